What follows belongs to an exercise in optimizing a design on an open flow for small area, a short achievable clock period and few clock cycles; a production flow would make more cautious choices.
At most, simulation tests tie the RTL to the original design; equivalence was not proved.
Order is by start time. A run may have started before the one above it ended, and the first run may already hold edits.
Not every run is shown, and edits may drop behaviour that the tests do not exercise.
Function not checked in runs 2, 4, 5 and 19: the RTL went through the layout flow alone.

==> design.v <==
`timescale 1ns / 1ps
package aalr_pkg;
    localparam logic REQ_START = 1'b0;
    localparam logic REQ_STEP  = 1'b1;
    typedef enum logic [3:0] {
        S_IDLE,
        S_DXSQ,
        S_DYSQ,
        S_SUM,
        S_TGT,
        S_TGT2,
        S_CSQ,
        S_CPROD,
        S_CMP,
        S_COV0,
        S_COV1,
        S_COV2,
        S_COV3,
        S_EMIT
    } state_t;
endpackage
`timescale 1ns / 1ps
module antialiased_line_rasterizer_core #(
    parameter int COORD_BITS = 12,
    parameter int FRAC_BITS  = 12
) (
    input  logic clk,
    input  logic rst_n,
    input  logic s_axis_tvalid,
    output logic s_axis_tready,
    input  logic [((4*COORD_BITS+7)/8)*8-1:0] s_axis_tdata,
    input  logic s_axis_tuser,
    output logic m_axis_tvalid,
    input  logic m_axis_tready,
    output logic [((2*COORD_BITS+48+7)/8)*8-1:0] m_axis_tdata,
    output logic m_axis_tlast,
    input  logic cfg_we,
    input  logic [23:0] cfg_wdata
);
    localparam int C    = COORD_BITS;
    localparam int F    = FRAC_BITS;
    localparam int MW   = (2*C+1 > 2*F+1) ? 2*C+1 : 2*F+1;
    localparam int PW   = 2*MW;
    localparam int DW   = F+4;
    localparam int DECW = C+3;
    localparam int BW   = $clog2(F+1);
    localparam int OW   = ((2*C+48+7)/8)*8;
    localparam logic [F:0]      ONE_Q = {1'b1, {F{1'b0}}};
    localparam logic [PW-1:0]   ONE_T = {{(PW-2*F-1){1'b0}}, 1'b1, {(2*F){1'b0}}};
    localparam logic signed [DW+1:0] DMAX = {3'b000, {(DW-1){1'b1}}};
    localparam logic signed [DW+1:0] DMIN = {3'b111, {(DW-1){1'b0}}};
    aalr_pkg::state_t state_reg, state_next;
    logic [23:0]      stroke_reg;
    logic             active_reg, active_next;
    logic [C-1:0]     cur_x_reg, cur_x_next, cur_y_reg, cur_y_next, end_x_reg, end_x_next;
    logic signed [DECW-1:0] dec_reg, dec_next;
    logic signed [DW-1:0]   dist_reg, dist_next;
    logic [F:0]       across_reg, across_next, along_reg, along_next;
    logic [C-1:0]     dx_reg, dx_next, dy_reg, dy_next;
    logic [2*C:0]     sq_reg, sq_next;
    logic [PW-1:0]    tgt_reg, tgt_next;
    logic [F:0]       q_reg, q_next;
    logic [BW-1:0]    bit_reg, bit_next;
    logic             sel_reg, sel_next;
    logic [7:0]       a_up_reg, a_up_next, a_mid_reg, a_mid_next;
    logic [PW-1:0]    prod_reg;
    logic [MW-1:0]    mul_a, mul_b;
    logic             out_valid_reg, out_valid_next;
    logic [OW-1:0]    out_data_reg, out_data_next;
    logic             out_last_reg, out_last_next;
    logic [C-1:0] in_xs, in_ys, in_xe, in_ye;
    assign in_xs = s_axis_tdata[C-1:0];
    assign in_ys = s_axis_tdata[2*C-1:C];
    assign in_xe = s_axis_tdata[3*C-1:2*C];
    assign in_ye = s_axis_tdata[4*C-1:3*C];
    logic in_acc, emit_go, start_ok, at_end;
    logic [C-1:0] in_dx, in_dy;
    assign s_axis_tready = (state_reg == aalr_pkg::S_IDLE);
    assign in_acc  = s_axis_tvalid && s_axis_tready;
    assign emit_go = !out_valid_reg || m_axis_tready;
    assign in_dx   = in_xe - in_xs;
    assign in_dy   = in_ye - in_ys;
    assign start_ok = (in_xe >= in_xs) && (in_ye >= in_ys) && (in_dy <= in_dx);
    assign at_end  = (cur_x_reg == end_x_reg);
    logic [F:0] cand;
    assign cand = q_reg | (ONE_Q >> (F[BW-1:0] - bit_reg));
    logic signed [DW:0] r_up, r_mid, r_dn;
    logic [DW:0] m_up, m_mid, m_dn;
    assign r_up  = {dist_reg[DW-1], dist_reg} + $signed({1'b0, {(DW-F-1){1'b0}}, across_reg});
    assign r_mid = {dist_reg[DW-1], dist_reg};
    assign r_dn  = {dist_reg[DW-1], dist_reg} - $signed({1'b0, {(DW-F-1){1'b0}}, across_reg});
    assign m_up  = r_up[DW]  ? -r_up  : r_up;
    assign m_mid = r_mid[DW] ? -r_mid : r_mid;
    assign m_dn  = r_dn[DW]  ? -r_dn  : r_dn;
    logic [2*F:0]   cov_d;
    logic [2*F+8:0] cov_x;
    logic [7:0]     alpha;
    assign cov_d = ONE_T[2*F:0] - prod_reg[2*F:0];
    assign cov_x = {cov_d, 8'd0} - {8'd0, cov_d};
    assign alpha = (prod_reg >= ONE_T) ? 8'd0 : cov_x[2*F+7:2*F];
    logic signed [DW+1:0] dsum;
    logic signed [DECW-1:0] two_dy, two_dx;
    assign two_dy = $signed({2'b00, dy_reg, 1'b0});
    assign two_dx = $signed({2'b00, dx_reg, 1'b0});
    assign dsum = {{2{dist_reg[DW-1]}}, dist_reg}
                + $signed({{(DW+1-F){1'b0}}, along_reg})
                - ((dec_reg > 0) ? $signed({{(DW+1-F){1'b0}}, across_reg})
                                 : $signed({(DW+2){1'b0}}));
    always_ff @(posedge clk)
    begin
        prod_reg <= mul_a * mul_b;
    end
    always_comb
    begin
        state_next = state_reg;
        active_next = active_reg;
        cur_x_next = cur_x_reg;
        cur_y_next = cur_y_reg;
        end_x_next = end_x_reg;
        dec_next = dec_reg;
        dist_next = dist_reg;
        across_next = across_reg;
        along_next = along_reg;
        dx_next = dx_reg;
        dy_next = dy_reg;
        sq_next = sq_reg;
        tgt_next = tgt_reg;
        q_next = q_reg;
        bit_next = bit_reg;
        sel_next = sel_reg;
        a_up_next = a_up_reg;
        a_mid_next = a_mid_reg;
        out_valid_next = out_valid_reg && !m_axis_tready;
        out_data_next = out_data_reg;
        out_last_next = out_last_reg;
        mul_a = '0;
        mul_b = '0;
        case (state_reg)
            aalr_pkg::S_IDLE:
            begin
                if (in_acc)
                begin
                    if (s_axis_tuser == aalr_pkg::REQ_START)
                    begin
                        if (start_ok)
                        begin
                            dx_next = in_dx;
                            dy_next = in_dy;
                            cur_x_next = in_xs;
                            cur_y_next = in_ys;
                            end_x_next = in_xe;
                            dec_next = $signed({2'b00, in_dy, 1'b0}) - $signed({3'b000, in_dx});
                            dist_next = '0;
                            active_next = 1'b1;
                            state_next = aalr_pkg::S_DXSQ;
                        end
                    end
                    else if (active_reg)
                    begin
                        state_next = aalr_pkg::S_COV0;
                    end
                end
            end
            aalr_pkg::S_DXSQ:
            begin
                mul_a = MW'(dx_reg);
                mul_b = MW'(dx_reg);
                state_next = aalr_pkg::S_DYSQ;
            end
            aalr_pkg::S_DYSQ:
            begin
                mul_a = MW'(dy_reg);
                mul_b = MW'(dy_reg);
                sq_next = prod_reg[2*C:0];
                state_next = aalr_pkg::S_SUM;
            end
            aalr_pkg::S_SUM:
            begin
                sq_next = sq_reg + prod_reg[2*C:0];
                sel_next = 1'b0;
                state_next = aalr_pkg::S_TGT;
            end
            aalr_pkg::S_TGT:
            begin
                mul_a = MW'(sel_reg ? dy_reg : dx_reg);
                mul_b = MW'(sel_reg ? dy_reg : dx_reg);
                state_next = aalr_pkg::S_TGT2;
            end
            aalr_pkg::S_TGT2:
            begin
                tgt_next = PW'({prod_reg[2*C-1:0], {(2*F){1'b0}}});
                q_next = '0;
                bit_next = F[BW-1:0];
                state_next = aalr_pkg::S_CSQ;
            end
            aalr_pkg::S_CSQ:
            begin
                mul_a = MW'(cand);
                mul_b = MW'(cand);
                state_next = aalr_pkg::S_CPROD;
            end
            aalr_pkg::S_CPROD:
            begin
                mul_a = prod_reg[MW-1:0];
                mul_b = MW'(sq_reg);
                state_next = aalr_pkg::S_CMP;
            end
            aalr_pkg::S_CMP:
            begin
                if ((cand <= ONE_Q) && (prod_reg <= tgt_reg) && (sq_reg != '0))
                begin
                    q_next = cand;
                end
                if (bit_reg == '0)
                begin
                    if (!sel_reg)
                    begin
                        across_next = q_next;
                        sel_next = 1'b1;
                        state_next = aalr_pkg::S_TGT;
                    end
                    else
                    begin
                        along_next = q_next;
                        state_next = aalr_pkg::S_IDLE;
                    end
                end
                else
                begin
                    bit_next = bit_reg - 1'b1;
                    state_next = aalr_pkg::S_CSQ;
                end
            end
            aalr_pkg::S_COV0:
            begin
                mul_a = MW'(m_up);
                mul_b = MW'(m_up);
                state_next = aalr_pkg::S_COV1;
            end
            aalr_pkg::S_COV1:
            begin
                mul_a = MW'(m_mid);
                mul_b = MW'(m_mid);
                a_up_next = alpha;
                state_next = aalr_pkg::S_COV2;
            end
            aalr_pkg::S_COV2:
            begin
                mul_a = MW'(m_dn);
                mul_b = MW'(m_dn);
                a_mid_next = alpha;
                state_next = aalr_pkg::S_COV3;
            end
            aalr_pkg::S_COV3:
            begin
                state_next = aalr_pkg::S_EMIT;
                mul_a = MW'(m_dn);
                mul_b = MW'(m_dn);
            end
            aalr_pkg::S_EMIT:
            begin
                mul_a = MW'(m_dn);
                mul_b = MW'(m_dn);
                if (emit_go)
                begin
                    out_valid_next = 1'b1;
                    out_last_next = at_end;
                    out_data_next = OW'({stroke_reg, alpha, a_mid_reg, a_up_reg,
                                         cur_y_reg, cur_x_reg});
                    if (at_end)
                    begin
                        active_next = 1'b0;
                    end
                    else
                    begin
                        cur_x_next = cur_x_reg + 1'b1;
                        if (dsum > DMAX)
                            dist_next = DMAX[DW-1:0];
                        else if (dsum < DMIN)
                            dist_next = DMIN[DW-1:0];
                        else
                            dist_next = dsum[DW-1:0];
                        if (dec_reg <= 0)
                        begin
                            dec_next = dec_reg + two_dy;
                        end
                        else
                        begin
                            dec_next = dec_reg + two_dy - two_dx;
                            cur_y_next = cur_y_reg + 1'b1;
                        end
                    end
                    state_next = aalr_pkg::S_IDLE;
                end
            end
            default:
            begin
                state_next = aalr_pkg::S_IDLE;
            end
        endcase
    end
    always_ff @(posedge clk or negedge rst_n)
    begin
        if (!rst_n)
        begin
            state_reg <= aalr_pkg::S_IDLE;
            stroke_reg <= '0;
            active_reg <= 1'b0;
            cur_x_reg <= '0;
            cur_y_reg <= '0;
            end_x_reg <= '0;
            dec_reg <= '0;
            dist_reg <= '0;
            across_reg <= '0;
            along_reg <= '0;
            dx_reg <= '0;
            dy_reg <= '0;
            out_valid_reg <= 1'b0;
        end
        else
        begin
            state_reg <= state_next;
            if (cfg_we)
            begin
                stroke_reg <= cfg_wdata;
            end
            active_reg <= active_next;
            cur_x_reg <= cur_x_next;
            cur_y_reg <= cur_y_next;
            end_x_reg <= end_x_next;
            dec_reg <= dec_next;
            dist_reg <= dist_next;
            across_reg <= across_next;
            along_reg <= along_next;
            dx_reg <= dx_next;
            dy_reg <= dy_next;
            out_valid_reg <= out_valid_next;
        end
    end
    always_ff @(posedge clk)
    begin
        sq_reg <= sq_next;
        tgt_reg <= tgt_next;
        q_reg <= q_next;
        bit_reg <= bit_next;
        sel_reg <= sel_next;
        a_up_reg <= a_up_next;
        a_mid_reg <= a_mid_next;
        out_data_reg <= out_data_next;
        out_last_reg <= out_last_next;
    end
    assign m_axis_tvalid = out_valid_reg;
    assign m_axis_tdata  = out_data_reg;
    assign m_axis_tlast  = out_last_reg;
endmodule
==> run.sh <==
#!/bin/bash
# synth_recipe.tcl (not shown) runs the flow's synth.tcl, then flattens the netlist and writes it again
# the make line also repeats each setting of config.mk as NAME=value (left out here)
make -C /OpenROAD-flow-scripts/flow DESIGN_CONFIG=/design/flow/config.mk WORK_HOME=/design/flow/orfs CLKGATE_MAP_FILE= SYNTH_SCRIPT=/design/flow/synth_recipe.tcl finish
==> config.mk <==
export PLATFORM = sky130hd
export DESIGN_NAME = antialiased_line_rasterizer_core
export DESIGN_NICKNAME = antialiased_line_rasterizer_core
export VERILOG_FILES = /design/flow/design.v
export SDC_FILE = /design/flow/constraint.sdc
export NUM_CORES = 4
export LEC_CHECK = 0
export CAP_MARGIN = 20
export CORE_MARGIN = 2
export CORE_UTILIZATION = 40
export SLEW_MARGIN = 20
==> constraint.sdc <==
create_clock -name core_clock -period 10.5 [get_ports {clk}]
set_input_delay 2.1000 -clock core_clock [delete_from_list [all_inputs] [get_ports {clk}]]
set_output_delay 2.1000 -clock core_clock [all_outputs]
set_load 0.01 [all_outputs]
==> results.toml, run 1 <==
[hold_path]
hold_class = "reg2reg"
hold_depth = 0

[layout]
drive_above_1_share = 0.0828
num-nets-final = 6152
areaGrowthSynthToFinish_pct = 13.4
diodes = 0
largest_reg_flops = 72
layout.cells.non_filler = 6667

[clock_network]
cts-root-buf = "clkbuf_16"
clk_latency_ns = 0.62
cts_made_buffers = 41
path_clk_slew_ns = 0.06
cts_tree = "built"
clockBufferDepth = 3
cts_max_level = 2
cts.sinks = 353

[route]
drt-initial-drc-count = 3219
drtPass1Iterations = 7
drcViolationCount = 0
vias_per_cell = 5.48
wl_per_cell_um = 21.4
antenna_left = 0
vias = 36500
drt_wl_total_um = 142000

[place]
dp_hpwl_um = 115000
io_buffers = 152
dp_cells = 6573
place.gp.congestion = 0.949

[power_and_ir_drop]
finalPower_w = 0.0146
p_per_area_nw_per_um2 = 290
peakVddDrop_mv = 0.198
p_leak_nw = 23.7

[grt]
grt_pass1_vias = 36900
track_usage = 0.253
grt_pass1_wl_um = 221000
antenna_found_initial = 3
grt_start_max_net_pins = 93
grt-ovfl-total = 0

[synth]
yosysSeqAreaShare = 0.212
ys_warn_count = 1
synth-main-ff-cell = "edfxtp_1"
avgSynthCellArea_um2 = 8.92
yosysUniqueCellTypes = 95
netlist_instances = 4962
synth_area_um2 = 44200
synth_seq_cells = 353
syn_nets = 5968
synthArstFlopShare = 0.416
synth_edf_count = 156

[timing]
setup_viol = 0
relSlewSlack = 0.236
slew_viol_final = 0
tightest_slew_ns = 1.13
hold_ws_ns = 0.417
fin_skew_ns = 0.0584
fmax_ghz = 0.0974
period_share = 0.978
hold_violations = 0
fin_crit_ns = 10.27

[worst_setup_path]
crit_path_frequent_cell = "fa_1"
worstSetupStartpointType = "register"
end_kind = "register"
crit_required_ns = 11.01
critPathMaxFanout = 9
crit_arrival_ns = 10.78
critPathMaxStageDelay_ns = 0.56
path_class = "reg2reg"
cpMaxStageDelayCell = "fa_1"
reg2regPathDepth = 40

[floorplanning]
die_x_um = 337
ios = 153
start_util = 0.401
std_cell_rows = 122
fp.dieH_um = 337
die_area_um2 = 113000
coreArea_um2 = 110000

[outcome]
outcome = "no timing/DRC/antenna violations"

[run]
maxCapViolCount = 0
[cells by family after synthesis]
family / Yosys count / share of synthesized area
buf+inv: 1063 / 0.0914
fa+ha+maj: 928 / 0.355
xor+xnor: 215 / 0.0426
mux: 66 / 0.0165
compound gates: 914 / 0.135
simple gates: 1423 / 0.148
flops: 353 / 0.212
[power by group]
group | total [W] | internal [W] | switching (W)
Sequential | 0.00235 | 0.00189 | 0.000461
Combinational | 0.0107 | 0.00402 | 0.00668
Clock | 0.00150 | 0.000851 | 0.000650
Total | 0.0146 | 0.00676 | 0.00779
[area by class of cell]
| class | instances | area, um2 |
|---|---|---|
| Inverter | 859 | 3220 |
| Sequential cell | 353 | 9360 |
| Tap cell | 1488 | 1860 |
| Timing Repair Buffer | 344 | 3110 |
| Clock buffer | 58 | 1180 |
| Fill cell | 10800 | 60000 |
| Multi-Input combinational cell | 3547 | 31200 |
| Clock inverter | 18 | 213 |
[layer usage]
metal / global-route usage / wire [um] / vias to the layer above
met1: 0.365 / 63100 / 18200
li1: - / - / 16600
met4: 0.0692 / 4440 / 2
met5: 0 / 13 / -
met2: 0.388 / 62000 / 1505
met3: 0.0454 / 12900 / 235
[placed cells by master (no fill, tap or decap), drive strengths merged, types with 58 or more instances in the layout]
cell type / n
clkbuf: 58
xor2: 71
edfxtp: 156
nand2: 609
xnor2: 144
ha: 381
o21ai: 179
and2: 104
buf: 194
inv: 862
a21oi: 287
fa: 547
dfrtp: 147
nor2: 307
nand3: 82
clkdlybuf4s50: 150
a21o: 114
nor3: 68
[cells in the mapped netlist, types with 12 or more instances]
| cell type | number | area share |
|---|---|---|
| o21ai_0 | 174 | 0.020 |
| o211ai_1 | 14 | 0.0024 |
| dfxtp_1 | 50 | 0.023 |
| a21oi_1 | 286 | 0.032 |
| dfrtp_1 | 147 | 0.083 |
| o22ai_1 | 22 | 0.0031 |
| mux2_2 | 56 | 0.014 |
| o21bai_1 | 23 | 0.0039 |
| and2_1 | 101 | 0.014 |
| nand2b_1 | 35 | 0.0049 |
| or3_1 | 26 | 0.0037 |
| nor2_1 | 306 | 0.026 |
| o31ai_1 | 19 | 0.0032 |
| xor2_1 | 71 | 0.014 |
| nand4_1 | 26 | 0.0037 |
| and3_1 | 47 | 0.0066 |
| or2_2 | 15 | 0.0021 |
| fa_1 | 547 | 0.25 |
| a211oi_1 | 28 | 0.0048 |
| nand2_1 | 606 | 0.051 |
| inv_1 | 858 | 0.073 |
| ha_1 | 381 | 0.11 |
| a221o_1 | 20 | 0.0045 |
| buf_2 | 34 | 0.0038 |
| clkbuf_1 | 147 | 0.012 |
| xnor2_1 | 144 | 0.029 |
| a21o_1 | 114 | 0.019 |
| nor4_1 | 32 | 0.0045 |
| buf_1 | 20 | 0.0017 |
| nor2b_1 | 36 | 0.0051 |
| nor3_1 | 65 | 0.0074 |
| a31oi_1 | 48 | 0.0068 |
| nand3_1 | 81 | 0.0092 |
| edfxtp_1 | 156 | 0.11 |
| a211o_1 | 12 | 0.0024 |
| o21a_1 | 24 | 0.0041 |
[path summary, 6_finish.rpt]
check                         startpoint          endpoint  slack, ns
hold / removal               a_up_reg[7]  out_data_reg[31]       0.42
setup / recovery           across_reg[0]      prod_reg[43]       0.23
hold reg to reg              a_up_reg[7]  out_data_reg[31]       0.42
max in group asynchronous          rst_n      state_reg[2]       7.54
setup reg to reg           across_reg[0]      prod_reg[43]       0.23
min in group asynchronous          rst_n      cur_y_reg[5]       1.60
[timing repair]
item	4_1_cts	5_1_grt
setup buffers	0	16
hold endpoints to repair	0	0
hold buffers	0	0
cloned	0	2
endpoints found under the setup margin	7	19
pin swaps	0	13
gates resized for setup	6	70
[through the flow]
step,TNS [ns],utilization,cell area (um2),worst slack [ns]
2_1_floorplan,0,-,44200,0.978
3_3_place_gp,0,0.438,48300,0.0440
3_5_place_dp,-0.0699,0.438,48300,-0.0394
4_1_cts,0,0.451,49700,0.00959
5_1_grt,-0.136,0.455,50200,-0.0564
6_report,0,0.455,50200,0.234
[critical path: cells and delay by family (launching register included)]
kind,cells,cell delay (ns)
compound gates,10,1.96
fa+ha+maj,10,4.28
buf+inv,10,1.15
xor+xnor,1,0.14
flops,1,0.37
mux,1,0.38
simple gates,8,1.88
Testbench counts, summed over its fixed seeds: cycles 146,258.
==> inputs of run 2 (changes only) <==
==> design.v (replaced) <==
`timescale 1ns / 1ps
package aalr_pkg;
    localparam logic REQ_START = 1'b0;
    localparam logic REQ_STEP  = 1'b1;
    typedef enum logic [3:0] {
        S_IDLE,
        S_DXSQ,
        S_DYSQ,
        S_SUM,
        S_TGT,
        S_TGT2,
        S_CSQ,
        S_CPROD,
        S_CMP,
        S_COV0,
        S_COV1,
        S_COV2,
        S_COV3,
        S_EMIT
    } state_t;
endpackage
`timescale 1ns / 1ps
module antialiased_line_rasterizer_core #(
    parameter int COORD_BITS = 12,
    parameter int FRAC_BITS  = 12
) (
    input  logic clk,
    input  logic rst_n,
    input  logic s_axis_tvalid,
    output logic s_axis_tready,
    input  logic [((4*COORD_BITS+7)/8)*8-1:0] s_axis_tdata,
    input  logic s_axis_tuser,
    output logic m_axis_tvalid,
    input  logic m_axis_tready,
    output logic [((2*COORD_BITS+48+7)/8)*8-1:0] m_axis_tdata,
    output logic m_axis_tlast,
    input  logic cfg_we,
    input  logic [23:0] cfg_wdata
);
    logic [23:0] stroke_reg;
    always_ff @(posedge clk or negedge rst_n)
    begin
        if (!rst_n)
            stroke_reg <= '0;
        else if (cfg_we)
            stroke_reg <= cfg_wdata;
    end
    logic        f1_v, f1_user;
    logic [47:0] f1_d;
    logic        p_occ;
    logic [12:0] fe_rem;         
    logic [12:0] p_owed, a_owed;
    logic        s1_v, out_v;
    logic [4:0]  e_ph;           
    logic f1_go;
    assign f1_go = f1_user || !p_occ;
    assign s_axis_tready = !f1_v || f1_go;
    logic [11:0] f_xs, f_ys, f_xe, f_ye, f_dx, f_dy;
    logic        f_ok;
    assign f_xs = f1_d[11:0];
    assign f_ys = f1_d[23:12];
    assign f_xe = f1_d[35:24];
    assign f_ye = f1_d[47:36];
    assign f_dx = f_xe - f_xs;
    assign f_dy = f_ye - f_ys;
    assign f_ok = (f_xe >= f_xs) && (f_ye >= f_ys) && (f_dy <= f_dx);
    logic p_load, step_inc, inc_p, inc_a;
    assign p_load   = f1_v && !f1_user && !p_occ && f_ok;
    assign step_inc = f1_v && f1_user && (fe_rem != '0);
    assign inc_p    = step_inc && p_occ;
    assign inc_a    = step_inc && !p_occ;
    logic en, issue, e_done, xfer;
    assign en     = !out_v || m_axis_tready;
    assign issue  = en && (a_owed != '0);
    assign e_done = e_ph[4];
    assign xfer   = p_occ && e_done && ((a_owed == '0) || ((a_owed == 13'd1) && en));
    always_ff @(posedge clk or negedge rst_n)
    begin
        if (!rst_n)
        begin
            f1_v   <= 1'b0;
            f1_user <= 1'b0;
            p_occ  <= 1'b0;
            fe_rem <= '0;
            p_owed <= '0;
            a_owed <= '0;
            s1_v   <= 1'b0;
            out_v  <= 1'b0;
        end
        else
        begin
            if (s_axis_tready)
            begin
                f1_v <= s_axis_tvalid;
                f1_user <= s_axis_tuser;
            end
            if (p_load)
                fe_rem <= {1'b0, f_dx} + 13'd1;
            else if (step_inc)
                fe_rem <= fe_rem - 13'd1;
            if (p_load)
                p_occ <= 1'b1;
            else if (xfer)
                p_occ <= 1'b0;
            if (p_load || xfer)
                p_owed <= '0;
            else if (inc_p)
                p_owed <= p_owed + 13'd1;
            if (xfer)
                a_owed <= p_owed + {12'd0, inc_p};
            else
                a_owed <= a_owed - {12'd0, issue} + {12'd0, inc_a};
            if (en)
            begin
                s1_v <= issue;
                out_v <= s1_v;
            end
        end
    end
    always_ff @(posedge clk)
    begin
        if (s_axis_tready)
            f1_d <= s_axis_tdata;
    end
    logic [11:0] p_xs, p_ys, p_dx, p_dy;
    logic [24:0] e_R, e_S;
    logic [1:0]  e_pair;
    logic [11:0] e_rx, e_ry;
    logic [12:0] e_remx, e_remy;
    logic [11:0] sq_in;
    logic [23:0] sq_out;
    assign sq_in  = e_ph[0] ? p_dy : p_dx;
    assign sq_out = sq_in * sq_in;
    logic [26:0] dv1, dv2;
    logic [24:0] dr1, dr2;
    logic        dq1, dq2;
    assign dv1 = {1'b0, e_R, 1'b0} - {2'b00, e_S};
    assign dq1 = !dv1[26];
    assign dr1 = dq1 ? dv1[24:0] : {e_R[23:0], 1'b0};
    assign dv2 = {1'b0, dr1, 1'b0} - {2'b00, e_S};
    assign dq2 = !dv2[26];
    assign dr2 = dq2 ? dv2[24:0] : {dr1[23:0], 1'b0};
    logic [14:0] sx_r, sy_r;
    logic [15:0] sx_d, sy_d;
    logic        sx_ok, sy_ok;
    assign sx_r  = {e_remx, e_pair};
    assign sy_r  = {e_remy, ~e_pair};
    assign sx_d  = {1'b0, sx_r} - {2'b00, e_rx, 2'b01};
    assign sy_d  = {1'b0, sy_r} - {2'b00, e_ry, 2'b01};
    assign sx_ok = !sx_d[15];
    assign sy_ok = !sy_d[15];
    always_ff @(posedge clk)
    begin
        if (p_load)
        begin
            p_xs <= f_xs;
            p_ys <= f_ys;
            p_dx <= f_dx;
            p_dy <= f_dy;
            e_ph <= '0;
        end
        else if (!e_done)
        begin
            e_ph <= e_ph + 5'd1;
            case (e_ph)
                5'd0: e_R <= {1'b0, sq_out};
                5'd1: e_S <= {1'b0, sq_out};
                5'd2:
                begin
                    e_S <= e_S + e_R;
                    e_rx <= '0;
                    e_ry <= '0;
                    e_remx <= '0;
                    e_remy <= '0;
                end
                default: ;
            endcase
            if (e_ph >= 5'd3 && e_ph <= 5'd14)
            begin
                e_R <= dr2;
                e_pair <= {dq1, dq2};
            end
            if (e_ph >= 5'd4)
            begin
                e_remx <= sx_ok ? sx_d[12:0] : sx_r[12:0];
                e_rx <= {e_rx[10:0], sx_ok};
                e_remy <= sy_ok ? sy_d[12:0] : sy_r[12:0];
                e_ry <= {e_ry[10:0], sy_ok};
            end
        end
    end
    logic        p_dy0, p_dx0, y_inc;
    logic [12:0] u_across, u_along;
    assign p_dy0 = (p_dy == '0);
    assign p_dx0 = (p_dx == '0);
    assign y_inc = (e_R == '0) && (e_remy == {e_ry, 1'b0});
    assign u_across = p_dy0 ? (p_dx0 ? 13'd0 : 13'd4096) : {1'b0, e_rx};
    assign u_along  = p_dy0 ? 13'd0 : ({1'b0, e_ry} + {12'd0, y_inc});
    logic [11:0] a_x, a_y, a_rem, a_dy;
    logic signed [14:0] a_dec;
    logic signed [12:0] a_dmdx;
    logic signed [15:0] a_d;
    logic [12:0] a_across, a_along;
    logic signed [13:0] a_k1;
    logic a_pos;
    assign a_pos = !a_dec[14] && (a_dec != '0);
    logic signed [16:0] d_sum;
    logic signed [15:0] d_next;
    assign d_sum = {a_d[15], a_d} + (a_pos ? {{3{a_k1[13]}}, a_k1} : {4'd0, a_along});
    assign d_next = (d_sum > 17'sd32767) ? 16'sh7fff :
                    (d_sum < -17'sd32768) ? 16'sh8000 : d_sum[15:0];
    always_ff @(posedge clk)
    begin
        if (xfer)
        begin
            a_x <= p_xs;
            a_y <= p_ys;
            a_rem <= p_dx;
            a_dy <= p_dy;
            a_dmdx <= $signed({1'b0, p_dy}) - $signed({1'b0, p_dx});
            a_dec <= $signed({2'b00, p_dy, 1'b0}) - $signed({3'b000, p_dx});
            a_d <= '0;
            a_across <= u_across;
            a_along <= u_along;
            a_k1 <= $signed({1'b0, u_along}) - $signed({1'b0, u_across});
        end
        else if (issue)
        begin
            a_x <= a_x + 12'd1;
            a_rem <= a_rem - 12'd1;
            a_d <= d_next;
            if (a_pos)
            begin
                a_y <= a_y + 12'd1;
                a_dec <= a_dec + {a_dmdx[12], a_dmdx, 1'b0};
            end
            else
                a_dec <= a_dec + {2'b00, a_dy, 1'b0};
        end
    end
    logic signed [16:0] r_up, r_dn;
    assign r_up = {a_d[15], a_d} + $signed({4'd0, a_across});
    assign r_dn = {a_d[15], a_d} - $signed({4'd0, a_across});
    function automatic logic [12:0] mag(input logic signed [16:0] r);
        logic [16:0] m;
        m = r[16] ? -r : r;
        mag = {(m[16:12] != '0), m[11:0]};
    endfunction
    logic [12:0] i_up, i_mid, i_dn;
    assign i_up  = mag(r_up);
    assign i_mid = mag({a_d[15], a_d});
    assign i_dn  = mag(r_dn);
    logic [12:0] s1_up, s1_mid, s1_dn;
    logic [11:0] s1_x, s1_y;
    logic        s1_last;
    function automatic logic [7:0] cov(input logic [12:0] m);
        logic [23:0] t;
        logic [24:0] u;
        logic [32:0] w;
        t = m[11:0] * m[11:0];
        u = 25'h1000000 - {1'b0, t};
        w = {u, 8'd0} - {8'd0, u};
        cov = m[12] ? 8'd0 : w[31:24];
    endfunction
    logic [7:0]  o_up, o_mid, o_dn;
    logic [11:0] o_x, o_y;
    logic        o_last;
    always_ff @(posedge clk)
    begin
        if (en)
        begin
            s1_up <= i_up;
            s1_mid <= i_mid;
            s1_dn <= i_dn;
            s1_x <= a_x;
            s1_y <= a_y;
            s1_last <= (a_rem == '0);
            o_up <= cov(s1_up);
            o_mid <= cov(s1_mid);
            o_dn <= cov(s1_dn);
            o_x <= s1_x;
            o_y <= s1_y;
            o_last <= s1_last;
        end
    end
    assign m_axis_tvalid = out_v;
    assign m_axis_tdata  = {stroke_reg, o_dn, o_mid, o_up, o_y, o_x};
    assign m_axis_tlast  = o_last;
endmodule
==> run 2 against run 1 <==
  * Sequential share of layout area is 7.8 points higher
  * Count of clock-buffer cells in the layout up 15
  * Critical endpoint is now o_mid[6]
  * Critical path depth shrank 9
  * Non-clock buffer count fell by 154
  * Still clean
  * Global-route usage is 7.6 points lower
  * Die area increased by 14%
  * Cell count increased by 8.4%
==> results.toml, run 2 <==
[outcome]
outcome = "no timing/DRC/antenna violations"

[grt]
grt_pass1_vias = 37300
grt_pass1_wl_um = 189000
grt_start_max_net_pins = 70
track_usage = 0.177
grt-ovfl-total = 0
antenna_found_initial = 0

[worst_setup_path]
critPathTopFamily = "adder cells"
crit_path_frequent_cell = "inv_1"
crit_buf_inv = 5
path_class = "reg2reg"
crit_required_ns = 10.90
cpMaxStageDelayCell = "edfxtp_1"
critPathMaxFanout = 18
crit_arrival_ns = 8.63
worstSetupStartpointType = "register"
end_kind = "register"
critPathMaxStageDelay_ns = 0.75

[timing]
setup_viol = 0
setup_tns_ns = 0
fin_skew_ns = 0.0453
fin_crit_ns = 8.23
rsz0062_at_grt = "false"
relSlewSlack = 0.221
period_share = 0.784
fmax_ghz = 0.122
hold_violations = 0
tightest_slew_ns = 1.17
slew_viol_final = 0

[place]
place.gp.congestion = 0.857
io_buffers = 152
dp_hpwl_um = 89000

[hold_path]
hold_class = "reg2reg"

[route]
wl_per_cell_um = 15.7
drt_wl_total_um = 113000
vias = 36500
drt-initial-drc-count = 1776
antenna_left = 0
drcViolationCount = 0
vias_per_cell = 5.05
drtPass1Iterations = 6

[floorplanning]
std_cell_rows = 130
fp.dieH_um = 359
ios = 153
die_area_um2 = 129000
coreArea_um2 = 125000
die_x_um = 359
start_util = 0.402

[synth]
synth-main-ff-cell = "edfxtp_1"
yosysTopAreaCell = "edfxtp_1"
ys_warn_count = 1
synth_area_um2 = 50400
yosysSeqAreaShare = 0.296
synthTopCellsByArea = "edfxtp_1 25%, ha_1 15%, fa_1 13%"
synthArstFlopShare = 0.132
avgSynthCellArea_um2 = 9.36
syn_nets = 6394
synth_edf_count = 426
netlist_instances = 5390
yosysUniqueCellTypes = 87
synth_top_area_share = 0.254
yosysMostFrequentCell = "inv_1"
synth_seq_cells = 515
synth_common_cells = "968 x inv_1, 586 x ha_1, 427 x nor2_1"

[layout]
final_common_cell = "inv_1"
areaGrowthSynthToFinish_pct = 11.5
nFillCells = 12000
layout_common_cells = "965 x inv_1, 586 x ha_1, 427 x nor2_1"
drive_above_1_share = 0.0520
largest_reg_flops = 48
num-nets-final = 6525
diodes = 0
ff_latch_area_um2 = 14900
multiInputGateArea_um2 = 31500

[clock_network]
cts_hold_buffers = 0
cts.sinks = 515
cts_resized = 0
clk_latency_ns = 0.67
cts_max_level = 3
cts_tree = "built"
cts_setup_buffers = 0
cts-root-buf = "clkbuf_16"
path_clk_slew_ns = 0.07
cts_made_buffers = 66
clockBufferDepth = 3

[run]
maxCapViolCount = 0
[run 2: cell count changes after synthesis, moves of 29 or more]
cell and change:
xor2_1 +103, ha_1 +205, buf_2 -30, mux2i_1 +39, dfxtp_1 -29, inv_1 +110
xnor2_1 +81, edfxtp_1 +270, clkbuf_1 -37, dfrtp_1 -79, nand2_1 -217, nor2_1 +121
fa_1 -207, o21ai_0 +56
[run 2: cell type report]
class / count / share of cell area
Clock inverter: 48 / 0.0116
Tap cell: 1650 / 0.0367
Inverter: 968 / 0.0647
Sequential cell: 515 / 0.265
Clock buffer: 73 / 0.0306
Multi-Input combinational cell: 3780 / 0.559
Timing Repair Buffer: 190 / 0.0320
[run 2: metal layers]
metal / up-vias / global-route usage / share of wire
met5: - / 0 / 0
met4: 0 / 0.0592 / 0.033
met3: 177 / 0.0250 / 0.038
met2: 585 / 0.304 / 0.47
met1: 17400 / 0.228 / 0.45
li1: 18300 / - / -
[run 2: final timing paths]
path / startpoint / end / slack (ns) / cells after the start
worst max-delay path: s1_mid[0] / o_mid[6] / 2.27 / 31
worst min-delay path: s1_y[3] / o_y[3] / 0.42 / 0
worst max register to register: s1_mid[0] / o_mid[6] / 2.27 / 31
worst min register to register: s1_y[3] / o_y[3] / 0.42 / 0
max in group asynchronous: rst_n / p_owed[11] / 8.33 / 1
min in group asynchronous: rst_n / stroke_reg[7] / 1.53 / 1
[run 2: kinds of logic (layout without fill, tap and decap cells)]
| group | count (synthesis) | after routing | share of synthesized area |
|---|---|---|---|
| xor gates and xnor gates | 399 | 399 | 0.0693 |
| and+or+nand+nor | 1400 | 1400 | 0.131 |
| buffers and inverters | 1095 | 1279 | 0.0818 |
| AOI/OAI and AO/OA | 945 | 945 | 0.119 |
| adders and majority gates | 929 | 929 | 0.281 |
| muxes | 107 | 107 | 0.0227 |
| DFF | 515 | 515 | 0.296 |
[run 2: per-stage QoR]
step	hold slack, ns	cell area (um2)	utilization	worst slack [ns]	cells
2_1_floorplan	0.400	50400	-	3.03	5390
3_3_place_gp	0.404	53900	0.430	2.44	7103
3_5_place_dp	0.405	53900	0.430	2.26	7103
4_1_cts	0.418	56300	0.449	2.26	7224
5_1_grt	0.422	56300	0.449	1.71	7224
6_report	0.417	56300	0.449	2.27	7224
Power of run 2 is left out: the tool's default activity adds up to more than one toggle a clock period on the data nets, which glitch-free logic cannot reach.
==> inputs of run 3 (changes only) <==
--- a/design.v
+++ b/design.v
@@ -1,24 +1,168 @@
 `timescale 1ns / 1ps
-package aalr_pkg;
-    localparam logic REQ_START = 1'b0;
-    localparam logic REQ_STEP  = 1'b1;
-    typedef enum logic [3:0] {
-        S_IDLE,
-        S_DXSQ,
-        S_DYSQ,
-        S_SUM,
-        S_TGT,
-        S_TGT2,
-        S_CSQ,
-        S_CPROD,
-        S_CMP,
-        S_COV0,
-        S_COV1,
-        S_COV2,
-        S_COV3,
-        S_EMIT
-    } state_t;
-endpackage
+module aalr_sqr12 (
+    input  logic [11:0] m,
+    output logic [23:0] t
+);
+    wire pp0_1 = m[0] & m[1];
+    wire pp0_2 = m[0] & m[2];
+    wire pp0_3 = m[0] & m[3];
+    wire pp0_4 = m[0] & m[4];
+    wire pp0_5 = m[0] & m[5];
+    wire pp0_6 = m[0] & m[6];
+    wire pp0_7 = m[0] & m[7];
+    wire pp0_8 = m[0] & m[8];
+    wire pp0_9 = m[0] & m[9];
+    wire pp0_10 = m[0] & m[10];
+    wire pp0_11 = m[0] & m[11];
+    wire pp1_2 = m[1] & m[2];
+    wire pp1_3 = m[1] & m[3];
+    wire pp1_4 = m[1] & m[4];
+    wire pp1_5 = m[1] & m[5];
+    wire pp1_6 = m[1] & m[6];
+    wire pp1_7 = m[1] & m[7];
+    wire pp1_8 = m[1] & m[8];
+    wire pp1_9 = m[1] & m[9];
+    wire pp1_10 = m[1] & m[10];
+    wire pp1_11 = m[1] & m[11];
+    wire pp2_3 = m[2] & m[3];
+    wire pp2_4 = m[2] & m[4];
+    wire pp2_5 = m[2] & m[5];
+    wire pp2_6 = m[2] & m[6];
+    wire pp2_7 = m[2] & m[7];
+    wire pp2_8 = m[2] & m[8];
+    wire pp2_9 = m[2] & m[9];
+    wire pp2_10 = m[2] & m[10];
+    wire pp2_11 = m[2] & m[11];
+    wire pp3_4 = m[3] & m[4];
+    wire pp3_5 = m[3] & m[5];
+    wire pp3_6 = m[3] & m[6];
+    wire pp3_7 = m[3] & m[7];
+    wire pp3_8 = m[3] & m[8];
+    wire pp3_9 = m[3] & m[9];
+    wire pp3_10 = m[3] & m[10];
+    wire pp3_11 = m[3] & m[11];
+    wire pp4_5 = m[4] & m[5];
+    wire pp4_6 = m[4] & m[6];
+    wire pp4_7 = m[4] & m[7];
+    wire pp4_8 = m[4] & m[8];
+    wire pp4_9 = m[4] & m[9];
+    wire pp4_10 = m[4] & m[10];
+    wire pp4_11 = m[4] & m[11];
+    wire pp5_6 = m[5] & m[6];
+    wire pp5_7 = m[5] & m[7];
+    wire pp5_8 = m[5] & m[8];
+    wire pp5_9 = m[5] & m[9];
+    wire pp5_10 = m[5] & m[10];
+    wire pp5_11 = m[5] & m[11];
+    wire pp6_7 = m[6] & m[7];
+    wire pp6_8 = m[6] & m[8];
+    wire pp6_9 = m[6] & m[9];
+    wire pp6_10 = m[6] & m[10];
+    wire pp6_11 = m[6] & m[11];
+    wire pp7_8 = m[7] & m[8];
+    wire pp7_9 = m[7] & m[9];
+    wire pp7_10 = m[7] & m[10];
+    wire pp7_11 = m[7] & m[11];
+    wire pp8_9 = m[8] & m[9];
+    wire pp8_10 = m[8] & m[10];
+    wire pp8_11 = m[8] & m[11];
+    wire pp9_10 = m[9] & m[10];
+    wire pp9_11 = m[9] & m[11];
+    wire pp10_11 = m[10] & m[11];
+    wire c1 = pp0_11 ^ pp1_10;
+    wire c2 = pp0_11 & pp1_10;
+    wire c3 = pp0_7 ^ pp1_6;
+    wire c4 = pp0_7 & pp1_6;
+    wire c5 = pp0_8 ^ pp1_7;
+    wire c6 = pp0_8 & pp1_7;
+    wire c7 = pp0_9 ^ pp1_8 ^ pp2_7;
+    wire c8 = (pp0_9 & pp1_8) | (pp0_9 & pp2_7) | (pp1_8 & pp2_7);
+    wire c9 = pp3_6 ^ pp4_5;
+    wire c10 = pp3_6 & pp4_5;
+    wire c11 = pp0_10 ^ pp1_9 ^ pp2_8;
+    wire c12 = (pp0_10 & pp1_9) | (pp0_10 & pp2_8) | (pp1_9 & pp2_8);
+    wire c13 = pp3_7 ^ pp4_6;
+    wire c14 = pp3_7 & pp4_6;
+    wire c15 = pp2_9 ^ pp3_8 ^ pp4_7;
+    wire c16 = (pp2_9 & pp3_8) | (pp2_9 & pp4_7) | (pp3_8 & pp4_7);
+    wire c17 = pp5_6 ^ m[6] ^ c1;
+    wire c18 = (pp5_6 & m[6]) | (pp5_6 & c1) | (m[6] & c1);
+    wire c19 = pp1_11 ^ pp2_10 ^ pp3_9;
+    wire c20 = (pp1_11 & pp2_10) | (pp1_11 & pp3_9) | (pp2_10 & pp3_9);
+    wire c21 = pp4_8 ^ pp5_7 ^ c2;
+    wire c22 = (pp4_8 & pp5_7) | (pp4_8 & c2) | (pp5_7 & c2);
+    wire c23 = pp2_11 ^ pp3_10 ^ pp4_9;
+    wire c24 = (pp2_11 & pp3_10) | (pp2_11 & pp4_9) | (pp3_10 & pp4_9);
+    wire c25 = pp5_8 ^ pp6_7 ^ m[7];
+    wire c26 = (pp5_8 & pp6_7) | (pp5_8 & m[7]) | (pp6_7 & m[7]);
+    wire c27 = pp3_11 ^ pp4_10 ^ pp5_9;
+    wire c28 = (pp3_11 & pp4_10) | (pp3_11 & pp5_9) | (pp4_10 & pp5_9);
+    wire c29 = pp4_11 ^ pp5_10 ^ pp6_9;
+    wire c30 = (pp4_11 & pp5_10) | (pp4_11 & pp6_9) | (pp5_10 & pp6_9);
+    wire c31 = pp0_5 ^ pp1_4;
+    wire c32 = pp0_5 & pp1_4;
+    wire c33 = pp0_6 ^ pp1_5;
+    wire c34 = pp0_6 & pp1_5;
+    wire c35 = pp2_5 ^ pp3_4 ^ m[4];
+    wire c36 = (pp2_5 & pp3_4) | (pp2_5 & m[4]) | (pp3_4 & m[4]);
+    wire c37 = pp2_6 ^ pp3_5 ^ c4;
+    wire c38 = (pp2_6 & pp3_5) | (pp2_6 & c4) | (pp3_5 & c4);
+    wire c39 = m[5] ^ c6 ^ c7;
+    wire c40 = (m[5] & c6) | (m[5] & c7) | (c6 & c7);
+    wire c41 = c8 ^ c10 ^ c11;
+    wire c42 = (c8 & c10) | (c8 & c11) | (c10 & c11);
+    wire c43 = c12 ^ c14 ^ c15;
+    wire c44 = (c12 & c14) | (c12 & c15) | (c14 & c15);
+    wire c45 = c16 ^ c18 ^ c19;
+    wire c46 = (c16 & c18) | (c16 & c19) | (c18 & c19);
+    wire c47 = c20 ^ c22 ^ c23;
+    wire c48 = (c20 & c22) | (c20 & c23) | (c22 & c23);
+    wire c49 = pp6_8 ^ c24 ^ c26;
+    wire c50 = (pp6_8 & c24) | (pp6_8 & c26) | (c24 & c26);
+    wire c51 = pp7_8 ^ m[8] ^ c28;
+    wire c52 = (pp7_8 & m[8]) | (pp7_8 & c28) | (m[8] & c28);
+    wire c53 = pp5_11 ^ pp6_10 ^ pp7_9;
+    wire c54 = (pp5_11 & pp6_10) | (pp5_11 & pp7_9) | (pp6_10 & pp7_9);
+    wire c55 = pp6_11 ^ pp7_10 ^ pp8_9;
+    wire c56 = (pp6_11 & pp7_10) | (pp6_11 & pp8_9) | (pp7_10 & pp8_9);
+    wire c57 = pp0_3 ^ pp1_2;
+    wire c58 = pp0_3 & pp1_2;
+    wire c59 = pp0_4 ^ pp1_3;
+    wire c60 = pp0_4 & pp1_3;
+    wire c61 = pp2_3 ^ m[3] ^ c31;
+    wire c62 = (pp2_3 & m[3]) | (pp2_3 & c31) | (m[3] & c31);
+    wire c63 = pp2_4 ^ c32 ^ c33;
+    wire c64 = (pp2_4 & c32) | (pp2_4 & c33) | (c32 & c33);
+    wire c65 = c3 ^ c34 ^ c35;
+    wire c66 = (c3 & c34) | (c3 & c35) | (c34 & c35);
+    wire c67 = c5 ^ c36 ^ c37;
+    wire c68 = (c5 & c36) | (c5 & c37) | (c36 & c37);
+    wire c69 = c9 ^ c38 ^ c39;
+    wire c70 = (c9 & c38) | (c9 & c39) | (c38 & c39);
+    wire c71 = c13 ^ c40 ^ c41;
+    wire c72 = (c13 & c40) | (c13 & c41) | (c40 & c41);
+    wire c73 = c17 ^ c42 ^ c43;
+    wire c74 = (c17 & c42) | (c17 & c43) | (c42 & c43);
+    wire c75 = c21 ^ c44 ^ c45;
+    wire c76 = (c21 & c44) | (c21 & c45) | (c44 & c45);
+    wire c77 = c25 ^ c46 ^ c47;
+    wire c78 = (c25 & c46) | (c25 & c47) | (c46 & c47);
+    wire c79 = c27 ^ c48 ^ c49;
+    wire c80 = (c27 & c48) | (c27 & c49) | (c48 & c49);
+    wire c81 = c29 ^ c50 ^ c51;
+    wire c82 = (c29 & c50) | (c29 & c51) | (c50 & c51);
+    wire c83 = c30 ^ c52 ^ c53;
+    wire c84 = (c30 & c52) | (c30 & c53) | (c52 & c53);
+    wire c85 = m[9] ^ c54 ^ c55;
+    wire c86 = (m[9] & c54) | (m[9] & c55) | (c54 & c55);
+    wire c87 = pp7_11 ^ pp8_10 ^ c56;
+    wire c88 = (pp7_11 & pp8_10) | (pp7_11 & c56) | (pp8_10 & c56);
+    wire c89 = pp8_11 ^ pp9_10 ^ m[10];
+    wire c90 = (pp8_11 & pp9_10) | (pp8_11 & m[10]) | (pp9_10 & m[10]);
+    wire [23:0] ra = {1'b0, pp10_11, pp9_11, c88, c86, c84, c82, c80, c78, c76, c74, c72, c70, c68, c66, c64, c62, c60, c58, m[2], pp0_2, pp0_1, 1'b0, m[0]};
+    wire [23:0] rb = {1'b0, m[11], c90, c89, c87, c85, c83, c81, c79, c77, c75, c73, c71, c69, c67, c65, c63, c61, c59, c57, 1'b0, m[1], 1'b0, 1'b0};
+    assign t = ra + rb;
+endmodule
 `timescale 1ns / 1ps
 module antialiased_line_rasterizer_core #(
     parameter int COORD_BITS = 12,
@@ -130,7 +274,7 @@
     logic [11:0] sq_in;
     logic [23:0] sq_out;
     assign sq_in  = e_ph[0] ? p_dy : p_dx;
-    assign sq_out = sq_in * sq_in;
+    aalr_sqr12 u_esq (.m(sq_in), .t(sq_out));
     logic [26:0] dv1, dv2;
     logic [24:0] dr1, dr2;
     logic        dq1, dq2;
@@ -253,15 +397,13 @@
     logic [12:0] s1_up, s1_mid, s1_dn;
     logic [11:0] s1_x, s1_y;
     logic        s1_last;
-    function automatic logic [7:0] cov(input logic [12:0] m);
-        logic [23:0] t;
-        logic [24:0] u;
-        logic [32:0] w;
-        t = m[11:0] * m[11:0];
-        u = 25'h1000000 - {1'b0, t};
-        w = {u, 8'd0} - {8'd0, u};
-        cov = m[12] ? 8'd0 : w[31:24];
+    function automatic logic [7:0] cov(input logic big, input logic [23:0] t);
+        cov = big ? 8'd0 : (~t[23:16] - {7'd0, (t[15:0] > t[23:8])});
     endfunction
+    logic [23:0] t_up, t_mid, t_dn;
+    aalr_sqr12 u_sq_up  (.m(s1_up[11:0]),  .t(t_up));
+    aalr_sqr12 u_sq_mid (.m(s1_mid[11:0]), .t(t_mid));
+    aalr_sqr12 u_sq_dn  (.m(s1_dn[11:0]),  .t(t_dn));
     logic [7:0]  o_up, o_mid, o_dn;
     logic [11:0] o_x, o_y;
     logic        o_last;
@@ -275,9 +417,9 @@
             s1_x <= a_x;
             s1_y <= a_y;
             s1_last <= (a_rem == '0);
-            o_up <= cov(s1_up);
-            o_mid <= cov(s1_mid);
-            o_dn <= cov(s1_dn);
+            o_up <= cov(s1_up[12], t_up);
+            o_mid <= cov(s1_mid[12], t_mid);
+            o_dn <= cov(s1_dn[12], t_dn);
             o_x <= s1_x;
             o_y <= s1_y;
             o_last <= s1_last;
--- a/config.mk
+++ b/config.mk
@@ -5,7 +5,9 @@
 export SDC_FILE = /design/flow/constraint.sdc
 export NUM_CORES = 4
 export LEC_CHECK = 0
+export ABC_CLOCK_PERIOD_IN_PS = 4500
 export CAP_MARGIN = 20
 export CORE_MARGIN = 2
 export CORE_UTILIZATION = 40
+export SETUP_SLACK_MARGIN = 5
 export SLEW_MARGIN = 20
==> run 3 against run 2 <==
  * Wire length shrank 1.2%
  * Clock skew rose by 0.018 ns
  * Highest routed layer unchanged
  * Synthesized cell count is 15% lower
  * Still clean
  * Cell count is 12% lower
  * Fmax up 30%
  * Hold slack gained 0.0036 ns
  * Worst setup slack improved by 1.9 ns
  * Sequential cell count did not move
  * Sequential share of layout area rose by 2.2 points
==> results.toml, run 3 <==
[route]
vias_per_cell = 5.30
antenna_left = 0
wl_per_cell_um = 17.6
drt-initial-drc-count = 1991
drt_wl_total_um = 112000
drcViolationCount = 0
drtPass1Iterations = 5
vias = 33700

[place]
dp_hpwl_um = 80300
place.gp.congestion = 0.860
io_buffers = 152
pre_cts_ws_ns = 3.68

[synth]
synthArstFlopShare = 0.132
synth_top_area_share = 0.297
synth_edf_count = 426
syn_nets = 5222
yosysUniqueCellTypes = 102
synth-main-ff-cell = "edfxtp_1"
synth_area_um2 = 43100
yosysSeqAreaShare = 0.346
yosysMostFrequentCell = "inv_1"
synth_common_cells = "487 x inv_1, 437 x nor2_1, 427 x ha_1"
synthTopCellsByArea = "edfxtp_1 30%, ha_1 12%, fa_1 6.1%"
ys_warn_count = 1
synth_seq_cells = 515
avgSynthCellArea_um2 = 9.39
netlist_instances = 4585
yosysTopAreaCell = "edfxtp_1"

[timing]
tightest_slew_ns = 1.02
setup_viol = 0
fmax_ghz = 0.158
fin_crit_ns = 6.34
fin_ws_ns = 4.16
fin_skew_ns = 0.0629
hold_violations = 0
period_share = 0.604
slew_viol_final = 0
setup_tns_ns = 0
rsz0062_at_grt = "true"
relSlewSlack = 0.321

[clock_network]
cts_hold_buffers = 0
cts.sinks = 515
clockBufferDepth = 3
clk_latency_ns = 0.68
cts_made_buffers = 60
cts-root-buf = "clkbuf_16"
cts_tree = "built"
path_clk_slew_ns = 0.06
cts_max_level = 2

[hold_path]
hold_end = "o_y[0]"
min_from = "s1_y[0]"
hold_depth = 0
hold_class = "reg2reg"

[grt]
antenna_found_initial = 1
grt_pass1_vias = 33600
grt_pass1_wl_um = 178000
grt_start_max_net_pins = 79
track_usage = 0.196
grt-ovfl-total = 0

[layout]
areaGrowthSynthToFinish_pct = 20.6
post-route-util = 0.486
largest_reg_flops = 48
layout_common_cells = "455 x inv_1, 426 x edfxtp_1, 416 x nor2_1"
nFillCells = 9919
num-nets-final = 5542
drive_above_1_share = 0.151
final_common_cell = "inv_1"

[worst_setup_path]
crit_buf_inv = 7
cpMaxStageDelayCell = "fa_1"
critPathTopFamily = "adder cells"
path_class = "reg2reg"
r2r-start = "s1_mid[9]"
worstSetupStartpointType = "register"
end_kind = "register"
reg2reg_setup_slack_ns = 4.16
timing.rr.end = "o_mid[6]"
crit_arrival_ns = 6.70
critPathMaxStageDelay_ns = 0.53
crit_required_ns = 10.87
reg2regPathDepth = 31
critPathMaxFanout = 6

[floorplanning]
die_x_um = 332
start_util = 0.403
fp.dieH_um = 332
die_area_um2 = 110000
coreArea_um2 = 107000
ios = 153
std_cell_rows = 120

[outcome]
outcome = "no timing/DRC/antenna violations"

[run]
maxCapViolCount = 0
run 3: changes by cell type after synthesis, sizes merged, moves of 39 or more:
cell and change:
a21o -39, a21oi -42, and2 +87, fa -208, ha -159, inv -479
nand2 -99, xor2 -41
run 3: layer usage:
layer,share of wire,global-route usage,vias up
li1,-,-,16700
met1,0.45,0.252,16300
met2,0.50,0.350,606
met3,0.038,0.0253,140
met4,0.018,0.0431,0
met5,0,0,-
run 3: how the worst max path moves through the flow:
stage,cells after the start,startpoint,to
3_3_place_gp,21,e_R[1],e_R[7]
3_5_place_dp,21,e_R[1],e_R[7]
4_1_cts,26,s1_mid[9],o_mid[7]
5_1_grt,27,s1_mid[9],o_mid[7]
6_report,31,s1_mid[9],o_mid[6]
2_1_floorplan,28,s1_mid[2],o_mid[6]
run 3: logic make-up (layout without fill, tap and decap cells):
family	Yosys count	after routing	share of synthesized area
compound gates	916	916	0.137
xor+xnor	382	382	0.0784
fa+ha+maj	577	577	0.190
buf+inv	628	998	0.0556
flops	515	515	0.346
mux	107	107	0.0266
other cells	0	1	0
simple gates	1460	1462	0.166
run 3: through the flow:
step	std cells	cell area [um2]	hold slack, ns
final	6361	51900	0.420
after global routing	6361	51900	0.424
after CTS	6295	50700	0.421
after detailed placement	6035	46400	0.407
after global placement	6035	46400	0.401
after floorplan	4585	43500	0.400
run 3: what timing repair did:
item                                    in CTS  in global routing
setup buffers                              140                 63
pin swaps                                  117                115
resized for setup                          183                163
endpoints found under the setup margin     154                165
gates cloned                                 6                  2
run 3: area by class of cell:
cell class	instances	area [um2]	share of cell area
inverter	491	1870	0.0360
tap	1403	1760	0.0338
timing repair buffer	393	3640	0.0701
sequential	515	14900	0.287
clock buffer	73	1580	0.0304
antenna	1	2.50	0.0000482
multi-input combinational	3444	27600	0.533
clock inverter	41	503	0.00969
Testbench counts for the RTL of run 3, summed over its fixed seeds: cycles 19,500.
Power of run 3 is left out for the same reason.
==> inputs of run 4 (changes only) <==
--- a/design.v
+++ b/design.v
@@ -163,6 +163,213 @@
     wire [23:0] rb = {1'b0, m[11], c90, c89, c87, c85, c83, c81, c79, c77, c75, c73, c71, c69, c67, c65, c63, c61, c59, c57, 1'b0, m[1], 1'b0, 1'b0};
     assign t = ra + rb;
 endmodule
+module aalr_sqadd12 (
+    input  logic [11:0] m,
+    input  logic [23:0] a,
+    output logic [24:0] t
+);
+    wire pp0_1 = m[0] & m[1];
+    wire pp0_2 = m[0] & m[2];
+    wire pp0_3 = m[0] & m[3];
+    wire pp0_4 = m[0] & m[4];
+    wire pp0_5 = m[0] & m[5];
+    wire pp0_6 = m[0] & m[6];
+    wire pp0_7 = m[0] & m[7];
+    wire pp0_8 = m[0] & m[8];
+    wire pp0_9 = m[0] & m[9];
+    wire pp0_10 = m[0] & m[10];
+    wire pp0_11 = m[0] & m[11];
+    wire pp1_2 = m[1] & m[2];
+    wire pp1_3 = m[1] & m[3];
+    wire pp1_4 = m[1] & m[4];
+    wire pp1_5 = m[1] & m[5];
+    wire pp1_6 = m[1] & m[6];
+    wire pp1_7 = m[1] & m[7];
+    wire pp1_8 = m[1] & m[8];
+    wire pp1_9 = m[1] & m[9];
+    wire pp1_10 = m[1] & m[10];
+    wire pp1_11 = m[1] & m[11];
+    wire pp2_3 = m[2] & m[3];
+    wire pp2_4 = m[2] & m[4];
+    wire pp2_5 = m[2] & m[5];
+    wire pp2_6 = m[2] & m[6];
+    wire pp2_7 = m[2] & m[7];
+    wire pp2_8 = m[2] & m[8];
+    wire pp2_9 = m[2] & m[9];
+    wire pp2_10 = m[2] & m[10];
+    wire pp2_11 = m[2] & m[11];
+    wire pp3_4 = m[3] & m[4];
+    wire pp3_5 = m[3] & m[5];
+    wire pp3_6 = m[3] & m[6];
+    wire pp3_7 = m[3] & m[7];
+    wire pp3_8 = m[3] & m[8];
+    wire pp3_9 = m[3] & m[9];
+    wire pp3_10 = m[3] & m[10];
+    wire pp3_11 = m[3] & m[11];
+    wire pp4_5 = m[4] & m[5];
+    wire pp4_6 = m[4] & m[6];
+    wire pp4_7 = m[4] & m[7];
+    wire pp4_8 = m[4] & m[8];
+    wire pp4_9 = m[4] & m[9];
+    wire pp4_10 = m[4] & m[10];
+    wire pp4_11 = m[4] & m[11];
+    wire pp5_6 = m[5] & m[6];
+    wire pp5_7 = m[5] & m[7];
+    wire pp5_8 = m[5] & m[8];
+    wire pp5_9 = m[5] & m[9];
+    wire pp5_10 = m[5] & m[10];
+    wire pp5_11 = m[5] & m[11];
+    wire pp6_7 = m[6] & m[7];
+    wire pp6_8 = m[6] & m[8];
+    wire pp6_9 = m[6] & m[9];
+    wire pp6_10 = m[6] & m[10];
+    wire pp6_11 = m[6] & m[11];
+    wire pp7_8 = m[7] & m[8];
+    wire pp7_9 = m[7] & m[9];
+    wire pp7_10 = m[7] & m[10];
+    wire pp7_11 = m[7] & m[11];
+    wire pp8_9 = m[8] & m[9];
+    wire pp8_10 = m[8] & m[10];
+    wire pp8_11 = m[8] & m[11];
+    wire pp9_10 = m[9] & m[10];
+    wire pp9_11 = m[9] & m[11];
+    wire pp10_11 = m[10] & m[11];
+    wire c1 = pp0_9 ^ pp1_8;
+    wire c2 = pp0_9 & pp1_8;
+    wire c3 = pp0_10 ^ pp1_9;
+    wire c4 = pp0_10 & pp1_9;
+    wire c5 = pp0_11 ^ pp1_10 ^ pp2_9;
+    wire c6 = (pp0_11 & pp1_10) | (pp0_11 & pp2_9) | (pp1_10 & pp2_9);
+    wire c7 = pp3_8 ^ pp4_7;
+    wire c8 = pp3_8 & pp4_7;
+    wire c9 = pp1_11 ^ pp2_10 ^ pp3_9;
+    wire c10 = (pp1_11 & pp2_10) | (pp1_11 & pp3_9) | (pp2_10 & pp3_9);
+    wire c11 = pp2_11 ^ pp3_10 ^ pp4_9;
+    wire c12 = (pp2_11 & pp3_10) | (pp2_11 & pp4_9) | (pp3_10 & pp4_9);
+    wire c13 = pp0_5 ^ pp1_4;
+    wire c14 = pp0_5 & pp1_4;
+    wire c15 = pp0_6 ^ pp1_5;
+    wire c16 = pp0_6 & pp1_5;
+    wire c17 = pp0_7 ^ pp1_6 ^ pp2_5;
+    wire c18 = (pp0_7 & pp1_6) | (pp0_7 & pp2_5) | (pp1_6 & pp2_5);
+    wire c19 = pp3_4 ^ m[4];
+    wire c20 = pp3_4 & m[4];
+    wire c21 = pp0_8 ^ pp1_7 ^ pp2_6;
+    wire c22 = (pp0_8 & pp1_7) | (pp0_8 & pp2_6) | (pp1_7 & pp2_6);
+    wire c23 = pp3_5 ^ a[9];
+    wire c24 = pp3_5 & a[9];
+    wire c25 = pp2_7 ^ pp3_6 ^ pp4_5;
+    wire c26 = (pp2_7 & pp3_6) | (pp2_7 & pp4_5) | (pp3_6 & pp4_5);
+    wire c27 = m[5] ^ a[10] ^ c1;
+    wire c28 = (m[5] & a[10]) | (m[5] & c1) | (a[10] & c1);
+    wire c29 = pp2_8 ^ pp3_7 ^ pp4_6;
+    wire c30 = (pp2_8 & pp3_7) | (pp2_8 & pp4_6) | (pp3_7 & pp4_6);
+    wire c31 = a[11] ^ c2 ^ c3;
+    wire c32 = (a[11] & c2) | (a[11] & c3) | (c2 & c3);
+    wire c33 = pp5_6 ^ m[6] ^ a[12];
+    wire c34 = (pp5_6 & m[6]) | (pp5_6 & a[12]) | (m[6] & a[12]);
+    wire c35 = c4 ^ c5 ^ c7;
+    wire c36 = (c4 & c5) | (c4 & c7) | (c5 & c7);
+    wire c37 = pp4_8 ^ pp5_7 ^ a[13];
+    wire c38 = (pp4_8 & pp5_7) | (pp4_8 & a[13]) | (pp5_7 & a[13]);
+    wire c39 = c6 ^ c8 ^ c9;
+    wire c40 = (c6 & c8) | (c6 & c9) | (c8 & c9);
+    wire c41 = pp5_8 ^ pp6_7 ^ m[7];
+    wire c42 = (pp5_8 & pp6_7) | (pp5_8 & m[7]) | (pp6_7 & m[7]);
+    wire c43 = a[14] ^ c10 ^ c11;
+    wire c44 = (a[14] & c10) | (a[14] & c11) | (c10 & c11);
+    wire c45 = pp3_11 ^ pp4_10 ^ pp5_9;
+    wire c46 = (pp3_11 & pp4_10) | (pp3_11 & pp5_9) | (pp4_10 & pp5_9);
+    wire c47 = pp6_8 ^ a[15] ^ c12;
+    wire c48 = (pp6_8 & a[15]) | (pp6_8 & c12) | (a[15] & c12);
+    wire c49 = pp4_11 ^ pp5_10 ^ pp6_9;
+    wire c50 = (pp4_11 & pp5_10) | (pp4_11 & pp6_9) | (pp5_10 & pp6_9);
+    wire c51 = pp7_8 ^ m[8] ^ a[16];
+    wire c52 = (pp7_8 & m[8]) | (pp7_8 & a[16]) | (m[8] & a[16]);
+    wire c53 = pp5_11 ^ pp6_10 ^ pp7_9;
+    wire c54 = (pp5_11 & pp6_10) | (pp5_11 & pp7_9) | (pp6_10 & pp7_9);
+    wire c55 = pp6_11 ^ pp7_10 ^ pp8_9;
+    wire c56 = (pp6_11 & pp7_10) | (pp6_11 & pp8_9) | (pp7_10 & pp8_9);
+    wire c57 = pp0_3 ^ pp1_2;
+    wire c58 = pp0_3 & pp1_2;
+    wire c59 = pp0_4 ^ pp1_3;
+    wire c60 = pp0_4 & pp1_3;
+    wire c61 = pp2_3 ^ m[3] ^ a[6];
+    wire c62 = (pp2_3 & m[3]) | (pp2_3 & a[6]) | (m[3] & a[6]);
+    wire c63 = pp2_4 ^ a[7] ^ c14;
+    wire c64 = (pp2_4 & a[7]) | (pp2_4 & c14) | (a[7] & c14);
+    wire c65 = a[8] ^ c16 ^ c17;
+    wire c66 = (a[8] & c16) | (a[8] & c17) | (c16 & c17);
+    wire c67 = c18 ^ c20 ^ c21;
+    wire c68 = (c18 & c20) | (c18 & c21) | (c20 & c21);
+    wire c69 = c22 ^ c24 ^ c25;
+    wire c70 = (c22 & c24) | (c22 & c25) | (c24 & c25);
+    wire c71 = c26 ^ c28 ^ c29;
+    wire c72 = (c26 & c28) | (c26 & c29) | (c28 & c29);
+    wire c73 = c30 ^ c32 ^ c33;
+    wire c74 = (c30 & c32) | (c30 & c33) | (c32 & c33);
+    wire c75 = c34 ^ c36 ^ c37;
+    wire c76 = (c34 & c36) | (c34 & c37) | (c36 & c37);
+    wire c77 = c38 ^ c40 ^ c41;
+    wire c78 = (c38 & c40) | (c38 & c41) | (c40 & c41);
+    wire c79 = c42 ^ c44 ^ c45;
+    wire c80 = (c42 & c44) | (c42 & c45) | (c44 & c45);
+    wire c81 = c46 ^ c48 ^ c49;
+    wire c82 = (c46 & c48) | (c46 & c49) | (c48 & c49);
+    wire c83 = a[17] ^ c50 ^ c52;
+    wire c84 = (a[17] & c50) | (a[17] & c52) | (c50 & c52);
+    wire c85 = m[9] ^ a[18] ^ c54;
+    wire c86 = (m[9] & a[18]) | (m[9] & c54) | (a[18] & c54);
+    wire c87 = pp7_11 ^ pp8_10 ^ a[19];
+    wire c88 = (pp7_11 & pp8_10) | (pp7_11 & a[19]) | (pp8_10 & a[19]);
+    wire c89 = pp8_11 ^ pp9_10 ^ m[10];
+    wire c90 = (pp8_11 & pp9_10) | (pp8_11 & m[10]) | (pp9_10 & m[10]);
+    wire c91 = pp0_1 ^ m[1];
+    wire c92 = pp0_1 & m[1];
+    wire c93 = pp0_2 ^ a[3];
+    wire c94 = pp0_2 & a[3];
+    wire c95 = m[2] ^ a[4] ^ c57;
+    wire c96 = (m[2] & a[4]) | (m[2] & c57) | (a[4] & c57);
+    wire c97 = a[5] ^ c58 ^ c59;
+    wire c98 = (a[5] & c58) | (a[5] & c59) | (c58 & c59);
+    wire c99 = c13 ^ c60 ^ c61;
+    wire c100 = (c13 & c60) | (c13 & c61) | (c60 & c61);
+    wire c101 = c15 ^ c62 ^ c63;
+    wire c102 = (c15 & c62) | (c15 & c63) | (c62 & c63);
+    wire c103 = c19 ^ c64 ^ c65;
+    wire c104 = (c19 & c64) | (c19 & c65) | (c64 & c65);
+    wire c105 = c23 ^ c66 ^ c67;
+    wire c106 = (c23 & c66) | (c23 & c67) | (c66 & c67);
+    wire c107 = c27 ^ c68 ^ c69;
+    wire c108 = (c27 & c68) | (c27 & c69) | (c68 & c69);
+    wire c109 = c31 ^ c70 ^ c71;
+    wire c110 = (c31 & c70) | (c31 & c71) | (c70 & c71);
+    wire c111 = c35 ^ c72 ^ c73;
+    wire c112 = (c35 & c72) | (c35 & c73) | (c72 & c73);
+    wire c113 = c39 ^ c74 ^ c75;
+    wire c114 = (c39 & c74) | (c39 & c75) | (c74 & c75);
+    wire c115 = c43 ^ c76 ^ c77;
+    wire c116 = (c43 & c76) | (c43 & c77) | (c76 & c77);
+    wire c117 = c47 ^ c78 ^ c79;
+    wire c118 = (c47 & c78) | (c47 & c79) | (c78 & c79);
+    wire c119 = c51 ^ c80 ^ c81;
+    wire c120 = (c51 & c80) | (c51 & c81) | (c80 & c81);
+    wire c121 = c53 ^ c82 ^ c83;
+    wire c122 = (c53 & c82) | (c53 & c83) | (c82 & c83);
+    wire c123 = c55 ^ c84 ^ c85;
+    wire c124 = (c55 & c84) | (c55 & c85) | (c84 & c85);
+    wire c125 = c56 ^ c86 ^ c87;
+    wire c126 = (c56 & c86) | (c56 & c87) | (c86 & c87);
+    wire c127 = a[20] ^ c88 ^ c89;
+    wire c128 = (a[20] & c88) | (a[20] & c89) | (c88 & c89);
+    wire c129 = pp9_11 ^ a[21] ^ c90;
+    wire c130 = (pp9_11 & a[21]) | (pp9_11 & c90) | (a[21] & c90);
+    wire c131 = pp10_11 ^ m[11] ^ a[22];
+    wire c132 = (pp10_11 & m[11]) | (pp10_11 & a[22]) | (m[11] & a[22]);
+    wire [24:0] ra = {1'b0, a[23], c130, c128, c126, c124, c122, c120, c118, c116, c114, c112, c110, c108, c106, c104, c102, c100, c98, c96, c94, c92, a[2], a[1], m[0]};
+    wire [24:0] rb = {1'b0, c132, c131, c129, c127, c125, c123, c121, c119, c117, c115, c113, c111, c109, c107, c105, c103, c101, c99, c97, c95, c93, c91, 1'b0, a[0]};
+    assign t = ra + rb;
+endmodule
 `timescale 1ns / 1ps
 module antialiased_line_rasterizer_core #(
     parameter int COORD_BITS = 12,
@@ -190,34 +397,33 @@
             stroke_reg <= cfg_wdata;
     end
     logic        f1_v, f1_user;
-    logic [47:0] f1_d;
     logic        p_occ;
     logic [12:0] fe_rem;         
     logic [12:0] p_owed, a_owed;
     logic        s1_v, out_v;
-    logic [4:0]  e_ph;           
-    logic f1_go;
-    assign f1_go = f1_user || !p_occ;
-    assign s_axis_tready = !f1_v || f1_go;
-    logic [11:0] f_xs, f_ys, f_xe, f_ye, f_dx, f_dy;
+    logic [3:0]  e_ph;           
+    logic        e_done;
+    logic f1_start, p_busy;
+    assign f1_start = f1_v && !f1_user;
+    assign p_busy   = p_occ || f1_start;
+    assign s_axis_tready = s_axis_tuser || !p_busy;
+    logic in_acc;
+    assign in_acc = s_axis_tvalid && s_axis_tready;
+    logic [11:0] p_xs, p_ys, p_dx, p_dy;
+    logic [11:0] f_dx, f_dy;
     logic        f_ok;
-    assign f_xs = f1_d[11:0];
-    assign f_ys = f1_d[23:12];
-    assign f_xe = f1_d[35:24];
-    assign f_ye = f1_d[47:36];
-    assign f_dx = f_xe - f_xs;
-    assign f_dy = f_ye - f_ys;
-    assign f_ok = (f_xe >= f_xs) && (f_ye >= f_ys) && (f_dy <= f_dx);
+    assign f_dx = p_dx - p_xs;
+    assign f_dy = p_dy - p_ys;
+    assign f_ok = (p_dx >= p_xs) && (p_dy >= p_ys) && (f_dy <= f_dx);
     logic p_load, step_inc, inc_p, inc_a;
-    assign p_load   = f1_v && !f1_user && !p_occ && f_ok;
+    assign p_load   = f1_start && f_ok;
     assign step_inc = f1_v && f1_user && (fe_rem != '0);
     assign inc_p    = step_inc && p_occ;
     assign inc_a    = step_inc && !p_occ;
-    logic en, issue, e_done, xfer;
-    assign en     = !out_v || m_axis_tready;
-    assign issue  = en && (a_owed != '0);
-    assign e_done = e_ph[4];
-    assign xfer   = p_occ && e_done && ((a_owed == '0) || ((a_owed == 13'd1) && en));
+    logic en, issue, xfer;
+    assign en    = !out_v || m_axis_tready;
+    assign issue = en && (a_owed != '0);
+    assign xfer  = p_occ && e_done && ((a_owed == '0) || ((a_owed == 13'd1) && en));
     always_ff @(posedge clk or negedge rst_n)
     begin
         if (!rst_n)
@@ -233,11 +439,8 @@
         end
         else
         begin
-            if (s_axis_tready)
-            begin
-                f1_v <= s_axis_tvalid;
-                f1_user <= s_axis_tuser;
-            end
+            f1_v <= in_acc;
+            f1_user <= s_axis_tuser;
             if (p_load)
                 fe_rem <= {1'b0, f_dx} + 13'd1;
             else if (step_inc)
@@ -261,20 +464,16 @@
             end
         end
     end
-    always_ff @(posedge clk)
-    begin
-        if (s_axis_tready)
-            f1_d <= s_axis_tdata;
-    end
-    logic [11:0] p_xs, p_ys, p_dx, p_dy;
     logic [24:0] e_R, e_S;
     logic [1:0]  e_pair;
     logic [11:0] e_rx, e_ry;
     logic [12:0] e_remx, e_remy;
-    logic [11:0] sq_in;
-    logic [23:0] sq_out;
-    assign sq_in  = e_ph[0] ? p_dy : p_dx;
-    aalr_sqr12 u_esq (.m(sq_in), .t(sq_out));
+    logic [24:0] sq_out;
+    aalr_sqadd12 u_esq (
+        .m(e_ph[0] ? p_dy : p_dx),
+        .a(e_ph[0] ? e_R[23:0] : 24'd0),
+        .t(sq_out)
+    );
     logic [26:0] dv1, dv2;
     logic [24:0] dr1, dr2;
     logic        dq1, dq2;
@@ -295,36 +494,42 @@
     assign sy_ok = !sy_d[15];
     always_ff @(posedge clk)
     begin
-        if (p_load)
+        if (!p_busy)
+        begin
+            p_xs <= s_axis_tdata[11:0];
+            p_ys <= s_axis_tdata[23:12];
+            p_dx <= s_axis_tdata[35:24];
+            p_dy <= s_axis_tdata[47:36];
+        end
+        else if (p_load)
         begin
-            p_xs <= f_xs;
-            p_ys <= f_ys;
             p_dx <= f_dx;
             p_dy <= f_dy;
+        end
+        if (p_load)
+        begin
             e_ph <= '0;
+            e_done <= 1'b0;
+            e_rx <= '0;
+            e_ry <= '0;
+            e_remx <= '0;
+            e_remy <= '0;
         end
         else if (!e_done)
         begin
-            e_ph <= e_ph + 5'd1;
-            case (e_ph)
-                5'd0: e_R <= {1'b0, sq_out};
-                5'd1: e_S <= {1'b0, sq_out};
-                5'd2:
-                begin
-                    e_S <= e_S + e_R;
-                    e_rx <= '0;
-                    e_ry <= '0;
-                    e_remx <= '0;
-                    e_remy <= '0;
-                end
-                default: ;
-            endcase
-            if (e_ph >= 5'd3 && e_ph <= 5'd14)
+            e_ph <= e_ph + 4'd1;
+            if (e_ph == 4'd14)
+                e_done <= 1'b1;
+            if (e_ph == 4'd0)
+                e_R <= sq_out;
+            else if (e_ph == 4'd1)
+                e_S <= sq_out;
+            else if (e_ph <= 4'd13)
             begin
                 e_R <= dr2;
                 e_pair <= {dq1, dq2};
             end
-            if (e_ph >= 5'd4)
+            if (e_ph >= 4'd3)
             begin
                 e_remx <= sx_ok ? sx_d[12:0] : sx_r[12:0];
                 e_rx <= {e_rx[10:0], sx_ok};
@@ -385,47 +590,49 @@
     logic signed [16:0] r_up, r_dn;
     assign r_up = {a_d[15], a_d} + $signed({4'd0, a_across});
     assign r_dn = {a_d[15], a_d} - $signed({4'd0, a_across});
-    function automatic logic [12:0] mag(input logic signed [16:0] r);
-        logic [16:0] m;
-        m = r[16] ? -r : r;
-        mag = {(m[16:12] != '0), m[11:0]};
+    function automatic logic [12:0] mag(input logic [16:0] r);
+        logic [11:0] n;
+        n = ~r[11:0] + 12'd1;
+        if (r[16])
+            mag = {!((&r[15:12]) && (|r[11:0])), n};
+        else
+            mag = {(|r[15:12]), r[11:0]};
     endfunction
-    logic [12:0] i_up, i_mid, i_dn;
-    assign i_up  = mag(r_up);
-    assign i_mid = mag({a_d[15], a_d});
-    assign i_dn  = mag(r_dn);
     logic [12:0] s1_up, s1_mid, s1_dn;
     logic [11:0] s1_x, s1_y;
     logic        s1_last;
-    function automatic logic [7:0] cov(input logic big, input logic [23:0] t);
-        cov = big ? 8'd0 : (~t[23:16] - {7'd0, (t[15:0] > t[23:8])});
-    endfunction
     logic [23:0] t_up, t_mid, t_dn;
     aalr_sqr12 u_sq_up  (.m(s1_up[11:0]),  .t(t_up));
     aalr_sqr12 u_sq_mid (.m(s1_mid[11:0]), .t(t_mid));
     aalr_sqr12 u_sq_dn  (.m(s1_dn[11:0]),  .t(t_dn));
-    logic [7:0]  o_up, o_mid, o_dn;
+    function automatic logic [9:0] covq(input logic big, input logic [23:0] t);
+        covq = {big, (t[15:0] > t[23:8]), t[23:16]};
+    endfunction
+    function automatic logic [7:0] alpha(input logic [9:0] q);
+        alpha = q[9] ? 8'd0 : (~q[7:0] - {7'd0, q[8]});
+    endfunction
+    logic [9:0]  o_up, o_mid, o_dn;
     logic [11:0] o_x, o_y;
     logic        o_last;
     always_ff @(posedge clk)
     begin
         if (en)
         begin
-            s1_up <= i_up;
-            s1_mid <= i_mid;
-            s1_dn <= i_dn;
+            s1_up <= mag(r_up);
+            s1_mid <= mag({a_d[15], a_d});
+            s1_dn <= mag(r_dn);
             s1_x <= a_x;
             s1_y <= a_y;
             s1_last <= (a_rem == '0);
-            o_up <= cov(s1_up[12], t_up);
-            o_mid <= cov(s1_mid[12], t_mid);
-            o_dn <= cov(s1_dn[12], t_dn);
+            o_up <= covq(s1_up[12], t_up);
+            o_mid <= covq(s1_mid[12], t_mid);
+            o_dn <= covq(s1_dn[12], t_dn);
             o_x <= s1_x;
             o_y <= s1_y;
             o_last <= s1_last;
         end
     end
     assign m_axis_tvalid = out_v;
-    assign m_axis_tdata  = {stroke_reg, o_dn, o_mid, o_up, o_y, o_x};
+    assign m_axis_tdata  = {stroke_reg, alpha(o_dn), alpha(o_mid), alpha(o_up), o_y, o_x};
     assign m_axis_tlast  = o_last;
 endmodule
==> run 4 against run 3 <==
  * Global-route usage decreased by 0.68 points
  * Synthesized area decreased by 3.8%
  * Die area decreased by 3.7%
  * Worst setup slack improved by 0.78 ns
  * Cell count decreased by 3.0%
  * Non-clock buffer count decreased by 66
  * Sequential share of layout area decreased by 1.7 points
  * Fmax increased by 14%
  * Critical endpoint is now e_R[11]
==> results.toml, run 4 <==
[grt]
antenna_found_initial = 1
grt-ovfl-total = 0
grt_pass1_vias = 31500
grt_start_max_net_pins = 94
track_usage = 0.189
grt_pass1_wl_um = 165000

[worst_setup_path]
reg2regPathDepth = 22
cp.depth = 22
worstSetupStartpoint = "e_S[1]"
path_cells = "inv_2 > fa_2 > a21o_1 > a22oi_2 > a31oi_4 > or4b_4 > a41oi_4 > o31ai_4 > buf_12 > clkbuf_16 > mux2_2 > ha_1 > nand3_2 > nor3_2 > o21ai_2 > a211oi_2 > nor2_1 > a211o_1 > o2111ai_4 > buf_12 > mux2_2 > mux2_4"
r2r-start = "e_S[1]"
worstSetupStartpointType = "register"
critPathTopFamily = "compound AO/OA/AOI/OAI gates"
timing.rr.end = "e_R[11]"
endpoint = "e_R[11]"
critPathMaxStageDelay_ns = 0.51
cpMaxStageDelayCell = "or4b_4"
crit_required_ns = 10.91
path_class = "reg2reg"
crit_buf_inv = 4
crit_arrival_ns = 5.96
critPathMaxFanout = 5
end_kind = "register"
reg2reg_setup_slack_ns = 4.95

[layout]
final_common_cell = "inv_1"
areaGrowthSynthToFinish_pct = 17.5
drive_above_1_share = 0.122
layout_common_cells = "483 x inv_1, 394 x nor2_1, 375 x ha_1"
num-nets-final = 5384
layout.cells.non_filler = 6171

[synth]
synthTopCellsByArea = "edfxtp_1 24%, ha_1 13%, fa_1 7.2%"
synth_common_cells = "492 x inv_1, 414 x ha_1, 405 x nor2_1"
syn_nets = 5143
yosysTopAreaCell = "edfxtp_1"
synth-main-ff-cell = "edfxtp_1"
synth_seq_cells = 473
yosysUniqueCellTypes = 86
synthArstFlopShare = 0.144
avgSynthCellArea_um2 = 9.21
yosysMostFrequentCell = "inv_1"
yosysSeqAreaShare = 0.317
ys_warn_count = 1
synth_area_um2 = 41400
netlist_instances = 4501
synth_top_area_share = 0.242
synth_edf_count = 334

[clock_network]
cts_max_level = 2
cts_hold_buffers = 0
cts_tree = "built"
cts.sinks = 473
cts_made_buffers = 56
cts-root-buf = "clkbuf_16"
path_clk_slew_ns = 0.07
clockBufferDepth = 3
clk_latency_ns = 0.67

[timing]
tightest_slew_ns = 0.947
relSlewSlack = 0.369
fin_skew_ns = 0.0364
setup_viol = 0
slew_viol_final = 0
fmax_ghz = 0.180
fin_crit_ns = 5.55
rsz0062_at_grt = "true"
period_share = 0.529
hold_violations = 0
setup_tns_ns = 0

[floorplanning]
die_area_um2 = 106000
ios = 153
fp.dieH_um = 326
start_util = 0.401
std_cell_rows = 118
die_x_um = 326
coreArea_um2 = 103000

[route]
drtPass1Iterations = 5
vias = 32500
vias_per_cell = 5.27
wl_per_cell_um = 16.9
drt-initial-drc-count = 1983
drcViolationCount = 0
drt_wl_total_um = 104000
antenna_left = 0

[place]
io_buffers = 152
place.gp.congestion = 0.892
dp_cells = 5913
dp_hpwl_um = 76100

[run]
maxCapViolCount = 0

[outcome]
outcome = "no timing/DRC/antenna violations"

[hold_path]
hold_class = "reg2reg"
run 4: worst min-delay path by stage:
stage,from,end,slack [ns],cells past startpoint
after global routing,s1_x[0],o_x[0],0.42,0
after detailed placement,s1_x[9],o_x[9],0.40,0
after global placement,s1_mid[12],o_mid[9],0.40,0
final,s1_x[9],o_x[9],0.41,0
after CTS,s1_x[9],o_x[9],0.41,0
after floorplan,s1_dn[12],o_dn[9],0.40,0
run 4: area by class of cell:
| class | count | area, um2 |
|---|---|---|
| clock inverter | 29 | 335 |
| fill | 9780 | 54500 |
| timing repair buffer | 327 | 3010 |
| multi-input combinational | 3391 | 27000 |
| clock buffer | 77 | 1550 |
| antenna | 1 | 2.50 |
| tap | 1380 | 1730 |
| inverter | 493 | 1860 |
| sequential | 473 | 13200 |
run 4: cell families after synthesis:
family / Yosys count / share of synthesized area
mux: 142 / 0.0374
flops: 473 / 0.317
simple gates: 1401 / 0.165
compound gates: 872 / 0.137
fa+ha+maj: 579 / 0.201
xor+xnor: 395 / 0.0835
buf+inv: 639 / 0.0584
run 4: timing repair:
action                                  in CTS  in global routing
resized for setup                           77                170
setup buffers                               84                 63
endpoints found under the setup margin     122                117
cloned                                       1                  3
pin swaps                                   16                 86
run 4: metal layers:
metal  track usage  up-vias  wire, um
met5             0        -         0
li1              -    16100         -
met1         0.249    15500     46900
met2         0.322      681     49900
met4        0.0623        0      3390
met3        0.0241      164      4260
run 4: metrics by stage:
stage,hold WS [ns],area (um2),setup slack (ns),utilization
global placement,0.402,44400,4.01,0.430
floorplan,0.400,41400,5.02,-
finish,0.414,48700,4.95,0.472
global route,0.422,48700,4.80,0.472
CTS,0.413,47300,5.00,0.458
detailed placement,0.405,44400,3.94,0.430
Power of run 4 is left out for the same reason.
==> inputs of run 5 (changes only) <==
--- a/design.v
+++ b/design.v
@@ -402,11 +402,14 @@
     logic [12:0] p_owed, a_owed;
     logic        s1_v, out_v;
     logic [3:0]  e_ph;           
-    logic        e_done;
-    logic f1_start, p_busy;
+    logic        e_done, e_last;
+    assign e_last = (e_ph == 4'd14);        
+    assign e_done = (e_ph[3:1] == 3'b111);   
+    logic f1_start, p_busy, p_free;
     assign f1_start = f1_v && !f1_user;
     assign p_busy   = p_occ || f1_start;
-    assign s_axis_tready = s_axis_tuser || !p_busy;
+    assign p_free   = !p_busy || (p_occ && e_done && (a_owed == '0));
+    assign s_axis_tready = s_axis_tuser || p_free;
     logic in_acc;
     assign in_acc = s_axis_tvalid && s_axis_tready;
     logic [11:0] p_xs, p_ys, p_dx, p_dy;
@@ -494,7 +497,7 @@
     assign sy_ok = !sy_d[15];
     always_ff @(posedge clk)
     begin
-        if (!p_busy)
+        if (p_free)
         begin
             p_xs <= s_axis_tdata[11:0];
             p_ys <= s_axis_tdata[23:12];
@@ -509,17 +512,14 @@
         if (p_load)
         begin
             e_ph <= '0;
-            e_done <= 1'b0;
             e_rx <= '0;
             e_ry <= '0;
             e_remx <= '0;
             e_remy <= '0;
         end
-        else if (!e_done)
+        else if (e_ph != 4'd15)
         begin
             e_ph <= e_ph + 4'd1;
-            if (e_ph == 4'd14)
-                e_done <= 1'b1;
             if (e_ph == 4'd0)
                 e_R <= sq_out;
             else if (e_ph == 4'd1)
@@ -538,24 +538,28 @@
             end
         end
     end
-    logic        p_dy0, p_dx0, y_inc;
-    logic [12:0] u_across, u_along;
+    logic [11:0] f_rx, f_ry;
+    assign f_rx = e_last ? {e_rx[10:0], sx_ok} : e_rx;
+    assign f_ry = e_last ? {e_ry[10:0], sy_ok} : e_ry;
+    logic        p_dy0, p_dx0;
+    logic [12:0] u_across;
+    logic [11:0] u_along;
     assign p_dy0 = (p_dy == '0);
     assign p_dx0 = (p_dx == '0);
-    assign y_inc = (e_R == '0) && (e_remy == {e_ry, 1'b0});
-    assign u_across = p_dy0 ? (p_dx0 ? 13'd0 : 13'd4096) : {1'b0, e_rx};
-    assign u_along  = p_dy0 ? 13'd0 : ({1'b0, e_ry} + {12'd0, y_inc});
+    assign u_across = p_dy0 ? (p_dx0 ? 13'd0 : 13'd4096) : {1'b0, f_rx};
+    assign u_along  = p_dy0 ? 12'd0 : f_ry;
     logic [11:0] a_x, a_y, a_rem, a_dy;
     logic signed [14:0] a_dec;
     logic signed [12:0] a_dmdx;
     logic signed [15:0] a_d;
-    logic [12:0] a_across, a_along;
-    logic signed [13:0] a_k1;
+    logic [12:0] a_across;
+    logic [11:0] a_along;
     logic a_pos;
     assign a_pos = !a_dec[14] && (a_dec != '0);
     logic signed [16:0] d_sum;
     logic signed [15:0] d_next;
-    assign d_sum = {a_d[15], a_d} + (a_pos ? {{3{a_k1[13]}}, a_k1} : {4'd0, a_along});
+    assign d_sum = {a_d[15], a_d} + {5'd0, a_along}
+                 + (a_pos ? ~{4'd0, a_across} : 17'd0) + {16'd0, a_pos};
     assign d_next = (d_sum > 17'sd32767) ? 16'sh7fff :
                     (d_sum < -17'sd32768) ? 16'sh8000 : d_sum[15:0];
     always_ff @(posedge clk)
@@ -571,7 +575,6 @@
             a_d <= '0;
             a_across <= u_across;
             a_along <= u_along;
-            a_k1 <= $signed({1'b0, u_along}) - $signed({1'b0, u_across});
         end
         else if (issue)
         begin
--- a/config.mk
+++ b/config.mk
@@ -8,6 +8,6 @@
 export ABC_CLOCK_PERIOD_IN_PS = 4500
 export CAP_MARGIN = 20
 export CORE_MARGIN = 2
-export CORE_UTILIZATION = 40
+export CORE_UTILIZATION = 60
 export SETUP_SLACK_MARGIN = 5
 export SLEW_MARGIN = 20
==> run 5 against run 4 <==
  * Sequential cell count decreased by 16
  * Synthesized cell count down 2.2%
  * Non-clock buffer count is 67 lower
  * Wire length down 9.0%
  * Cell count down 11%
  * Synthesized area is 4.0% lower
  * Via count decreased by 4.3%
  * Fmax is 3.2% lower
  * Critical path type unchanged
  * Largest cell class unchanged
==> results.toml, run 5 <==
[worst_setup_path]
worstSetupStartpoint = "s1_up[9]"
path_class = "reg2reg"
critPathMaxStageDelay_ns = 0.55
worstSetupStartpointType = "register"
r2r-start = "s1_up[9]"
cpMaxStageDelayCell = "fa_1"
crit_required_ns = 10.88
critPathMaxFanout = 6
path_cells = "and2_4 > fa_1 > inv_1 > fa_1 > fa_1 > inv_2 > ha_4 > or4_1 > o221a_4 > o21a_1 > or4_4 > a31oi_4 > o21bai_4 > xnor2_2 > ha_1 > nand2_1 > nor2_2 > and3_4 > a2111oi_4 > o21ai_1 > o221a_2"
crit_path_frequent_cell = "fa_1"
crit_arrival_ns = 6.12
crit_buf_inv = 2
critPathTopFamily = "adder cells"
end_kind = "register"

[route]
drt_wl_total_um = 95000
drcViolationCount = 0
drtPass1Iterations = 5
vias = 31100
drt-initial-drc-count = 1968
vias_per_cell = 5.68
wl_per_cell_um = 17.3
antenna_left = 0

[synth]
yosysMostFrequentCell = "inv_1"
yosysTopAreaCell = "edfxtp_1"
avgSynthCellArea_um2 = 9.04
syn_nets = 5043
synth_seq_cells = 457
synthArstFlopShare = 0.149
yosysUniqueCellTypes = 87
synthTopCellsByArea = "edfxtp_1 24%, ha_1 13%, fa_1 8.1%"
ys_warn_count = 1
yosysSeqAreaShare = 0.319
synth_top_area_share = 0.241
synth_edf_count = 319
synth-main-ff-cell = "edfxtp_1"
netlist_instances = 4400
synth_area_um2 = 39800
synth_common_cells = "468 x inv_1, 452 x nand2_1, 404 x ha_1"

[timing]
setup_tns_ns = 0
setup_viol = 0
tightest_slew_ns = 1.04
relSlewSlack = 0.310
hold_violations = 0
fin_ws_ns = 4.76
fin_crit_ns = 5.74
rsz0062_at_grt = "true"
period_share = 0.546
fin_skew_ns = 0.0665
slew_viol_final = 0
fmax_ghz = 0.174

[layout]
areaGrowthSynthToFinish_pct = 14.2
num-nets-final = 5218
layout_common_cells = "457 x inv_1, 450 x nand2_1, 387 x ha_1"
diodes = 0
final_common_cell = "inv_1"
nFillCells = 5334
drive_above_1_share = 0.0901

[grt]
grt-ovfl-total = 0
grt_pass1_wl_um = 153000
antenna_found_initial = 0
track_usage = 0.277
grt_pass1_vias = 30200
grt_start_max_net_pins = 77

[floorplanning]
start_util = 0.605
std_cell_rows = 94
coreArea_um2 = 65700
ios = 153
die_x_um = 262
die_area_um2 = 68400
fp.dieH_um = 262

[hold_path]
min_from = "s1_y[9]"
hold_class = "reg2reg"

[clock_network]
cts_tree = "built"
path_clk_slew_ns = 0.06
cts_made_buffers = 52
cts.sinks = 457
clk_latency_ns = 0.64
cts_max_level = 2
cts_hold_buffers = 0
cts-root-buf = "clkbuf_16"
clockBufferDepth = 3

[place]
pre_cts_ws_ns = 3.86
dp_hpwl_um = 71400
io_buffers = 152
place.gp.congestion = 0.919

[outcome]
outcome = "no timing/DRC/antenna violations"

[run]
maxCapViolCount = 0
[run 5: path summary, 6_finish.rpt]
check / endpoint / slack, ns / cells after the start
max: o_up[8] / 4.76 / 21
min in group asynchronous: stroke_reg[0] / 1.59 / 1
min: o_y[9] / 0.42 / 0
max in group asynchronous: p_owed[8] / 8.29 / 1
min reg2reg: o_y[9] / 0.42 / 0
max reg2reg: o_up[8] / 4.76 / 21
[run 5: cell type report]
type                       instances  area (um2)  area share
multi-input combinational       3333       25600       0.565
sequential                       457       12700       0.279
timing repair buffer             260        2450      0.0539
inverter                         471        1780      0.0391
clock buffer                      62        1410      0.0310
tap                              864        1080      0.0238
clock inverter                    36         380     0.00837
[run 5: per-stage QoR]
stage / hold WS (ns) / util / instance area, um2 / std cells
2_1_floorplan: 0.400 / - / 39900 / 4400
3_3_place_gp: 0.402 / 0.641 / 42200 / 5301
3_5_place_dp: 0.405 / 0.641 / 42200 / 5301
4_1_cts: 0.418 / 0.680 / 44700 / 5463
5_1_grt: 0.420 / 0.691 / 45400 / 5483
6_report: 0.415 / 0.691 / 45400 / 5483
[run 5: worst reg2reg max path: stages (launching register included)]
cell	delay [ns]
edfxtp_1	0.48
and2_4	0.21
fa_1	0.53
inv_1	0.05
fa_1	0.47
fa_1	0.55
inv_2	0.05
ha_4	0.17
or4_1	0.54
o221a_4	0.24
o21a_1	0.19
or4_4	0.44
a31oi_4	0.24
o21bai_4	0.09
xnor2_2	0.18
ha_1	0.26
nand2_1	0.08
nor2_2	0.05
and3_4	0.17
a2111oi_4	0.27
o21ai_1	0.10
o221a_2	0.14
[run 5: kinds of logic (layout without fill, tap and decap cells)]
| logic type | count (synthesis) | in the layout | synth area share |
|---|---|---|---|
| muxes | 83 | 83 | 0.0220 |
| DFF | 457 | 457 | 0.319 |
| adders and majority gates | 569 | 569 | 0.209 |
| and+or+nand+nor | 1445 | 1446 | 0.174 |
| buffers and inverters | 611 | 829 | 0.0580 |
| xor gates and xnor gates | 366 | 366 | 0.0806 |
| AOI/OAI and AO/OA | 869 | 869 | 0.138 |
[run 5: what timing repair did]
| action | 4_1_cts | 5_1_grt |
|---|---|---|
| endpoints found under the hold margin | 0 | 0 |
| pin swaps | 37 | 48 |
| gates resized for setup | 65 | 108 |
| setup endpoints to repair | 108 | 100 |
| cloned | 2 | 1 |
| setup buffers | 62 | 19 |
[run 5: metal layers]
metal,track usage,wire length [um]
met1,0.351,41000
met2,0.500,47700
met3,0.0299,3620
met4,0.0750,2680
met5,0,0
Power of run 5 is left out for the same reason.
==> inputs of run 6 (changes only) <==
--- a/design.v
+++ b/design.v
@@ -427,6 +427,9 @@
     assign en    = !out_v || m_axis_tready;
     assign issue = en && (a_owed != '0);
     assign xfer  = p_occ && e_done && ((a_owed == '0) || ((a_owed == 13'd1) && en));
+    logic [12:0] a_owed_inc, a_owed_dec;
+    assign a_owed_inc = a_owed + {12'd0, inc_a};
+    assign a_owed_dec = inc_a ? a_owed : (a_owed - 13'd1);
     always_ff @(posedge clk or negedge rst_n)
     begin
         if (!rst_n)
@@ -458,8 +461,10 @@
                 p_owed <= p_owed + 13'd1;
             if (xfer)
                 a_owed <= p_owed + {12'd0, inc_p};
+            else if (issue)
+                a_owed <= a_owed_dec;
             else
-                a_owed <= a_owed - {12'd0, issue} + {12'd0, inc_a};
+                a_owed <= a_owed_inc;
             if (en)
             begin
                 s1_v <= issue;
@@ -593,28 +598,28 @@
     logic signed [16:0] r_up, r_dn;
     assign r_up = {a_d[15], a_d} + $signed({4'd0, a_across});
     assign r_dn = {a_d[15], a_d} - $signed({4'd0, a_across});
-    function automatic logic [12:0] mag(input logic [16:0] r);
+    function automatic logic [11:0] mag(input logic [16:0] r);
         logic [11:0] n;
         n = ~r[11:0] + 12'd1;
         if (r[16])
-            mag = {!((&r[15:12]) && (|r[11:0])), n};
+            mag = ((&r[15:12]) && (|r[11:0])) ? n : 12'hfff;
         else
-            mag = {(|r[15:12]), r[11:0]};
+            mag = (|r[15:12]) ? 12'hfff : r[11:0];
     endfunction
-    logic [12:0] s1_up, s1_mid, s1_dn;
+    logic [11:0] s1_up, s1_mid, s1_dn;
     logic [11:0] s1_x, s1_y;
     logic        s1_last;
     logic [23:0] t_up, t_mid, t_dn;
-    aalr_sqr12 u_sq_up  (.m(s1_up[11:0]),  .t(t_up));
-    aalr_sqr12 u_sq_mid (.m(s1_mid[11:0]), .t(t_mid));
-    aalr_sqr12 u_sq_dn  (.m(s1_dn[11:0]),  .t(t_dn));
-    function automatic logic [9:0] covq(input logic big, input logic [23:0] t);
-        covq = {big, (t[15:0] > t[23:8]), t[23:16]};
+    aalr_sqr12 u_sq_up  (.m(s1_up),  .t(t_up));
+    aalr_sqr12 u_sq_mid (.m(s1_mid), .t(t_mid));
+    aalr_sqr12 u_sq_dn  (.m(s1_dn),  .t(t_dn));
+    function automatic logic [8:0] covq(input logic [23:0] t);
+        covq = {(t[15:0] > t[23:8]), t[23:16]};
     endfunction
-    function automatic logic [7:0] alpha(input logic [9:0] q);
-        alpha = q[9] ? 8'd0 : (~q[7:0] - {7'd0, q[8]});
+    function automatic logic [7:0] alpha(input logic [8:0] q);
+        alpha = ~q[7:0] - {7'd0, q[8]};
     endfunction
-    logic [9:0]  o_up, o_mid, o_dn;
+    logic [8:0]  o_up, o_mid, o_dn;
     logic [11:0] o_x, o_y;
     logic        o_last;
     always_ff @(posedge clk)
@@ -627,9 +632,9 @@
             s1_x <= a_x;
             s1_y <= a_y;
             s1_last <= (a_rem == '0);
-            o_up <= covq(s1_up[12], t_up);
-            o_mid <= covq(s1_mid[12], t_mid);
-            o_dn <= covq(s1_dn[12], t_dn);
+            o_up <= covq(t_up);
+            o_mid <= covq(t_mid);
+            o_dn <= covq(t_dn);
             o_x <= s1_x;
             o_y <= s1_y;
             o_last <= s1_last;
==> run 6 against run 5 <==
  * Still clean on timing, DRC and antenna
  * Synthesized area barely moved
  * Die area about the same
  * Clock skew down 0.0062 ns
  * Cell count up 0.69%
  * Critical path depth did not move
  * Sequential share of layout area fell by 0.38 points
  * Highest routed layer is now met5
==> results.toml, run 6 <==
[outcome]
outcome = "no timing/DRC/antenna violations"

[grt]
grt-ovfl-total = 0
grt_pass1_vias = 30600
antenna_found_initial = 2
grt_pass1_wl_um = 156000
grt_start_max_net_pins = 86
track_usage = 0.282

[floorplanning]
fp.dieH_um = 262
ios = 153
die_area_um2 = 68400
coreArea_um2 = 65700
die_x_um = 262
start_util = 0.606
std_cell_rows = 94

[worst_setup_path]
path_class = "reg2reg"
critPathTopFamily = "adder cells"
crit_path_frequent_cell = "fa_1"
end_kind = "register"
reg2regPathDepth = 21
crit_arrival_ns = 5.77
critPathMaxFanout = 5
worstSetupStartpointType = "register"
critPathMaxStageDelay_ns = 0.55
path_cells = "and2_1 > fa_1 > inv_1 > fa_1 > fa_1 > inv_2 > ha_4 > o2111ai_1 > a211oi_1 > o311ai_0 > nand2b_1 > and2_1 > o21bai_1 > a31o_2 > xor2_2 > ha_1 > a21o_1 > a211oi_1 > o21ai_1 > a21oi_1 > a31oi_1"
crit_required_ns = 10.86
cp.depth = 21
cpMaxStageDelayCell = "fa_1"
crit_buf_inv = 2

[route]
antenna_left = 0
vias = 31900
wl_per_cell_um = 17.9
drcViolationCount = 0
drt-initial-drc-count = 2082
drtPass1Iterations = 5
drt_wl_total_um = 99100
vias_per_cell = 5.78

[synth]
synth_area_um2 = 39800
synth_common_cells = "448 x inv_1, 440 x nand2_1, 390 x ha_1"
synth-main-ff-cell = "edfxtp_1"
synth_edf_count = 314
syn_nets = 5057
avgSynthCellArea_um2 = 8.99
synth_seq_cells = 452
synthArstFlopShare = 0.150
yosysSeqAreaShare = 0.315
synth_top_area_share = 0.237
ys_warn_count = 1
yosysUniqueCellTypes = 93
yosysTopAreaCell = "edfxtp_1"
synthTopCellsByArea = "edfxtp_1 24%, ha_1 12%, fa_1 8.0%"
netlist_instances = 4429
yosysMostFrequentCell = "inv_1"

[timing]
fin_crit_ns = 5.41
relSlewSlack = 0.160
fin_ws_ns = 5.09
setup_viol = 0
setup_tns_ns = 0
tightest_slew_ns = 1.24
rsz0062_at_grt = "true"
fmax_ghz = 0.185
period_share = 0.516
slew_viol_final = 0
fin_skew_ns = 0.0603
hold_violations = 0

[layout]
drive_above_1_share = 0.0906
layout_common_cells = "440 x inv_1, 438 x nand2_1, 374 x ha_1"
final_common_cell = "inv_1"
diodes = 0
areaGrowthSynthToFinish_pct = 14.3
num-nets-final = 5243

[clock_network]
cts-root-buf = "clkbuf_16"
clockBufferDepth = 3
cts_max_level = 2
cts_tree = "built"
clk_latency_ns = 0.65
cts_made_buffers = 52
cts.sinks = 452
path_clk_slew_ns = 0.06
cts_hold_buffers = 0

[place]
pre_cts_ws_ns = 3.82
dp_hpwl_um = 71100
place.gp.congestion = 0.917
io_buffers = 152

[run]
maxCapViolCount = 0

[hold_path]
hold_depth = 0
hold_class = "reg2reg"
run 6: metal layers:
metal  wire (um)  GRT usage  up-vias
li1            -          -    15700
met1       41500      0.355    15200
met2       48800      0.499      784
met3        4750     0.0354      234
met4        3920      0.102        4
met5          25          0        -
run 6: cells by family (layout without fill, tap and decap cells):
| logic type | after synthesis | after routing | share of synthesized area |
|---|---|---|---|
| flops | 452 | 452 | 0.315 |
| simple gates | 1476 | 1479 | 0.178 |
| compound gates | 907 | 910 | 0.145 |
| xor+xnor | 351 | 351 | 0.0774 |
| buf+inv | 605 | 827 | 0.0582 |
| fa+ha+maj | 565 | 565 | 0.207 |
| mux | 73 | 73 | 0.0196 |
run 6: cell type report:
class | instances | area, um2
multi-input cells | 3378 | 25800
fillers | 5394 | 20200
flip-flops and latches | 452 | 12500
repair buffers | 280 | 2640
inverters | 451 | 1710
clock buffers | 68 | 1470
well taps | 864 | 1080
clock inverters | 28 | 314
run 6: what timing repair did:
item | in CTS | in global routing
setup endpoints to repair | 131 | 146
pin swaps | 10 | 60
setup buffers | 56 | 43
cloned | 5 | 7
resized for setup | 46 | 113
run 6: final timing paths:
path	slack (ns)	endpoint	from
max	5.09	o_dn[8]	s1_dn[7]
min	0.42	o_last	s1_last
max reg2reg	5.09	o_dn[8]	s1_dn[7]
min reg2reg	0.42	o_last	s1_last
max in group asynchronous	8.27	stroke_reg[4]	rst_n
min in group asynchronous	1.64	p_owed[10]	rst_n
run 6: per-stage QoR:
stage / hold slack, ns / instances / cell area [um2] / utilization
finish: 0.419 / 5521 / 45500 / 0.692
global route: 0.426 / 5521 / 45500 / 0.692
CTS: 0.420 / 5471 / 44600 / 0.678
detailed placement: 0.405 / 5314 / 42100 / 0.640
global placement: 0.403 / 5314 / 42100 / 0.640
floorplan: 0.400 / 4429 / 39900 / -
Testbench counts for the RTL of run 6, summed over its fixed seeds: cycles 19,147.
Power of run 6 is left out for the same reason.
==> inputs of run 7 (changes only) <==
--- a/design.v
+++ b/design.v
@@ -403,8 +403,9 @@
     logic        s1_v, out_v;
     logic [3:0]  e_ph;           
     logic        e_done, e_last;
+    logic        p_dy0, p_deq;           
     assign e_last = (e_ph == 4'd14);        
-    assign e_done = (e_ph[3:1] == 3'b111);   
+    assign e_done = (e_ph[3:1] == 3'b111) || p_dy0 || p_deq;
     logic f1_start, p_busy, p_free;
     assign f1_start = f1_v && !f1_user;
     assign p_busy   = p_occ || f1_start;
@@ -413,11 +414,12 @@
     logic in_acc;
     assign in_acc = s_axis_tvalid && s_axis_tready;
     logic [11:0] p_xs, p_ys, p_dx, p_dy;
-    logic [11:0] f_dx, f_dy;
+    logic        p_bx, p_by;
+    logic [12:0] in_dx, in_dy;
     logic        f_ok;
-    assign f_dx = p_dx - p_xs;
-    assign f_dy = p_dy - p_ys;
-    assign f_ok = (p_dx >= p_xs) && (p_dy >= p_ys) && (f_dy <= f_dx);
+    assign in_dx = {1'b0, s_axis_tdata[35:24]} - {1'b0, s_axis_tdata[11:0]};
+    assign in_dy = {1'b0, s_axis_tdata[47:36]} - {1'b0, s_axis_tdata[23:12]};
+    assign f_ok  = !p_bx && !p_by && (p_dy <= p_dx);
     logic p_load, step_inc, inc_p, inc_a;
     assign p_load   = f1_start && f_ok;
     assign step_inc = f1_v && f1_user && (fe_rem != '0);
@@ -448,7 +450,7 @@
             f1_v <= in_acc;
             f1_user <= s_axis_tuser;
             if (p_load)
-                fe_rem <= {1'b0, f_dx} + 13'd1;
+                fe_rem <= {1'b0, p_dx} + 13'd1;
             else if (step_inc)
                 fe_rem <= fe_rem - 13'd1;
             if (p_load)
@@ -502,30 +504,33 @@
     assign sy_ok = !sy_d[15];
     always_ff @(posedge clk)
     begin
+        if (f1_start)
+        begin
+            p_dy0 <= (p_dy == '0);
+            p_deq <= (p_dy == p_dx);
+        end
         if (p_free)
         begin
             p_xs <= s_axis_tdata[11:0];
             p_ys <= s_axis_tdata[23:12];
-            p_dx <= s_axis_tdata[35:24];
-            p_dy <= s_axis_tdata[47:36];
+            p_dx <= in_dx[11:0];
+            p_dy <= in_dy[11:0];
+            p_bx <= in_dx[12];
+            p_by <= in_dy[12];
         end
-        else if (p_load)
-        begin
-            p_dx <= f_dx;
-            p_dy <= f_dy;
-        end
-        if (p_load)
-        begin
+        if (p_free)
             e_ph <= '0;
-            e_rx <= '0;
-            e_ry <= '0;
-            e_remx <= '0;
-            e_remy <= '0;
-        end
         else if (e_ph != 4'd15)
         begin
             e_ph <= e_ph + 4'd1;
             if (e_ph == 4'd0)
+            begin
+                e_rx <= '0;
+                e_ry <= '0;
+                e_remx <= '0;
+                e_remy <= '0;
+            end
+            if (e_ph == 4'd0)
                 e_R <= sq_out;
             else if (e_ph == 4'd1)
                 e_S <= sq_out;
@@ -546,13 +551,13 @@
     logic [11:0] f_rx, f_ry;
     assign f_rx = e_last ? {e_rx[10:0], sx_ok} : e_rx;
     assign f_ry = e_last ? {e_ry[10:0], sy_ok} : e_ry;
-    logic        p_dy0, p_dx0;
+    logic        p_dx0;
     logic [12:0] u_across;
     logic [11:0] u_along;
-    assign p_dy0 = (p_dy == '0);
     assign p_dx0 = (p_dx == '0);
-    assign u_across = p_dy0 ? (p_dx0 ? 13'd0 : 13'd4096) : {1'b0, f_rx};
-    assign u_along  = p_dy0 ? 12'd0 : f_ry;
+    assign u_across = p_dy0 ? (p_dx0 ? 13'd0 : 13'd4096) :
+                      p_deq ? 13'd2896 : {1'b0, f_rx};
+    assign u_along  = p_dy0 ? 12'd0 : p_deq ? 12'd2896 : f_ry;
     logic [11:0] a_x, a_y, a_rem, a_dy;
     logic signed [14:0] a_dec;
     logic signed [12:0] a_dmdx;
==> run 7 against run 6 <==
  * Still clean on timing, DRC and antenna
  * Utilization grew 0.90 points
  * First-iteration DRC count is 3.7% lower
  * Count of clock-buffer cells in the layout down 1
  * Critical path depth is 3 higher
  * Synthesized area is 0.45% higher
  * Non-clock buffer count up 19
  * Design area increased by 1.5%
  * Clock skew is 0.0067 ns higher
  * Cell count is 1.2% lower
  * Sequential cell count grew 4
  * Global-route usage shrank 1.0 points
  * Critical path type unchanged
  * Largest cell class unchanged
  * Highest routed layer is now met4
==> results.toml, run 7 <==
[worst_setup_path]
path_cells = "buf_4 > buf_4 > and2_1 > fa_1 > inv_1 > fa_1 > fa_1 > inv_1 > ha_2 > nand2_1 > o21ai_0 > o311a_1 > a2111oi_4 > o21bai_1 > a21oi_2 > nand2b_1 > a211o_1 > ha_4 > nand3_2 > or4_4 > o21ai_2 > a21oi_2 > nor2b_1 > o22a_1"
crit_buf_inv = 4
timing.rr.end = "o_mid[8]"
cpMaxStageDelayCell = "fa_1"
critPathMaxFanout = 6
worstSetupStartpointType = "register"
crit_path_frequent_cell = "fa_1"
reg2regPathDepth = 24
crit_arrival_ns = 6.09
path_class = "reg2reg"
r2r-start = "s1_mid[1]"
reg2reg_setup_slack_ns = 4.87
critPathTopFamily = "adder cells"
end_kind = "register"
critPathMaxStageDelay_ns = 0.51
crit_required_ns = 10.96

[route]
vias_per_cell = 5.79
drt_wl_total_um = 94300
vias = 31600
drtPass1Iterations = 7
antenna_left = 0
wl_per_cell_um = 17.3
drcViolationCount = 0
drt-initial-drc-count = 2005

[run]
maxCapViolCount = 0

[clock_network]
path_clk_slew_ns = 0.06
cts_max_level = 2
cts-root-buf = "clkbuf_16"
cts.sinks = 456
cts_made_buffers = 52
clk_latency_ns = 0.65
clockBufferDepth = 3
cts_tree = "built"
cts_hold_buffers = 0

[synth]
ys_warn_count = 1
synth_compound_area_frac = 0.145
yosysTopAreaCell = "edfxtp_1"
yosysUniqueCellTypes = 86
synth_fa_ha_area_frac = 0.202
synth_area_um2 = 40000
synth_edf_count = 368
synthArstFlopShare = 0.149
synth_common_cells = "463 x inv_1, 379 x ha_1, 368 x edfxtp_1"
synthMuxAreaShare = 0.0205
avgSynthCellArea_um2 = 9.18
yosys.area_share.simple = 0.173
synth-xor-area-share = 0.0712
synthTopCellsByArea = "edfxtp_1 28%, ha_1 12%, fa_1 8.0%"
synth_comb_area_leader = "adder cells"
netlist_instances = 4355
synth_seq_cells = 456
yosysMostFrequentCell = "inv_1"
syn_nets = 4972
synth_top_area_share = 0.276
synth-main-ff-cell = "edfxtp_1"
yosysSeqAreaShare = 0.329

[floorplanning]
start_util = 0.607
die_area_um2 = 68700
ios = 153
fp.dieH_um = 262
die_x_um = 262
std_cell_rows = 94
coreArea_um2 = 65900

[layout]
diodes = 0
drive_above_1_share = 0.104
final_common_cell = "inv_1"
areaGrowthSynthToFinish_pct = 15.5
num-nets-final = 5167
layout_common_cells = "457 x inv_1, 368 x edfxtp_1, 354 x nor2_1"

[grt]
grt_pass1_wl_um = 153000
grt_pass1_vias = 30600
grt-ovfl-total = 0
track_usage = 0.272
grt_start_max_net_pins = 79
antenna_found_initial = 0

[hold_path]
hold_end = "o_x[1]"
hold_class = "reg2reg"
min_from = "s1_x[1]"
hold_depth = 0

[place]
dp_hpwl_um = 67300
place.gp.congestion = 0.901
io_buffers = 152

[timing]
hold_violations = 0
relSlewSlack = 0.328
rsz0062_at_grt = "true"
slew_viol_final = 0
setup_tns_ns = 0
fmax_ghz = 0.178
tightest_slew_ns = 1.00
period_share = 0.536
fin_crit_ns = 5.63
fin_skew_ns = 0.0670
setup_viol = 0

[outcome]
outcome = "no timing/DRC/antenna violations"
-- run 7: cell type report --
type	instances	area (um2)
fill	5266	19700
multi-input combinational	3275	25500
sequential	456	13200
inverter	466	1760
clock inverter	30	369
timing repair buffer	299	2790
clock buffer	67	1480
tap	864	1080
-- run 7: kinds of logic (layout without fill, tap and decap cells) --
kind of cell	Yosys count	in the layout
AO/OA/AOI/OAI	909	909
XOR/XNOR	325	325
adder cells (fa/ha/maj)	553	553
buffers and inverters	624	862
flip-flops	456	456
multiplexers	77	77
AND/OR/NAND/NOR	1411	1411
-- run 7: stage by stage --
stage | std cells | hold WS [ns] | utilization | worst slack, ns | instance area [um2]
after CTS | 5403 | 0.417 | 0.684 | 4.79 | 45000
after detailed placement | 5242 | 0.405 | 0.643 | 3.55 | 42300
after floorplan | 4355 | 0.400 | - | 5.02 | 40100
after global routing | 5457 | 0.424 | 0.701 | 4.65 | 46200
after global placement | 5241 | 0.402 | 0.643 | 3.71 | 42300
final | 5457 | 0.413 | 0.701 | 4.87 | 46200
-- run 7: worst max-delay path by stage --
stage	startpoint	end	cells after the start
after floorplan	s1_mid[0]	o_mid[8]	26
after global placement	e_S[0]	e_R[6]	20
after detailed placement	e_S[0]	e_R[6]	21
after CTS	s1_mid[1]	o_mid[8]	23
after global routing	s1_mid[9]	o_mid[8]	25
final	s1_mid[1]	o_mid[8]	24
-- run 7: repair_timing --
item,4_1_cts,5_1_grt
pin swaps,21,46
endpoints found under the setup margin,35,38
gates resized for setup,63,143
cloned,4,2
setup buffers,60,52
-- run 7: routing by layer --
layer | track usage | wire length (um)
met4 | 0.0832 | 2900
met2 | 0.484 | 47100
met3 | 0.0252 | 3830
met1 | 0.352 | 40500
met5 | 0 | 0
Testbench counts for the RTL of run 7, summed over its fixed seeds: cycles 18,817.
Power of run 7 is left out for the same reason.
==> inputs of run 8 (changes only) <==
==> flow/run.sh (new file) <==
#!/bin/bash
# Own layout flow: the standard layout (standard.sh, unchanged synthesis
# and steps) with plain sky130_fd_sc_hd__buf_1 cells as the port buffers
# instead of the default delay buffers. make's full output goes to
# standard_make.log here; ORFS keeps each step's log under orfs/logs.
set -euo pipefail
bash standard.sh "BUFFER_PORTS_ARGS=-buffer_cell sky130_fd_sc_hd__buf_1" finish > standard_make.log 2>&1
==> standard.sh (new file) <==
#!/bin/bash
# synth_recipe.tcl (not shown) runs the flow's synth.tcl, then flattens the netlist and writes it again
# the make line also repeats each setting of config.mk as NAME=value (left out here)
make -C /OpenROAD-flow-scripts/flow DESIGN_CONFIG=/design/flow/config.mk WORK_HOME=/design/flow/orfs CLKGATE_MAP_FILE= SYNTH_SCRIPT=/design/flow/synth_recipe.tcl "${@:-finish}"
removed: run.sh
==> run 8 against run 7 <==
  * Still clean on timing, DRC and antenna
  * Die area stayed put
  * Wire length is 0.26% higher
  * Critical path depth is 2 lower
  * Register-to-register slack better by 0.05 ns
  * Cell count is 0.46% higher
  * Count of clock-buffer cells in the layout is 2 higher
  * First-iteration DRC count is 8.0% lower
  * Via count is 0.45% lower
  * Worst setup slack better by 0.053 ns
  * Sequential cell count stayed put
  * Largest cell class unchanged
==> results.toml, run 8 <==
[outcome]
outcome = "no timing/DRC/antenna violations"

[worst_setup_path]
r2r-start = "s1_mid[1]"
critPathMaxFanout = 12
crit_required_ns = 11.02
crit_path_frequent_cell = "fa_1"
crit_arrival_ns = 6.10
end_kind = "register"
reg2regPathDepth = 22
critPathMaxStageDelay_ns = 0.49
worstSetupStartpointType = "register"
cpMaxStageDelayCell = "fa_1"
path_cells = "buf_4 > and2_1 > fa_1 > fa_1 > inv_1 > fa_1 > inv_1 > ha_4 > a21o_1 > o311a_1 > a2111oi_4 > o21bai_1 > a21oi_2 > o21ai_2 > a211o_1 > ha_4 > nand3_2 > or4_4 > o21ai_2 > a21oi_1 > nor2b_1 > o22a_1"
timing.rr.end = "o_mid[8]"
reg2reg_setup_slack_ns = 4.92
path_class = "reg2reg"

[synth]
yosysUniqueCellTypes = 86
yosysTopAreaCell = "edfxtp_1"
syn_nets = 4972
synth_edf_count = 368
avgSynthCellArea_um2 = 9.18
synth_seq_cells = 456
netlist_instances = 4355
ys_warn_count = 1
yosysMostFrequentCell = "inv_1"
synth_top_area_share = 0.276
synth_area_um2 = 40000
synthArstFlopShare = 0.149
synth_common_cells = "463 x inv_1, 379 x ha_1, 368 x edfxtp_1"
synth-main-ff-cell = "edfxtp_1"
synthTopCellsByArea = "edfxtp_1 28%, ha_1 12%, fa_1 8.0%"
yosysSeqAreaShare = 0.329

[floorplanning]
die_area_um2 = 68700
std_cell_rows = 94
ios = 153
die_x_um = 262
start_util = 0.607
fp.dieH_um = 262
coreArea_um2 = 65900

[clock_network]
cts_made_buffers = 54
cts_tree = "built"
clk_latency_ns = 0.65
cts-root-buf = "clkbuf_16"
path_clk_slew_ns = 0.06
cts_hold_buffers = 0
cts.sinks = 456
cts_max_level = 2
clockBufferDepth = 3

[layout]
layout_common_cells = "455 x inv_1, 368 x edfxtp_1, 356 x nor2_1"
ff_latch_area_um2 = 13200
nFillCells = 5410
drive_above_1_share = 0.103
final_common_cell = "inv_1"
num-nets-final = 5191
multiInputGateArea_um2 = 25400
areaGrowthSynthToFinish_pct = 12.9
diodes = 0

[grt]
grt_pass1_wl_um = 152000
grt_pass1_vias = 30600
grt_start_max_net_pins = 88
antenna_found_initial = 0
grt-ovfl-total = 0
track_usage = 0.270

[timing]
fmax_ghz = 0.179
rsz0062_at_grt = "true"
hold_ws_ns = 0.401
fin_crit_ns = 5.58
fin_ws_ns = 4.92
fin_skew_ns = 0.0499
period_share = 0.531
tightest_slew_ns = 0.996
hold_violations = 0
slew_viol_final = 0
setup_tns_ns = 0
relSlewSlack = 0.331
setup_viol = 0

[route]
wl_per_cell_um = 17.2
drtPass1Iterations = 5
vias_per_cell = 5.74
drt-initial-drc-count = 1845
antenna_left = 0
drt_wl_total_um = 94500
vias = 31500
drcViolationCount = 0

[place]
pre_cts_ws_ns = 3.24
io_buffers = 152
place.gp.congestion = 0.882
dp_hpwl_um = 67600

[hold_path]
hold_class = "reg2reg"
hold_end = "o_y[1]"
min_from = "s1_y[1]"
hold_depth = 0

[run]
maxCapViolCount = 0
-- run 8: cell counts after synthesis --
No cell type changed its count.
-- run 8: timing repair --
| item | in CTS | in global routing |
|---|---|---|
| gates resized for setup | 51 | 131 |
| setup buffers | 63 | 74 |
| gates cloned | 1 | 2 |
| pin swaps | 17 | 50 |
| endpoints found under the setup margin | 35 | 32 |
-- run 8: kinds of logic after synthesis --
| kind of cell | after synthesis | share of synthesized area |
|---|---|---|
| AND/OR/NAND/NOR | 1411 | 0.173 |
| flip-flops | 456 | 0.329 |
| buffers and inverters | 624 | 0.0593 |
| AO/OA/AOI/OAI | 909 | 0.145 |
| multiplexers | 77 | 0.0205 |
| adder cells (fa/ha/maj) | 553 | 0.202 |
| XOR/XNOR | 325 | 0.0712 |
-- run 8: cell type report --
class                           count  area share
Clock buffer                       69      0.0325
Timing Repair Buffer              320      0.0419
Tap cell                          864      0.0239
Inverter                          466      0.0390
Sequential cell                   456       0.291
Clock inverter                     31     0.00842
Multi-Input combinational cell   3276       0.563
-- run 8: critical path, delay by kind of cell, from the launching register on --
| family | cells | cell delay [ns] |
|---|---|---|
| adders and majority gates | 5 | 2.00 |
| buffers and inverters | 3 | 0.31 |
| DFF | 1 | 0.41 |
| AOI/OAI and AO/OA | 10 | 1.94 |
| and+or+nand+nor | 4 | 0.79 |
-- run 8: per-layer routing --
layer / vias to the layer above / part of all wire / global-route usage
li1: 15600 / - / -
met1: 15100 / 0.44 / 0.346
met2: 645 / 0.50 / 0.490
met3: 132 / 0.040 / 0.0293
met4: 0 / 0.020 / 0.0647
met5: - / 0 / 0
-- run 8: stage by stage --
stage	utilization	instance area, um2	std cells
6_report	0.686	45200	5482
5_1_grt	0.686	45200	5482
4_1_cts	0.667	43900	5406
3_5_place_dp	0.628	41400	5242
3_3_place_gp	0.628	41400	5242
2_1_floorplan	-	40100	4355
-- run 8: how the worst max path moves through the flow --
stage               startpoint       end  cells after the start
floorplan            s1_mid[0]  o_mid[8]                     26
finish               s1_mid[1]  o_mid[8]                     22
detailed placement      e_S[0]   e_R[15]                     20
global route         s1_mid[2]  o_mid[8]                     24
CTS                  s1_mid[0]  o_mid[8]                     24
global placement        e_S[0]   e_R[15]                     20
Power of run 8 is left out for the same reason.
==> inputs of run 9 (changes only) <==
==> flow/run.sh (replaced) <==
#!/bin/bash
set -euo pipefail
bash standard.sh "BUFFER_PORTS_ARGS=-buffer_cell sky130_fd_sc_hd__buf_1" SETUP_SLACK_MARGIN=5.3 finish > standard_make.log 2>&1
==> run 9 against run 8 <==
  * Count of clock-buffer cells in the layout decreased by 2
  * Via count increased by 1.6%
  * Highest routed layer unchanged
  * Sequential cell count unchanged
  * Non-clock buffer count increased by 64
  * Global-route usage increased by 0.58 points
  * Still clean on timing, DRC and antenna
  * Cell count increased by 1.1%
==> results.toml, run 9 <==
[outcome]
outcome = "no timing/DRC/antenna violations"

[grt]
antenna_found_initial = 0
track_usage = 0.276
grt_start_max_net_pins = 84
grt_pass1_vias = 30900
grt_pass1_wl_um = 155000
grt-ovfl-total = 0

[layout]
final_common_cell = "inv_1"
areaGrowthSynthToFinish_pct = 15.3
drive_above_1_share = 0.131
num-nets-final = 5252
layout_common_cells = "449 x inv_1, 368 x edfxtp_1, 351 x nor2_1"
nFillCells = 5198
diodes = 0

[worst_setup_path]
critPathMaxStageDelay_ns = 0.52
crit_required_ns = 10.87
reg2reg_setup_slack_ns = 4.90
timing.rr.end = "o_mid[8]"
path_class = "reg2reg"
worstSetupStartpoint = "s1_mid[0]"
reg2regPathDepth = 25
endpoint = "o_mid[8]"
crit_arrival_ns = 5.97
end_kind = "register"
critPathMaxFanout = 3
r2r-start = "s1_mid[0]"
worstSetupStartpointType = "register"
cpMaxStageDelayCell = "fa_1"
crit_path_frequent_cell = "fa_1"

[synth]
avgSynthCellArea_um2 = 9.18
yosysSeqAreaShare = 0.329
synth_common_cells = "463 x inv_1, 379 x ha_1, 368 x edfxtp_1"
yosysUniqueCellTypes = 86
synthArstFlopShare = 0.149
netlist_instances = 4355
syn_nets = 4972
yosysMostFrequentCell = "inv_1"
synthTopCellsByArea = "edfxtp_1 28%, ha_1 12%, fa_1 8.0%"
synth_edf_count = 368
synth_top_area_share = 0.276
synth-main-ff-cell = "edfxtp_1"
yosysTopAreaCell = "edfxtp_1"
synth_seq_cells = 456
synth_area_um2 = 40000
ys_warn_count = 1

[timing]
fin_crit_ns = 5.60
fmax_ghz = 0.178
setup_viol = 0
period_share = 0.534
relSlewSlack = 0.323
hold_violations = 0
setup_tns_ns = 0
slew_viol_final = 0
rsz0062_at_grt = "true"
tightest_slew_ns = 1.01
fin_skew_ns = 0.0451

[clock_network]
cts.sinks = 456
cts_hold_buffers = 0
cts_max_level = 2
clk_latency_ns = 0.64
cts_made_buffers = 52
path_clk_slew_ns = 0.06
clockBufferDepth = 3
cts_tree = "built"
cts-root-buf = "clkbuf_16"

[route]
drt_wl_total_um = 96900
vias = 32000
drcViolationCount = 0
wl_per_cell_um = 17.5
antenna_left = 0
drt-initial-drc-count = 1950
vias_per_cell = 5.77
drtPass1Iterations = 6

[place]
place.gp.congestion = 0.886
dp_hpwl_um = 67400
io_buffers = 152

[floorplanning]
start_util = 0.607
std_cell_rows = 94
die_area_um2 = 68700
ios = 153
fp.dieH_um = 262
coreArea_um2 = 65900
die_x_um = 262

[run]
maxCapViolCount = 0

[hold_path]
hold_class = "reg2reg"
min_from = "s1_x[1]"
[run 9: cells by family (layout without fill, tap and decap cells)]
kind of cell	Yosys count	after routing	synth area share
fa+ha+maj	553	553	0.202
xor+xnor	325	325	0.0712
flops	456	456	0.329
mux	77	77	0.0205
simple gates	1411	1411	0.173
compound gates	909	909	0.145
buf+inv	624	947	0.0593
[run 9: final cells by class]
cell class	instances	area (um2)	share of cell area
multi-input combinational	3275	25900	0.560
timing repair buffer	384	2580	0.0558
clock buffer	67	1380	0.0299
sequential	456	13200	0.285
tap	864	1080	0.0234
clock inverter	30	317	0.00686
inverter	466	1770	0.0383
[run 9: repair_timing]
item                                    CTS  global route
setup buffers                           132            66
endpoints found under the setup margin   39            48
resized for setup                       167           136
pin swaps                                60           103
gates cloned                              5             0
[run 9: layer usage]
metal | vias up | share of wire | track usage
met1 | 15400 | 0.43 | 0.346
met4 | 0 | 0.027 | 0.0753
met3 | 160 | 0.040 | 0.0330
met2 | 671 | 0.51 | 0.502
met5 | - | 0 | 0
li1 | 15800 | - | -
[run 9: worst min path at each step]
stage | endpoint | depth (start not counted)
after global routing | o_x[8] | 0
after detailed placement | o_x[1] | 0
after global placement | o_x[10] | 0
after CTS | o_x[1] | 0
after floorplan | o_last | 0
final | o_x[1] | 0
[run 9: critical path: cells and delay by family (launching register included)]
kind | cells | cell delay (ns)
AO/OA/AOI/OAI | 11 | 2.07
XOR/XNOR | 1 | 0.21
adder cells (fa/ha/maj) | 5 | 1.99
buffers and inverters | 2 | 0.09
flip-flops | 1 | 0.44
AND/OR/NAND/NOR | 6 | 0.54
[run 9: stage by stage]
step	cells	worst slack, ns	hold WS, ns	instance area [um2]	utilization
after floorplan	4355	5.07	0.400	40200	-
after detailed placement	5242	3.56	0.405	41400	0.629
after global routing	5542	4.59	0.427	46100	0.700
final	5542	4.90	0.415	46100	0.700
after global placement	5242	3.67	0.401	41400	0.629
after CTS	5476	4.91	0.417	45100	0.684
Power of run 9 is left out for the same reason.
==> inputs of run 10 (changes only) <==
--- a/design.v
+++ b/design.v
@@ -618,13 +618,15 @@
     aalr_sqr12 u_sq_up  (.m(s1_up),  .t(t_up));
     aalr_sqr12 u_sq_mid (.m(s1_mid), .t(t_mid));
     aalr_sqr12 u_sq_dn  (.m(s1_dn),  .t(t_dn));
-    function automatic logic [8:0] covq(input logic [23:0] t);
-        covq = {(t[15:0] > t[23:8]), t[23:16]};
+    function automatic logic [16:0] covq(input logic [23:0] t);
+        covq = {(t[7:0] > t[15:8]), t[15:8], t[23:16]};
     endfunction
-    function automatic logic [7:0] alpha(input logic [8:0] q);
-        alpha = ~q[7:0] - {7'd0, q[8]};
+    function automatic logic [7:0] alpha(input logic [16:0] q);
+        logic c;
+        c = (q[15:8] > q[7:0]) || ((q[15:8] == q[7:0]) && q[16]);
+        alpha = ~q[7:0] - {7'd0, c};
     endfunction
-    logic [8:0]  o_up, o_mid, o_dn;
+    logic [16:0] o_up, o_mid, o_dn;
     logic [11:0] o_x, o_y;
     logic        o_last;
     always_ff @(posedge clk)
==> flow/run.sh (replaced) <==
#!/bin/bash
# Own layout flow: the standard layout (standard.sh, unchanged synthesis
# and steps) with plain sky130_fd_sc_hd__buf_1 cells as the port buffers
# instead of the default delay buffers. make's full output goes to
# standard_make.log here; ORFS keeps each step's log under orfs/logs.
set -euo pipefail
bash standard.sh "BUFFER_PORTS_ARGS=-buffer_cell sky130_fd_sc_hd__buf_1" finish > standard_make.log 2>&1
--- a/config.mk
+++ b/config.mk
@@ -11,3 +11,4 @@
 export CORE_UTILIZATION = 60
 export SETUP_SLACK_MARGIN = 5
 export SLEW_MARGIN = 20
+export TNS_END_PERCENT = 0
==> run 10 against run 9 <==
  * Critical path type unchanged
  * Fmax up 1.9%
  * First-iteration DRC count up 0.56%
  * Synthesized cell count down 0.78%
  * Synthesized area up 1.1%
  * Via count down 4.3%
==> results.toml, run 10 <==
[run]
maxCapViolCount = 0

[synth]
synth_edf_count = 392
synthArstFlopShare = 0.142
yosysTopAreaCell = "edfxtp_1"
yosysMostFrequentCell = "inv_1"
synth_area_um2 = 40400
netlist_instances = 4321
syn_nets = 4938
yosysUniqueCellTypes = 100
synth_common_cells = "486 x inv_1, 392 x edfxtp_1, 379 x ha_1"
avgSynthCellArea_um2 = 9.36
synthTopCellsByArea = "edfxtp_1 29%, ha_1 12%, fa_1 7.9%"
ys_warn_count = 1
synth-main-ff-cell = "edfxtp_1"
synth_seq_cells = 480
yosysSeqAreaShare = 0.343
synth_top_area_share = 0.291

[layout]
final_common_cell = "inv_1"
nFillCells = 5566
multiInputGateArea_um2 = 24500
layout_common_cells = "483 x inv_1, 392 x edfxtp_1, 372 x nor2_1"
drive_above_1_share = 0.0700
ff_latch_area_um2 = 13900
areaGrowthSynthToFinish_pct = 10.0
diodes = 0
post-route-util = 0.665
num-nets-final = 5073

[timing]
fin_skew_ns = 0.0270
relSlewSlack = 0.273
period_share = 0.524
tightest_slew_ns = 1.09
fin_crit_ns = 5.50
fmax_ghz = 0.182
slew_viol_final = 0
setup_tns_ns = 0
hold_violations = 0
setup_viol = 0
rsz0062_at_grt = "true"

[grt]
busiest_layer = "met2"
use_met1 = 0.366
use_met2 = 0.447
antenna_found_initial = 0
track_usage = 0.266
grt_pass1_wl_um = 151000
grt_pass1_vias = 29400
grt-ovfl-total = 0
grt_util_met3 = 0.0289
grt_start_max_net_pins = 84

[worst_setup_path]
path_class = "reg2reg"
worstSetupStartpointType = "register"
end_kind = "register"
crit_required_ns = 10.86
crit_arrival_ns = 5.86
critPathMaxFanout = 8

[clock_network]
cts_max_level = 2
cts_made_buffers = 56
cts.sinks = 480
clockBufferDepth = 3
cts-root-buf = "clkbuf_16"
path_clk_slew_ns = 0.06
cts_tree = "built"
cts_hold_buffers = 0
clk_latency_ns = 0.62

[route]
drt_wl_total_um = 93300
vias = 30600
wl_per_cell_um = 17.4
antenna_left = 0
drtPass1Iterations = 5
drcViolationCount = 0
vias_per_cell = 5.69
drt-initial-drc-count = 1961

[floorplanning]
die_x_um = 264
std_cell_rows = 95
coreArea_um2 = 66900
ios = 153
start_util = 0.604
die_area_um2 = 69500
fp.dieH_um = 264

[hold_path]
hold_class = "reg2reg"

[place]
place.gp.congestion = 0.877
dp_hpwl_um = 69100
io_buffers = 152

[outcome]
outcome = "no timing/DRC/antenna violations"
==> run 10: layout make-up <==
cell class,instances,share of cell area
multi-input cells,3205,0.550
flip-flops and latches,480,0.312
inverters,489,0.0417
clock buffers,70,0.0343
repair buffers,224,0.0281
well taps,873,0.0245
clock inverters,34,0.00959
==> run 10: metrics by stage <==
stage | hold WS, ns | worst slack, ns | instance area (um2) | instances
final | 0.410 | 5.00 | 44500 | 5375
after global routing | 0.420 | 4.86 | 44500 | 5375
after CTS | 0.413 | 4.99 | 44100 | 5350
after detailed placement | 0.405 | 3.69 | 41800 | 5231
after global placement | 0.401 | 3.74 | 41800 | 5231
after floorplan | 0.400 | 3.68 | 40500 | 4321
==> run 10: kinds of logic (layout without fill, tap and decap cells) <==
| family | after synthesis | after routing | share of synthesized area |
|---|---|---|---|
| buffers and inverters | 637 | 817 | 0.0605 |
| muxes | 82 | 82 | 0.0218 |
| adders and majority gates | 554 | 554 | 0.200 |
| DFF | 480 | 480 | 0.343 |
| xor gates and xnor gates | 321 | 321 | 0.0695 |
| and+or+nand+nor | 1387 | 1387 | 0.168 |
| AOI/OAI and AO/OA | 860 | 861 | 0.137 |
==> run 10: path summary, 6_finish.rpt <==
| check | start | slack [ns] | cells after the start | to |
|---|---|---|---|---|
| max | e_S[5] | 5.00 | 22 | e_R[21] |
| min | s1_x[2] | 0.41 | 0 | o_x[2] |
| max reg2reg | e_S[5] | 5.00 | 22 | e_R[21] |
| min reg2reg | s1_x[2] | 0.41 | 0 | o_x[2] |
| max in group asynchronous | rst_n | 8.25 | 2 | stroke_reg[13] |
| min in group asynchronous | rst_n | 1.69 | 2 | stroke_reg[12] |
==> run 10: per-layer routing <==
metal,share of wire,vias to the layer above
met2,0.47,659
met1,0.45,14600
li1,-,15200
met3,0.045,145
met5,0,-
met4,0.028,0
==> run 10: timing repair <==
| action | in CTS | in global routing |
|---|---|---|
| pin swaps | 8 | 14 |
| cloned | 3 | 2 |
| setup endpoints to repair | 35 | 53 |
| setup buffers | 12 | 23 |
| resized for setup | 33 | 34 |
==> run 10: critical path: stages, from the launching register on <==
cell	delay, ns
edfxtp_1	0.38
inv_2	0.09
ha_4	0.21
a21o_1	0.20
or3_4	0.33
o21a_4	0.24
o21ai_4	0.18
o21ai_4	0.10
a22oi_4	0.18
and2_4	0.23
buf_8	0.14
mux2_4	0.32
ha_4	0.17
or3_4	0.40
o211ai_4	0.25
a31oi_4	0.16
a2111oi_4	0.42
o21ai_2	0.11
a41oi_2	0.23
o211a_4	0.25
clkinv_8	0.08
mux2_4	0.30
mux2_4	0.25
Testbench counts for the RTL of run 10, summed over its fixed seeds: cycles 18,817.
Power of run 10 is left out for the same reason.
==> inputs of run 11 (changes only) <==
--- a/config.mk
+++ b/config.mk
@@ -11,4 +11,3 @@
 export CORE_UTILIZATION = 60
 export SETUP_SLACK_MARGIN = 5
 export SLEW_MARGIN = 20
-export TNS_END_PERCENT = 0
==> run 11 against run 10 <==
  * Register-to-register slack better by 0.10 ns
  * Count of clock-buffer cells in the layout up 4
  * Global-route usage down 0.17 points
  * Sequential share of layout area down 0.22 points
  * Wire length down 1.1%
  * Clock skew up 0.048 ns
  * Hold slack better by 0.0088 ns
  * Design area up 0.72%
  * First-iteration DRC count down 14%
  * Synthesized area unchanged
  * Critical path type unchanged
==> results.toml, run 11 <==
[floorplanning]
coreArea_um2 = 66900
die_x_um = 264
start_util = 0.604
die_area_um2 = 69500
ios = 153
std_cell_rows = 95
fp.dieH_um = 264

[route]
vias_per_cell = 5.68
wl_per_cell_um = 17.2
drtPass1Iterations = 5
drt-initial-drc-count = 1684
drt_wl_total_um = 92300
drcViolationCount = 0
vias = 30600
antenna_left = 0

[synth]
synth_area_um2 = 40400
yosysTopAreaCell = "edfxtp_1"
yosysMostFrequentCell = "inv_1"
synth_seq_cells = 480
avgSynthCellArea_um2 = 9.36
netlist_instances = 4321
synthTopCellsByArea = "edfxtp_1 29%, ha_1 12%, fa_1 7.9%"
synth_common_cells = "486 x inv_1, 392 x edfxtp_1, 379 x ha_1"
synth-main-ff-cell = "edfxtp_1"
synth_top_area_share = 0.291
yosysSeqAreaShare = 0.343
synthArstFlopShare = 0.142
ys_warn_count = 1
syn_nets = 4938
yosysUniqueCellTypes = 100
synth_edf_count = 392

[clock_network]
cts.sinks = 480
cts_max_level = 2
cts-root-buf = "clkbuf_16"
cts_tree = "built"
cts_hold_buffers = 0
cts_made_buffers = 56
path_clk_slew_ns = 0.06
clockBufferDepth = 3
clk_latency_ns = 0.67

[layout]
areaGrowthSynthToFinish_pct = 10.8
layout.cells.non_filler = 5383
num-nets-final = 5078
drive_above_1_share = 0.0823
layout_common_cells = "480 x inv_1, 392 x edfxtp_1, 368 x nor2_1"
final_common_cell = "inv_1"
final_area_um2 = 44800

[worst_setup_path]
crit_arrival_ns = 5.81
critPathMaxFanout = 19
reg2regPathDepth = 22
path_class = "reg2reg"
timing.rr.end = "e_R[21]"
crit_required_ns = 10.91
worstSetupStartpointType = "register"
end_kind = "register"
r2r-start = "e_S[5]"
reg2reg_setup_slack_ns = 5.10

[grt]
track_usage = 0.264
grt_start_max_net_pins = 74
grt_pass1_vias = 30200
antenna_found_initial = 2
grt_pass1_wl_um = 151000
grt-ovfl-total = 0

[timing]
period_share = 0.514
setup_tns_ns = 0
fin_crit_ns = 5.40
relSlewSlack = 0.296
slew_viol_final = 0
hold_violations = 0
fin_skew_ns = 0.0748
rsz0062_at_grt = "false"
setup_viol = 0
tightest_slew_ns = 1.06
fmax_ghz = 0.185

[outcome]
outcome = "no timing/DRC/antenna violations"

[place]
place.gp.congestion = 0.944
dp_cells = 5222
dpl-instance-area_um2 = 41900
dp_hpwl_um = 67800
io_buffers = 152

[run]
maxCapViolCount = 0

[hold_path]
hold_depth = 0
hold_class = "reg2reg"
min_from = "s1_y[10]"
hold_end = "o_y[10]"
==> run 11: cell types whose count changed in the layout (fill, tap and decap cells not counted), sizes merged, moves of 2 or more <==
cell / change
diode: +2
buf: +5
bufinv: -4
clkbuf: +5
==> run 11: final cells by class <==
type / count / area (um2)
Multi-Input combinational cell: 3205 / 24800
Timing Repair Buffer: 229 / 1310
Sequential cell: 480 / 13900
Tap cell: 873 / 1090
Antenna cell: 2 / 5.00
Clock buffer: 74 / 1520
Fill cell: 5505 / 22100
Clock inverter: 31 / 373
Inverter: 489 / 1860
==> run 11: metrics by stage <==
stage	setup slack, ns	utilization	hold slack, ns
after floorplan	4.80	-	0.400
after global placement	4.02	0.626	0.401
after detailed placement	3.94	0.627	0.405
after CTS	4.95	0.660	0.421
after global routing	4.95	0.670	0.424
final	5.10	0.670	0.419
==> run 11: how the worst max path moves through the flow <==
| stage | to | depth (start not counted) | startpoint | slack [ns] |
|---|---|---|---|---|
| detailed placement | e_R[21] | 22 | e_R[4] | 3.94 |
| floorplan | a_dec[10] | 8 | m_axis_tready | 4.80 |
| global placement | e_R[21] | 22 | e_R[4] | 4.02 |
| finish | e_R[21] | 22 | e_S[5] | 5.10 |
| global route | e_R[21] | 22 | e_ph[0] | 4.95 |
| CTS | e_R[21] | 22 | e_R[4] | 4.95 |
==> run 11: logic make-up after synthesis <==
group                      synth area share
DFF                                   0.343
adders and majority gates             0.200
and+or+nand+nor                       0.168
xor gates and xnor gates             0.0695
muxes                                0.0218
buffers and inverters                0.0605
AOI/OAI and AO/OA                     0.137
==> run 11: critical path: stages (launching register included) <==
cell and delay (ns):
edfxtp_1 0.38, inv_2 0.09, ha_4 0.21, a21o_1 0.18, or3_1 0.33, o21a_4 0.25
o21ai_4 0.16, o21ai_4 0.09, a22oi_4 0.17, and2_4 0.18, buf_12 0.14, mux2_2 0.35
ha_2 0.19, or3_4 0.36, o211ai_4 0.23, a31oi_4 0.16, a2111oi_4 0.36, o21ai_2 0.13
a41oi_2 0.27, o211a_4 0.25, inv_8 0.08, mux2_4 0.30, mux2_4 0.25
==> run 11: timing repair <==
item                       in CTS  in global routing
pin swaps                       3                 20
setup buffers                  12                 36
setup endpoints to repair      35                 36
resized for setup              34                 70
cloned                          2                  3
==> run 11: per-layer routing <==
metal	global-route usage	vias up	wire length, um
met5	0	-	0
met4	0.0945	0	3210
met3	0.0289	164	3820
met2	0.465	633	45600
met1	0.337	14600	39700
li1	-	15200	-
Power of run 11 is left out for the same reason.
==> inputs of run 12 (changes only) <==
--- a/config.mk
+++ b/config.mk
@@ -8,6 +8,6 @@
 export ABC_CLOCK_PERIOD_IN_PS = 4500
 export CAP_MARGIN = 20
 export CORE_MARGIN = 2
-export CORE_UTILIZATION = 60
+export CORE_UTILIZATION = 70
 export SETUP_SLACK_MARGIN = 5
 export SLEW_MARGIN = 20
==> run 12 against run 11 <==
  * Still clean on timing, DRC and antenna
  * Utilization up 11 points
  * Sequential share of layout area down 0.11 points
  * Clock skew down 0.0081 ns
  * Die area down 14%
  * Non-clock buffer count up 31
  * First-iteration DRC count up 36%
  * Critical path type unchanged
  * Highest routed layer unchanged
==> results.toml, run 12 <==
[clock_network]
clk_latency_ns = 0.67
cts_max_level = 2
cts.sinks = 480
path_clk_slew_ns = 0.06
cts_made_buffers = 54
cts_tree = "built"
clockBufferDepth = 3
cts-root-buf = "clkbuf_16"

[worst_setup_path]
crit_arrival_ns = 5.89
crit_required_ns = 10.86
end_kind = "register"
path_class = "reg2reg"
critPathMaxFanout = 6
r2r-start = "e_ph[0]"
worstSetupStartpointType = "register"
worstSetupStartpoint = "e_ph[0]"
reg2regPathDepth = 23

[timing]
period_share = 0.527
rsz0062_at_grt = "true"
hold_violations = 0
relSlewSlack = 0.288
slew_viol_final = 0
tightest_slew_ns = 1.07
fin_crit_ns = 5.53
fin_skew_ns = 0.0667
setup_viol = 0
fmax_ghz = 0.181
setup_tns_ns = 0

[synth]
synth-main-ff-cell = "edfxtp_1"
synth_edf_count = 392
yosysUniqueCellTypes = 100
ys_warn_count = 1
yosysTopAreaCell = "edfxtp_1"
synth_area_um2 = 40400
synthMuxAreaShare = 0.0218
synth_comb_area_leader = "adder cells"
synthTopCellsByArea = "edfxtp_1 29%, ha_1 12%, fa_1 7.9%"
synth_common_cells = "486 x inv_1, 392 x edfxtp_1, 379 x ha_1"
synth-xor-area-share = 0.0695
synth_seq_cells = 480
avgSynthCellArea_um2 = 9.36
syn_nets = 4938
yosys.area_share.simple = 0.168
yosysSeqAreaShare = 0.343
synth_compound_area_frac = 0.137
synth_fa_ha_area_frac = 0.200
synthArstFlopShare = 0.142
yosysMostFrequentCell = "inv_1"
netlist_instances = 4321
synth_top_area_share = 0.291

[floorplanning]
die_area_um2 = 59700
fp.dieH_um = 244
start_util = 0.705
die_x_um = 244
coreArea_um2 = 57400
std_cell_rows = 88
ios = 153

[route]
wl_per_cell_um = 17.8
antenna_left = 0
vias_per_cell = 5.98
vias = 31700
drt_wl_total_um = 94300
drt-initial-drc-count = 2293
drtPass1Iterations = 6
drcViolationCount = 0

[layout]
drive_above_1_share = 0.0906
diodes = 0
layout_common_cells = "472 x inv_1, 392 x edfxtp_1, 367 x nor2_1"
areaGrowthSynthToFinish_pct = 11.2
num-nets-final = 5107
final_common_cell = "inv_1"

[grt]
track_usage = 0.305
grt-ovfl-total = 0
antenna_found_initial = 0
grt_start_max_net_pins = 76
grt_pass1_vias = 30800
grt_pass1_wl_um = 150000

[place]
io_buffers = 152
dp_hpwl_um = 66900
place.gp.congestion = 0.942

[outcome]
outcome = "no timing/DRC/antenna violations"

[hold_path]
hold_class = "reg2reg"
min_from = "s1_y[1]"
hold_depth = 0

[run]
maxCapViolCount = 0
## run 12: cell counts after synthesis
Identical to the previous run, type by type.
## run 12: stage by stage
stage	cells	util	worst slack (ns)	instance area [um2]	hold slack (ns)
floorplan	4321	-	4.80	40800	0.400
global placement	5113	0.728	3.89	41800	0.401
detailed placement	5113	0.728	3.80	41800	0.405
CTS	5230	0.767	4.92	44000	0.384
global route	5300	0.784	4.81	45000	0.395
finish	5300	0.784	4.97	45000	0.395
## run 12: cells by family (layout without fill, tap and decap cells)
group	Yosys count	count (layout)
buf+inv	637	850
simple gates	1387	1387
xor+xnor	321	321
fa+ha+maj	554	554
mux	82	82
compound gates	860	861
flops	480	480
## run 12: critical path, stage by stage (launching register included)
cell and delay, ns:
dfxtp_4 0.42, buf_12 0.16, mux2i_4 0.33, buf_6 0.14
nor2_2 0.03, fa_1 0.50, inv_2 0.05, fa_2 0.32
inv_2 0.06, fa_1 0.44, inv_2 0.08, fa_1 0.44
inv_2 0.09, ha_4 0.21, nand4_1 0.15, nor2_2 0.06
a221o_1 0.37, a31oi_4 0.22, o21ai_2 0.09, o31a_1 0.33
o21a_1 0.20, nor2_2 0.15, xnor2_2 0.09, mux2_4 0.26
## run 12: final timing paths
check,to,slack [ns]
max in group asynchronous,a_owed[2],8.24
max,e_R[21],4.97
min in group asynchronous,stroke_reg[21],1.60
min reg2reg,o_y[1],0.40
min,o_y[1],0.40
max reg2reg,e_R[21],4.97
## run 12: area by class of cell
type	instances	area, um2
tap	765	957
multi-input combinational	3205	24900
fill	3942	12400
sequential	480	13900
clock buffer	75	1520
timing repair buffer	260	1570
clock inverter	26	325
inverter	489	1860
## run 12: repair_timing
| item | CTS | global route |
|---|---|---|
| setup buffers | 13 | 66 |
| hold buffers | 0 | 0 |
| hold endpoints to repair | 0 | 0 |
| pin swaps | 3 | 42 |
| endpoints found under the setup margin | 35 | 36 |
| gates cloned | 3 | 4 |
| resized for setup | 34 | 102 |
## run 12: per-layer routing
| metal | track usage | routed length, um | vias to the layer above |
|---|---|---|---|
| li1 | - | - | 15300 |
| met1 | 0.386 | 38500 | 15100 |
| met2 | 0.540 | 47100 | 977 |
| met3 | 0.0325 | 4700 | 265 |
| met4 | 0.119 | 4100 | 0 |
| met5 | 0 | 0 | - |
Power of run 12 is left out for the same reason.
==> inputs of run 13 (changes only) <==
==> flow/run.sh (replaced) <==
#!/bin/bash
set -euo pipefail
bash standard.sh "BUFFER_PORTS_ARGS=-buffer_cell sky130_fd_sc_hd__buf_1" SETUP_SLACK_MARGIN=5.5 finish > standard_make.log 2>&1
--- a/config.mk
+++ b/config.mk
@@ -8,6 +8,6 @@
 export ABC_CLOCK_PERIOD_IN_PS = 4500
 export CAP_MARGIN = 20
 export CORE_MARGIN = 2
-export CORE_UTILIZATION = 70
+export CORE_UTILIZATION = 60
 export SETUP_SLACK_MARGIN = 5
 export SLEW_MARGIN = 20
==> run 13 against run 12 <==
  * Still clean
  * Cell count is 3.5% higher
  * Fmax is 4.3% higher
  * Via count is 1.0% lower
  * Sequential share of layout area is 0.97 points lower
  * Design area is 3.2% higher
  * Worst setup slack better by 0.23 ns
  * Largest cell class unchanged
==> results.toml, run 13 <==
[hold_path]
hold_class = "reg2reg"
hold_depth = 0

[clock_network]
cts-root-buf = "clkbuf_16"
cts.sinks = 480
cts_tree = "built"
path_clk_slew_ns = 0.06
cts_hold_buffers = 0
cts_made_buffers = 55
cts_max_level = 2
clk_latency_ns = 0.63
clockBufferDepth = 3

[layout]
nFillCells = 5334
final_common_cell = "inv_1"
layout_common_cells = "472 x inv_1, 392 x edfxtp_1, 365 x nor2_1"
drive_above_1_share = 0.127
diodes = 0
num-nets-final = 5181
multiInputGateArea_um2 = 25600
post-route-util = 0.694
ff_latch_area_um2 = 13900
areaGrowthSynthToFinish_pct = 14.8

[floorplanning]
coreArea_um2 = 66900
die_x_um = 264
start_util = 0.604
fp.dieH_um = 264
ios = 153
std_cell_rows = 95
die_area_um2 = 69500

[worst_setup_path]
crit_required_ns = 10.87
timing.rr.end = "e_R[21]"
critPathMaxFanout = 6
end_kind = "register"
path_cells = "mux2i_2 > buf_4 > buf_6 > nor2_1 > ha_1 > fa_2 > fa_1 > inv_1 > fa_1 > inv_2 > ha_4 > a21o_1 > a21o_1 > a221o_1 > a31oi_4 > o21ai_2 > o31a_1 > o21a_1 > nor2_2 > xnor2_2 > mux2_4"
endpoint = "e_R[21]"
crit_arrival_ns = 5.67
crit_buf_inv = 4
reg2regPathDepth = 21
critPathTopFamily = "adder cells"
worstSetupStartpoint = "p_dx[9]"
worstSetupStartpointType = "register"
cpMaxStageDelayCell = "edfxtp_1"
path_class = "reg2reg"
cp.depth = 21
reg2reg_setup_slack_ns = 5.20
critPathMaxStageDelay_ns = 0.55
r2r-start = "p_dx[9]"

[route]
drcViolationCount = 0
antenna_left = 0
vias_per_cell = 5.72
vias = 31300
drt-initial-drc-count = 2068
wl_per_cell_um = 18.0
drtPass1Iterations = 6
drt_wl_total_um = 98700

[timing]
relSlewSlack = 0.264
hold_violations = 0
tightest_slew_ns = 1.10
slew_viol_final = 0
fin_ws_ns = 5.20
setup_viol = 0
rsz0062_at_grt = "true"
fin_crit_ns = 5.30
fmax_ghz = 0.189
setup_tns_ns = 0
fin_skew_ns = 0.0233
period_share = 0.505

[place]
place.gp.congestion = 0.932
io_buffers = 152
dp_hpwl_um = 70600
pre_cts_ws_ns = 4.34

[synth]
yosysUniqueCellTypes = 100
ys_warn_count = 1
synth_top_area_share = 0.291
synth_edf_count = 392
synth-main-ff-cell = "edfxtp_1"
synthMuxAreaShare = 0.0218
synthTopCellsByArea = "edfxtp_1 29%, ha_1 12%, fa_1 7.9%"
synth_compound_area_frac = 0.137
yosysTopAreaCell = "edfxtp_1"
synth_common_cells = "486 x inv_1, 392 x edfxtp_1, 379 x ha_1"
synth_seq_cells = 480
yosys.area_share.simple = 0.168
synth_comb_area_leader = "adder cells"
yosysSeqAreaShare = 0.343
syn_nets = 4938
yosysMostFrequentCell = "inv_1"
synth_area_um2 = 40400
avgSynthCellArea_um2 = 9.36
synth_fa_ha_area_frac = 0.200
synthArstFlopShare = 0.142
synth-xor-area-share = 0.0695
netlist_instances = 4321

[grt]
grt_start_max_net_pins = 84
grt_pass1_wl_um = 160000
antenna_found_initial = 0
track_usage = 0.282
grt-ovfl-total = 0
grt_pass1_vias = 30300

[run]
maxCapViolCount = 0

[outcome]
outcome = "no timing/DRC/antenna violations"
==> run 13: cell counts after synthesis <==
Identical to the previous run, type by type.
==> run 13: worst register-to-register path: stages, from the launching register on <==
cell      delay, ns
edfxtp_1       0.55
mux2i_2        0.21
buf_4          0.16
buf_6          0.11
nor2_1         0.04
ha_1           0.32
fa_2           0.35
fa_1           0.51
inv_1          0.05
fa_1           0.49
inv_2          0.05
ha_4           0.24
a21o_1         0.16
a21o_1         0.17
a221o_1        0.35
a31oi_4        0.20
o21ai_2        0.10
o31a_1         0.31
o21a_1         0.20
nor2_2         0.12
xnor2_2        0.09
mux2_4         0.27
==> run 13: worst min-delay path by stage <==
| stage | to | from |
|---|---|---|
| 2_1_floorplan | o_last | s1_last |
| 4_1_cts | o_y[7] | s1_y[7] |
| 6_report | o_y[9] | s1_y[9] |
| 5_1_grt | o_y[9] | s1_y[9] |
| 3_3_place_gp | o_y[4] | s1_y[4] |
| 3_5_place_dp | o_x[3] | s1_x[3] |
==> run 13: per-layer routing <==
layer / vias up / wire, um / GRT usage
met5: - / 0 / 0
met4: 0 / 3630 / 0.0959
met3: 191 / 4650 / 0.0321
met2: 778 / 46100 / 0.464
met1: 14900 / 44300 / 0.388
li1: 15500 / - / -
==> run 13: cell families (layout without fill, tap and decap cells) <==
| family | count (synthesis) | in the layout |
|---|---|---|
| and+or+nand+nor | 1387 | 1389 |
| AOI/OAI and AO/OA | 860 | 862 |
| buffers and inverters | 637 | 922 |
| adders and majority gates | 554 | 554 |
| DFF | 480 | 480 |
| xor gates and xnor gates | 321 | 321 |
| muxes | 82 | 82 |
==> run 13: cell type report <==
cell class | instances | share of cell area
multi-input combinational | 3208 | 0.551
sequential | 480 | 0.299
timing repair buffer | 330 | 0.0472
inverter | 489 | 0.0403
clock buffer | 77 | 0.0328
tap | 873 | 0.0235
clock inverter | 26 | 0.00601
==> run 13: what timing repair did <==
| item | CTS | global route |
|---|---|---|
| gates cloned | 8 | 0 |
| gates resized for setup | 164 | 101 |
| pin swaps | 78 | 76 |
| endpoints found under the setup margin | 77 | 74 |
| setup buffers | 75 | 73 |
==> run 13: through the flow <==
stage	instance area, um2	hold WS [ns]	instances
after floorplan	40900	0.400	4321
after global routing	46400	0.415	5483
final	46400	0.415	5483
after global placement	42100	0.402	5224
after detailed placement	42100	0.405	5224
after CTS	45300	0.416	5410
Power of run 13 is left out for the same reason.
==> inputs of run 14 (changes only) <==
==> flow/run.sh (replaced) <==
#!/bin/bash
# Own layout flow: the standard layout (standard.sh, unchanged synthesis
# and steps) with plain sky130_fd_sc_hd__buf_1 cells as the port buffers
# instead of the default delay buffers. make's full output goes to
# standard_make.log here; ORFS keeps each step's log under orfs/logs.
set -euo pipefail
bash standard.sh "BUFFER_PORTS_ARGS=-buffer_cell sky130_fd_sc_hd__buf_1" finish > standard_make.log 2>&1
--- a/config.mk
+++ b/config.mk
@@ -5,7 +5,7 @@
 export SDC_FILE = /design/flow/constraint.sdc
 export NUM_CORES = 4
 export LEC_CHECK = 0
-export ABC_CLOCK_PERIOD_IN_PS = 4500
+export ABC_CLOCK_PERIOD_IN_PS = 5500
 export CAP_MARGIN = 20
 export CORE_MARGIN = 2
 export CORE_UTILIZATION = 60
==> run 14 against run 13 <==
  * Worst setup slack got worse by 0.099 ns
  * Clock skew increased by 0.052 ns
  * Sequential share of layout area increased by 1.1 points
  * Hold slack improved by 0.0044 ns
  * Fmax decreased by 1.8%
  * Via count decreased by 2.4%
  * Sequential cell count unchanged
  * Wire length decreased by 6.5%
  * Critical endpoint unchanged
==> results.toml, run 14 <==
[worst_setup_path]
reg2reg_setup_slack_ns = 5.10
crit_arrival_ns = 5.81
worstSetupStartpointType = "register"
critPathMaxStageDelay_ns = 0.38
r2r-start = "e_S[5]"
timing.rr.end = "e_R[21]"
critPathTopFamily = "compound AO/OA/AOI/OAI gates"
cpMaxStageDelayCell = "edfxtp_1"
reg2regPathDepth = 22
crit_required_ns = 10.91
end_kind = "register"
path_cells = "inv_2 > ha_4 > a21o_1 > or3_1 > o21a_4 > o21ai_4 > o21ai_4 > a22oi_4 > and2_4 > buf_12 > mux2_2 > ha_2 > or3_4 > o211ai_4 > a31oi_4 > a2111oi_4 > o21ai_2 > a41oi_2 > o211a_4 > inv_8 > mux2_4 > mux2_4"
critPathMaxFanout = 19
path_class = "reg2reg"
crit_buf_inv = 3

[clock_network]
cts-root-buf = "clkbuf_16"
clockBufferDepth = 3
cts_tree = "built"
cts_made_buffers = 56
cts_max_level = 2
clk_latency_ns = 0.67
cts.sinks = 480
path_clk_slew_ns = 0.06
cts_hold_buffers = 0

[grt]
grt_start_max_net_pins = 74
antenna_found_initial = 2
grt_pass1_vias = 30200
grt_pass1_wl_um = 151000
grt-ovfl-total = 0
track_usage = 0.264

[synth]
yosysMostFrequentCell = "inv_1"
synth_edf_count = 392
synth-main-ff-cell = "edfxtp_1"
yosysSeqAreaShare = 0.343
ys_warn_count = 1
synth_seq_cells = 480
synth_area_um2 = 40400
yosysUniqueCellTypes = 100
avgSynthCellArea_um2 = 9.36
synth_top_area_share = 0.291
netlist_instances = 4321
synthTopCellsByArea = "edfxtp_1 29%, ha_1 12%, fa_1 7.9%"
syn_nets = 4938
synthArstFlopShare = 0.142
yosysTopAreaCell = "edfxtp_1"
synth_common_cells = "486 x inv_1, 392 x edfxtp_1, 379 x ha_1"

[layout]
layout_common_cells = "480 x inv_1, 392 x edfxtp_1, 368 x nor2_1"
num-nets-final = 5078
areaGrowthSynthToFinish_pct = 10.8
final_common_cell = "inv_1"
drive_above_1_share = 0.0823
layout.cells.non_filler = 5383

[run]
maxCapViolCount = 0

[route]
vias = 30600
drt_wl_total_um = 92300
drcViolationCount = 0
wl_per_cell_um = 17.2
drtPass1Iterations = 5
vias_per_cell = 5.68
drt-initial-drc-count = 1684
antenna_left = 0

[hold_path]
hold_end = "o_y[10]"
min_from = "s1_y[10]"
hold_class = "reg2reg"
hold_depth = 0

[timing]
hold_violations = 0
fin_crit_ns = 5.40
rsz0062_at_grt = "false"
tightest_slew_ns = 1.06
relSlewSlack = 0.296
slew_viol_final = 0
setup_viol = 0
fmax_ghz = 0.185
fin_skew_ns = 0.0748
setup_tns_ns = 0
period_share = 0.514

[floorplanning]
die_x_um = 264
std_cell_rows = 95
ios = 153
start_util = 0.604
coreArea_um2 = 66900
fp.dieH_um = 264
die_area_um2 = 69500

[place]
dp_hpwl_um = 67800
place.gp.congestion = 0.944
io_buffers = 152
dp_cells = 5222

[outcome]
outcome = "no timing/DRC/antenna violations"
-- run 14: worst max-delay path by stage --
stage / from / end / slack (ns) / cells after the start
2_1_floorplan: m_axis_tready / a_dec[10] / 4.80 / 8
3_5_place_dp: e_R[4] / e_R[21] / 3.94 / 22
5_1_grt: e_ph[0] / e_R[21] / 4.95 / 22
3_3_place_gp: e_R[4] / e_R[21] / 4.02 / 22
6_report: e_S[5] / e_R[21] / 5.10 / 22
4_1_cts: e_R[4] / e_R[21] / 4.95 / 22
-- run 14: metal layers --
layer	routed length, um	vias up	GRT usage
li1	-	15200	-
met1	39700	14600	0.337
met2	45600	633	0.465
met3	3820	164	0.0289
met4	3210	0	0.0945
met5	0	-	0
-- run 14: layout make-up --
class                   count  area (um2)
fillers                  5505       22100
well taps                 873        1090
repair buffers            229        1310
multi-input cells        3205       24800
clock inverters            31         373
diodes                      2        5.00
clock buffers              74        1520
inverters                 489        1860
flip-flops and latches    480       13900
-- run 14: logic make-up after synthesis --
logic type,synth area share
muxes,0.0218
xor gates and xnor gates,0.0695
DFF,0.343
buffers and inverters,0.0605
adders and majority gates,0.200
and+or+nand+nor,0.168
AOI/OAI and AO/OA,0.137
-- run 14: timing repair --
action / in CTS / in global routing
setup endpoints to repair: 35 / 36
cloned: 2 / 3
resized for setup: 34 / 70
pin swaps: 3 / 20
setup buffers: 12 / 36
-- run 14: stage by stage --
stage	hold slack [ns]	utilization	worst slack (ns)	cell area, um2
floorplan	0.400	-	4.80	40800
global route	0.424	0.670	4.95	44800
detailed placement	0.405	0.627	3.94	41900
CTS	0.421	0.660	4.95	44100
global placement	0.401	0.626	4.02	41900
finish	0.419	0.670	5.10	44800
Power of run 14 is left out for the same reason.
==> inputs of run 15 (changes only) <==
--- a/config.mk
+++ b/config.mk
@@ -5,7 +5,8 @@
 export SDC_FILE = /design/flow/constraint.sdc
 export NUM_CORES = 4
 export LEC_CHECK = 0
-export ABC_CLOCK_PERIOD_IN_PS = 5500
+export ABC_AREA = 1
+export ABC_CLOCK_PERIOD_IN_PS = 4500
 export CAP_MARGIN = 20
 export CORE_MARGIN = 2
 export CORE_UTILIZATION = 60
==> run 15 against run 14 <==
  * Via count grew 18%
  * Hold slack worse by 0.0031 ns
  * Sequential share of layout area fell by 1.0 points
  * Synthesized area is 6.4% higher
  * Fmax up 3.3%
  * Register-to-register slack improved by 0.17 ns
  * Sequential cell count unchanged
  * Wire length increased by 14%
  * Worst setup slack better by 0.17 ns
  * Utilization is 1.9 points lower
  * Critical path depth unchanged
  * Critical path type unchanged
  * Critical endpoint is now e_R[20]
  * Highest routed layer unchanged
==> results.toml, run 15 <==
[timing]
rsz0062_at_grt = "true"
fin_ws_ns = 5.28
hold_violations = 0
fin_skew_ns = 0.0660
hold_ws_ns = 0.416
period_share = 0.497
relSlewSlack = 0.313
tightest_slew_ns = 1.03
slew_viol_final = 0
setup_tns_ns = 0
setup_viol = 0
fin_crit_ns = 5.22
fmax_ghz = 0.191

[synth]
synthArstFlopShare = 0.142
avgSynthCellArea_um2 = 7.75
yosysUniqueCellTypes = 63
synth_seq_cells = 480
synth_top_area_share = 0.273
yosysSeqAreaShare = 0.322
netlist_instances = 5553
yosysMostFrequentCell = "nand2_1"
synth_edf_count = 392
synth-main-ff-cell = "edfxtp_1"
synth_area_um2 = 43100
synthTopCellsByArea = "edfxtp_1 27%, nand2_1 11%, ha_1 11%"
syn_nets = 6170
yosysTopAreaCell = "edfxtp_1"
ys_warn_count = 1
synth_common_cells = "1307 x nand2_1, 1001 x inv_1, 413 x nor2_1"

[layout]
areaGrowthSynthToFinish_pct = 7.65
final_common_cell = "nand2_1"
diodes = 0
nFillCells = 6472
layout_common_cells = "1304 x nand2_1, 1000 x inv_1, 410 x nor2_1"
post-route-util = 0.651
num-nets-final = 6276
drive_above_1_share = 0.0438

[floorplanning]
std_cell_rows = 98
die_area_um2 = 73900
ios = 153
die_x_um = 272
coreArea_um2 = 71200
fp.dieH_um = 272
start_util = 0.604

[grt]
grt_pass1_vias = 34700
grt-ovfl-total = 0
busiest_layer = "met2"
antenna_found_initial = 0
track_usage = 0.285
use_met1 = 0.381
grt_pass1_wl_um = 173000
grt_util_met3 = 0.0237
grt_start_max_net_pins = 80
use_met2 = 0.495

[clock_network]
clockBufferDepth = 3
cts_made_buffers = 55
cts_max_level = 2
cts_tree = "built"
clk_latency_ns = 0.64
cts-root-buf = "clkbuf_16"
cts.sinks = 480
path_clk_slew_ns = 0.06

[hold_path]
hold_class = "reg2reg"
hold_end = "o_y[8]"
hold_depth = 0
min_from = "s1_y[8]"

[run]
maxCapViolCount = 0

[worst_setup_path]
reg2reg_setup_slack_ns = 5.28
timing.rr.end = "e_R[20]"
critPathTopFamily = "adder cells"
critPathMaxFanout = 48
r2r-start = "e_ph[0]"
crit_required_ns = 10.84
critPathMaxStageDelay_ns = 0.45
crit_arrival_ns = 5.56
end_kind = "register"
path_cells = "clkbuf_8 > inv_1 > or2_2 > o21ai_1 > inv_1 > nand2_1 > fa_1 > inv_1 > fa_1 > inv_1 > fa_1 > inv_1 > ha_1 > a21oi_1 > o21ai_0 > a21oi_1 > nand2_1 > nand2_1 > nand2_1 > xor2_1 > nand2_1 > nand2_1"
cpMaxStageDelayCell = "o21ai_1"
crit_buf_inv = 6
crit_path_frequent_cell = "nand2_1"
reg2regPathDepth = 22
worstSetupStartpoint = "e_ph[0]"
worstSetupStartpointType = "register"
path_class = "reg2reg"

[place]
dp_hpwl_um = 82100
place.gp.congestion = 0.999
pre_cts_ws_ns = 4.92
io_buffers = 152

[route]
drtPass1Iterations = 6
drt_wl_total_um = 105000
drcViolationCount = 0
antenna_left = 0
drt-initial-drc-count = 2482
wl_per_cell_um = 15.8
vias_per_cell = 5.44
vias = 36200

[outcome]
outcome = "no timing/DRC/antenna violations"
[run 15: cell types whose count changed after synthesis, moves of 84 or more]
cell | previous run | this run
xnor2_1 | 204 | 92
nand2_1 | 337 | 1307
xor2_1 | 117 | 201
inv_1 | 486 | 1001
o21ai_0 | 181 | 300
and2_1 | 185 | 4
nand3_1 | 96 | 274
a21oi_1 | 253 | 361
[run 15: logic make-up after synthesis]
kind of cell | Yosys count | synth area share
buf+inv | 1141 | 0.103
compound gates | 830 | 0.106
simple gates | 2246 | 0.219
mux | 24 | 0.00628
xor+xnor | 293 | 0.0596
fa+ha+maj | 539 | 0.185
flops | 480 | 0.322
[run 15: worst max-delay path by stage]
stage / endpoint / depth (start not counted)
after floorplan: a_y[0] / 8
after global placement: e_R[20] / 21
after detailed placement: e_R[20] / 21
after CTS: s_axis_tready / 9
after global routing: e_R[20] / 21
final: e_R[20] / 22
[run 15: layout make-up]
cell class	count	area, um2	share of cell area
Clock buffer	68	1520	0.0327
Clock inverter	34	353	0.00761
Inverter	1016	3820	0.0824
Multi-Input combinational cell	3932	24800	0.536
Sequential cell	480	13900	0.299
Tap cell	950	1190	0.0256
Timing Repair Buffer	174	757	0.0163
[run 15: metrics by stage]
step                cell area, um2  cells
floorplan                    43100   5553
global placement             44400   6552
detailed placement           44400   6552
CTS                          46300   6654
global route                 46300   6654
finish                       46300   6654
[run 15: what timing repair did]
item / 4_1_cts / 5_1_grt
endpoints found under the setup margin: 4 / 36
gates resized for setup: 4 / 9
setup buffers: 0 / 0
hold buffers: 0 / 0
[run 15: layer usage]
| layer | part of all wire | routed length [um] |
|---|---|---|
| met1 | 0.44 | 46500 |
| met5 | 0 | 0 |
| met4 | 0.029 | 3090 |
| met3 | 0.046 | 4810 |
| met2 | 0.48 | 50900 |
Power of run 15 is left out for the same reason.
==> inputs of run 16 (changes only) <==
--- a/config.mk
+++ b/config.mk
@@ -5,10 +5,11 @@
 export SDC_FILE = /design/flow/constraint.sdc
 export NUM_CORES = 4
 export LEC_CHECK = 0
-export ABC_AREA = 1
 export ABC_CLOCK_PERIOD_IN_PS = 4500
 export CAP_MARGIN = 20
 export CORE_MARGIN = 2
 export CORE_UTILIZATION = 60
+export CTS_CLUSTER_DIAMETER = 80
+export CTS_CLUSTER_SIZE = 30
 export SETUP_SLACK_MARGIN = 5
 export SLEW_MARGIN = 20
==> run 16 against run 15 <==
  * Design area down 4.9%
  * Count of clock-buffer cells in the layout down 26
  * Die area down 6.0%
  * Critical path type unchanged
  * Still clean
  * Critical path depth unchanged
  * Sequential share of layout area up 1.6 points
  * Utilization up 0.80 points
==> results.toml, run 16 <==
[outcome]
outcome = "no timing/DRC/antenna violations"

[route]
vias = 30400
wl_per_cell_um = 17.1
drtPass1Iterations = 5
drt_wl_total_um = 91400
drt-initial-drc-count = 1695
antenna_left = 0
drcViolationCount = 0
vias_per_cell = 5.69

[run]
maxCapViolCount = 0

[synth]
synth_seq_cells = 480
yosysSeqAreaShare = 0.343
ys_warn_count = 1
synth_comb_area_leader = "adder cells"
yosysTopAreaCell = "edfxtp_1"
yosys.area_share.simple = 0.168
netlist_instances = 4321
synth-xor-area-share = 0.0695
synthTopCellsByArea = "edfxtp_1 29%, ha_1 12%, fa_1 7.9%"
synth_top_area_share = 0.291
synth_area_um2 = 40400
synth-main-ff-cell = "edfxtp_1"
syn_nets = 4938
synth_fa_ha_area_frac = 0.200
synthMuxAreaShare = 0.0218
synth_compound_area_frac = 0.137
synth_common_cells = "486 x inv_1, 392 x edfxtp_1, 379 x ha_1"
yosysUniqueCellTypes = 100
yosysMostFrequentCell = "inv_1"
synth_edf_count = 392
avgSynthCellArea_um2 = 9.36
synthArstFlopShare = 0.142

[floorplanning]
die_x_um = 264
start_util = 0.604
coreArea_um2 = 66900
ios = 153
die_area_um2 = 69500
std_cell_rows = 95
fp.dieH_um = 264

[worst_setup_path]
crit_arrival_ns = 5.77
end_kind = "register"
critPathMaxFanout = 19
worstSetupStartpointType = "register"
path_class = "reg2reg"
crit_required_ns = 10.84

[clock_network]
cts_tree = "built"
clockBufferDepth = 3
cts_hold_buffers = 0
cts-root-buf = "clkbuf_16"
path_clk_slew_ns = 0.10
cts_max_level = 2
cts_made_buffers = 37
clk_latency_ns = 0.60
cts.sinks = 480

[timing]
setup_tns_ns = 0
hold_violations = 0
fmax_ghz = 0.184
rsz0062_at_grt = "true"
fin_crit_ns = 5.43
tightest_slew_ns = 1.06
setup_viol = 0
relSlewSlack = 0.295
period_share = 0.517
fin_skew_ns = 0.0494
slew_viol_final = 0

[layout]
num-nets-final = 5050
drive_above_1_share = 0.0713
final_common_cell = "inv_1"
areaGrowthSynthToFinish_pct = 8.95
layout_common_cells = "482 x inv_1, 392 x edfxtp_1, 372 x nor2_1"

[grt]
grt_pass1_vias = 29900
grt_pass1_wl_um = 149000
grt-ovfl-total = 0
track_usage = 0.261
antenna_found_initial = 3
grt_start_max_net_pins = 74

[place]
place.gp.congestion = 0.944
dp_hpwl_um = 67800
io_buffers = 152

[hold_path]
hold_class = "reg2reg"
## run 16: changes by cell type after synthesis, sizes merged, moves of 44 or more
cell / previous run / this run
a21o: 20 / 79
a21oi: 367 / 255
a31oi: 10 / 57
and2: 4 / 185
clkbuf: 83 / 127
inv: 1012 / 488
nand2: 1321 / 337
nand2b: 1 / 58
nand3: 278 / 96
nor2: 426 / 373
nor2b: 0 / 60
o21ai: 320 / 186
xnor2: 92 / 204
xor2: 201 / 117
## run 16: cell families (layout without fill, tap and decap cells)
family,Yosys count,after routing
multiplexers,82,82
other,0,2
flip-flops,480,480
buffers and inverters,637,777
AND/OR/NAND/NOR,1387,1387
adder cells (fa/ha/maj),554,554
AO/OA/AOI/OAI,860,861
XOR/XNOR,321,321
## run 16: what timing repair did
action,in CTS,in global routing
cloned,2,4
gates resized for setup,39,35
pin swaps,4,12
setup buffers,13,25
setup endpoints to repair,35,33
## run 16: worst paths after layout
check	from	to	slack, ns	depth (start not counted)
min in group asynchronous	rst_n	stroke_reg[21]	1.41	1
worst max register to register	e_S[5]	e_R[21]	5.07	22
worst min register to register	s1_x[0]	o_x[0]	0.43	0
max in group asynchronous	rst_n	a_owed[6]	8.49	2
worst max-delay path	e_S[5]	e_R[21]	5.07	22
worst min-delay path	s1_x[0]	o_x[0]	0.43	0
## run 16: area by class of cell
cell class,instances,area [um2]
Fill cell,5610,22900
Timing Repair Buffer,220,1260
Antenna cell,2,5.00
Tap cell,873,1090
Clock buffer,42,991
Inverter,489,1860
Clock inverter,26,304
Sequential cell,480,13900
Multi-Input combinational cell,3205,24700
## run 16: metrics by stage
step,hold WS (ns),util,instances,worst slack (ns),cell area (um2)
2_1_floorplan,0.400,-,4321,4.80,40800
3_3_place_gp,0.401,0.626,5222,4.02,41900
3_5_place_dp,0.405,0.627,5222,3.94,41900
4_1_cts,0.431,0.651,5305,5.00,43600
5_1_grt,0.434,0.658,5336,4.91,44100
6_report,0.428,0.659,5337,5.07,44100
## run 16: critical path, cell delays in order, from the launching register on
cell and delay, ns:
edfxtp_1 0.39, inv_2 0.09, ha_4 0.22, a21o_1 0.18, or3_1 0.33, o21a_4 0.25, o21ai_4 0.16, o21ai_4 0.09
a22oi_4 0.18, and2_4 0.22, buf_12 0.15, mux2_2 0.35, ha_2 0.19, or3_4 0.36, o211ai_4 0.23, a31oi_4 0.16
a2111oi_4 0.36, o21ai_2 0.11, a41oi_2 0.26, o211a_4 0.23, inv_6 0.09, mux2_4 0.31, mux2_4 0.25
## run 16: per-layer routing
layer	vias up	wire (um)	track usage
met5	-	0	0
met1	14500	39800	0.334
met4	0	3280	0.0975
met2	562	45000	0.459
met3	152	3240	0.0268
li1	15200	-	-
Power of run 16 is left out for the same reason.
==> inputs of run 17 (changes only) <==
--- a/config.mk
+++ b/config.mk
@@ -10,6 +10,6 @@
 export CORE_MARGIN = 2
 export CORE_UTILIZATION = 60
 export CTS_CLUSTER_DIAMETER = 80
-export CTS_CLUSTER_SIZE = 30
+export CTS_CLUSTER_SIZE = 40
 export SETUP_SLACK_MARGIN = 5
 export SLEW_MARGIN = 20
==> run 17 against run 16 <==
  * Via count barely moved
  * Largest cell class unchanged
  * Cell count is the same
  * Still clean on timing, DRC and antenna
  * Hold slack worse by 0.0041 ns
  * Sequential share of layout area decreased by 0.051 points
  * Utilization is 0.11 points higher
  * Global-route usage barely moved
  * Sequential cell count unchanged
  * First-iteration DRC count up 0.53%
==> results.toml, run 17 <==
[floorplanning]
coreArea_um2 = 66900
die_x_um = 264
die_area_um2 = 69500
start_util = 0.604
fp.dieH_um = 264
ios = 153
std_cell_rows = 95

[grt]
antenna_found_initial = 3
track_usage = 0.261
grt_start_max_net_pins = 74
grt-ovfl-total = 0
grt_pass1_vias = 29900
grt_pass1_wl_um = 149000

[route]
drtPass1Iterations = 5
drt_wl_total_um = 91300
wl_per_cell_um = 17.1
antenna_left = 0
vias_per_cell = 5.70
drcViolationCount = 0
vias = 30400
drt-initial-drc-count = 1704

[worst_setup_path]
worstSetupStartpointType = "register"
path_class = "reg2reg"
reg2reg_setup_slack_ns = 5.07
timing.rr.end = "e_R[21]"
worstSetupStartpoint = "e_S[5]"
endpoint = "e_R[21]"
crit_required_ns = 10.84
reg2regPathDepth = 22
crit_arrival_ns = 5.77
r2r-start = "e_S[5]"
critPathMaxFanout = 19
end_kind = "register"

[timing]
fmax_ghz = 0.184
hold_violations = 0
fin_crit_ns = 5.43
tightest_slew_ns = 1.05
slew_viol_final = 0
period_share = 0.517
setup_viol = 0
setup_tns_ns = 0
fin_skew_ns = 0.0439
hold_ws_ns = 0.424
relSlewSlack = 0.297
rsz0062_at_grt = "true"

[place]
dpl-instance-area_um2 = 41900
place.gp.congestion = 0.944
dp_cells = 5222
dp_hpwl_um = 67800
io_buffers = 152

[synth]
synth_comb_area_leader = "adder cells"
synthTopCellsByArea = "edfxtp_1 29%, ha_1 12%, fa_1 7.9%"
synth_fa_ha_area_frac = 0.200
yosysTopAreaCell = "edfxtp_1"
synth-main-ff-cell = "edfxtp_1"
netlist_instances = 4321
synth-xor-area-share = 0.0695
yosysMostFrequentCell = "inv_1"
yosysUniqueCellTypes = 100
avgSynthCellArea_um2 = 9.36
synth_area_um2 = 40400
yosys.area_share.simple = 0.168
synthArstFlopShare = 0.142
syn_nets = 4938
synth_top_area_share = 0.291
synth_compound_area_frac = 0.137
synth_common_cells = "486 x inv_1, 392 x edfxtp_1, 379 x ha_1"
synth_edf_count = 392
synthMuxAreaShare = 0.0218
synth_seq_cells = 480
yosysSeqAreaShare = 0.343
ys_warn_count = 1

[clock_network]
clk_latency_ns = 0.60
cts_max_level = 2
cts_hold_buffers = 0
cts.sinks = 480
cts-root-buf = "clkbuf_16"
path_clk_slew_ns = 0.10
cts_made_buffers = 37
clockBufferDepth = 3
cts_tree = "built"

[layout]
drive_above_1_share = 0.0717
areaGrowthSynthToFinish_pct = 9.13
layout.cells.non_filler = 5337
final_area_um2 = 44100
num-nets-final = 5050
nFillCells = 5608
final_common_cell = "inv_1"
layout_common_cells = "482 x inv_1, 392 x edfxtp_1, 372 x nor2_1"

[outcome]
outcome = "no timing/DRC/antenna violations"

[run]
maxCapViolCount = 0

[hold_path]
hold_class = "reg2reg"
==> run 17: cell type report <==
| cell class | count | area (um2) | share of cell area |
|---|---|---|---|
| Antenna cell | 2 | 5.00 | 0.000113 |
| Clock buffer | 42 | 991 | 0.0225 |
| Clock inverter | 26 | 373 | 0.00845 |
| Inverter | 489 | 1860 | 0.0420 |
| Multi-Input combinational cell | 3205 | 24700 | 0.559 |
| Sequential cell | 480 | 13900 | 0.314 |
| Tap cell | 873 | 1090 | 0.0247 |
| Timing Repair Buffer | 220 | 1260 | 0.0285 |
==> run 17: how the worst min path moves through the flow <==
stage	end	startpoint	cells after the start	slack, ns
after floorplan	o_last	s1_last	0	0.40
after global placement	o_y[10]	s1_y[10]	0	0.40
after detailed placement	o_y[3]	s1_y[3]	0	0.40
after CTS	o_x[4]	s1_x[4]	0	0.43
after global routing	o_x[4]	s1_x[4]	0	0.43
final	o_x[4]	s1_x[4]	0	0.42
==> run 17: through the flow <==
step	worst slack [ns]	utilization
after floorplan	4.80	-
after global placement	4.02	0.626
after detailed placement	3.94	0.627
after CTS	5.00	0.652
after global routing	4.92	0.660
final	5.07	0.660
==> run 17: cell families (layout without fill, tap and decap cells) <==
kind of cell	Yosys count	in the layout
adders and majority gates	554	554
other	0	2
muxes	82	82
DFF	480	480
buffers and inverters	637	777
xor gates and xnor gates	321	321
and+or+nand+nor	1387	1387
AOI/OAI and AO/OA	860	861
==> run 17: per-layer routing <==
metal | vias up | routed length, um | track usage
met3 | 153 | 3050 | 0.0258
li1 | 15200 | - | -
met1 | 14500 | 40000 | 0.334
met2 | 552 | 45000 | 0.459
met4 | 0 | 3320 | 0.0978
met5 | - | 0 | 0
==> run 17: timing repair <==
| item | in CTS | in global routing |
|---|---|---|
| resized for setup | 39 | 36 |
| setup endpoints to repair | 35 | 34 |
| setup buffers | 13 | 25 |
| pin swaps | 4 | 12 |
| gates cloned | 2 | 4 |
==> run 17: critical path, stage by stage, from the launching register on <==
cell and delay [ns]:
edfxtp_1 0.39, inv_2 0.09, ha_4 0.22, a21o_1 0.18, or3_1 0.33, o21a_4 0.25, o21ai_4 0.16, o21ai_4 0.09
a22oi_4 0.18, and2_4 0.22, buf_12 0.15, mux2_2 0.35, ha_2 0.19, or3_4 0.36, o211ai_4 0.23, a31oi_4 0.16
a2111oi_4 0.35, o21ai_2 0.11, a41oi_2 0.26, o211a_4 0.23, inv_6 0.09, mux2_4 0.31, mux2_4 0.25
Power of run 17 is left out for the same reason.
==> inputs of run 18 (changes only) <==
--- a/config.mk
+++ b/config.mk
@@ -6,10 +6,10 @@
 export NUM_CORES = 4
 export LEC_CHECK = 0
 export ABC_CLOCK_PERIOD_IN_PS = 4500
-export CAP_MARGIN = 20
+export CAP_MARGIN = 5
 export CORE_MARGIN = 2
 export CORE_UTILIZATION = 60
 export CTS_CLUSTER_DIAMETER = 80
-export CTS_CLUSTER_SIZE = 40
+export CTS_CLUSTER_SIZE = 30
 export SETUP_SLACK_MARGIN = 5
-export SLEW_MARGIN = 20
+export SLEW_MARGIN = 5
==> run 18 against run 17 <==
  * Utilization rose by 0.19 points
  * Die area unchanged
  * Worst setup slack better by 0.0030 ns
  * Via count about the same
  * Wire length about the same
  * First-iteration DRC count fell by 2.1%
  * Hold slack gained 0.0055 ns
  * Critical endpoint unchanged
==> results.toml, run 18 <==
[outcome]
outcome = "no timing/DRC/antenna violations"

[layout]
post-route-util = 0.662
drive_above_1_share = 0.0784
layout_common_cells = "479 x inv_1, 392 x edfxtp_1, 366 x nor2_1"
num-nets-final = 5068
areaGrowthSynthToFinish_pct = 9.45
final_common_cell = "inv_1"

[timing]
fmax_ghz = 0.184
rsz0062_at_grt = "true"
period_share = 0.517
hold_violations = 0
setup_tns_ns = 0
tightest_slew_ns = 1.22
fin_crit_ns = 5.42
setup_viol = 0
fin_skew_ns = 0.0355
relSlewSlack = 0.182
slew_viol_final = 0

[worst_setup_path]
reg2regPathDepth = 21
worstSetupStartpointType = "register"
worstSetupStartpoint = "e_R[4]"
path_class = "reg2reg"
end_kind = "register"
endpoint = "e_R[21]"
crit_required_ns = 10.84
critPathMaxFanout = 7
timing.rr.end = "e_R[21]"
reg2reg_setup_slack_ns = 5.08
r2r-start = "e_R[4]"
crit_arrival_ns = 5.76

[route]
vias = 30400
drt-initial-drc-count = 1669
wl_per_cell_um = 17.1
drt_wl_total_um = 91300
drtPass1Iterations = 5
vias_per_cell = 5.68
drcViolationCount = 0
antenna_left = 0

[clock_network]
cts_max_level = 2
clockBufferDepth = 3
cts_made_buffers = 36
clk_latency_ns = 0.60
cts_tree = "built"
path_clk_slew_ns = 0.10
cts-root-buf = "clkbuf_16"
cts_hold_buffers = 0
cts.sinks = 480

[grt]
grt_pass1_wl_um = 149000
grt_start_max_net_pins = 74
grt_pass1_vias = 29600
antenna_found_initial = 2
track_usage = 0.261
grt-ovfl-total = 0

[place]
io_buffers = 152
place.gp.congestion = 0.944
dp_hpwl_um = 67800

[floorplanning]
start_util = 0.604
coreArea_um2 = 66900
std_cell_rows = 95
die_area_um2 = 69500
ios = 153
fp.dieH_um = 264
die_x_um = 264

[hold_path]
hold_class = "reg2reg"

[synth]
synthTopCellsByArea = "edfxtp_1 29%, ha_1 12%, fa_1 7.9%"
yosysSeqAreaShare = 0.343
synth_edf_count = 392
avgSynthCellArea_um2 = 9.36
synth-main-ff-cell = "edfxtp_1"
synth_seq_cells = 480
synth_common_cells = "486 x inv_1, 392 x edfxtp_1, 379 x ha_1"
yosysUniqueCellTypes = 100
yosysTopAreaCell = "edfxtp_1"
synth_area_um2 = 40400
syn_nets = 4938
ys_warn_count = 1
netlist_instances = 4321
synthArstFlopShare = 0.142
synth_top_area_share = 0.291
yosysMostFrequentCell = "inv_1"

[run]
maxCapViolCount = 0
run 18: cell counts after synthesis:
Identical to the previous run, type by type.
run 18: kinds of logic (layout without fill, tap and decap cells):
logic type	count (synthesis)	in the layout	share of synthesized area
AO/OA/AOI/OAI	860	861	0.137
XOR/XNOR	321	321	0.0695
adder cells (fa/ha/maj)	554	554	0.200
buffers and inverters	637	792	0.0605
flip-flops	480	480	0.343
multiplexers	82	82	0.0218
other	0	1	0
AND/OR/NAND/NOR	1387	1387	0.168
run 18: metal layers:
layer	GRT usage	part of all wire	wire [um]	up-vias
met4	0.0849	0.031	2860	0
met3	0.0254	0.036	3330	160
met1	0.335	0.44	40100	14400
li1	-	-	-	15200
met5	0	0	0	-
met2	0.462	0.49	45100	586
run 18: worst min-delay path by stage:
stage,start,end,cells after the start
global placement,s1_y[10],o_y[10],0
global route,s1_x[2],o_x[2],0
floorplan,s1_last,o_last,0
finish,s1_x[8],o_x[8],0
CTS,s1_x[8],o_x[8],0
detailed placement,s1_y[3],o_y[3],0
run 18: repair_timing:
| action | CTS | global route |
|---|---|---|
| gates cloned | 4 | 3 |
| resized for setup | 39 | 65 |
| endpoints found under the setup margin | 36 | 33 |
| setup buffers | 14 | 43 |
| pin swaps | 5 | 27 |
run 18: metrics by stage:
stage	instances	cell area (um2)	hold WS [ns]	setup slack, ns
CTS	5304	43600	0.431	5.00
global route	5351	44300	0.434	4.94
finish	5351	44300	0.429	5.08
global placement	5222	41900	0.401	4.02
floorplan	4321	40800	0.400	4.80
detailed placement	5222	41900	0.405	3.94
run 18: worst max-delay path, cell delays in order (launching register included):
cell       delay, ns
edfxtp_1        0.44
ha_4            0.25
a21o_1          0.20
or3_4           0.33
o21a_4          0.25
o21ai_4         0.18
o21ai_4         0.10
a22oi_4         0.17
and2_4          0.22
buf_12          0.15
mux2_4          0.33
ha_4            0.17
or3_4           0.40
o211ai_4        0.23
a31oi_4         0.16
a2111oi_4       0.35
o21ai_2         0.11
a41oi_2         0.25
o211a_4         0.25
clkinv_8        0.07
mux2_4          0.29
mux2_4          0.25
run 18: area by class of cell:
cell class | instances | area (um2)
timing repair buffer | 239 | 1400
clock buffer | 38 | 930
fill | 5612 | 22700
sequential | 480 | 13900
tap | 873 | 1090
clock inverter | 26 | 313
inverter | 489 | 1860
multi-input combinational | 3205 | 24800
antenna | 1 | 2.50
Power of run 18 is left out for the same reason.
==> inputs of run 19 (changes only) <==
--- a/design.v
+++ b/design.v
@@ -618,15 +618,15 @@
     aalr_sqr12 u_sq_up  (.m(s1_up),  .t(t_up));
     aalr_sqr12 u_sq_mid (.m(s1_mid), .t(t_mid));
     aalr_sqr12 u_sq_dn  (.m(s1_dn),  .t(t_dn));
-    function automatic logic [16:0] covq(input logic [23:0] t);
-        covq = {(t[7:0] > t[15:8]), t[15:8], t[23:16]};
+    function automatic logic [10:0] covq(input logic [23:0] t);
+        covq = {(t[7:0] > t[15:8]), (t[15:8] == t[23:16]), (t[15:8] > t[23:16]), t[23:16]};
     endfunction
-    function automatic logic [7:0] alpha(input logic [16:0] q);
+    function automatic logic [7:0] alpha(input logic [10:0] q);
         logic c;
-        c = (q[15:8] > q[7:0]) || ((q[15:8] == q[7:0]) && q[16]);
+        c = q[8] || (q[9] && q[10]);
         alpha = ~q[7:0] - {7'd0, c};
     endfunction
-    logic [16:0] o_up, o_mid, o_dn;
+    logic [10:0] o_up, o_mid, o_dn;
     logic [11:0] o_x, o_y;
     logic        o_last;
     always_ff @(posedge clk)
--- a/config.mk
+++ b/config.mk
@@ -6,10 +6,10 @@
 export NUM_CORES = 4
 export LEC_CHECK = 0
 export ABC_CLOCK_PERIOD_IN_PS = 4500
-export CAP_MARGIN = 5
+export CAP_MARGIN = 20
 export CORE_MARGIN = 2
 export CORE_UTILIZATION = 60
 export CTS_CLUSTER_DIAMETER = 80
 export CTS_CLUSTER_SIZE = 30
 export SETUP_SLACK_MARGIN = 5
-export SLEW_MARGIN = 5
+export SLEW_MARGIN = 20
==> run 19 against run 18 <==
  * Critical endpoint is now e_R[12]
  * Wire length is 1.8% lower
  * Register-to-register slack got worse by 0.07 ns
  * Sequential cell count fell by 18
  * Sequential share of layout area down 0.88 points
  * Clock skew up 0.0086 ns
  * Still clean
  * Synthesized cell count decreased by 1.2%
  * Fmax down 1.3%
  * Worst setup slack worse by 0.071 ns
==> results.toml, run 19 <==
[outcome]
outcome = "no timing/DRC/antenna violations"

[route]
drt-initial-drc-count = 1778
antenna_left = 0
drtPass1Iterations = 5
wl_per_cell_um = 16.8
drcViolationCount = 0
vias = 30200
drt_wl_total_um = 89700
vias_per_cell = 5.65

[floorplanning]
ios = 153
die_area_um2 = 68400
die_x_um = 262
fp.dieH_um = 262
std_cell_rows = 94
coreArea_um2 = 65700
start_util = 0.606

[hold_path]
hold_class = "reg2reg"
min_from = "s1_x[11]"

[clock_network]
cts.sinks = 462
cts-root-buf = "clkbuf_16"
clk_latency_ns = 0.61
cts_max_level = 2
path_clk_slew_ns = 0.10
cts_hold_buffers = 0
clockBufferDepth = 3
cts_made_buffers = 35
cts_tree = "built"

[worst_setup_path]
worstSetupStartpointType = "register"
path_cells = "ha_4 > a2111o_1 > o2111ai_2 > a21oi_4 > a2111oi_4 > o21ai_4 > buf_12 > buf_8 > a21oi_1 > ha_1 > o21a_1 > o31ai_4 > a31oi_4 > o211ai_1 > a21oi_2 > o211ai_1 > o311ai_4 > buf_12 > bufbuf_16 > o21ai_0 > a21oi_1"
critPathTopFamily = "compound AO/OA/AOI/OAI gates"
path_class = "reg2reg"
cpMaxStageDelayCell = "a2111oi_4"
crit_arrival_ns = 5.80
crit_required_ns = 10.81
critPathMaxFanout = 19
reg2regPathDepth = 21
critPathMaxStageDelay_ns = 0.46
cp.depth = 21
end_kind = "register"
crit_buf_inv = 4
endpoint = "e_R[12]"
worstSetupStartpoint = "e_R[6]"
timing.rr.end = "e_R[12]"
reg2reg_setup_slack_ns = 5.00
r2r-start = "e_R[6]"

[timing]
hold_ws_ns = 0.425
fin_skew_ns = 0.0442
slew_viol_final = 0
hold_violations = 0
fmax_ghz = 0.182
tightest_slew_ns = 1.05
rsz0062_at_grt = "true"
fin_crit_ns = 5.50
period_share = 0.523
setup_tns_ns = 0
setup_viol = 0
relSlewSlack = 0.297

[synth]
avgSynthCellArea_um2 = 9.32
yosysUniqueCellTypes = 91
synthArstFlopShare = 0.147
ys_warn_count = 1
yosysMostFrequentCell = "inv_1"
yosysSeqAreaShare = 0.335
synth_area_um2 = 39800
synth_common_cells = "472 x inv_1, 383 x nor2_1, 379 x ha_1"
synthTopCellsByArea = "edfxtp_1 28%, ha_1 12%, fa_1 8.0%"
netlist_instances = 4271
synth_edf_count = 374
synth_top_area_share = 0.282
syn_nets = 4888
synth-main-ff-cell = "edfxtp_1"
yosysTopAreaCell = "edfxtp_1"
synth_seq_cells = 462

[grt]
grt_start_max_net_pins = 68
antenna_found_initial = 0
grt_pass1_wl_um = 145000
grt-ovfl-total = 0
grt_pass1_vias = 29200
track_usage = 0.261

[run]
maxCapViolCount = 0

[place]
dp_hpwl_um = 66600
place.gp.congestion = 0.887
dp_cells = 5177
dpl-instance-area_um2 = 41200
io_buffers = 152

[layout]
ff_latch_area_um2 = 13300
drive_above_1_share = 0.0789
multiInputGateArea_um2 = 24700
nFillCells = 5481
final_common_cell = "inv_1"
layout.cells.non_filler = 5336
final_area_um2 = 43800
layout_common_cells = "468 x inv_1, 380 x nor2_1, 374 x edfxtp_1"
num-nets-final = 5063
areaGrowthSynthToFinish_pct = 9.93
diodes = 0
run 19: changes by cell type in the layout (fill, tap and decap cells not counted), moves of 11 or more:
cell      change
a31oi_1      -17
nor2_1       +14
a211oi_1     +11
edfxtp_1     -18
a21oi_2      -17
nand3_1      -12
xor2_1       +24
buf_4        +38
inv_1        -11
o21ai_0      +27
mux2i_1      +17
run 19: routing by layer:
metal  global-route usage  vias up  share of wire
met3               0.0243      160          0.030
met5                    0        -              0
li1                     -    15100              -
met2                0.472      475           0.51
met4               0.0852        0          0.032
met1                0.327    14400           0.43
run 19: cells by family after synthesis:
| kind of cell | Yosys count | share of synthesized area |
|---|---|---|
| xor+xnor | 343 | 0.0756 |
| flops | 462 | 0.335 |
| mux | 92 | 0.0244 |
| buf+inv | 614 | 0.0597 |
| simple gates | 1357 | 0.166 |
| fa+ha+maj | 554 | 0.203 |
| compound gates | 849 | 0.136 |
run 19: how the worst min path moves through the flow:
stage	slack, ns	cells past startpoint	end
after floorplan	0.40	0	o_last
after global placement	0.40	0	o_x[3]
after detailed placement	0.41	0	o_x[11]
after CTS	0.42	0	o_x[0]
after global routing	0.44	0	o_y[6]
final	0.43	0	o_x[11]
run 19: cell type report:
type / instances / area share
multi-input combinational: 3195 / 0.563
timing repair buffer: 277 / 0.0379
tap: 864 / 0.0247
clock buffer: 41 / 0.0220
inverter: 475 / 0.0410
sequential: 462 / 0.305
clock inverter: 22 / 0.00652
run 19: what timing repair did:
| item | in CTS | in global routing |
|---|---|---|
| cloned | 3 | 0 |
| setup buffers | 38 | 55 |
| resized for setup | 31 | 82 |
| pin swaps | 4 | 21 |
| setup endpoints to repair | 35 | 45 |
run 19: stage by stage:
stage	utilization	worst slack, ns
floorplan	-	5.05
global placement	0.626	3.95
detailed placement	0.626	3.86
CTS	0.654	5.00
global route	0.666	4.85
finish	0.666	5.00
Power of run 19 is left out for the same reason.

==> re-timing with driven ports <==
In the flow no input, the clock included, has a driving cell. The finished layouts below were timed again as built, in two steps.
Step 1, drivers: a clkbuf_16 drives clk and a buf_2 each remaining input, both assumed.
Step 2, shift: input delay + t, output delay - t, t = (earliest + latest rising clock arrival at the registers) / 2. This alone moves slack from input paths to output paths.
Three values: ideal ports, drivers, drivers and shift; two values: the first two.
| run | t (ns) | setup WS [ns] | hold slack, ns | worst data-port slew with drivers (ns) |
|---|---|---|---|---|
| run 1 | 0.665 | 0.234 / 0.234 / 0.234 | 0.417 / 0.417 / 0.417 | 0.07 |
| run 2 | 0.712 | 2.272 / 2.272 / 2.272 | 0.417 / 0.417 / 0.417 | 0.05 |
| run 3 | 0.720 | 4.163 / 4.163 / 4.163 | 0.420 / 0.420 / 0.420 | 0.09 |
| run 4 | 0.714 | 4.947 / 4.947 / 4.630 | 0.414 / 0.414 / 0.414 | 0.05 |
| run 5 | 0.681 | 4.763 / 4.763 / 4.753 | 0.415 / 0.415 / 0.415 | 0.06 |
| run 6 | 0.693 | 5.086 / 5.075 / 5.075 | 0.419 / 0.419 / 0.419 | 0.06 |
| run 7 | 0.679 | 4.869 / 4.869 / 4.869 | 0.413 / 0.413 / 0.413 | 0.05 |
| run 8 | 0.691 | 4.922 / 4.922 / 4.876 | 0.401 / 0.401 / 0.401 | 0.05 |
| run 9 | 0.685 | 4.897 / 4.897 / 4.897 | 0.415 / 0.415 / 0.415 | 0.05 |
| run 10 | 0.671 | 4.999 / 4.999 / 4.999 | 0.410 / 0.410 / 0.410 | 0.04 |
| run 11 | 0.700 | 5.101 / 5.101 / 5.101 | 0.419 / 0.419 / 0.419 | 0.07 |
| run 12 | 0.702 | 4.972 / 4.972 / 4.972 | 0.395 / 0.395 / 0.395 | 0.05 |
| run 13 | 0.678 | 5.200 / 5.200 / 5.200 | 0.415 / 0.415 / 0.415 | 0.05 |
| run 14 | 0.700 | 5.101 / 5.101 / 5.101 | 0.419 / 0.419 / 0.419 | 0.07 |
| run 15 | 0.678 | 5.276 / 5.232 / 5.276 | 0.416 / 0.416 / 0.416 | 0.05 |
| run 16 | 0.647 | 5.067 / 5.067 / 5.067 | 0.428 / 0.428 / 0.428 | 0.06 |
| run 17 | 0.649 | 5.073 / 5.073 / 5.073 | 0.424 / 0.424 / 0.424 | 0.07 |
| run 18 | 0.653 | 5.076 / 5.076 / 5.076 | 0.429 / 0.429 / 0.429 | 0.07 |
| run 19 | 0.651 | 5.004 / 5.004 / 5.004 | 0.425 / 0.425 / 0.425 | 0.05 |
After both steps setup and hold are still met in every run listed. The setup slack of run 4, which loses most, moves by 0.000 ns with the drivers and by -0.317 ns with both steps.
